From an optimization exercise on the open Yosys and OpenROAD flow, aimed at a short achievable clock period and few clock cycles; shortcuts taken in it are not production practice. Function was checked by simulation only, so behaviour that the tests miss may differ from the original. Order is by start time. A run may have started before the one above it ended, and the first run may already hold edits. The series may have gaps, and a smaller design here may also do less where the tests do not look. The flow treats the clock pin as an ideal source, which a real chip does not have. Power is estimated from default activity; no workload was simulated.

### flow/config.mk
export PLATFORM = sky130hd
export DESIGN_NAME = mips_core
export DESIGN_NICKNAME = mips_core
export VERILOG_FILES = /design/flow/design.v
export SDC_FILE = /design/flow/constraint.sdc
export NUM_CORES = 4
export LEC_CHECK = 0
export CAP_MARGIN = 20
export CORE_MARGIN = 2
export CORE_UTILIZATION = 40
export PLACE_DENSITY = 0.6
export SLEW_MARGIN = 20
### flow/constraint.sdc
create_clock -name core_clock -period 8.0 [get_ports {clk}]
set_input_delay 1.6000 -clock core_clock [delete_from_list [all_inputs] [get_ports {clk}]]
set_output_delay 1.6000 -clock core_clock [all_outputs]
set_load 0.01 [all_outputs]
### flow/design.v
`timescale 1ns/1ps
package mips_pkg;
    typedef logic [31:0] word_t;
    typedef logic [31:0] addr_t;
    typedef logic [31:0] inst_t;
    typedef logic [4:0]  reg_addr_t;
    typedef logic [4:0]  shamt_t;
    typedef enum logic [3:0] {
        ALU_ADD,
        ALU_SUB,
        ALU_AND,
        ALU_OR,
        ALU_XOR,
        ALU_SLT,
        ALU_SLL,
        ALU_SRL,
        ALU_LUI
    } alu_op_e;
    localparam addr_t RESET_PC = 32'h0000_0000;
    localparam logic [5:0] OP_SPECIAL = 6'h00;
    localparam logic [5:0] OP_BEQ     = 6'h04;
    localparam logic [5:0] OP_BNE     = 6'h05;
    localparam logic [5:0] OP_ADDIU   = 6'h09;
    localparam logic [5:0] OP_ANDI    = 6'h0c;
    localparam logic [5:0] OP_ORI     = 6'h0d;
    localparam logic [5:0] OP_LUI     = 6'h0f;
    localparam logic [5:0] OP_LW      = 6'h23;
    localparam logic [5:0] OP_SW      = 6'h2b;
    localparam logic [5:0] FUNCT_SLL  = 6'h00;
    localparam logic [5:0] FUNCT_SRL  = 6'h02;
    localparam logic [5:0] FUNCT_ADDU = 6'h21;
    localparam logic [5:0] FUNCT_SUBU = 6'h23;
    localparam logic [5:0] FUNCT_AND  = 6'h24;
    localparam logic [5:0] FUNCT_OR   = 6'h25;
    localparam logic [5:0] FUNCT_XOR  = 6'h26;
    localparam logic [5:0] FUNCT_SLT  = 6'h2a;
endpackage
`timescale 1ns/1ps
module fetch_stage (
    input  logic  clk,
    input  logic  reset_i,
    input  logic  stall_i,
    input  logic  hold_i,
    input  logic  branch_taken_i,
    input  mips_pkg::addr_t branch_target_i,
    output mips_pkg::addr_t rom_addr_o,
    input  mips_pkg::inst_t rom_data_i,
    output mips_pkg::inst_t inst_o,
    output mips_pkg::addr_t inst_pc_o
);
    mips_pkg::addr_t pc_q;
    assign rom_addr_o = pc_q;
    always_ff @(posedge clk) begin
        if (reset_i) begin
            pc_q   <= mips_pkg::RESET_PC;
            inst_o <= '0;
        end else if (!(stall_i || hold_i)) begin
            pc_q   <= branch_taken_i ? branch_target_i : pc_q + 32'd4;
            inst_o <= rom_data_i;
        end
    end
    always_ff @(posedge clk) begin
        if (!(stall_i || hold_i)) begin
            inst_pc_o <= pc_q;
        end
    end
endmodule
`timescale 1ns/1ps
module decode_stage (
    input  logic       clk,
    input  logic       reset_i,
    input  logic       stall_i,
    input  logic       load_stall_i,
    input  mips_pkg::inst_t      inst_i,
    input  mips_pkg::addr_t      inst_pc_i,
    output logic       rd_en_1,
    output mips_pkg::reg_addr_t rd_addr_1,
    output logic       rd_en_2,
    output mips_pkg::reg_addr_t rd_addr_2,
    input  mips_pkg::word_t rd_data_1,
    input  mips_pkg::word_t rd_data_2,
    output logic       branch_taken_o,
    output mips_pkg::addr_t      branch_target_o,
    output mips_pkg::alu_op_e    alu_op_o,
    output mips_pkg::word_t      operand_a_o,
    output mips_pkg::word_t      operand_b_o,
    output mips_pkg::word_t      store_data_o,
    output mips_pkg::shamt_t     shamt_o,
    output logic       is_load_o,
    output logic       is_store_o,
    output logic       wr_en_o,
    output mips_pkg::reg_addr_t  wr_addr_o,
    output mips_pkg::addr_t      pc_o
);
    logic [5:0] opcode;
    logic [5:0] funct;
    mips_pkg::word_t      imm_sext;
    mips_pkg::alu_op_e    alu_op;
    mips_pkg::word_t      imm;
    logic       use_imm;
    logic       is_load;
    logic       is_store;
    logic       wr_en;
    mips_pkg::reg_addr_t  wr_addr;
    assign opcode    = inst_i[31:26];
    assign funct     = inst_i[5:0];
    assign imm_sext  = {{16{inst_i[15]}}, inst_i[15:0]};
    assign rd_addr_1 = inst_i[25:21];
    assign rd_addr_2 = inst_i[20:16];
    always_comb begin
        alu_op   = mips_pkg::ALU_ADD;
        imm      = imm_sext;
        use_imm  = 1'b0;
        rd_en_1  = 1'b0;
        rd_en_2  = 1'b0;
        is_load  = 1'b0;
        is_store = 1'b0;
        wr_en    = 1'b0;
        wr_addr  = inst_i[20:16];
        case (opcode)
            mips_pkg::OP_SPECIAL: begin
                rd_en_1 = 1'b1;
                rd_en_2 = 1'b1;
                wr_en   = 1'b1;
                wr_addr = inst_i[15:11];
                case (funct)
                    mips_pkg::FUNCT_ADDU: alu_op = mips_pkg::ALU_ADD;
                    mips_pkg::FUNCT_SUBU: alu_op = mips_pkg::ALU_SUB;
                    mips_pkg::FUNCT_AND:  alu_op = mips_pkg::ALU_AND;
                    mips_pkg::FUNCT_OR:   alu_op = mips_pkg::ALU_OR;
                    mips_pkg::FUNCT_XOR:  alu_op = mips_pkg::ALU_XOR;
                    mips_pkg::FUNCT_SLT:  alu_op = mips_pkg::ALU_SLT;
                    mips_pkg::FUNCT_SLL:  alu_op = mips_pkg::ALU_SLL;
                    mips_pkg::FUNCT_SRL:  alu_op = mips_pkg::ALU_SRL;
                    default: begin
                        rd_en_2 = 1'b0;
                        wr_en   = 1'b0;
                    end
                endcase
                if (!rd_en_2 || alu_op == mips_pkg::ALU_SLL || alu_op == mips_pkg::ALU_SRL) begin
                    rd_en_1 = 1'b0;
                end
            end
            mips_pkg::OP_ADDIU, mips_pkg::OP_LW: begin
                rd_en_1 = 1'b1;
                use_imm = 1'b1;
                wr_en   = 1'b1;
                is_load = (opcode == mips_pkg::OP_LW);
            end
            mips_pkg::OP_ANDI, mips_pkg::OP_ORI: begin
                rd_en_1 = 1'b1;
                use_imm = 1'b1;
                wr_en   = 1'b1;
                imm     = {16'h0000, inst_i[15:0]};
                alu_op  = (opcode == mips_pkg::OP_ANDI) ? mips_pkg::ALU_AND : mips_pkg::ALU_OR;
            end
            mips_pkg::OP_LUI: begin
                use_imm = 1'b1;
                wr_en   = 1'b1;
                imm     = {inst_i[15:0], 16'h0000};
                alu_op  = mips_pkg::ALU_LUI;
            end
            mips_pkg::OP_SW: begin
                rd_en_1  = 1'b1;
                rd_en_2  = 1'b1;
                use_imm  = 1'b1;
                is_store = 1'b1;
            end
            mips_pkg::OP_BEQ, mips_pkg::OP_BNE: begin
                rd_en_1 = 1'b1;
                rd_en_2 = 1'b1;
            end
            default: ;
        endcase
    end
    assign branch_taken_o = (opcode == mips_pkg::OP_BEQ && rd_data_1 == rd_data_2) ||
                            (opcode == mips_pkg::OP_BNE && rd_data_1 != rd_data_2);
    assign branch_target_o = inst_pc_i + 32'd4 + {imm_sext[29:0], 2'b00};
    always_ff @(posedge clk) begin
        if (reset_i) begin
            is_load_o  <= 1'b0;
            is_store_o <= 1'b0;
            wr_en_o    <= 1'b0;
        end else if (!stall_i) begin
            is_load_o  <= is_load && !load_stall_i;
            is_store_o <= is_store && !load_stall_i;
            wr_en_o    <= wr_en && !load_stall_i;
        end
    end
    always_ff @(posedge clk) begin
        if (!stall_i) begin
            alu_op_o     <= alu_op;
            operand_a_o  <= rd_data_1;
            operand_b_o  <= use_imm ? imm : rd_data_2;
            store_data_o <= rd_data_2;
            shamt_o      <= inst_i[10:6];
            wr_addr_o    <= wr_addr;
            pc_o         <= inst_pc_i;
        end
    end
endmodule
`timescale 1ns/1ps
module execute_stage (
    input  logic      clk,
    input  logic      reset_i,
    input  logic      stall_i,
    input  mips_pkg::alu_op_e   alu_op_i,
    input  mips_pkg::word_t     operand_a_i,
    input  mips_pkg::word_t     operand_b_i,
    input  mips_pkg::word_t     store_data_i,
    input  mips_pkg::shamt_t    shamt_i,
    input  logic      is_load_i,
    input  logic      is_store_i,
    input  logic      wr_en_i,
    input  mips_pkg::reg_addr_t wr_addr_i,
    input  mips_pkg::addr_t     pc_i,
    output mips_pkg::word_t     ex_result_o,
    output logic      ex_wr_en_o,
    output mips_pkg::reg_addr_t ex_wr_addr_o,
    output logic      ex_is_load_o,
    output mips_pkg::word_t     mem_result_o,
    output mips_pkg::word_t     mem_store_data_o,
    output logic      mem_is_load_o,
    output logic      mem_is_store_o,
    output logic      mem_wr_en_o,
    output mips_pkg::reg_addr_t mem_wr_addr_o,
    output mips_pkg::addr_t     mem_pc_o
);
    always_comb begin
        case (alu_op_i)
            mips_pkg::ALU_ADD: ex_result_o = operand_a_i + operand_b_i;
            mips_pkg::ALU_SUB: ex_result_o = operand_a_i - operand_b_i;
            mips_pkg::ALU_AND: ex_result_o = operand_a_i & operand_b_i;
            mips_pkg::ALU_OR:  ex_result_o = operand_a_i | operand_b_i;
            mips_pkg::ALU_XOR: ex_result_o = operand_a_i ^ operand_b_i;
            mips_pkg::ALU_SLT: ex_result_o = {31'b0, $signed(operand_a_i) < $signed(operand_b_i)};
            mips_pkg::ALU_SLL: ex_result_o = operand_b_i << shamt_i;
            mips_pkg::ALU_SRL: ex_result_o = operand_b_i >> shamt_i;
            mips_pkg::ALU_LUI: ex_result_o = operand_b_i;
            default: ex_result_o = '0;
        endcase
    end
    assign ex_wr_en_o   = wr_en_i;
    assign ex_wr_addr_o = wr_addr_i;
    assign ex_is_load_o = is_load_i;
    always_ff @(posedge clk) begin
        if (reset_i) begin
            mem_is_load_o  <= 1'b0;
            mem_is_store_o <= 1'b0;
            mem_wr_en_o    <= 1'b0;
        end else if (!stall_i) begin
            mem_is_load_o  <= is_load_i;
            mem_is_store_o <= is_store_i;
            mem_wr_en_o    <= wr_en_i;
        end
    end
    always_ff @(posedge clk) begin
        if (!stall_i) begin
            mem_result_o     <= ex_result_o;
            mem_store_data_o <= store_data_i;
            mem_wr_addr_o    <= wr_addr_i;
            mem_pc_o         <= pc_i;
        end
    end
endmodule
`timescale 1ns/1ps
module memory_stage (
    input  logic      clk,
    input  logic      reset_i,
    input  logic      stall_i,
    input  mips_pkg::word_t     mem_result_i,
    input  mips_pkg::word_t     mem_store_data_i,
    input  logic      mem_is_load_i,
    input  logic      mem_is_store_i,
    input  logic      mem_wr_en_i,
    input  mips_pkg::reg_addr_t mem_wr_addr_i,
    input  mips_pkg::addr_t     mem_pc_i,
    output logic      ram_en_o,
    output logic      ram_we_o,
    output mips_pkg::addr_t     ram_addr_o,
    output mips_pkg::word_t     ram_wdata_o,
    input  mips_pkg::word_t     ram_rdata_i,
    output logic      wb_en_o,
    output mips_pkg::reg_addr_t wb_addr_o,
    output mips_pkg::word_t     wb_data_o,
    output mips_pkg::addr_t     wb_pc_o
);
    logic  wb_wr_en_q;
    logic  wb_is_load_q;
    mips_pkg::word_t wb_result_q;
    mips_pkg::word_t wb_load_q;
    assign ram_en_o    = mem_is_load_i || mem_is_store_i;
    assign ram_we_o    = mem_is_store_i && !stall_i;
    assign ram_addr_o  = mem_result_i;
    assign ram_wdata_o = mem_store_data_i;
    always_ff @(posedge clk) begin
        if (reset_i) begin
            wb_wr_en_q   <= 1'b0;
            wb_is_load_q <= 1'b0;
        end else if (!stall_i) begin
            wb_wr_en_q   <= mem_wr_en_i;
            wb_is_load_q <= mem_is_load_i;
        end
    end
    always_ff @(posedge clk) begin
        if (!stall_i) begin
            wb_result_q <= mem_result_i;
            wb_load_q   <= ram_rdata_i;
            wb_addr_o   <= mem_wr_addr_i;
            wb_pc_o     <= mem_pc_i;
        end
    end
    assign wb_en_o   = wb_wr_en_q && !stall_i && (wb_addr_o != '0);
    assign wb_data_o = wb_is_load_q ? wb_load_q : wb_result_q;
endmodule
`timescale 1ns/1ps
module reg_file (
    input  logic        clk,
    input  logic        reset_i,
    input  logic        rd_en_1,
    input  mips_pkg::reg_addr_t rd_addr_1,
    input  logic        rd_en_2,
    input  mips_pkg::reg_addr_t rd_addr_2,
    output mips_pkg::word_t raw_data_0_o,
    output mips_pkg::word_t raw_data_1_o,
    input  logic        wb_en_i,
    input  mips_pkg::reg_addr_t   wb_addr_i,
    input  mips_pkg::word_t       wb_data_i
);
    mips_pkg::word_t regs [1:31];
    always_ff @(posedge clk) begin
        if (reset_i) begin
            for (int i = 1; i < 32; i++) begin
                regs[i] <= '0;
            end
        end else if (wb_en_i && wb_addr_i != '0) begin
            regs[wb_addr_i] <= wb_data_i;
        end
    end
    function automatic logic [31:0] read_port(input logic en, input logic [4:0] addr);
        logic [31:0] data;
        data = '0;
        if (en && addr != '0) begin
            data = (wb_en_i && wb_addr_i == addr) ? wb_data_i : regs[addr];
        end
        read_port = data;
    endfunction
    assign raw_data_0_o = read_port(rd_en_1, rd_addr_1);
    assign raw_data_1_o = read_port(rd_en_2, rd_addr_2);
endmodule
`timescale 1ns/1ps
module hazard_unit (
    input  logic       rd_en_1,
    input  mips_pkg::reg_addr_t rd_addr_1,
    input  logic       rd_en_2,
    input  mips_pkg::reg_addr_t rd_addr_2,
    output mips_pkg::word_t rd_data_1,
    output mips_pkg::word_t rd_data_2,
    input  mips_pkg::word_t raw_data_0_i,
    input  mips_pkg::word_t raw_data_1_i,
    input  mips_pkg::word_t      ex_result_i,
    input  logic       ex_wr_en_i,
    input  mips_pkg::reg_addr_t  ex_wr_addr_i,
    input  logic       ex_is_load_i,
    input  mips_pkg::word_t      mem_result_i,
    input  logic       mem_wr_en_i,
    input  mips_pkg::reg_addr_t  mem_wr_addr_i,
    input  logic       mem_is_load_i,
    output logic       load_stall_o
);
    logic [1:0] ex_hit;
    logic [1:0] mem_hit;
    function automatic logic hit(input logic en, input mips_pkg::reg_addr_t addr,
                                 input logic wr_en, input mips_pkg::reg_addr_t wr_addr);
        hit = en && addr != '0 && wr_en && wr_addr == addr;
    endfunction
    assign ex_hit[0]  = hit(rd_en_1, rd_addr_1, ex_wr_en_i, ex_wr_addr_i);
    assign ex_hit[1]  = hit(rd_en_2, rd_addr_2, ex_wr_en_i, ex_wr_addr_i);
    assign mem_hit[0] = hit(rd_en_1, rd_addr_1, mem_wr_en_i, mem_wr_addr_i);
    assign mem_hit[1] = hit(rd_en_2, rd_addr_2, mem_wr_en_i, mem_wr_addr_i);
    assign rd_data_1 = ex_hit[0] ? ex_result_i :
                       (mem_hit[0] && !mem_is_load_i) ? mem_result_i : raw_data_0_i;
    assign rd_data_2 = ex_hit[1] ? ex_result_i :
                       (mem_hit[1] && !mem_is_load_i) ? mem_result_i : raw_data_1_i;
    assign load_stall_o = (ex_is_load_i && |ex_hit) || (mem_is_load_i && |mem_hit);
endmodule
`timescale 1ns/1ps
module mips_core (
    input  logic      clk,
    input  logic      reset_i,
    input  logic      stall_i,
    output mips_pkg::addr_t     rom_addr_o,
    input  mips_pkg::inst_t     rom_data_i,
    output logic      ram_en_o,
    output logic      ram_we_o,
    output mips_pkg::addr_t     ram_addr_o,
    output mips_pkg::word_t     ram_wdata_o,
    input  mips_pkg::word_t     ram_rdata_i,
    output logic      debug_wb_en_o,
    output mips_pkg::reg_addr_t debug_wb_addr_o,
    output mips_pkg::word_t     debug_wb_data_o,
    output mips_pkg::addr_t     debug_wb_pc_o
);
    mips_pkg::inst_t     if_inst;
    mips_pkg::addr_t     if_pc;
    logic      branch_taken;
    mips_pkg::addr_t     branch_target;
    logic      load_stall;
    mips_pkg::alu_op_e   id_alu_op;
    mips_pkg::word_t     id_operand_a;
    mips_pkg::word_t     id_operand_b;
    mips_pkg::word_t     id_store_data;
    mips_pkg::shamt_t    id_shamt;
    logic      id_is_load;
    logic      id_is_store;
    logic      id_wr_en;
    mips_pkg::reg_addr_t id_wr_addr;
    mips_pkg::addr_t     id_pc;
    mips_pkg::word_t     ex_result;
    logic      ex_wr_en;
    mips_pkg::reg_addr_t ex_wr_addr;
    logic      ex_is_load;
    mips_pkg::word_t     mem_result;
    mips_pkg::word_t     mem_store_data;
    logic      mem_is_load;
    logic      mem_is_store;
    logic      mem_wr_en;
    mips_pkg::reg_addr_t mem_wr_addr;
    mips_pkg::addr_t     mem_pc;
    mips_pkg::word_t     rf_raw_data_0;
    mips_pkg::word_t     rf_raw_data_1;
    logic                rd_en_1;
    mips_pkg::reg_addr_t rd_addr_1;
    logic                rd_en_2;
    mips_pkg::reg_addr_t rd_addr_2;
    mips_pkg::word_t     rd_data_1;
    mips_pkg::word_t     rd_data_2;
    fetch_stage u_fetch_stage (
        .clk             (clk),
        .reset_i         (reset_i),
        .stall_i         (stall_i),
        .hold_i          (load_stall),
        .branch_taken_i  (branch_taken),
        .branch_target_i (branch_target),
        .rom_addr_o      (rom_addr_o),
        .rom_data_i      (rom_data_i),
        .inst_o          (if_inst),
        .inst_pc_o       (if_pc)
    );
    decode_stage u_decode_stage (
        .clk             (clk),
        .reset_i         (reset_i),
        .stall_i         (stall_i),
        .load_stall_i    (load_stall),
        .inst_i          (if_inst),
        .inst_pc_i       (if_pc),
        .rd_en_1         (rd_en_1),
        .rd_addr_1       (rd_addr_1),
        .rd_en_2         (rd_en_2),
        .rd_addr_2       (rd_addr_2),
        .rd_data_1       (rd_data_1),
        .rd_data_2       (rd_data_2),
        .branch_taken_o  (branch_taken),
        .branch_target_o (branch_target),
        .alu_op_o        (id_alu_op),
        .operand_a_o     (id_operand_a),
        .operand_b_o     (id_operand_b),
        .store_data_o    (id_store_data),
        .shamt_o         (id_shamt),
        .is_load_o       (id_is_load),
        .is_store_o      (id_is_store),
        .wr_en_o         (id_wr_en),
        .wr_addr_o       (id_wr_addr),
        .pc_o            (id_pc)
    );
    execute_stage u_execute_stage (
        .clk              (clk),
        .reset_i          (reset_i),
        .stall_i          (stall_i),
        .alu_op_i         (id_alu_op),
        .operand_a_i      (id_operand_a),
        .operand_b_i      (id_operand_b),
        .store_data_i     (id_store_data),
        .shamt_i          (id_shamt),
        .is_load_i        (id_is_load),
        .is_store_i       (id_is_store),
        .wr_en_i          (id_wr_en),
        .wr_addr_i        (id_wr_addr),
        .pc_i             (id_pc),
        .ex_result_o      (ex_result),
        .ex_wr_en_o       (ex_wr_en),
        .ex_wr_addr_o     (ex_wr_addr),
        .ex_is_load_o     (ex_is_load),
        .mem_result_o     (mem_result),
        .mem_store_data_o (mem_store_data),
        .mem_is_load_o    (mem_is_load),
        .mem_is_store_o   (mem_is_store),
        .mem_wr_en_o      (mem_wr_en),
        .mem_wr_addr_o    (mem_wr_addr),
        .mem_pc_o         (mem_pc)
    );
    memory_stage u_memory_stage (
        .clk              (clk),
        .reset_i          (reset_i),
        .stall_i          (stall_i),
        .mem_result_i     (mem_result),
        .mem_store_data_i (mem_store_data),
        .mem_is_load_i    (mem_is_load),
        .mem_is_store_i   (mem_is_store),
        .mem_wr_en_i      (mem_wr_en),
        .mem_wr_addr_i    (mem_wr_addr),
        .mem_pc_i         (mem_pc),
        .ram_en_o         (ram_en_o),
        .ram_we_o         (ram_we_o),
        .ram_addr_o       (ram_addr_o),
        .ram_wdata_o      (ram_wdata_o),
        .ram_rdata_i      (ram_rdata_i),
        .wb_en_o          (debug_wb_en_o),
        .wb_addr_o        (debug_wb_addr_o),
        .wb_data_o        (debug_wb_data_o),
        .wb_pc_o          (debug_wb_pc_o)
    );
    reg_file u_reg_file (
        .clk        (clk),
        .reset_i    (reset_i),
        .rd_en_1         (rd_en_1),
        .rd_addr_1       (rd_addr_1),
        .rd_en_2         (rd_en_2),
        .rd_addr_2       (rd_addr_2),
        .raw_data_0_o    (rf_raw_data_0),
        .raw_data_1_o    (rf_raw_data_1),
        .wb_en_i    (debug_wb_en_o),
        .wb_addr_i  (debug_wb_addr_o),
        .wb_data_i  (debug_wb_data_o)
    );
    hazard_unit u_hazard_unit (
        .rd_en_1         (rd_en_1),
        .rd_addr_1       (rd_addr_1),
        .rd_en_2         (rd_en_2),
        .rd_addr_2       (rd_addr_2),
        .rd_data_1       (rd_data_1),
        .rd_data_2       (rd_data_2),
        .raw_data_0_i    (rf_raw_data_0),
        .raw_data_1_i    (rf_raw_data_1),
        .ex_result_i   (ex_result),
        .ex_wr_en_i    (ex_wr_en),
        .ex_wr_addr_i  (ex_wr_addr),
        .ex_is_load_i  (ex_is_load),
        .mem_result_i  (mem_result),
        .mem_wr_en_i   (mem_wr_en),
        .mem_wr_addr_i (mem_wr_addr),
        .mem_is_load_i (mem_is_load),
        .load_stall_o  (load_stall)
    );
endmodule
### flow/run.sh
#!/bin/bash
# synth_recipe.tcl (not shown) runs the flow's synth.tcl, then flattens the netlist and writes it again
# the make line also repeats each setting of config.mk as NAME=value (left out here)
make -C /OpenROAD-flow-scripts/flow DESIGN_CONFIG=/design/flow/config.mk WORK_HOME=/design/flow/orfs CLKGATE_MAP_FILE= SYNTH_SCRIPT=/design/flow/synth_recipe.tcl finish
==> flow_metrics.env, run 1 <==
export IMPL_synth_main_ff_cell="sky130_fd_sc_hd__edfxtp_1"
export IMPL_status="no timing/DRC/antenna violations"
export IMPL_pwr_share_clk_pct=38.5
export IMPL_die_height_um=460.0
export IMPL_switchingPower_mw=5.878
export IMPL_drt_total_wl_um=361400
export IMPL_setup_viol=0
export IMPL_tritoncts_clock_tree="done"
export IMPL_part_of_the_yosys_area_used_for_sequential_elements_pct=52.51
export IMPL_drv_slew=0
export IMPL_count_of_flip_flops_with_a_built_in_enable_after_synthesis=1400
export IMPL_place_gp_congestion=1.017
export IMPL_synthMostInstantiatedCell="sky130_fd_sc_hd__edfxtp_1"
export IMPL_fp_dieW_um=460.0
export IMPL_total_i_o_pin_count=235
export IMPL_seqCellArea_um2=43710
export IMPL_max_slew_margin_pct=14.65
export IMPL_start_kind="input pin"
export IMPL_worstPathArrival_ns=7.80
export IMPL_power_density_nw_per_um2=212.7
export IMPL_p_leak_nw=34.64
export IMPL_placement_io_buffers=234
export IMPL_share_of_the_clock_period_used_by_the_worst_path_pct=88.57
export IMPL_ctsResizeCount=0
export IMPL_worst_pin_slew_ns=1.276
export IMPL_hp_class="flop to flop"
export IMPL_worst_setup_hold_path_clk_slew_ns=0.06
export IMPL_number_of_flip_flops_and_latches_in_the_synthesized_netlist=1482
export IMPL_critical_path_reg2reg_endpoint="u_fetch_stage.pc_q[12]"
export IMPL_ir_drop_mv=0.2510
export IMPL_min_path_cells=0
export IMPL_yosys_top_cells_area="sky130_fd_sc_hd__edfxtp_1 (51%), sky130_fd_sc_hd__mux4_2 (16%), sky130_fd_sc_hd__nor2_1 (5.7%), sky130_fd_sc_hd__mux2i_1 (3.3%), sky130_fd_sc_hd__ha_1 (2.3%)"
export IMPL_max_cap_violations=0
export IMPL_cts_root_to_sink_buffers=3
export IMPL_report_final_hold_viol_count=0
export IMPL_finish_net_count=7172
export IMPL_fill_cells=18540
export IMPL_detail_route_iter0_violations=10030
export IMPL_antenna_violating_nets_post_route=0
export IMPL_worst_endpoint_required_ns=8.72
export IMPL_design_area_um2=95840
export IMPL_p_seq_share_pct=45.2
export IMPL_clock_fmax_ghz=0.1411
export IMPL_multi_input_comb_area_um2=37040
export IMPL_detailed_place_area_um2=90140
export IMPL_area_growth_pct=15.21
export IMPL_start_util_pct=40.21
export IMPL_htree_levels=4
export IMPL_power_combinational_fraction_pct=16.3
export IMPL_post_cts_repair_setup_buffers=0
export IMPL_skew_ns=0.03949
export IMPL_total_power_mw=20.39
export IMPL_ys_top_cells_by_count="sky130_fd_sc_hd__edfxtp_1 (1400), sky130_fd_sc_hd__nor2_1 (1261), sky130_fd_sc_hd__mux4_2 (573)"
export IMPL_critPathMaxFanout=34
export IMPL_timing_final_crit_period_ns=7.085
export IMPL_cts_buffers_inserted=164
export IMPL_avgSynthCellArea_um2=12.28
export IMPL_detail_route_vias_per_cell=6.678
export IMPL_post_synthesis_cell_type_count=98
export IMPL_dp_hpwl_um=239400
export IMPL_rsz_0062_raised_after_global_routing="false"
export IMPL_synth_async_reset_ratio_pct=0
export IMPL_sw_frac_of_total_pct=28.83
export IMPL_root_buffer="sky130_fd_sc_hd__clkbuf_16"
export IMPL_firstDrtPassIters=8
export IMPL_timing_hold_worst_endpoint="u_execute_stage.mem_pc_o[4]"
export IMPL_synth_largest_area_cell="sky130_fd_sc_hd__edfxtp_1"
export IMPL_numClockSinks=1482
export IMPL_rrSetupSlack_ns=1.03
export IMPL_drc=0
export IMPL_gr_usage_all_layers_pct=33.56
export IMPL_drive_gt1_share_pct=19.36
export IMPL_end_kind="flop"
export IMPL_floorplan_core_area_um2=206900
export IMPL_cell_internal_pwr_mw=14.51
export IMPL_grt_start_max_net_pins=82
export IMPL_placementRows=167
export IMPL_route_vias_total=65440
export IMPL_via_count_of_the_first_global_routing_pass=63060
export IMPL_synthesis_yosys_warnings=6
export IMPL_cts_hold_buffers=0
export IMPL_worstRegToRegCells=20
export IMPL_netlist_area_um2=83190
export IMPL_grt_remaining_overflow=0
export IMPL_criticalPathCategory="input pin to flop"
export IMPL_clkLatencyLatePin_ns=0.87
export IMPL_yosysTopAreaCellShare_pct=50.54
export IMPL_fp_dieArea_um2=211600
export IMPL_synth_cells=6772
export IMPL_grt_antenna_before_repair=20
export IMPL_wl_per_cell_um=36.88
export IMPL_grt_first_pass_wirelength_um=497500
export IMPL_hp_start="u_decode_stage.pc_o[4]"
per-layer routing:
metal / wire length (µm) / track usage [%]
met5: 131 / 0
met4: 29110 / 22.67
met3: 45160 / 10.17
met1: 124500 / 40.57
met2: 162400 / 51.68
power groups by stage:
stage	combinational, mW	sequential (mW)	clock [mW]
after floorplan	1.84	9.17	0
after global placement	3.17	9.35	0
after detailed placement	3.18	9.37	0
after CTS	3.19	9.21	7.88
after global routing	3.41	9.24	8.18
final	3.31	9.22	7.85
final cells by class:
class,count,area share (%)
sequential,1482,45.61
multi-input combinational,4520,38.65
timing repair buffer,594,5.757
clock buffer,212,4.602
tap,2704,3.530
clock inverter,92,1.094
inverter,186,0.7350
antenna,9,0.02350
state kept, by name, indices dropped and copies added, names as in the netlist, 32 cells and up, named ones only:
signal and count:
u_execute_stage.mem_result_o 32, u_decode_stage.operand_a_o 32, u_decode_stage.store_data_o 32, u_memory_stage.wb_load_q 32, u_fetch_stage.inst_o 32, u_decode_stage.operand_b_o 32, u_decode_stage.pc_o 32, u_execute_stage.mem_pc_o 32
u_fetch_stage.pc_q 32, u_memory_stage.wb_pc_o 32, u_reg_file.regs 1024, u_memory_stage.wb_result_q 32, u_execute_stage.mem_store_data_o 32, u_fetch_stage.inst_pc_o 32
cell usage in the layout, fill, tap and decap left out, types with 34 or more instances in the layout:
cell type                         Yosys  layout
sky130_fd_sc_hd__mux2i_1            275     241
sky130_fd_sc_hd__a21oi_1            222     222
sky130_fd_sc_hd__nor4_1              48      45
sky130_fd_sc_hd__edfxtp_1          1400    1400
sky130_fd_sc_hd__mux2_2              34      34
sky130_fd_sc_hd__a22oi_1             85      85
sky130_fd_sc_hd__clkdlybuf4s50_1      0     233
sky130_fd_sc_hd__nor3_1             106     104
sky130_fd_sc_hd__nand2b_1            39      39
sky130_fd_sc_hd__nand2_1            457     393
sky130_fd_sc_hd__o21ai_0            158     155
sky130_fd_sc_hd__nand3_1            106     106
sky130_fd_sc_hd__a221oi_1            43      43
sky130_fd_sc_hd__xor2_1              48      48
sky130_fd_sc_hd__or3_1               35      35
sky130_fd_sc_hd__xnor2_1             35      35
sky130_fd_sc_hd__buf_4               33     328
sky130_fd_sc_hd__dfxtp_1             82      72
sky130_fd_sc_hd__clkbuf_1           409      41
sky130_fd_sc_hd__ha_1               154     154
sky130_fd_sc_hd__mux4_2             573     573
sky130_fd_sc_hd__nand2_2              0      45
sky130_fd_sc_hd__a31oi_1             37      37
sky130_fd_sc_hd__clkbuf_16            0     171
sky130_fd_sc_hd__o211ai_1            47      47
sky130_fd_sc_hd__o22ai_1             63      63
sky130_fd_sc_hd__a211oi_1            57      57
sky130_fd_sc_hd__nor2_1            1261    1256
sky130_fd_sc_hd__and3_1              43      43
sky130_fd_sc_hd__nor2b_1             37      37
sky130_fd_sc_hd__inv_1              178     175
sky130_fd_sc_hd__nand4_1             42      42
per-stage QoR:
stage	setup TNS [ns]	setup slack (ns)	util (%)	instances	hold slack, ns
final	0	0.9147	46.33	9799	0.4119
after global routing	0	0.7548	46.32	9792	0.4203
after CTS	0	1.060	46.22	9782	0.4153
after detailed placement	0	0.1969	43.58	9478	0.4045
after global placement	0	0.2211	43.56	9477	0.4011
after floorplan	-8.432	-0.1351	-	6803	0.4003
how the worst max path moves through the flow:
stage                              startpoint                      to  slack [ns]  cells past startpoint
6_report                              stall_i  u_fetch_stage.pc_q[12]        0.91                     22
5_1_grt        u_decode_stage.operand_b_o[10]  u_fetch_stage.pc_q[12]        0.75                     24
3_5_place_dp                          stall_i  u_fetch_stage.pc_q[30]        0.20                     23
4_1_cts                               stall_i  u_fetch_stage.pc_q[12]        1.06                     22
2_1_floorplan                         stall_i  u_fetch_stage.pc_q[14]       -0.14                      8
3_3_place_gp                          stall_i  u_fetch_stage.pc_q[12]        0.22                     22
critical path, stage by stage:
cell and delay [ns]:
sky130_fd_sc_hd__clkdlybuf4s50_1 0.55, sky130_fd_sc_hd__nand2b_1 0.33, sky130_fd_sc_hd__or4_1 0.64, sky130_fd_sc_hd__or2_0 0.39, sky130_fd_sc_hd__buf_4 0.27, sky130_fd_sc_hd__nor2_1 0.42
sky130_fd_sc_hd__a221oi_1 0.16, sky130_fd_sc_hd__a221oi_1 0.46, sky130_fd_sc_hd__xnor2_1 0.17, sky130_fd_sc_hd__nand3_1 0.13, sky130_fd_sc_hd__nor4_1 0.31, sky130_fd_sc_hd__buf_4 0.18
sky130_fd_sc_hd__nand4_1 0.14, sky130_fd_sc_hd__nor4_1 0.32, sky130_fd_sc_hd__o211ai_1 0.14, sky130_fd_sc_hd__buf_4 0.19, sky130_fd_sc_hd__a311oi_4 0.28, sky130_fd_sc_hd__buf_4 0.20
sky130_fd_sc_hd__mux2i_4 0.25, sky130_fd_sc_hd__buf_12 0.22, sky130_fd_sc_hd__nor4_1 0.07, sky130_fd_sc_hd__or3_1 0.37
cells by family after synthesis:
family | Yosys count | share of synthesized area (%)
other | 1 | 0.004508
buffers and inverters | 801 | 3.990
and+or+nand+nor | 2287 | 11.88
adders and majority gates | 157 | 2.388
muxes | 885 | 19.32
AOI/OAI and AO/OA | 1076 | 9.029
DFF | 1482 | 52.51
xor gates and xnor gates | 83 | 0.8739
Testbench counts, summed over its fixed seeds: cycles 11,683.
==> inputs of run 2 (changes only) <==
==> flow/design.v (replaced) <==
`timescale 1ns/1ps
package mips_pkg;
    typedef logic [31:0] word_t;
    typedef logic [31:0] addr_t;
    typedef logic [31:0] inst_t;
    typedef logic [4:0]  reg_addr_t;
    typedef logic [4:0]  shamt_t;
    typedef enum logic [3:0] {
        ALU_ADD,
        ALU_SUB,
        ALU_AND,
        ALU_OR,
        ALU_XOR,
        ALU_SLT,
        ALU_SLL,
        ALU_SRL,
        ALU_LUI
    } alu_op_e;
    localparam addr_t RESET_PC = 32'h0000_0000;
    localparam logic [5:0] OP_SPECIAL = 6'h00;
    localparam logic [5:0] OP_BEQ     = 6'h04;
    localparam logic [5:0] OP_BNE     = 6'h05;
    localparam logic [5:0] OP_ADDIU   = 6'h09;
    localparam logic [5:0] OP_ANDI    = 6'h0c;
    localparam logic [5:0] OP_ORI     = 6'h0d;
    localparam logic [5:0] OP_LUI     = 6'h0f;
    localparam logic [5:0] OP_LW      = 6'h23;
    localparam logic [5:0] OP_SW      = 6'h2b;
    localparam logic [5:0] FUNCT_SLL  = 6'h00;
    localparam logic [5:0] FUNCT_SRL  = 6'h02;
    localparam logic [5:0] FUNCT_ADDU = 6'h21;
    localparam logic [5:0] FUNCT_SUBU = 6'h23;
    localparam logic [5:0] FUNCT_AND  = 6'h24;
    localparam logic [5:0] FUNCT_OR   = 6'h25;
    localparam logic [5:0] FUNCT_XOR  = 6'h26;
    localparam logic [5:0] FUNCT_SLT  = 6'h2a;
endpackage
`timescale 1ns/1ps
`timescale 1ns/1ps
`timescale 1ns/1ps
`timescale 1ns/1ps
`timescale 1ns/1ps
`timescale 1ns/1ps
`timescale 1ns/1ps
module mips_core (
    input  logic      clk,
    input  logic      reset_i,
    input  logic      stall_i,
    output mips_pkg::addr_t     rom_addr_o,
    input  mips_pkg::inst_t     rom_data_i,
    output logic      ram_en_o,
    output logic      ram_we_o,
    output mips_pkg::addr_t     ram_addr_o,
    output mips_pkg::word_t     ram_wdata_o,
    input  mips_pkg::word_t     ram_rdata_i,
    output logic      debug_wb_en_o,
    output mips_pkg::reg_addr_t debug_wb_addr_o,
    output mips_pkg::word_t     debug_wb_data_o,
    output mips_pkg::addr_t     debug_wb_pc_o
);
    logic [31:0] pc_q;
    logic        x_wr;         
    logic [4:0]  x_dst;
    logic [31:0] x_pc;
    logic [31:0] x_npc;        
    logic [31:0] x_a;          
    logic [31:0] x_b;          
    logic [31:0] x_imm;        
    logic        x_fa;         
    logic        x_fb;         
    logic        x_luse;       
    logic        x_use_imm;
    logic        x_sub;
    logic [4:0]  x_shamt;
    logic        x_r_add, x_r_and, x_r_or, x_r_xor, x_r_slt, x_r_sll, x_r_srl;
    logic        x_is_load, x_is_store, x_beq, x_bne;
    logic        m_wb;
    logic [4:0]  m_dst;
    logic [31:0] m_pc;
    logic [31:0] m_res;
    logic [31:0] m_sd;
    logic        m_is_load;
    logic        m_is_store;
    logic        m_ram_en;
    mips_pkg::word_t regs [1:31];
    logic [31:0] m_wdata;
    assign m_wdata = m_is_load ? ram_rdata_i : m_res;
    assign ram_en_o        = m_ram_en;
    assign ram_we_o        = m_is_store && !stall_i;
    assign ram_addr_o      = m_res;
    assign ram_wdata_o     = m_sd;
    assign debug_wb_en_o   = m_wb && !stall_i;
    assign debug_wb_addr_o = m_dst;
    assign debug_wb_data_o = m_wdata;
    assign debug_wb_pc_o   = m_pc;
    always_ff @(posedge clk) begin
        if (reset_i) begin
            for (int i = 1; i < 32; i++) begin
                regs[i] <= '0;
            end
        end else if (m_wb && !stall_i) begin
            regs[m_dst] <= m_wdata;
        end
    end
    logic [5:0]  f_op, f_fn;
    logic [4:0]  f_rs, f_rt, f_rd;
    logic        f_rtype, f_shift;
    logic        f_addiu, f_andi, f_ori, f_lui, f_lw, f_sw, f_beq, f_bne;
    logic        f_uses_rs, f_uses_rt, f_wr, f_use_imm;
    logic [4:0]  f_dst;
    logic [31:0] f_imm;
    logic [31:0] f_a, f_b;
    logic        f_fa, f_fb;
    assign f_op = rom_data_i[31:26];
    assign f_fn = rom_data_i[5:0];
    assign f_rs = rom_data_i[25:21];
    assign f_rt = rom_data_i[20:16];
    assign f_rd = rom_data_i[15:11];
    assign f_shift = (f_fn == mips_pkg::FUNCT_SLL) || (f_fn == mips_pkg::FUNCT_SRL);
    assign f_rtype = (f_op == mips_pkg::OP_SPECIAL) &&
                     (f_shift ||
                      f_fn == mips_pkg::FUNCT_ADDU || f_fn == mips_pkg::FUNCT_SUBU ||
                      f_fn == mips_pkg::FUNCT_AND  || f_fn == mips_pkg::FUNCT_OR   ||
                      f_fn == mips_pkg::FUNCT_XOR  || f_fn == mips_pkg::FUNCT_SLT);
    assign f_addiu = (f_op == mips_pkg::OP_ADDIU);
    assign f_andi  = (f_op == mips_pkg::OP_ANDI);
    assign f_ori   = (f_op == mips_pkg::OP_ORI);
    assign f_lui   = (f_op == mips_pkg::OP_LUI);
    assign f_lw    = (f_op == mips_pkg::OP_LW);
    assign f_sw    = (f_op == mips_pkg::OP_SW);
    assign f_beq   = (f_op == mips_pkg::OP_BEQ);
    assign f_bne   = (f_op == mips_pkg::OP_BNE);
    assign f_uses_rs = (f_rtype && !f_shift) || f_addiu || f_andi || f_ori || f_lw || f_sw ||
                       f_beq || f_bne;
    assign f_uses_rt = f_rtype || f_sw || f_beq || f_bne;
    assign f_use_imm = f_addiu || f_andi || f_ori || f_lui || f_lw || f_sw;
    assign f_dst     = f_rtype ? f_rd : f_rt;
    assign f_wr      = (f_rtype || f_addiu || f_andi || f_ori || f_lui || f_lw) && (f_dst != 5'd0);
    always_comb begin
        if (f_andi || f_ori)  f_imm = {16'h0000, rom_data_i[15:0]};
        else if (f_lui)       f_imm = {rom_data_i[15:0], 16'h0000};
        else                  f_imm = {{16{rom_data_i[15]}}, rom_data_i[15:0]};
    end
    function automatic logic [31:0] read_port(input logic [4:0] addr);
        logic [31:0] data;
        data = '0;
        if (addr != 5'd0) begin
            data = (m_wb && m_dst == addr) ? m_wdata : regs[addr];
        end
        read_port = data;
    endfunction
    assign f_a  = f_uses_rs ? read_port(f_rs) : 32'd0;
    assign f_b  = read_port(f_rt);
    assign f_fa = f_uses_rs && x_wr && (x_dst == f_rs);
    assign f_fb = f_uses_rt && x_wr && (x_dst == f_rt);
    logic [31:0] a, b, rt_val, sd_val;
    logic [31:0] sum, res;
    logic        slt, taken;
    logic [31:0] tgt, pc_next;
    assign a      = x_fa ? m_res : x_a;
    assign rt_val = x_fb ? m_res : x_b;
    assign b      = x_use_imm ? x_imm : rt_val;
    assign sd_val = x_fb ? m_wdata : x_b;
    assign sum = a + (b ^ {32{x_sub}}) + {31'd0, x_sub};
    assign slt = (a[31] & ~b[31]) | (~(a[31] ^ b[31]) & sum[31]);
    assign res = ({32{x_r_add}} & sum) |
                 ({32{x_r_and}} & (a & b)) |
                 ({32{x_r_or}}  & (a | b)) |
                 ({32{x_r_xor}} & (a ^ b)) |
                 ({32{x_r_slt}} & {31'd0, slt}) |
                 ({32{x_r_sll}} & (b << x_shamt)) |
                 ({32{x_r_srl}} & (b >> x_shamt));
    assign taken   = (x_beq && a == rt_val) || (x_bne && a != rt_val);
    assign tgt     = x_npc + {x_imm[29:0], 2'b00};
    assign pc_next = taken ? tgt : pc_q + 32'd4;
    assign rom_addr_o = pc_q;
    always_ff @(posedge clk) begin
        if (reset_i) begin
            pc_q       <= mips_pkg::RESET_PC;
            x_wr       <= 1'b0;
            x_fa       <= 1'b0;
            x_fb       <= 1'b0;
            x_luse     <= 1'b0;
            x_is_load  <= 1'b0;
            x_is_store <= 1'b0;
            x_beq      <= 1'b0;
            x_bne      <= 1'b0;
            m_wb       <= 1'b0;
            m_is_load  <= 1'b0;
            m_is_store <= 1'b0;
            m_ram_en   <= 1'b0;
        end else if (!stall_i) begin
            if (!x_luse) begin
                pc_q       <= pc_next;
                x_wr       <= f_wr;
                x_fa       <= f_fa;
                x_fb       <= f_fb;
                x_luse     <= x_is_load && (f_fa || (f_fb && !f_sw));
                x_is_load  <= f_lw;
                x_is_store <= f_sw;
                x_beq      <= f_beq;
                x_bne      <= f_bne;
                m_wb       <= x_wr;
                m_is_load  <= x_is_load;
                m_is_store <= x_is_store;
                m_ram_en   <= x_is_load || x_is_store;
            end else begin
                x_fa       <= 1'b0;
                x_fb       <= 1'b0;
                x_luse     <= 1'b0;
                m_wb       <= 1'b0;
                m_is_load  <= 1'b0;
                m_is_store <= 1'b0;
                m_ram_en   <= 1'b0;
            end
        end
    end
    always_ff @(posedge clk) begin
        if (!stall_i) begin
            if (!x_luse) begin
                x_dst     <= f_dst;
                x_pc      <= pc_q;
                x_npc     <= pc_q + 32'd4;
                x_a       <= f_a;
                x_b       <= f_b;
                x_imm     <= f_imm;
                x_use_imm <= f_use_imm;
                x_sub     <= (f_op == mips_pkg::OP_SPECIAL) &&
                             (f_fn == mips_pkg::FUNCT_SUBU || f_fn == mips_pkg::FUNCT_SLT);
                x_shamt   <= rom_data_i[10:6];
                x_r_add   <= f_addiu || f_lui || f_lw || f_sw ||
                             (f_op == mips_pkg::OP_SPECIAL &&
                              (f_fn == mips_pkg::FUNCT_ADDU || f_fn == mips_pkg::FUNCT_SUBU));
                x_r_and   <= f_andi || (f_op == mips_pkg::OP_SPECIAL && f_fn == mips_pkg::FUNCT_AND);
                x_r_or    <= f_ori  || (f_op == mips_pkg::OP_SPECIAL && f_fn == mips_pkg::FUNCT_OR);
                x_r_xor   <= (f_op == mips_pkg::OP_SPECIAL && f_fn == mips_pkg::FUNCT_XOR);
                x_r_slt   <= (f_op == mips_pkg::OP_SPECIAL && f_fn == mips_pkg::FUNCT_SLT);
                x_r_sll   <= (f_op == mips_pkg::OP_SPECIAL && f_fn == mips_pkg::FUNCT_SLL);
                x_r_srl   <= (f_op == mips_pkg::OP_SPECIAL && f_fn == mips_pkg::FUNCT_SRL);
                m_dst     <= x_dst;
                m_pc      <= x_pc;
                m_res     <= res;
                m_sd      <= sd_val;
            end else begin
                if (x_fa) x_a <= m_wdata;
                if (x_fb) x_b <= m_wdata;
            end
        end
    end
endmodule
--- a/flow/config.mk
+++ b/flow/config.mk
@@ -5,8 +5,11 @@
 export SDC_FILE = /design/flow/constraint.sdc
 export NUM_CORES = 4
 export LEC_CHECK = 0
+export ABC_CLOCK_PERIOD_IN_PS = 3000
 export CAP_MARGIN = 20
 export CORE_MARGIN = 2
 export CORE_UTILIZATION = 40
 export PLACE_DENSITY = 0.6
+export SETUP_SLACK_MARGIN = 4.7
 export SLEW_MARGIN = 20
+export TNS_END_PERCENT = 100
==> flow_metrics.env, run 2 <==
export IMPL_yosys_top_cells_area="sky130_fd_sc_hd__edfxtp_1 (51%), sky130_fd_sc_hd__mux4_2 (15%), sky130_fd_sc_hd__nor2_1 (6.1%), sky130_fd_sc_hd__mux2i_1 (4.3%), sky130_fd_sc_hd__ha_1 (2.0%)"
export IMPL_design_area_um2=95900
export IMPL_placementRows=160
export IMPL_worst_pin_slew_ns=1.167
export IMPL_antenna_violating_nets_post_route=0
export IMPL_mostFrequentLayoutCells="sky130_fd_sc_hd__edfxtp_1 (1302), sky130_fd_sc_hd__nor2_1 (1232), sky130_fd_sc_hd__mux4_2 (492), sky130_fd_sc_hd__buf_4 (386), sky130_fd_sc_hd__mux2i_1 (278)"
export IMPL_synth_largest_area_cell="sky130_fd_sc_hd__edfxtp_1"
export IMPL_yosys_area_share_adder_pct=2.102
export IMPL_cts_root_to_sink_buffers=3
export IMPL_pwr_share_clk_pct=37.2
export IMPL_synth_async_reset_ratio_pct=0
export IMPL_synth_comb_area_leader="multiplexers"
export IMPL_worst_setup_hold_path_clk_slew_ns=0.06
export IMPL_synthMostInstantiatedCell="sky130_fd_sc_hd__edfxtp_1"
export IMPL_clkLatencyLatePin_ns=0.84
export IMPL_start_kind="input pin"
export IMPL_grt_antenna_before_repair=15
export IMPL_synthesis_yosys_warnings=1
export IMPL_drc=0
export IMPL_registers_top_by_ff_count="regs"
export IMPL_xor_and_xnor_area_share_after_synthesis_pct=2.398
export IMPL_hold_worst_slack_ns=0.4171
export IMPL_detail_route_vias_per_cell=6.553
export IMPL_detailed_place_area_um2=81750
export IMPL_fin_tns_setup_ns=0
export IMPL_count_of_flip_flops_with_a_built_in_enable_after_synthesis=1302
export IMPL_avgSynthCellArea_um2=12.41
export IMPL_number_of_flip_flops_and_latches_in_the_synthesized_netlist=1346
export IMPL_route_vias_total=60940
export IMPL_place_gp_congestion=0.9556
export IMPL_fp_dieW_um=440.8
export IMPL_synth_main_ff_cell="sky130_fd_sc_hd__edfxtp_1"
export IMPL_synth_compound_gate_area_share_pct=8.486
export IMPL_part_of_the_yosys_area_used_for_sequential_elements_pct=52.38
export IMPL_die_height_um=440.8
export IMPL_power_density_nw_per_um2=193.2
export IMPL_htree_levels=4
export IMPL_synth_cells=6150
export IMPL_via_count_of_the_first_global_routing_pass=57800
export IMPL_numClockSinks=1346
export IMPL_skew_ns=0.03288
export IMPL_floorplan_core_area_um2=189800
export IMPL_ys_top_cells_by_count="sky130_fd_sc_hd__edfxtp_1 (1302), sky130_fd_sc_hd__nor2_1 (1239), sky130_fd_sc_hd__mux4_2 (492)"
export IMPL_cts_hold_buffers=0
export IMPL_mostFrequentLayoutCell="sky130_fd_sc_hd__edfxtp_1"
export IMPL_drive_gt1_share_pct=29.88
export IMPL_setup_viol=0
export IMPL_worst_slack_ns=3.959
export IMPL_clock_fmax_ghz=0.2475
export IMPL_grt_start_max_net_pins=91
export IMPL_gr_usage_all_layers_pct=33.32
export IMPL_worst_endpoint_required_ns=6.40
export IMPL_end_kind="primary output"
export IMPL_sw_frac_of_total_pct=28.20
export IMPL_place_ws_ns=2.614
export IMPL_max_slew_margin_pct=22.05
export IMPL_area_growth_pct=25.64
export IMPL_power_combinational_fraction_pct=18.4
export IMPL_largest_register_ff_count=1024
export IMPL_hp_class="flop to flop"
export IMPL_switchingPower_mw=5.226
export IMPL_fill_cells=16030
export IMPL_yosysTopAreaCellShare_pct=51.22
export IMPL_netlist_area_um2=76330
export IMPL_max_cap_violations=0
export IMPL_root_buffer="sky130_fd_sc_hd__clkbuf_16"
export IMPL_timing_final_crit_period_ns=4.041
export IMPL_fp_dieArea_um2=194300
export IMPL_rsz_0062_raised_after_global_routing="true"
export IMPL_synth_mux_area_fraction_pct=21.30
export IMPL_cell_internal_pwr_mw=13.31
export IMPL_finish_net_count=6856
export IMPL_drt_total_wl_um=338000
export IMPL_worstPathArrival_ns=2.44
export IMPL_min_path_cells=0
export IMPL_p_leak_nw=35.68
export IMPL_criticalPathCategory="input pin to primary output"
export IMPL_p_seq_share_pct=44.4
export IMPL_critPathMaxFanout=2
export IMPL_detail_route_iter0_violations=8702
export IMPL_placement_io_buffers=234
export IMPL_status="no timing/DRC/antenna violations"
export IMPL_cts_buffers_inserted=148
export IMPL_tritoncts_clock_tree="done"
export IMPL_total_i_o_pin_count=235
export IMPL_grt_remaining_overflow=0
export IMPL_drv_slew=0
export IMPL_worstRegToRegCells=14
export IMPL_total_power_mw=18.53
export IMPL_firstDrtPassIters=8
export IMPL_report_final_hold_viol_count=0
export IMPL_post_synthesis_cell_type_count=84
export IMPL_wl_per_cell_um=36.35
export IMPL_grt_first_pass_wirelength_um=451200
export IMPL_start_util_pct=40.22
export IMPL_dp_hpwl_um=187500
export IMPL_ir_drop_mv=0.2028
export IMPL_synthesized_area_fraction_occupied_by_and_or_nand_nor_cells_pct=9.755
export IMPL_share_of_the_clock_period_used_by_the_worst_path_pct=50.51
## run 2: cell type report
cell class                 instances  area, µm²  share of cell area (%)
tap                             2511       3142                   3.276
sequential                      1346      40040                   41.75
clock buffer                     193       4030                   4.202
antenna                            4      10.01                 0.01044
timing repair inverter             2      17.52                 0.01827
clock inverter                    79      706.9                  0.7371
timing repair buffer             902      11080                   11.56
inverter                         142      679.4                  0.7084
multi-input combinational       4120      36190                   37.74
## run 2: worst paths after layout
path / startpoint / to / slack, ns
max: ram_rdata_i[31] / debug_wb_data_o[31] / 3.96
min: x_pc[18] / m_pc[18] / 0.42
max reg2reg: m_res[18] / m_res[25] / 4.15
min reg2reg: x_pc[18] / m_pc[18] / 0.42
## run 2: worst max-delay path, stage by stage
cell and delay [ns]:
sky130_fd_sc_hd__buf_8 0.11, sky130_fd_sc_hd__mux2i_4 0.18, sky130_fd_sc_hd__buf_12 0.15, sky130_fd_sc_hd__clkinvlp_4 0.20, sky130_fd_sc_hd__buf_6 0.19
## run 2: cell families (layout without fill, tap and decap cells)
group                    Yosys count  after routing
buffers and inverters            689           1318
other                              0              4
AO/OA/AOI/OAI                    993            993
multiplexers                     974            976
adder cells (fa/ha/maj)          127            127
XOR/XNOR                         209            209
AND/OR/NAND/NOR                 1812           1815
flip-flops                      1346           1346
## run 2: power groups by stage
stage	sequential (mW)	clock, mW	combinational (mW)
after floorplan	8.29	0	1.60
after global placement	8.38	0	2.57
after detailed placement	8.39	0	2.59
after CTS	8.22	6.91	3.08
after global routing	8.24	7.17	3.49
final	8.23	6.90	3.40
## run 2: through the flow
step / utilization [%] / instances
2_1_floorplan: - / 6150
3_3_place_gp: 43.08 / 8520
3_5_place_dp: 43.08 / 8520
4_1_cts: 48.92 / 9125
5_1_grt: 50.53 / 9295
6_report: 50.53 / 9299
## run 2: timing repair
action                                   CTS  global route
cloned                                    67            28
pin swaps                                 95           108
resized for setup                       1075           281
endpoints found under the setup margin  1609           626
setup buffers                            266           141
## run 2: per-layer routing
layer  routed length (µm)  global-route usage, %
met1               112500                  40.00
met2               152700                  51.74
met4                30130                  23.92
met5                   65                      0
met3                42640                  9.128
Testbench counts for the RTL of run 2, summed over its fixed seeds: cycles 11,025.
==> inputs of run 3 (changes only) <==
==> flow/design.v (replaced) <==
`timescale 1ns/1ps
package mips_pkg;
    typedef logic [31:0] word_t;
    typedef logic [31:0] addr_t;
    typedef logic [31:0] inst_t;
    typedef logic [4:0]  reg_addr_t;
    typedef logic [4:0]  shamt_t;
    typedef enum logic [3:0] {
        ALU_ADD,
        ALU_SUB,
        ALU_AND,
        ALU_OR,
        ALU_XOR,
        ALU_SLT,
        ALU_SLL,
        ALU_SRL,
        ALU_LUI
    } alu_op_e;
    localparam addr_t RESET_PC = 32'h0000_0000;
    localparam logic [5:0] OP_SPECIAL = 6'h00;
    localparam logic [5:0] OP_BEQ     = 6'h04;
    localparam logic [5:0] OP_BNE     = 6'h05;
    localparam logic [5:0] OP_ADDIU   = 6'h09;
    localparam logic [5:0] OP_ANDI    = 6'h0c;
    localparam logic [5:0] OP_ORI     = 6'h0d;
    localparam logic [5:0] OP_LUI     = 6'h0f;
    localparam logic [5:0] OP_LW      = 6'h23;
    localparam logic [5:0] OP_SW      = 6'h2b;
    localparam logic [5:0] FUNCT_SLL  = 6'h00;
    localparam logic [5:0] FUNCT_SRL  = 6'h02;
    localparam logic [5:0] FUNCT_ADDU = 6'h21;
    localparam logic [5:0] FUNCT_SUBU = 6'h23;
    localparam logic [5:0] FUNCT_AND  = 6'h24;
    localparam logic [5:0] FUNCT_OR   = 6'h25;
    localparam logic [5:0] FUNCT_XOR  = 6'h26;
    localparam logic [5:0] FUNCT_SLT  = 6'h2a;
endpackage
`timescale 1ns/1ps
`timescale 1ns/1ps
`timescale 1ns/1ps
`timescale 1ns/1ps
`timescale 1ns/1ps
`timescale 1ns/1ps
`timescale 1ns/1ps
module mips_core (
    input  logic      clk,
    input  logic      reset_i,
    input  logic      stall_i,
    output mips_pkg::addr_t     rom_addr_o,
    input  mips_pkg::inst_t     rom_data_i,
    output logic      ram_en_o,
    output logic      ram_we_o,
    output mips_pkg::addr_t     ram_addr_o,
    output mips_pkg::word_t     ram_wdata_o,
    input  mips_pkg::word_t     ram_rdata_i,
    output logic      debug_wb_en_o,
    output mips_pkg::reg_addr_t debug_wb_addr_o,
    output mips_pkg::word_t     debug_wb_data_o,
    output mips_pkg::addr_t     debug_wb_pc_o
);
    logic [31:0] pc_q;
    logic        x_wr;         
    logic [4:0]  x_dst;
    logic [31:0] x_pc;
    logic [31:0] x_npc;        
    logic [31:0] x_a;          
    logic [31:0] x_b;          
    logic [31:0] x_sd;         
    logic [31:0] x_off;        
    logic        x_la;         
    logic        x_lb;         
    logic        x_ls;         
    logic        x_luse;       
    logic        x_sub;
    logic [4:0]  x_shamt;
    logic        x_r_add, x_r_and, x_r_or, x_r_xor, x_r_slt, x_r_sll, x_r_srl;
    logic        x_is_load, x_is_store, x_beq, x_bne;
    logic        m_wb;
    logic [4:0]  m_dst;
    logic [31:0] m_pc;
    logic [31:0] m_res;
    logic [31:0] m_sd;
    logic        m_is_load;
    logic        m_is_store;
    logic        m_ram_en;
    logic        w_wb;
    logic [4:0]  w_dst;
    logic [31:0] w_pc;
    logic [31:0] w_data;
    mips_pkg::word_t regs [1:31];
    logic [31:0] m_wdata;
    assign m_wdata = m_is_load ? ram_rdata_i : m_res;
    assign ram_en_o        = m_ram_en;
    assign ram_we_o        = m_is_store && !stall_i;
    assign ram_addr_o      = m_res;
    assign ram_wdata_o     = m_sd;
    assign debug_wb_en_o   = w_wb && !stall_i;
    assign debug_wb_addr_o = w_dst;
    assign debug_wb_data_o = w_data;
    assign debug_wb_pc_o   = w_pc;
    always_ff @(posedge clk) begin
        if (reset_i) begin
            for (int i = 1; i < 32; i++) begin
                regs[i] <= '0;
            end
        end else if (m_wb) begin
            regs[m_dst] <= m_wdata;
        end
    end
    logic [5:0]  f_op, f_fn;
    logic [4:0]  f_rs, f_rt, f_rd;
    logic        f_special, f_rtype, f_shift;
    logic        f_addiu, f_andi, f_ori, f_lui, f_lw, f_sw, f_beq, f_bne;
    logic        f_uses_rs, f_uses_rt, f_wr, f_use_imm;
    logic [4:0]  f_dst;
    logic [31:0] f_imm;
    logic [31:0] f_rs_val, f_rt_val;
    logic        f_hit_a, f_hit_b;
    assign f_op = rom_data_i[31:26];
    assign f_fn = rom_data_i[5:0];
    assign f_rs = rom_data_i[25:21];
    assign f_rt = rom_data_i[20:16];
    assign f_rd = rom_data_i[15:11];
    assign f_special = (f_op == mips_pkg::OP_SPECIAL);
    assign f_shift   = (f_fn == mips_pkg::FUNCT_SLL) || (f_fn == mips_pkg::FUNCT_SRL);
    assign f_rtype   = f_special &&
                       (f_shift ||
                        f_fn == mips_pkg::FUNCT_ADDU || f_fn == mips_pkg::FUNCT_SUBU ||
                        f_fn == mips_pkg::FUNCT_AND  || f_fn == mips_pkg::FUNCT_OR   ||
                        f_fn == mips_pkg::FUNCT_XOR  || f_fn == mips_pkg::FUNCT_SLT);
    assign f_addiu = (f_op == mips_pkg::OP_ADDIU);
    assign f_andi  = (f_op == mips_pkg::OP_ANDI);
    assign f_ori   = (f_op == mips_pkg::OP_ORI);
    assign f_lui   = (f_op == mips_pkg::OP_LUI);
    assign f_lw    = (f_op == mips_pkg::OP_LW);
    assign f_sw    = (f_op == mips_pkg::OP_SW);
    assign f_beq   = (f_op == mips_pkg::OP_BEQ);
    assign f_bne   = (f_op == mips_pkg::OP_BNE);
    assign f_uses_rs = (f_rtype && !f_shift) || f_addiu || f_andi || f_ori || f_lw || f_sw ||
                       f_beq || f_bne;
    assign f_uses_rt = f_rtype || f_sw || f_beq || f_bne;
    assign f_use_imm = f_addiu || f_andi || f_ori || f_lui || f_lw || f_sw;
    assign f_dst     = f_rtype ? f_rd : f_rt;
    assign f_wr      = (f_rtype || f_addiu || f_andi || f_ori || f_lui || f_lw) && (f_dst != 5'd0);
    always_comb begin
        if (f_andi || f_ori)  f_imm = {16'h0000, rom_data_i[15:0]};
        else if (f_lui)       f_imm = {rom_data_i[15:0], 16'h0000};
        else                  f_imm = {{16{rom_data_i[15]}}, rom_data_i[15:0]};
    end
    function automatic logic [31:0] read_port(input logic [4:0] addr);
        logic [31:0] data;
        data = '0;
        if (addr != 5'd0) begin
            data = (m_wb && m_dst == addr) ? m_wdata : regs[addr];
        end
        read_port = data;
    endfunction
    assign f_rs_val = read_port(f_rs);
    assign f_rt_val = read_port(f_rt);
    assign f_hit_a  = x_wr && (x_dst == f_rs);
    assign f_hit_b  = x_wr && (x_dst == f_rt);
    logic [31:0] bx, sum, res;
    logic [31:0] gen, prp, gg, pp, ng, np, carry;
    logic        slt, taken;
    logic [31:0] tgt, pc_next;
    assign bx = x_b ^ {32{x_sub}};
    always_comb begin
        gen = x_a & bx;
        prp = x_a ^ bx;
        gg  = gen;
        pp  = prp;
        gg[0] = gen[0] | (prp[0] & x_sub);
        for (int k = 0; k < 5; k++) begin
            ng = gg;
            np = pp;
            for (int i = (1 << k); i < 32; i++) begin
                ng[i] = gg[i] | (pp[i] & gg[i - (1 << k)]);
                np[i] = pp[i] & pp[i - (1 << k)];
            end
            gg = ng;
            pp = np;
        end
        carry = {gg[30:0], x_sub};
        sum   = prp ^ carry;
    end
    assign slt = (x_a[31] & ~x_b[31]) | (~(x_a[31] ^ x_b[31]) & sum[31]);
    assign res = ({32{x_r_add}} & sum) |
                 ({32{x_r_and}} & (x_a & x_b)) |
                 ({32{x_r_or}}  & (x_a | x_b)) |
                 ({32{x_r_xor}} & (x_a ^ x_b)) |
                 ({32{x_r_slt}} & {31'd0, slt}) |
                 ({32{x_r_sll}} & (x_b << x_shamt)) |
                 ({32{x_r_srl}} & (x_b >> x_shamt));
    assign taken   = (x_beq && x_a == x_b) || (x_bne && x_a != x_b);
    assign tgt     = x_npc + x_off;
    assign pc_next = taken ? tgt : pc_q + 32'd4;
    assign rom_addr_o = pc_q;
    always_ff @(posedge clk) begin
        if (reset_i) begin
            pc_q       <= mips_pkg::RESET_PC;
            x_wr       <= 1'b0;
            x_la       <= 1'b0;
            x_lb       <= 1'b0;
            x_ls       <= 1'b0;
            x_luse     <= 1'b0;
            x_is_load  <= 1'b0;
            x_is_store <= 1'b0;
            x_beq      <= 1'b0;
            x_bne      <= 1'b0;
            m_wb       <= 1'b0;
            m_is_load  <= 1'b0;
            m_is_store <= 1'b0;
            m_ram_en   <= 1'b0;
            w_wb       <= 1'b0;
        end else if (!stall_i) begin
            w_wb <= m_wb;
            if (!x_luse) begin
                pc_q       <= pc_next;
                x_wr       <= f_wr;
                x_la       <= x_is_load && f_uses_rs && f_hit_a;
                x_lb       <= x_is_load && !f_use_imm && f_uses_rt && f_hit_b;
                x_ls       <= x_is_load && f_sw && f_hit_b;
                x_luse     <= x_is_load && ((f_uses_rs && f_hit_a) ||
                                            (!f_use_imm && f_uses_rt && f_hit_b));
                x_is_load  <= f_lw;
                x_is_store <= f_sw;
                x_beq      <= f_beq;
                x_bne      <= f_bne;
                m_wb       <= x_wr;
                m_is_load  <= x_is_load;
                m_is_store <= x_is_store;
                m_ram_en   <= x_is_load || x_is_store;
            end else begin
                x_la       <= 1'b0;
                x_lb       <= 1'b0;
                x_ls       <= 1'b0;
                x_luse     <= 1'b0;
                m_wb       <= 1'b0;
                m_is_load  <= 1'b0;
                m_is_store <= 1'b0;
                m_ram_en   <= 1'b0;
            end
        end
    end
    always_ff @(posedge clk) begin
        if (!stall_i) begin
            w_dst  <= m_dst;
            w_pc   <= m_pc;
            w_data <= m_wdata;
            if (!x_luse) begin
                x_dst   <= f_dst;
                x_pc    <= pc_q;
                x_npc   <= pc_q + 32'd4;
                x_a     <= !f_uses_rs ? 32'd0 : f_hit_a ? res : f_rs_val;
                x_b     <= f_use_imm ? f_imm : f_hit_b ? res : f_rt_val;
                x_sd    <= f_hit_b ? res : f_rt_val;
                x_off   <= {{14{rom_data_i[15]}}, rom_data_i[15:0], 2'b00};
                x_sub   <= f_special &&
                           (f_fn == mips_pkg::FUNCT_SUBU || f_fn == mips_pkg::FUNCT_SLT);
                x_shamt <= rom_data_i[10:6];
                x_r_add <= f_addiu || f_lui || f_lw || f_sw ||
                           (f_special && (f_fn == mips_pkg::FUNCT_ADDU ||
                                          f_fn == mips_pkg::FUNCT_SUBU));
                x_r_and <= f_andi || (f_special && f_fn == mips_pkg::FUNCT_AND);
                x_r_or  <= f_ori  || (f_special && f_fn == mips_pkg::FUNCT_OR);
                x_r_xor <= f_special && f_fn == mips_pkg::FUNCT_XOR;
                x_r_slt <= f_special && f_fn == mips_pkg::FUNCT_SLT;
                x_r_sll <= f_special && f_fn == mips_pkg::FUNCT_SLL;
                x_r_srl <= f_special && f_fn == mips_pkg::FUNCT_SRL;
                m_dst   <= x_dst;
                m_pc    <= x_pc;
                m_res   <= res;
                m_sd    <= x_ls ? m_wdata : x_sd;
            end else begin
                if (x_la) x_a  <= m_wdata;
                if (x_lb) x_b  <= m_wdata;
                if (x_ls) x_sd <= m_wdata;
            end
        end
    end
endmodule
--- a/flow/config.mk
+++ b/flow/config.mk
@@ -5,7 +5,7 @@
 export SDC_FILE = /design/flow/constraint.sdc
 export NUM_CORES = 4
 export LEC_CHECK = 0
-export ABC_CLOCK_PERIOD_IN_PS = 3000
+export ABC_CLOCK_PERIOD_IN_PS = 2500
 export CAP_MARGIN = 20
 export CORE_MARGIN = 2
 export CORE_UTILIZATION = 40
==> flow_metrics.env, run 3 <==
export IMPL_status="no timing/DRC/antenna violations"
export IMPL_htree_levels=4
export IMPL_number_of_flip_flops_and_latches_in_the_synthesized_netlist=1427
export IMPL_synth_largest_area_cell="sky130_fd_sc_hd__edfxtp_1"
export IMPL_grt_start_max_net_pins=109
export IMPL_max_cap_violations=0
export IMPL_yosys_area_share_adder_pct=2.049
export IMPL_avgSynthCellArea_um2=13.09
export IMPL_total_i_o_pin_count=235
export IMPL_end_kind="primary output"
export IMPL_wl_per_cell_um=36.02
export IMPL_clkLatencyLatePin_ns=0.83
export IMPL_post_synthesis_cell_type_count=98
export IMPL_grt_remaining_overflow=0
export IMPL_xor_and_xnor_area_share_after_synthesis_pct=1.253
export IMPL_design_area_um2=95990
export IMPL_critPathMaxFanout=3
export IMPL_rsz_0062_raised_after_global_routing="true"
export IMPL_numClockSinks=1427
export IMPL_synth_async_reset_ratio_pct=0
export IMPL_drc=0
export IMPL_tritoncts_clock_tree="done"
export IMPL_mostFrequentLayoutCell="sky130_fd_sc_hd__edfxtp_1"
export IMPL_synth_comb_area_leader="multiplexers"
export IMPL_count_of_flip_flops_with_a_built_in_enable_after_synthesis=1381
export IMPL_largest_register_ff_count=1024
export IMPL_ir_drop_mv=0.1527
export IMPL_cts_hold_buffers=0
export IMPL_power_density_nw_per_um2=200.6
export IMPL_cts_buffers_inserted=152
export IMPL_synthesis_yosys_warnings=1
export IMPL_area_growth_pct=22.64
export IMPL_placedCellCount=8347
export IMPL_clock_fmax_ghz=0.2704
export IMPL_timing_final_crit_period_ns=3.698
export IMPL_fin_tns_setup_ns=0
export IMPL_floorplan_core_area_um2=194600
export IMPL_placement_io_buffers=234
export IMPL_report_final_hold_viol_count=0
export IMPL_worstPathArrival_ns=2.10
export IMPL_yosys_top_cells_area="sky130_fd_sc_hd__edfxtp_1 (53%), sky130_fd_sc_hd__mux4_2 (18%), sky130_fd_sc_hd__nor2_1 (6.0%), sky130_fd_sc_hd__mux2i_1 (2.6%), sky130_fd_sc_hd__ha_1 (2.0%)"
export IMPL_total_power_mw=19.26
export IMPL_synth_compound_gate_area_share_pct=7.777
export IMPL_criticalPathCategory="input pin to primary output"
export IMPL_synthesized_area_fraction_occupied_by_and_or_nand_nor_cells_pct=9.761
export IMPL_via_count_of_the_first_global_routing_pass=56830
export IMPL_gr_usage_all_layers_pct=31.89
export IMPL_drt_total_wl_um=324200
export IMPL_synth_cells=5978
export IMPL_final_cell_count_no_fill=9002
export IMPL_mostFrequentLayoutCells="sky130_fd_sc_hd__edfxtp_1 (1381), sky130_fd_sc_hd__nor2_1 (1222), sky130_fd_sc_hd__mux4_2 (616), sky130_fd_sc_hd__buf_4 (302), sky130_fd_sc_hd__nand2_1 (261)"
export IMPL_start_util_pct=40.22
export IMPL_max_slew_margin_pct=19.54
export IMPL_synth_mux_area_fraction_pct=20.99
export IMPL_cts_root_to_sink_buffers=3
export IMPL_synthMostInstantiatedCell="sky130_fd_sc_hd__edfxtp_1"
export IMPL_registers_top_by_ff_count="regs"
export IMPL_share_of_the_clock_period_used_by_the_worst_path_pct=46.23
export IMPL_root_buffer="sky130_fd_sc_hd__clkbuf_16"
export IMPL_drv_slew=0
export IMPL_placementRows=162
export IMPL_hp_class="flop to flop"
export IMPL_part_of_the_yosys_area_used_for_sequential_elements_pct=54.16
export IMPL_worst_endpoint_required_ns=6.40
export IMPL_synth_main_ff_cell="sky130_fd_sc_hd__edfxtp_1"
export IMPL_antenna_violating_nets_post_route=0
export IMPL_detail_route_vias_per_cell=6.658
export IMPL_worst_setup_hold_path_clk_slew_ns=0.06
export IMPL_finish_utilization_pct=49.33
export IMPL_route_vias_total=59930
export IMPL_detail_route_iter0_violations=9157
export IMPL_p_leak_nw=35.26
export IMPL_yosysTopAreaCellShare_pct=52.98
export IMPL_finish_net_count=6527
export IMPL_place_gp_congestion=0.9664
export IMPL_netlist_area_um2=78270
export IMPL_die_height_um=446.4
export IMPL_skew_ns=0.04311
export IMPL_detailed_place_area_um2=83330
export IMPL_worst_pin_slew_ns=1.207
export IMPL_ys_top_cells_by_count="sky130_fd_sc_hd__edfxtp_1 (1381), sky130_fd_sc_hd__nor2_1 (1242), sky130_fd_sc_hd__mux4_2 (616)"
export IMPL_grt_antenna_before_repair=13
export IMPL_setup_viol=0
export IMPL_start_kind="input pin"
export IMPL_dp_hpwl_um=186800
export IMPL_firstDrtPassIters=9
export IMPL_fp_dieW_um=446.4
export IMPL_drive_gt1_share_pct=29.96
export IMPL_fp_dieArea_um2=199200
export IMPL_grt_first_pass_wirelength_um=444000
-- run 3: cell count changes after synthesis, moves of 38 or more --
cell                       delta
sky130_fd_sc_hd__a211oi_1    +73
sky130_fd_sc_hd__mux2i_1    -127
sky130_fd_sc_hd__a22oi_1     -38
sky130_fd_sc_hd__buf_2       +39
sky130_fd_sc_hd__mux4_2     +124
sky130_fd_sc_hd__xnor2_1     -87
sky130_fd_sc_hd__buf_1       -48
sky130_fd_sc_hd__o211ai_1    -59
sky130_fd_sc_hd__o21ai_0    -112
sky130_fd_sc_hd__edfxtp_1    +79
sky130_fd_sc_hd__mux2_2      -86
-- run 3: timing repair --
item                                    4_1_cts  5_1_grt
pin swaps                                   111      126
gates cloned                                 54        8
resized for setup                           754      239
endpoints found under the setup margin     1397      222
setup buffers                               220       92
-- run 3: per-layer routing --
layer  up-vias  routed length (µm)  GRT usage [%]
met1     30490              109000          39.19
met2      4689              145300          48.54
li1      23600                   -              -
met4        16               27390          22.08
met3      1131               42340          9.214
met5         -                 127         0.1465
-- run 3: where the power goes --
part | internal (mW) | leakage [nW] | total, mW | switching [mW]
combinational | 1.35 | 18.3 | 3.26 | 1.92
sequential | 8.52 | 14.5 | 8.73 | 0.210
clock | 4.13 | 2.44 | 7.27 | 3.14
total | 14.0 | 35.3 | 19.3 | 5.27
-- run 3: logic make-up (layout without fill, tap and decap cells) --
| family | after synthesis | count (layout) |
|---|---|---|
| DFF | 1427 | 1427 |
| other | 0 | 8 |
| AOI/OAI and AO/OA | 899 | 899 |
| and+or+nand+nor | 1846 | 1856 |
| buffers and inverters | 702 | 1166 |
| adders and majority gates | 127 | 127 |
| muxes | 865 | 865 |
| xor gates and xnor gates | 112 | 112 |
-- run 3: through the flow --
stage / setup WS (ns) / hold WS, ns
2_1_floorplan: 3.697 / 0.4003
3_3_place_gp: 2.276 / 0.4009
3_5_place_dp: 2.309 / 0.4045
4_1_cts: 4.299 / 0.4159
5_1_grt: 4.294 / 0.4254
6_report: 4.302 / 0.4134
-- run 3: worst max-delay path, stage by stage --
cell,delay (ns)
sky130_fd_sc_hd__buf_6,0.09
sky130_fd_sc_hd__buf_8,0.12
sky130_fd_sc_hd__nor2b_4,0.16
sky130_fd_sc_hd__buf_6,0.12
-- run 3: area by class of cell --
type                    count  area, µm²
well taps                2542       3181
clock inverters            81      954.7
repair buffers            754       8783
diodes                      8      20.02
fillers                 16530      98590
flip-flops and latches   1427      42440
clock buffers             192       4058
multi-input cells        3859      35990
inverters                 139      559.3
-- run 3: worst paths after layout --
path / startpoint / depth (start not counted) / slack (ns) / to
max: stall_i / 4 / 4.30 / ram_we_o
min: x_pc[27] / 0 / 0.41 / m_pc[27]
max reg2reg: x_sub / 16 / 4.41 / x_sd[0]
min reg2reg: x_pc[27] / 0 / 0.41 / m_pc[27]
Testbench counts for the RTL of run 3, summed over its fixed seeds: cycles 11,063.
==> inputs of run 4 (changes only) <==
--- a/flow/design.v
+++ b/flow/design.v
@@ -65,11 +65,13 @@
     logic [31:0] x_npc;        
     logic [31:0] x_a;          
     logic [31:0] x_b;          
+    logic [31:0] x_bx;         
     logic [31:0] x_sd;         
     logic [31:0] x_off;        
     logic        x_la;         
     logic        x_lb;         
     logic        x_ls;         
+    logic        x_sf;         
     logic        x_luse;       
     logic        x_sub;
     logic [4:0]  x_shamt;
@@ -116,6 +118,7 @@
     logic [31:0] f_imm;
     logic [31:0] f_rs_val, f_rt_val;
     logic        f_hit_a, f_hit_b;
+    logic        f_sub;
     assign f_op = rom_data_i[31:26];
     assign f_fn = rom_data_i[5:0];
     assign f_rs = rom_data_i[25:21];
@@ -136,6 +139,8 @@
     assign f_sw    = (f_op == mips_pkg::OP_SW);
     assign f_beq   = (f_op == mips_pkg::OP_BEQ);
     assign f_bne   = (f_op == mips_pkg::OP_BNE);
+    assign f_sub     = f_special &&
+                       (f_fn == mips_pkg::FUNCT_SUBU || f_fn == mips_pkg::FUNCT_SLT);
     assign f_uses_rs = (f_rtype && !f_shift) || f_addiu || f_andi || f_ori || f_lw || f_sw ||
                        f_beq || f_bne;
     assign f_uses_rt = f_rtype || f_sw || f_beq || f_bne;
@@ -163,7 +168,7 @@
     logic [31:0] gen, prp, gg, pp, ng, np, carry;
     logic        slt, taken;
     logic [31:0] tgt, pc_next;
-    assign bx = x_b ^ {32{x_sub}};
+    assign bx = x_bx;
     always_comb begin
         gen = x_a & bx;
         prp = x_a ^ bx;
@@ -202,6 +207,7 @@
             x_la       <= 1'b0;
             x_lb       <= 1'b0;
             x_ls       <= 1'b0;
+            x_sf       <= 1'b0;
             x_luse     <= 1'b0;
             x_is_load  <= 1'b0;
             x_is_store <= 1'b0;
@@ -220,6 +226,7 @@
                 x_la       <= x_is_load && f_uses_rs && f_hit_a;
                 x_lb       <= x_is_load && !f_use_imm && f_uses_rt && f_hit_b;
                 x_ls       <= x_is_load && f_sw && f_hit_b;
+                x_sf       <= !x_is_load && f_sw && f_hit_b;
                 x_luse     <= x_is_load && ((f_uses_rs && f_hit_a) ||
                                             (!f_use_imm && f_uses_rt && f_hit_b));
                 x_is_load  <= f_lw;
@@ -234,6 +241,7 @@
                 x_la       <= 1'b0;
                 x_lb       <= 1'b0;
                 x_ls       <= 1'b0;
+                x_sf       <= 1'b0;
                 x_luse     <= 1'b0;
                 m_wb       <= 1'b0;
                 m_is_load  <= 1'b0;
@@ -253,10 +261,10 @@
                 x_npc   <= pc_q + 32'd4;
                 x_a     <= !f_uses_rs ? 32'd0 : f_hit_a ? res : f_rs_val;
                 x_b     <= f_use_imm ? f_imm : f_hit_b ? res : f_rt_val;
-                x_sd    <= f_hit_b ? res : f_rt_val;
+                x_bx    <= f_use_imm ? f_imm : (f_hit_b ? res : f_rt_val) ^ {32{f_sub}};
+                x_sd    <= f_rt_val;
                 x_off   <= {{14{rom_data_i[15]}}, rom_data_i[15:0], 2'b00};
-                x_sub   <= f_special &&
-                           (f_fn == mips_pkg::FUNCT_SUBU || f_fn == mips_pkg::FUNCT_SLT);
+                x_sub   <= f_sub;
                 x_shamt <= rom_data_i[10:6];
                 x_r_add <= f_addiu || f_lui || f_lw || f_sw ||
                            (f_special && (f_fn == mips_pkg::FUNCT_ADDU ||
@@ -270,10 +278,11 @@
                 m_dst   <= x_dst;
                 m_pc    <= x_pc;
                 m_res   <= res;
-                m_sd    <= x_ls ? m_wdata : x_sd;
+                m_sd    <= (x_ls || x_sf) ? m_wdata : x_sd;
             end else begin
                 if (x_la) x_a  <= m_wdata;
                 if (x_lb) x_b  <= m_wdata;
+                if (x_lb) x_bx <= m_wdata ^ {32{x_sub}};
                 if (x_ls) x_sd <= m_wdata;
             end
         end
==> flow/flow/run.sh (new file) <==
#!/bin/bash
# The standard layout with one extra step after clock tree synthesis:
# flow/post_cts.tcl moves the stall gates of the event outputs onto the
# input buffer of stall_i. The make output goes to standard.log; ORFS keeps
# each tool's own log under orfs/logs/.
set -euo pipefail
export POST_CTS_TCL="$PWD/flow/post_cts.tcl"
bash standard.sh finish > standard.log 2>&1
==> flow/flow/post_cts.tcl (new file) <==
# Hang the stall gate of each event output (ram_we_o, debug_wb_en_o) directly on
# the input buffer of stall_i instead of deep in the buffer tree that serves
# the pipeline's enables.
set block [ord::get_db_block]

proc my_driver_of {net} {
  foreach it [$net getITerms] {
    if {[$it isOutputSignal]} { return $it }
  }
  return ""
}

proc my_input_net {inst} {
  foreach it [$inst getITerms] {
    if {[$it isInputSignal]} { return [$it getNet] }
  }
  return "NULL"
}

proc my_output_net {inst} {
  foreach it [$inst getITerms] {
    if {[$it isOutputSignal]} { return [$it getNet] }
  }
  return "NULL"
}

set in_net [[$block findBTerm stall_i] getNet]
set ibuf [[lindex [$in_net getITerms] 0] getInst]
set root [my_output_net $ibuf]
puts "stall_i input buffer [$ibuf getName], net [$root getName]"

foreach port {ram_we_o debug_wb_en_o} {
  set onet [[$block findBTerm $port] getNet]
  set obuf [[my_driver_of $onet] getInst]
  set gnet [my_input_net $obuf]
  set gate [[my_driver_of $gnet] getInst]
  foreach it [$gate getITerms] {
    if {![$it isInputSignal]} { continue }
    set n [$it getNet]
    set depth 0
    while {$n ne "NULL" && [$n getName] ne [$root getName] && $depth < 12} {
      set d [my_driver_of $n]
      if {$d eq ""} { break }
      set di [$d getInst]
      set master [[$di getMaster] getName]
      if {![regexp {__(buf|clkbuf)_[0-9]+$} $master]} { break }
      set n [my_input_net $di]
      incr depth
    }
    if {$n ne "NULL" && [$n getName] eq [$root getName] && $depth > 0} {
      $it disconnect
      $it connect $root
      puts "moved [$gate getName]/[[$it getMTerm] getName] ($port) onto [$root getName], $depth buffers up"
    }
  }
}
==> flow/standard.sh (new file) <==
#!/bin/bash
# synth_recipe.tcl (not shown) runs the flow's synth.tcl, then flattens the netlist and writes it again
# the make line also repeats each setting of config.mk as NAME=value (left out here)
make -C /OpenROAD-flow-scripts/flow DESIGN_CONFIG=/design/flow/config.mk WORK_HOME=/design/flow/orfs CLKGATE_MAP_FILE= SYNTH_SCRIPT=/design/flow/synth_recipe.tcl "${@:-finish}"
removed: flow/run.sh
==> flow_metrics.env, run 4 <==
export IMPL_total_i_o_pin_count=235
export IMPL_drv_slew=0
export IMPL_timing_final_crit_period_ns=3.671
export IMPL_placement_io_buffers=234
export IMPL_finish_net_count=6686
export IMPL_power_density_nw_per_um2=197.5
export IMPL_worstPathArrival_ns=4.30
export IMPL_avgSynthCellArea_um2=13.25
export IMPL_synth_main_ff_cell="sky130_fd_sc_hd__edfxtp_1"
export IMPL_sw_frac_of_total_pct=27.55
export IMPL_area_growth_pct=24.13
export IMPL_part_of_the_yosys_area_used_for_sequential_elements_pct=54.34
export IMPL_detail_route_vias_per_cell=6.669
export IMPL_drt_total_wl_um=335100
export IMPL_total_power_mw=19.57
export IMPL_count_of_flip_flops_with_a_built_in_enable_after_synthesis=1413
export IMPL_worst_slack_ns=4.329
export IMPL_hp_class="flop to flop"
export IMPL_yosys_top_cells_area="sky130_fd_sc_hd__edfxtp_1 (53%), sky130_fd_sc_hd__mux4_2 (20%), sky130_fd_sc_hd__nor2_1 (5.9%), sky130_fd_sc_hd__ha_1 (2.0%), sky130_fd_sc_hd__clkbuf_1 (1.9%)"
export IMPL_critical_path_reg2reg_startpoint="x_bx[0]"
export IMPL_clock_fmax_ghz=0.2724
export IMPL_crit_path_cell_trace="buf_12, buf_16, mux4_2, mux4_2, mux2_2, o21ai_4, nor2_1, a311o_1, mux2i_1, a221oi_1"
export IMPL_min_path_cells=0
export IMPL_numClockSinks=1460
export IMPL_design_area_um2=99070
export IMPL_report_final_hold_viol_count=0
export IMPL_largest_register_ff_count=1024
export IMPL_end_kind="flop"
export IMPL_antenna_violating_nets_post_route=0
export IMPL_route_vias_total=61740
export IMPL_yosysTopAreaCellShare_pct=53.16
export IMPL_placementRows=163
export IMPL_place_gp_congestion=0.9759
export IMPL_ir_drop_mv=0.2641
export IMPL_grt_first_pass_wirelength_um=461300
export IMPL_number_of_flip_flops_and_latches_in_the_synthesized_netlist=1460
export IMPL_share_of_the_clock_period_used_by_the_worst_path_pct=45.88
export IMPL_tritoncts_clock_tree="done"
export IMPL_die_height_um=450.7
export IMPL_mostFrequentLayoutCell="sky130_fd_sc_hd__edfxtp_1"
export IMPL_synthesis_yosys_warnings=1
export IMPL_start_kind="input pin"
export IMPL_firstDrtPassIters=9
export IMPL_registers_top_by_ff_count="regs"
export IMPL_critical_path_slowest_cell="sky130_fd_sc_hd__mux4_2"
export IMPL_pwr_share_clk_pct=36.9
export IMPL_ys_top_cells_by_count="sky130_fd_sc_hd__edfxtp_1 (1413), sky130_fd_sc_hd__nor2_1 (1246), sky130_fd_sc_hd__mux4_2 (697)"
export IMPL_max_slew_margin_pct=24.38
export IMPL_via_count_of_the_first_global_routing_pass=59260
export IMPL_p_seq_share_pct=45.6
export IMPL_post_synthesis_cell_type_count=87
export IMPL_grt_remaining_overflow=0
export IMPL_rsz_0062_raised_after_global_routing="true"
export IMPL_wl_per_cell_um=36.20
export IMPL_power_combinational_fraction_pct=17.5
export IMPL_drc=0
export IMPL_skew_ns=0.02701
export IMPL_worst_setup_hold_path_clk_slew_ns=0.06
export IMPL_crit_path_max_incr_delay_ns=0.52
export IMPL_hp_start="x_pc[24]"
export IMPL_grt_start_max_net_pins=80
export IMPL_fp_dieW_um=450.7
export IMPL_synthMostInstantiatedCell="sky130_fd_sc_hd__edfxtp_1"
export IMPL_rrSetupSlack_ns=4.33
export IMPL_status="no timing/DRC/antenna violations"
export IMPL_fp_dieArea_um2=203100
export IMPL_worst_endpoint_required_ns=8.63
export IMPL_critical_path_reg2reg_endpoint="x_bx[24]"
export IMPL_p_leak_nw=36.32
export IMPL_synth_largest_area_cell="sky130_fd_sc_hd__edfxtp_1"
export IMPL_place_ws_ns=2.067
export IMPL_max_cap_violations=0
export IMPL_critPathMaxFanout=25
export IMPL_clkLatencyLatePin_ns=0.84
export IMPL_mostFrequentLayoutCells="sky130_fd_sc_hd__edfxtp_1 (1413), sky130_fd_sc_hd__nor2_1 (1220), sky130_fd_sc_hd__mux4_2 (697), sky130_fd_sc_hd__buf_4 (355), sky130_fd_sc_hd__nand2_1 (226)"
export IMPL_netlist_area_um2=79820
export IMPL_timing_hold_worst_endpoint="m_pc[24]"
export IMPL_start_util_pct=40.35
export IMPL_cpMostUsedCell="sky130_fd_sc_hd__mux4_2"
export IMPL_floorplan_core_area_um2=197800
export IMPL_synth_cells=6025
export IMPL_detail_route_iter0_violations=9572
export IMPL_fin_tns_setup_ns=0
export IMPL_synth_async_reset_ratio_pct=0
export IMPL_switchingPower_mw=5.391
export IMPL_grt_antenna_before_repair=17
export IMPL_worstRegToRegCells=11
export IMPL_criticalPathCategory="input pin to flop"
export IMPL_gr_usage_all_layers_pct=32.19
export IMPL_worst_pin_slew_ns=1.112
export IMPL_cell_internal_pwr_mw=14.18
export IMPL_dp_hpwl_um=190500
export IMPL_drive_gt1_share_pct=31.26
export IMPL_setup_viol=0
export IMPL_detailed_place_area_um2=85620
export IMPL_finish_utilization_pct=50.08
==> run 4: cell types whose count changed after synthesis, sizes merged, moves of 18 or more <==
cell	change
mux4	+81
o21ai	+26
clkbuf	+18
a221oi	-41
a222oi	+28
edfxtp	+32
xnor2	+28
a31oi	-18
inv	+36
buf	-35
mux2	-22
nand2	-39
a211oi	-26
mux2i	-64
==> run 4: routing by layer <==
layer,GRT usage (%),share of wire (%),vias to the layer above,wire [µm]
met1,39.05,33,31230,111900
met2,50.12,46,5093,152500
met4,24.15,9.4,10,31370
li1,-,-,24080,-
met3,7.528,12,1322,39280
met5,0,0.018,-,59
==> run 4: worst max-delay path, delay by kind of cell <==
family	cells	cell delay, ns
buf+inv	2	0.50
simple gates	1	0.08
compound gates	3	0.74
mux	4	1.34
==> run 4: power by group through the flow <==
stage,clock [mW],sequential [mW],combinational (mW)
after floorplan,0,9.02,1.70
after global placement,0,9.12,2.60
after detailed placement,0,9.14,2.62
after global routing,7.50,8.95,3.52
final,7.21,8.93,3.43
==> run 4: how the worst max path moves through the flow <==
| stage | start | end | slack, ns | cells after the start |
|---|---|---|---|---|
| 6_report | rom_data_i[18] | x_bx[24] | 4.33 | 10 |
| 5_1_grt | x_bx[0] | x_bx[26] | 4.31 | 14 |
| 3_5_place_dp | rom_data_i[19] | x_bx[25] | 2.07 | 11 |
| 3_3_place_gp | rom_data_i[19] | x_bx[25] | 1.58 | 11 |
| 2_1_floorplan | rom_data_i[16] | x_bx[22] | 3.97 | 10 |
==> run 4: layout make-up <==
class | instances | area, µm²
flip-flops and latches | 1460 | 43430
multi-input cells | 3861 | 37010
repair inverters | 1 | 8.758
clock inverters | 87 | 813.3
repair buffers | 837 | 9721
fillers | 16710 | 98760
well taps | 2640 | 3303
clock buffers | 189 | 4080
inverters | 175 | 686.9
diodes | 7 | 17.52
==> run 4: metrics by stage <==
step / hold WS [ns] / instances
after global placement: 0.4016 / 8523
after detailed placement: 0.4045 / 8525
final: 0.4143 / 9257
after global routing: 0.4193 / 9251
after floorplan: 0.4003 / 6025
==> run 4: cell families after synthesis <==
kind of cell / count (synthesis) / share of synthesized area (%)
fa+ha+maj: 128 / 2.035
buf+inv: 721 / 3.519
compound gates: 868 / 7.167
mux: 860 / 21.76
flops: 1460 / 54.34
xor+xnor: 123 / 1.350
simple gates: 1865 / 9.834
Testbench counts for the RTL of run 4, summed over its fixed seeds: cycles 11,063.
==> inputs of run 5 (changes only) <==
--- a/flow/design.v
+++ b/flow/design.v
@@ -65,7 +65,7 @@
     logic [31:0] x_npc;        
     logic [31:0] x_a;          
     logic [31:0] x_b;          
-    logic [31:0] x_bx;         
+    logic [31:0] x_ax;         
     logic [31:0] x_sd;         
     logic [31:0] x_off;        
     logic        x_la;         
@@ -73,9 +73,9 @@
     logic        x_ls;         
     logic        x_sf;         
     logic        x_luse;       
-    logic        x_sub;
+    logic        x_sub;        
     logic [4:0]  x_shamt;
-    logic        x_r_add, x_r_and, x_r_or, x_r_xor, x_r_slt, x_r_sll, x_r_srl;
+    logic        x_r_arith, x_r_sub, x_r_and, x_r_or, x_r_xor, x_r_slt, x_r_sll, x_r_srl;
     logic        x_is_load, x_is_store, x_beq, x_bne;
     logic        m_wb;
     logic [4:0]  m_dst;
@@ -164,17 +164,15 @@
     assign f_rt_val = read_port(f_rt);
     assign f_hit_a  = x_wr && (x_dst == f_rs);
     assign f_hit_b  = x_wr && (x_dst == f_rt);
-    logic [31:0] bx, sum, res;
+    logic [31:0] sum, arith, other, res, fwd_a, fwd_b;
     logic [31:0] gen, prp, gg, pp, ng, np, carry;
     logic        slt, taken;
     logic [31:0] tgt, pc_next;
-    assign bx = x_bx;
     always_comb begin
-        gen = x_a & bx;
-        prp = x_a ^ bx;
+        gen = x_ax & x_b;
+        prp = x_ax ^ x_b;
         gg  = gen;
         pp  = prp;
-        gg[0] = gen[0] | (prp[0] & x_sub);
         for (int k = 0; k < 5; k++) begin
             ng = gg;
             np = pp;
@@ -185,17 +183,23 @@
             gg = ng;
             pp = np;
         end
-        carry = {gg[30:0], x_sub};
+        carry = {gg[30:0], 1'b0};
         sum   = prp ^ carry;
     end
-    assign slt = (x_a[31] & ~x_b[31]) | (~(x_a[31] ^ x_b[31]) & sum[31]);
-    assign res = ({32{x_r_add}} & sum) |
-                 ({32{x_r_and}} & (x_a & x_b)) |
-                 ({32{x_r_or}}  & (x_a | x_b)) |
-                 ({32{x_r_xor}} & (x_a ^ x_b)) |
-                 ({32{x_r_slt}} & {31'd0, slt}) |
-                 ({32{x_r_sll}} & (x_b << x_shamt)) |
-                 ({32{x_r_srl}} & (x_b >> x_shamt));
+    assign slt = (x_a[31] & ~x_b[31]) | (~(x_a[31] ^ x_b[31]) & ~sum[31]);
+    assign arith = sum ^ {32{x_r_sub}};
+    assign other = ({32{x_r_and}} & (x_a & x_b)) |
+                   ({32{x_r_or}}  & (x_a | x_b)) |
+                   ({32{x_r_xor}} & (x_a ^ x_b)) |
+                   ({32{x_r_sll}} & (x_b << x_shamt)) |
+                   ({32{x_r_srl}} & (x_b >> x_shamt));
+    assign res   = ({32{x_r_arith}} & arith) | other | {31'd0, x_r_slt & slt};
+    assign fwd_a = ({32{f_hit_a & x_r_arith}} & arith) |
+                   ({32{f_hit_a}} & (other | {31'd0, x_r_slt & slt})) |
+                   ({32{!f_hit_a}} & f_rs_val);
+    assign fwd_b = ({32{f_hit_b & x_r_arith}} & arith) |
+                   ({32{f_hit_b}} & (other | {31'd0, x_r_slt & slt})) |
+                   ({32{!f_hit_b}} & f_rt_val);
     assign taken   = (x_beq && x_a == x_b) || (x_bne && x_a != x_b);
     assign tgt     = x_npc + x_off;
     assign pc_next = taken ? tgt : pc_q + 32'd4;
@@ -259,16 +263,17 @@
                 x_dst   <= f_dst;
                 x_pc    <= pc_q;
                 x_npc   <= pc_q + 32'd4;
-                x_a     <= !f_uses_rs ? 32'd0 : f_hit_a ? res : f_rs_val;
-                x_b     <= f_use_imm ? f_imm : f_hit_b ? res : f_rt_val;
-                x_bx    <= f_use_imm ? f_imm : (f_hit_b ? res : f_rt_val) ^ {32{f_sub}};
+                x_a     <= {32{f_uses_rs}} & fwd_a;
+                x_ax    <= ({32{f_uses_rs}} & fwd_a) ^ {32{f_sub}};
+                x_b     <= f_use_imm ? f_imm : fwd_b;
                 x_sd    <= f_rt_val;
                 x_off   <= {{14{rom_data_i[15]}}, rom_data_i[15:0], 2'b00};
                 x_sub   <= f_sub;
                 x_shamt <= rom_data_i[10:6];
-                x_r_add <= f_addiu || f_lui || f_lw || f_sw ||
-                           (f_special && (f_fn == mips_pkg::FUNCT_ADDU ||
-                                          f_fn == mips_pkg::FUNCT_SUBU));
+                x_r_arith <= f_addiu || f_lui || f_lw || f_sw ||
+                             (f_special && (f_fn == mips_pkg::FUNCT_ADDU ||
+                                            f_fn == mips_pkg::FUNCT_SUBU));
+                x_r_sub <= f_special && f_fn == mips_pkg::FUNCT_SUBU;
                 x_r_and <= f_andi || (f_special && f_fn == mips_pkg::FUNCT_AND);
                 x_r_or  <= f_ori  || (f_special && f_fn == mips_pkg::FUNCT_OR);
                 x_r_xor <= f_special && f_fn == mips_pkg::FUNCT_XOR;
@@ -281,8 +286,8 @@
                 m_sd    <= (x_ls || x_sf) ? m_wdata : x_sd;
             end else begin
                 if (x_la) x_a  <= m_wdata;
+                if (x_la) x_ax <= m_wdata ^ {32{x_sub}};
                 if (x_lb) x_b  <= m_wdata;
-                if (x_lb) x_bx <= m_wdata ^ {32{x_sub}};
                 if (x_ls) x_sd <= m_wdata;
             end
         end
==> flow_metrics.env, run 5 <==
export IMPL_drc=0
export IMPL_end_kind="flop"
export IMPL_critPathMaxFanout=8
export IMPL_die_height_um=451.4
export IMPL_drt_total_wl_um=332000
export IMPL_worst_endpoint_required_ns=8.56
export IMPL_total_power_mw=19.65
export IMPL_timing_final_crit_period_ns=3.622
export IMPL_mostFrequentLayoutCells="sky130_fd_sc_hd__edfxtp_1 (1414), sky130_fd_sc_hd__nor2_1 (1249), sky130_fd_sc_hd__mux4_2 (710), sky130_fd_sc_hd__buf_4 (282), sky130_fd_sc_hd__a21oi_1 (232)"
export IMPL_detail_route_iter0_violations=8745
export IMPL_detailed_place_area_um2=85420
export IMPL_gr_usage_all_layers_pct=31.60
export IMPL_yosysTopAreaCellShare_pct=53.04
export IMPL_start_util_pct=40.18
export IMPL_fin_tns_setup_ns=0
export IMPL_drv_slew=0
export IMPL_timing_hold_worst_endpoint="m_pc[17]"
export IMPL_synth_largest_area_cell="sky130_fd_sc_hd__edfxtp_1"
export IMPL_grt_remaining_overflow=0
export IMPL_final_cell_count_no_fill=9149
export IMPL_drive_gt1_share_pct=30.58
export IMPL_detail_route_vias_per_cell=6.605
export IMPL_fill_cells=16820
export IMPL_grt_start_max_net_pins=93
export IMPL_start_kind="input pin"
export IMPL_wl_per_cell_um=36.29
export IMPL_route_vias_total=60430
export IMPL_worst_slack_ns=4.378
export IMPL_numClockSinks=1461
export IMPL_grt_first_pass_wirelength_um=452200
export IMPL_worst_setup_hold_path_clk_slew_ns=0.06
export IMPL_setup_viol=0
export IMPL_crit_path_max_incr_delay_ns=0.53
export IMPL_min_path_cells=0
export IMPL_antenna_violating_nets_post_route=0
export IMPL_report_final_hold_viol_count=0
export IMPL_grt_antenna_before_repair=23
export IMPL_placementRows=164
export IMPL_synth_async_reset_ratio_pct=0
export IMPL_area_growth_pct=23.11
export IMPL_synth_main_ff_cell="sky130_fd_sc_hd__edfxtp_1"
export IMPL_hold_worst_slack_ns=0.4171
export IMPL_finish_utilization_pct=49.46
export IMPL_placedCellCount=8479
export IMPL_mostFrequentLayoutCell="sky130_fd_sc_hd__edfxtp_1"
export IMPL_crit_path_cell_trace="buf_16, buf_4, buf_12, buf_16, mux4_2, mux4_2, mux2i_1, a21oi_1, nand4_1, o211ai_1"
export IMPL_design_area_um2=98550
export IMPL_largest_register_ff_count=1024
export IMPL_ys_top_cells_by_count="sky130_fd_sc_hd__edfxtp_1 (1414), sky130_fd_sc_hd__nor2_1 (1264), sky130_fd_sc_hd__mux4_2 (707)"
export IMPL_part_of_the_yosys_area_used_for_sequential_elements_pct=54.22
export IMPL_tritoncts_clock_tree="done"
export IMPL_ir_drop_mv=0.2346
export IMPL_finish_net_count=6556
export IMPL_rrSetupSlack_ns=4.54
export IMPL_floorplan_core_area_um2=199200
export IMPL_total_i_o_pin_count=235
export IMPL_hp_class="flop to flop"
export IMPL_post_synthesis_cell_type_count=90
export IMPL_critical_path_reg2reg_startpoint="x_b[21]"
export IMPL_power_density_nw_per_um2=199.4
export IMPL_critPathBufInv=4
export IMPL_via_count_of_the_first_global_routing_pass=58000
export IMPL_rsz_0062_raised_after_global_routing="true"
export IMPL_fp_dieArea_um2=203700
export IMPL_hp_start="x_pc[17]"
export IMPL_clock_fmax_ghz=0.2761
export IMPL_place_gp_congestion=0.9449
export IMPL_netlist_area_um2=80050
export IMPL_place_ws_ns=2.154
export IMPL_critical_path_reg2reg_endpoint="x_b[14]"
export IMPL_synthMostInstantiatedCell="sky130_fd_sc_hd__edfxtp_1"
export IMPL_number_of_flip_flops_and_latches_in_the_synthesized_netlist=1461
export IMPL_share_of_the_clock_period_used_by_the_worst_path_pct=45.28
export IMPL_critical_path_slowest_cell="sky130_fd_sc_hd__mux4_2"
export IMPL_skew_ns=0.05268
export IMPL_clkLatencyLatePin_ns=0.84
export IMPL_yosys_top_cells_area="sky130_fd_sc_hd__edfxtp_1 (53%), sky130_fd_sc_hd__mux4_2 (20%), sky130_fd_sc_hd__nor2_1 (5.9%), sky130_fd_sc_hd__ha_1 (2.0%), sky130_fd_sc_hd__clkbuf_1 (1.9%)"
export IMPL_synthesis_yosys_warnings=1
export IMPL_avgSynthCellArea_um2=13.30
export IMPL_timing_critical_path_max_delay_family="multiplexers"
export IMPL_p_leak_nw=35.81
export IMPL_synth_cells=6020
export IMPL_fp_dieW_um=451.4
export IMPL_registers_top_by_ff_count="regs"
export IMPL_multi_input_comb_area_um2=37000
export IMPL_count_of_flip_flops_with_a_built_in_enable_after_synthesis=1414
export IMPL_crit_start="rom_data_i[16]"
export IMPL_status="no timing/DRC/antenna violations"
export IMPL_seqCellArea_um2=43460
export IMPL_max_cap_violations=0
export IMPL_placement_io_buffers=234
export IMPL_dp_hpwl_um=179700
export IMPL_worstPathArrival_ns=4.18
export IMPL_worstRegToRegCells=9
export IMPL_worst_pin_slew_ns=1.058
export IMPL_firstDrtPassIters=8
export IMPL_max_slew_margin_pct=29.49
export IMPL_criticalPathCategory="input pin to flop"
-- run 5: report_power, final --
group          internal, mW  switching (mW)  total [mW]
clock network          4.18            3.23        7.41
logic                  1.41            1.91        3.32
registers              8.72           0.196        8.91
-- run 5: area by class of cell --
type / count / share of cell area, %
Sequential cell: 1461 / 44.10
Multi-Input combinational cell: 3855 / 37.54
Timing Repair Buffer: 726 / 9.172
Clock buffer: 197 / 4.182
Tap cell: 2656 / 3.372
Clock inverter: 85 / 0.9472
Inverter: 156 / 0.6412
Antenna cell: 11 / 0.02793
Timing Repair inverter: 2 / 0.01397
-- run 5: cell families after synthesis --
logic type / after synthesis / synth area share (%)
xor+xnor: 170 / 1.860
flops: 1461 / 54.22
mux: 877 / 22.13
fa+ha+maj: 128 / 2.019
buf+inv: 729 / 3.784
simple gates: 1850 / 9.585
compound gates: 805 / 6.405
-- run 5: how the worst max path moves through the flow --
stage / depth (start not counted) / slack (ns) / endpoint
final: 10 / 4.38 / x_b[23]
after global routing: 11 / 4.36 / x_b[29]
after global placement: 11 / 2.18 / x_b[29]
after detailed placement: 11 / 2.15 / x_b[29]
after floorplan: 11 / 3.98 / x_ax[14]
-- run 5: worst register-to-register path, cell delays in order (launching register included) --
cell and delay (ns):
sky130_fd_sc_hd__edfxtp_1 0.51, sky130_fd_sc_hd__buf_6 0.20, sky130_fd_sc_hd__buf_4 0.18, sky130_fd_sc_hd__mux4_2 0.54
sky130_fd_sc_hd__mux4_2 0.51, sky130_fd_sc_hd__o211ai_1 0.36, sky130_fd_sc_hd__o2111a_2 0.41, sky130_fd_sc_hd__o21ai_1 0.11
sky130_fd_sc_hd__a221oi_1 0.27, sky130_fd_sc_hd__a21oi_1 0.07
-- run 5: per-layer routing --
| metal | up-vias | wire (µm) | GRT usage, % |
|---|---|---|---|
| li1 | 23760 | - | - |
| met1 | 30530 | 110500 | 38.09 |
| met2 | 4812 | 151600 | 49.31 |
| met3 | 1313 | 40140 | 8.194 |
| met4 | 12 | 29700 | 22.91 |
| met5 | - | 86 | 0 |
Testbench counts for the RTL of run 5, summed over its fixed seeds: cycles 11,063.
==> inputs of run 6 (changes only) <==
--- a/flow/design.v
+++ b/flow/design.v
@@ -65,7 +65,6 @@
     logic [31:0] x_npc;        
     logic [31:0] x_a;          
     logic [31:0] x_b;          
-    logic [31:0] x_ax;         
     logic [31:0] x_sd;         
     logic [31:0] x_off;        
     logic        x_la;         
@@ -73,7 +72,6 @@
     logic        x_ls;         
     logic        x_sf;         
     logic        x_luse;       
-    logic        x_sub;        
     logic [4:0]  x_shamt;
     logic        x_r_arith, x_r_sub, x_r_and, x_r_or, x_r_xor, x_r_slt, x_r_sll, x_r_srl;
     logic        x_is_load, x_is_store, x_beq, x_bne;
@@ -164,30 +162,33 @@
     assign f_rt_val = read_port(f_rt);
     assign f_hit_a  = x_wr && (x_dst == f_rs);
     assign f_hit_b  = x_wr && (x_dst == f_rt);
-    logic [31:0] sum, arith, other, res, fwd_a, fwd_b;
-    logic [31:0] gen, prp, gg, pp, ng, np, carry;
+    logic [31:0] sum, diff, arith, other, res, fwd_a, fwd_b;
     logic        slt, taken;
     logic [31:0] tgt, pc_next;
-    always_comb begin
-        gen = x_ax & x_b;
-        prp = x_ax ^ x_b;
-        gg  = gen;
-        pp  = prp;
+    function automatic logic [31:0] ks_add(input logic [31:0] x, input logic [31:0] y,
+                                           input logic cin);
+        logic [31:0] g, p, gk, pk, gn, pn;
+        g  = x & y;
+        p  = x ^ y;
+        gk = g;
+        pk = p;
+        gk[0] = g[0] | (p[0] & cin);
         for (int k = 0; k < 5; k++) begin
-            ng = gg;
-            np = pp;
+            gn = gk;
+            pn = pk;
             for (int i = (1 << k); i < 32; i++) begin
-                ng[i] = gg[i] | (pp[i] & gg[i - (1 << k)]);
-                np[i] = pp[i] & pp[i - (1 << k)];
-            end
-            gg = ng;
-            pp = np;
-        end
-        carry = {gg[30:0], 1'b0};
-        sum   = prp ^ carry;
-    end
-    assign slt = (x_a[31] & ~x_b[31]) | (~(x_a[31] ^ x_b[31]) & ~sum[31]);
-    assign arith = sum ^ {32{x_r_sub}};
+                gn[i] = gk[i] | (pk[i] & gk[i - (1 << k)]);
+                pn[i] = pk[i] & pk[i - (1 << k)];
+            end
+            gk = gn;
+            pk = pn;
+        end
+        ks_add = p ^ {gk[30:0], cin};
+    endfunction
+    assign sum  = ks_add(x_a, x_b, 1'b0);
+    assign diff = ks_add(x_a, ~x_b, 1'b1);
+    assign slt = (x_a[31] & ~x_b[31]) | (~(x_a[31] ^ x_b[31]) & diff[31]);
+    assign arith = x_r_sub ? diff : sum;
     assign other = ({32{x_r_and}} & (x_a & x_b)) |
                    ({32{x_r_or}}  & (x_a | x_b)) |
                    ({32{x_r_xor}} & (x_a ^ x_b)) |
@@ -264,11 +265,9 @@
                 x_pc    <= pc_q;
                 x_npc   <= pc_q + 32'd4;
                 x_a     <= {32{f_uses_rs}} & fwd_a;
-                x_ax    <= ({32{f_uses_rs}} & fwd_a) ^ {32{f_sub}};
                 x_b     <= f_use_imm ? f_imm : fwd_b;
                 x_sd    <= f_rt_val;
                 x_off   <= {{14{rom_data_i[15]}}, rom_data_i[15:0], 2'b00};
-                x_sub   <= f_sub;
                 x_shamt <= rom_data_i[10:6];
                 x_r_arith <= f_addiu || f_lui || f_lw || f_sw ||
                              (f_special && (f_fn == mips_pkg::FUNCT_ADDU ||
@@ -286,7 +285,6 @@
                 m_sd    <= (x_ls || x_sf) ? m_wdata : x_sd;
             end else begin
                 if (x_la) x_a  <= m_wdata;
-                if (x_la) x_ax <= m_wdata ^ {32{x_sub}};
                 if (x_lb) x_b  <= m_wdata;
                 if (x_ls) x_sd <= m_wdata;
             end
==> flow/flow/run.sh (replaced) <==
#!/bin/bash
# The standard layout, with two changes:
#  - synthesis leaves adders to ABC (ADDER_MAP_FILE empty: no full/half adder
#    cells), which keeps the Kogge-Stone adders of the ALU as log-depth logic;
#    the registers are those of the standard synthesis;
#  - flow/post_cts.tcl moves the stall gates of the event outputs onto the
#    input buffer of stall_i after clock tree synthesis.
# The make output goes to standard.log; ORFS keeps each tool's own log under
# orfs/logs/.
set -euo pipefail
export POST_CTS_TCL="$PWD/flow/post_cts.tcl"
bash standard.sh finish ADDER_MAP_FILE= > standard.log 2>&1
==> flow_metrics.env, run 6 <==
export IMPL_clkLatencyLatePin_ns=0.85
export IMPL_max_slew_margin_pct=15.39
export IMPL_fill_cells=16310
export IMPL_area_growth_pct=24.86
export IMPL_clock_fmax_ghz=0.2734
export IMPL_mostFrequentLayoutCells="sky130_fd_sc_hd__edfxtp_1 (1381), sky130_fd_sc_hd__nor2_1 (1260), sky130_fd_sc_hd__mux4_2 (602), sky130_fd_sc_hd__buf_4 (427), sky130_fd_sc_hd__nand2_1 (280)"
export IMPL_grt_remaining_overflow=0
export IMPL_worstRegToRegCells=12
export IMPL_place_gp_congestion=0.9441
export IMPL_placement_io_buffers=234
export IMPL_crit_end="x_a[0]"
export IMPL_setup_viol=0
export IMPL_synth_async_reset_ratio_pct=0
export IMPL_crit_start="x_b[0]"
export IMPL_p_leak_nw=35.01
export IMPL_ys_top_cells_by_count="sky130_fd_sc_hd__edfxtp_1 (1381), sky130_fd_sc_hd__nor2_1 (1287), sky130_fd_sc_hd__mux4_2 (602)"
export IMPL_criticalPathCategory="flop to flop"
export IMPL_route_vias_total=61130
export IMPL_grt_first_pass_wirelength_um=440200
export IMPL_power_density_nw_per_um2=197.5
export IMPL_drt_total_wl_um=319400
export IMPL_netlist_area_um2=77880
export IMPL_tritoncts_clock_tree="done"
export IMPL_status="no timing/DRC/antenna violations"
export IMPL_synth_largest_area_cell="sky130_fd_sc_hd__edfxtp_1"
export IMPL_rrSetupSlack_ns=4.34
export IMPL_critical_path_reg2reg_startpoint="x_b[0]"
export IMPL_synth_main_ff_cell="sky130_fd_sc_hd__edfxtp_1"
export IMPL_drv_slew=0
export IMPL_worstPathArrival_ns=4.21
export IMPL_count_of_flip_flops_with_a_built_in_enable_after_synthesis=1381
export IMPL_worst_slack_ns=4.343
export IMPL_share_of_the_clock_period_used_by_the_worst_path_pct=45.72
export IMPL_die_height_um=445.2
export IMPL_critical_path_reg2reg_endpoint="x_a[0]"
export IMPL_max_cap_violations=0
export IMPL_total_i_o_pin_count=235
export IMPL_avgSynthCellArea_um2=12.69
export IMPL_finish_net_count=6668
export IMPL_min_path_cells=0
export IMPL_end_kind="flop"
export IMPL_wl_per_cell_um=34.54
export IMPL_gr_usage_all_layers_pct=31.25
export IMPL_fp_dieW_um=445.2
export IMPL_via_count_of_the_first_global_routing_pass=58360
export IMPL_detail_route_vias_per_cell=6.610
export IMPL_detailed_place_area_um2=83210
export IMPL_mostFrequentLayoutCell="sky130_fd_sc_hd__edfxtp_1"
export IMPL_place_ws_ns=2.594
export IMPL_numClockSinks=1428
export IMPL_critPathMaxFanout=4
export IMPL_part_of_the_yosys_area_used_for_sequential_elements_pct=54.46
export IMPL_post_synthesis_cell_type_count=99
export IMPL_number_of_flip_flops_and_latches_in_the_synthesized_netlist=1428
export IMPL_fin_tns_setup_ns=0
export IMPL_yosysTopAreaCellShare_pct=53.25
export IMPL_grt_start_max_net_pins=83
export IMPL_synthMostInstantiatedCell="sky130_fd_sc_hd__edfxtp_1"
export IMPL_placementRows=161
export IMPL_worst_setup_hold_path_clk_slew_ns=0.06
export IMPL_start_kind="flop"
export IMPL_largest_register_ff_count=1024
export IMPL_dp_hpwl_um=182900
export IMPL_drc=0
export IMPL_registers_top_by_ff_count="regs"
export IMPL_worst_pin_slew_ns=1.269
export IMPL_start_util_pct=40.36
export IMPL_floorplan_core_area_um2=193000
export IMPL_hp_class="flop to flop"
export IMPL_drive_gt1_share_pct=31.64
export IMPL_skew_ns=0.05281
export IMPL_grt_antenna_before_repair=15
export IMPL_rsz_0062_raised_after_global_routing="true"
export IMPL_synth_cells=6135
export IMPL_detail_route_iter0_violations=9490
export IMPL_design_area_um2=97240
export IMPL_yosys_top_cells_area="sky130_fd_sc_hd__edfxtp_1 (53%), sky130_fd_sc_hd__mux4_2 (17%), sky130_fd_sc_hd__nor2_1 (6.2%), sky130_fd_sc_hd__mux2i_1 (2.5%), sky130_fd_sc_hd__clkbuf_1 (2.1%)"
export IMPL_fp_dieArea_um2=198200
export IMPL_worst_endpoint_required_ns=8.55
export IMPL_synthesis_yosys_warnings=1
export IMPL_firstDrtPassIters=10
export IMPL_timing_final_crit_period_ns=3.657
export IMPL_report_final_hold_viol_count=0
export IMPL_antenna_violating_nets_post_route=0
export IMPL_ir_drop_mv=0.1468
run 6: changes by cell type in the layout (fill, tap and decap cells not counted), moves of 23 or more:
cell	before	now
sky130_fd_sc_hd__nand2_1	211	280
sky130_fd_sc_hd__o22ai_1	4	76
sky130_fd_sc_hd__nand3_1	81	42
sky130_fd_sc_hd__mux2i_1	62	143
sky130_fd_sc_hd__ha_1	105	0
sky130_fd_sc_hd__edfxtp_1	1414	1381
sky130_fd_sc_hd__nand2b_4	50	16
sky130_fd_sc_hd__inv_1	146	90
sky130_fd_sc_hd__nand2b_1	15	40
sky130_fd_sc_hd__buf_16	82	59
sky130_fd_sc_hd__buf_4	282	427
sky130_fd_sc_hd__buf_6	34	85
sky130_fd_sc_hd__xnor2_1	97	61
sky130_fd_sc_hd__mux4_2	710	602
run 6: metal layers:
layer / GRT usage (%) / part of all wire, % / vias to the layer above
li1: - / - / 24390
met1: 38.76 / 34 / 30870
met2: 48.83 / 46 / 4795
met3: 8.358 / 12 / 1062
met4: 19.21 / 7.6 / 20
met5: 0 / 0.039 / -
run 6: metrics by stage:
stage          hold WS, ns  cells  power (mW)  utilization, %
2_1_floorplan       0.4003   6135       10.49               -
3_3_place_gp        0.4004   8473       11.47           43.12
3_5_place_dp        0.4045   8473       11.49           43.12
5_1_grt             0.4198   9243       19.62           50.38
6_report            0.4101   9248       19.21           50.39
run 6: worst min path at each step:
stage              from  endpoint  slack (ns)
3_5_place_dp   x_pc[12]  m_pc[12]        0.40
2_1_floorplan  x_pc[10]  m_pc[10]        0.40
6_report        m_pc[8]   w_pc[8]        0.41
3_3_place_gp   x_pc[10]  m_pc[10]        0.40
5_1_grt         m_pc[8]   w_pc[8]        0.42
run 6: area by class of cell:
type,instances,area (µm²),share of cell area (%)
Antenna cell,5,12.51,0.01287
Clock buffer,200,4089,4.205
Clock inverter,70,709.4,0.7296
Inverter,101,411.6,0.4233
Multi-Input combinational cell,4012,36260,37.29
Sequential cell,1428,42480,43.68
Tap cell,2526,3161,3.250
Timing Repair Buffer,903,10100,10.38
Timing Repair inverter,3,22.52,0.02316
run 6: cells by family (layout without fill, tap and decap cells):
logic type,Yosys count,count (layout),synth area share [%]
AO/OA/AOI/OAI,1016,1016,8.496
XOR/XNOR,157,157,1.814
adder cells (fa/ha/maj),36,36,0.4756
buffers and inverters,705,1277,3.666
flip-flops,1428,1428,54.46
multiplexers,845,849,20.60
other,0,5,0
AND/OR/NAND/NOR,1948,1954,10.49
run 6: power by group:
part | switching (mW) | internal, mW | leakage [nW] | total [mW]
clock network | 3.11 | 3.91 | 2.33 | 7.02
registers | 0.197 | 8.50 | 14.6 | 8.70
logic | 2.04 | 1.44 | 18.1 | 3.49
run 6: worst max-delay path, cell delays in order (launching register included):
cell	delay, ns
sky130_fd_sc_hd__edfxtp_1	0.51
sky130_fd_sc_hd__nor2b_4	0.18
sky130_fd_sc_hd__maj3_2	0.35
sky130_fd_sc_hd__o22ai_4	0.22
sky130_fd_sc_hd__buf_12	0.15
sky130_fd_sc_hd__o311ai_4	0.17
sky130_fd_sc_hd__o2111ai_2	0.26
sky130_fd_sc_hd__nand4b_4	0.17
sky130_fd_sc_hd__a21oi_2	0.22
sky130_fd_sc_hd__nor3_2	0.08
sky130_fd_sc_hd__maj3_2	0.41
sky130_fd_sc_hd__a311o_2	0.47
sky130_fd_sc_hd__a21o_1	0.19
Testbench counts for the RTL of run 6, summed over its fixed seeds: cycles 11,063.
==> inputs of run 7 (changes only) <==
--- a/flow/design.v
+++ b/flow/design.v
@@ -65,6 +65,7 @@
     logic [31:0] x_npc;        
     logic [31:0] x_a;          
     logic [31:0] x_b;          
+    logic [31:0] x_ax;         
     logic [31:0] x_sd;         
     logic [31:0] x_off;        
     logic        x_la;         
@@ -72,6 +73,7 @@
     logic        x_ls;         
     logic        x_sf;         
     logic        x_luse;       
+    logic        x_sub;        
     logic [4:0]  x_shamt;
     logic        x_r_arith, x_r_sub, x_r_and, x_r_or, x_r_xor, x_r_slt, x_r_sll, x_r_srl;
     logic        x_is_load, x_is_store, x_beq, x_bne;
@@ -84,9 +86,10 @@
     logic        m_is_store;
     logic        m_ram_en;
     logic        w_wb;
-    logic [4:0]  w_dst;
-    logic [31:0] w_pc;
-    logic [31:0] w_data;
+    logic        o_en;
+    logic [4:0]  o_dst;
+    logic [31:0] o_pc;
+    logic [31:0] o_data;
     mips_pkg::word_t regs [1:31];
     logic [31:0] m_wdata;
     assign m_wdata = m_is_load ? ram_rdata_i : m_res;
@@ -94,10 +97,13 @@
     assign ram_we_o        = m_is_store && !stall_i;
     assign ram_addr_o      = m_res;
     assign ram_wdata_o     = m_sd;
-    assign debug_wb_en_o   = w_wb && !stall_i;
-    assign debug_wb_addr_o = w_dst;
-    assign debug_wb_data_o = w_data;
-    assign debug_wb_pc_o   = w_pc;
+    assign debug_wb_en_o   = o_en && !stall_i;
+    assign debug_wb_addr_o = o_dst;
+    assign debug_wb_data_o = o_data;
+    assign debug_wb_pc_o   = o_pc;
+    logic w_wb_next, m_alu_next;
+    assign w_wb_next  = m_wb && (w_wb || m_is_load);
+    assign m_alu_next = !x_luse && x_wr && !x_is_load;
     always_ff @(posedge clk) begin
         if (reset_i) begin
             for (int i = 1; i < 32; i++) begin
@@ -162,33 +168,30 @@
     assign f_rt_val = read_port(f_rt);
     assign f_hit_a  = x_wr && (x_dst == f_rs);
     assign f_hit_b  = x_wr && (x_dst == f_rt);
-    logic [31:0] sum, diff, arith, other, res, fwd_a, fwd_b;
+    logic [31:0] sum, arith, other, res, fwd_a, fwd_b;
+    logic [31:0] gen, prp, gg, pp, ng, np, carry;
     logic        slt, taken;
     logic [31:0] tgt, pc_next;
-    function automatic logic [31:0] ks_add(input logic [31:0] x, input logic [31:0] y,
-                                           input logic cin);
-        logic [31:0] g, p, gk, pk, gn, pn;
-        g  = x & y;
-        p  = x ^ y;
-        gk = g;
-        pk = p;
-        gk[0] = g[0] | (p[0] & cin);
+    always_comb begin
+        gen = x_ax & x_b;
+        prp = x_ax ^ x_b;
+        gg  = gen;
+        pp  = prp;
         for (int k = 0; k < 5; k++) begin
-            gn = gk;
-            pn = pk;
+            ng = gg;
+            np = pp;
             for (int i = (1 << k); i < 32; i++) begin
-                gn[i] = gk[i] | (pk[i] & gk[i - (1 << k)]);
-                pn[i] = pk[i] & pk[i - (1 << k)];
+                ng[i] = gg[i] | (pp[i] & gg[i - (1 << k)]);
+                np[i] = pp[i] & pp[i - (1 << k)];
             end
-            gk = gn;
-            pk = pn;
-        end
-        ks_add = p ^ {gk[30:0], cin};
-    endfunction
-    assign sum  = ks_add(x_a, x_b, 1'b0);
-    assign diff = ks_add(x_a, ~x_b, 1'b1);
-    assign slt = (x_a[31] & ~x_b[31]) | (~(x_a[31] ^ x_b[31]) & diff[31]);
-    assign arith = x_r_sub ? diff : sum;
+            gg = ng;
+            pp = np;
+        end
+        carry = {gg[30:0], 1'b0};
+        sum   = prp ^ carry;
+    end
+    assign slt = (x_a[31] & ~x_b[31]) | (~(x_a[31] ^ x_b[31]) & ~sum[31]);
+    assign arith = sum ^ {32{x_r_sub}};
     assign other = ({32{x_r_and}} & (x_a & x_b)) |
                    ({32{x_r_or}}  & (x_a | x_b)) |
                    ({32{x_r_xor}} & (x_a ^ x_b)) |
@@ -201,7 +204,10 @@
     assign fwd_b = ({32{f_hit_b & x_r_arith}} & arith) |
                    ({32{f_hit_b}} & (other | {31'd0, x_r_slt & slt})) |
                    ({32{!f_hit_b}} & f_rt_val);
-    assign taken   = (x_beq && x_a == x_b) || (x_bne && x_a != x_b);
+    logic [31:0] cmp_a, cmp_b;
+    assign cmp_a   = x_la ? ram_rdata_i : x_a;
+    assign cmp_b   = x_lb ? ram_rdata_i : x_b;
+    assign taken   = (x_beq && cmp_a == cmp_b) || (x_bne && cmp_a != cmp_b);
     assign tgt     = x_npc + x_off;
     assign pc_next = taken ? tgt : pc_q + 32'd4;
     assign rom_addr_o = pc_q;
@@ -223,8 +229,10 @@
             m_is_store <= 1'b0;
             m_ram_en   <= 1'b0;
             w_wb       <= 1'b0;
+            o_en       <= 1'b0;
         end else if (!stall_i) begin
-            w_wb <= m_wb;
+            w_wb <= w_wb_next;
+            o_en <= w_wb_next || m_alu_next;
             if (!x_luse) begin
                 pc_q       <= pc_next;
                 x_wr       <= f_wr;
@@ -232,8 +240,8 @@
                 x_lb       <= x_is_load && !f_use_imm && f_uses_rt && f_hit_b;
                 x_ls       <= x_is_load && f_sw && f_hit_b;
                 x_sf       <= !x_is_load && f_sw && f_hit_b;
-                x_luse     <= x_is_load && ((f_uses_rs && f_hit_a) ||
-                                            (!f_use_imm && f_uses_rt && f_hit_b));
+                x_luse     <= x_is_load && !f_beq && !f_bne &&
+                              ((f_uses_rs && f_hit_a) || (!f_use_imm && f_uses_rt && f_hit_b));
                 x_is_load  <= f_lw;
                 x_is_store <= f_sw;
                 x_beq      <= f_beq;
@@ -257,17 +265,19 @@
     end
     always_ff @(posedge clk) begin
         if (!stall_i) begin
-            w_dst  <= m_dst;
-            w_pc   <= m_pc;
-            w_data <= m_wdata;
+            o_dst  <= w_wb_next ? m_dst   : x_dst;
+            o_pc   <= w_wb_next ? m_pc    : x_pc;
+            o_data <= w_wb_next ? m_wdata : res;
             if (!x_luse) begin
                 x_dst   <= f_dst;
                 x_pc    <= pc_q;
                 x_npc   <= pc_q + 32'd4;
                 x_a     <= {32{f_uses_rs}} & fwd_a;
+                x_ax    <= ({32{f_uses_rs}} & fwd_a) ^ {32{f_sub}};
                 x_b     <= f_use_imm ? f_imm : fwd_b;
                 x_sd    <= f_rt_val;
                 x_off   <= {{14{rom_data_i[15]}}, rom_data_i[15:0], 2'b00};
+                x_sub   <= f_sub;
                 x_shamt <= rom_data_i[10:6];
                 x_r_arith <= f_addiu || f_lui || f_lw || f_sw ||
                              (f_special && (f_fn == mips_pkg::FUNCT_ADDU ||
@@ -285,6 +295,7 @@
                 m_sd    <= (x_ls || x_sf) ? m_wdata : x_sd;
             end else begin
                 if (x_la) x_a  <= m_wdata;
+                if (x_la) x_ax <= m_wdata ^ {32{x_sub}};
                 if (x_lb) x_b  <= m_wdata;
                 if (x_ls) x_sd <= m_wdata;
             end
==> flow/flow/run.sh (replaced) <==
#!/bin/bash
# The standard layout with one extra step after clock tree synthesis:
# flow/post_cts.tcl moves the stall gates of the event outputs onto the
# input buffer of stall_i. The make output goes to standard.log; ORFS keeps
# each tool's own log under orfs/logs/.
set -euo pipefail
export POST_CTS_TCL="$PWD/flow/post_cts.tcl"
bash standard.sh finish > standard.log 2>&1
==> flow_metrics.env, run 7 <==
export IMPL_drv_slew=0
export IMPL_count_of_flip_flops_with_a_built_in_enable_after_synthesis=1414
export IMPL_worst_slack_ns=4.356
export IMPL_synthesis_yosys_warnings=1
export IMPL_critPathMaxFanout=3
export IMPL_wl_per_cell_um=35.25
export IMPL_report_final_hold_viol_count=0
export IMPL_avgSynthCellArea_um2=12.69
export IMPL_finish_utilization_pct=50.48
export IMPL_fp_dieW_um=456.0
export IMPL_firstDrtPassIters=8
export IMPL_area_growth_pct=25.12
export IMPL_place_gp_congestion=1.006
export IMPL_clock_fmax_ghz=0.2744
export IMPL_netlist_area_um2=81710
export IMPL_hold_worst_slack_ns=0.4452
export IMPL_placementRows=165
export IMPL_part_of_the_yosys_area_used_for_sequential_elements_pct=53.14
export IMPL_max_slew_margin_pct=34.83
export IMPL_finish_net_count=7043
export IMPL_hp_class="flop to flop"
export IMPL_end_kind="primary output"
export IMPL_mostFrequentLayoutCells="sky130_fd_sc_hd__edfxtp_1 (1414), sky130_fd_sc_hd__nor2_1 (1295), sky130_fd_sc_hd__mux4_2 (621), sky130_fd_sc_hd__buf_4 (344), sky130_fd_sc_hd__nand2_1 (343)"
export IMPL_start_util_pct=40.35
export IMPL_crit_path_max_incr_delay_ns=0.19
export IMPL_drt_total_wl_um=340300
export IMPL_number_of_flip_flops_and_latches_in_the_synthesized_netlist=1462
export IMPL_synth_main_ff_cell="sky130_fd_sc_hd__edfxtp_1"
export IMPL_post_synthesis_cell_type_count=95
export IMPL_via_count_of_the_first_global_routing_pass=61100
export IMPL_criticalPathCategory="input pin to primary output"
export IMPL_grt_start_max_net_pins=65
export IMPL_gr_usage_all_layers_pct=31.65
export IMPL_power_density_nw_per_um2=196.0
export IMPL_synth_largest_area_cell="sky130_fd_sc_hd__edfxtp_1"
export IMPL_route_vias_total=63190
export IMPL_synth_async_reset_ratio_pct=0
export IMPL_skew_ns=0.04300
export IMPL_detail_route_iter0_violations=9266
export IMPL_ir_drop_mv=0.2341
export IMPL_grt_antenna_before_repair=7
export IMPL_mostFrequentLayoutCell="sky130_fd_sc_hd__edfxtp_1"
export IMPL_share_of_the_clock_period_used_by_the_worst_path_pct=45.56
export IMPL_die_height_um=456.0
export IMPL_detail_route_vias_per_cell=6.546
export IMPL_critical_path_slowest_cell="sky130_fd_sc_hd__nor2b_4"
export IMPL_numClockSinks=1462
export IMPL_grt_remaining_overflow=0
export IMPL_antenna_violating_nets_post_route=0
export IMPL_drive_gt1_share_pct=31.08
export IMPL_max_cap_violations=0
export IMPL_drc=0
export IMPL_total_i_o_pin_count=235
export IMPL_floorplan_core_area_um2=202500
export IMPL_worst_pin_slew_ns=0.9722
export IMPL_timing_final_crit_period_ns=3.644
export IMPL_place_ws_ns=2.555
export IMPL_worst_setup_hold_path_clk_slew_ns=0.06
export IMPL_placement_io_buffers=234
export IMPL_yosysTopAreaCellShare_pct=51.97
export IMPL_synthMostInstantiatedCell="sky130_fd_sc_hd__edfxtp_1"
export IMPL_clkLatencyLatePin_ns=0.85
export IMPL_start_kind="input pin"
export IMPL_setup_viol=0
export IMPL_ys_top_cells_by_count="sky130_fd_sc_hd__edfxtp_1 (1414), sky130_fd_sc_hd__nor2_1 (1331), sky130_fd_sc_hd__mux4_2 (621)"
export IMPL_fp_dieArea_um2=207900
export IMPL_grt_first_pass_wirelength_um=468200
export IMPL_p_leak_nw=37.54
export IMPL_rsz_0062_raised_after_global_routing="true"
export IMPL_yosys_top_cells_area="sky130_fd_sc_hd__edfxtp_1 (52%), sky130_fd_sc_hd__mux4_2 (17%), sky130_fd_sc_hd__nor2_1 (6.1%), sky130_fd_sc_hd__mux2i_1 (2.6%), sky130_fd_sc_hd__clkbuf_1 (2.1%)"
export IMPL_registers_top_by_ff_count="regs"
export IMPL_crit_path_cell_trace="buf_12, nor2b_4, buf_6"
export IMPL_fin_tns_setup_ns=0
export IMPL_tritoncts_clock_tree="done"
export IMPL_synth_cells=6439
export IMPL_worst_endpoint_required_ns=6.40
export IMPL_largest_register_ff_count=1024
export IMPL_status="no timing/DRC/antenna violations"
export IMPL_worstPathArrival_ns=2.04
export IMPL_dp_hpwl_um=199400
==> run 7: cell types whose count changed after synthesis, moves of 34 or more <==
cell	delta
sky130_fd_sc_hd__o22ai_1	-34
sky130_fd_sc_hd__nor2_1	+44
sky130_fd_sc_hd__nand2_1	+54
sky130_fd_sc_hd__inv_1	+57
sky130_fd_sc_hd__xnor2_1	+57
sky130_fd_sc_hd__ha_1	+126
sky130_fd_sc_hd__a21oi_1	-44
==> run 7: cell families (layout without fill, tap and decap cells) <==
kind of cell               count (synthesis)  count (layout)  synth area share [%]
other                                      0               3                     0
muxes                                    903             903                 20.67
and+or+nand+nor                         2018            2025                 10.24
buffers and inverters                    763            1295                 3.902
AOI/OAI and AO/OA                        934             935                 7.589
adders and majority gates                128             128                 1.978
xor gates and xnor gates                 231             231                 2.476
DFF                                     1462            1462                 53.14
==> run 7: worst max-delay path, delay by kind of cell <==
family	cells	cell delay, ns
AND/OR/NAND/NOR	1	0.19
buffers and inverters	2	0.25
==> run 7: worst paths after layout <==
check / from / end / slack, ns / cells after the start
hold reg to reg: x_pc[25] / m_pc[25] / 0.45 / 0
setup / recovery: stall_i / ram_we_o / 4.36 / 3
hold / removal: x_pc[25] / m_pc[25] / 0.45 / 0
setup reg to reg: x_r_or / x_b[12] / 4.56 / 10
==> run 7: power by group <==
group / switching (mW) / internal, mW / total (mW)
combinational: 2.03 / 1.49 / 3.52
clock: 3.32 / 4.28 / 7.60
sequential: 0.207 / 8.72 / 8.93
==> run 7: layout make-up <==
type | instances | area, µm²
fillers | 17120 | 100300
flip-flops and latches | 1462 | 43480
multi-input cells | 4222 | 39260
repair buffers | 843 | 10260
clock buffers | 190 | 4223
well taps | 2672 | 3343
clock inverters | 104 | 1039
inverters | 156 | 615.6
repair inverters | 2 | 13.76
diodes | 3 | 7.507
==> run 7: routing by layer <==
layer | vias up | GRT usage, % | share of wire, %
met3 | 1132 | 7.178 | 12
met2 | 4678 | 50.62 | 46
li1 | 25220 | - | -
met1 | 32160 | 39.70 | 35
met5 | - | 0 | 0.014
met4 | 8 | 17.88 | 7.3
==> run 7: metrics by stage <==
stage	cell area (µm²)	power, mW	cells
2_1_floorplan	82580	10.74	6439
3_3_place_gp	87170	11.78	8934
3_5_place_dp	87170	11.81	8934
5_1_grt	102200	20.48	9652
6_report	102200	20.04	9654
Testbench counts for the RTL of run 7, summed over its fixed seeds: cycles 11,013.
==> inputs of run 8 (changes only) <==
--- a/flow/config.mk
+++ b/flow/config.mk
@@ -10,6 +10,6 @@
 export CORE_MARGIN = 2
 export CORE_UTILIZATION = 40
 export PLACE_DENSITY = 0.6
-export SETUP_SLACK_MARGIN = 4.7
+export SETUP_SLACK_MARGIN = 4.55
 export SLEW_MARGIN = 20
 export TNS_END_PERCENT = 100
==> flow_metrics.env, run 8 <==
export IMPL_status="no timing/DRC/antenna violations"
export IMPL_placement_io_buffers=234
export IMPL_fill_cells=17450
export IMPL_drv_slew=0
export IMPL_report_final_hold_viol_count=0
export IMPL_worst_endpoint_required_ns=6.40
export IMPL_timing_final_crit_period_ns=3.627
export IMPL_drt_total_wl_um=335100
export IMPL_detailed_place_area_um2=87170
export IMPL_finish_net_count=6896
export IMPL_drive_gt1_share_pct=27.21
export IMPL_synth_largest_area_cell="sky130_fd_sc_hd__edfxtp_1"
export IMPL_wl_met2_um=155300
export IMPL_met3WireLength_um=38700
export IMPL_grt_antenna_before_repair=8
export IMPL_worst_slack_ns=4.373
export IMPL_netlist_area_um2=81710
export IMPL_firstDrtPassIters=6
export IMPL_clock_fmax_ghz=0.2757
export IMPL_place_gp_congestion=1.006
export IMPL_part_of_the_yosys_area_used_for_sequential_elements_pct=53.14
export IMPL_avgSynthCellArea_um2=12.69
export IMPL_yosys_top_cells_area="sky130_fd_sc_hd__edfxtp_1 (52%), sky130_fd_sc_hd__mux4_2 (17%), sky130_fd_sc_hd__nor2_1 (6.1%), sky130_fd_sc_hd__mux2i_1 (2.6%), sky130_fd_sc_hd__clkbuf_1 (2.1%)"
export IMPL_mostFrequentLayoutCells="sky130_fd_sc_hd__edfxtp_1 (1414), sky130_fd_sc_hd__nor2_1 (1310), sky130_fd_sc_hd__mux4_2 (621), sky130_fd_sc_hd__nand2_1 (353), sky130_fd_sc_hd__buf_4 (292)"
export IMPL_criticalPathCategory="input pin to primary output"
export IMPL_finish_utilization_pct=48.75
export IMPL_synthMostInstantiatedCell="sky130_fd_sc_hd__edfxtp_1"
export IMPL_grt_remaining_overflow=0
export IMPL_gr_usage_all_layers_pct=31.20
export IMPL_start_util_pct=40.35
export IMPL_detail_route_vias_per_cell=6.549
export IMPL_p_leak_nw=35.89
export IMPL_design_area_um2=98720
export IMPL_worst_pin_slew_ns=1.146
export IMPL_antenna_violating_nets_post_route=0
export IMPL_synth_async_reset_ratio_pct=0
export IMPL_registers_top_by_ff_count="regs"
export IMPL_worstPathArrival_ns=2.03
export IMPL_dr_max_layer_used="met5"
export IMPL_grt_start_max_net_pins=65
export IMPL_max_cap_violations=0
export IMPL_power_density_nw_per_um2=200.5
export IMPL_fp_dieW_um=456.0
export IMPL_drc=0
export IMPL_placementRows=165
export IMPL_hp_class="flop to flop"
export IMPL_place_ws_ns=2.555
export IMPL_crit_start="stall_i"
export IMPL_die_height_um=456.0
export IMPL_mostFrequentLayoutCell="sky130_fd_sc_hd__edfxtp_1"
export IMPL_numClockSinks=1462
export IMPL_rsz_0062_raised_after_global_routing="true"
export IMPL_fp_dieArea_um2=207900
export IMPL_worst_setup_hold_path_clk_slew_ns=0.06
export IMPL_ir_drop_mv=0.2330
export IMPL_total_i_o_pin_count=235
export IMPL_sum_of_routed_wire_segments_on_met1_um=118400
export IMPL_skew_ns=0.03932
export IMPL_via_count_of_the_first_global_routing_pass=59970
export IMPL_start_kind="input pin"
export IMPL_critPathMaxFanout=3
export IMPL_area_growth_pct=20.82
export IMPL_number_of_flip_flops_and_latches_in_the_synthesized_netlist=1462
export IMPL_synth_cells=6439
export IMPL_clkLatencyLatePin_ns=0.84
export IMPL_wl_per_cell_um=35.25
export IMPL_synth_main_ff_cell="sky130_fd_sc_hd__edfxtp_1"
export IMPL_setup_viol=0
export IMPL_hold_worst_slack_ns=0.4466
export IMPL_hp_start="x_pc[22]"
export IMPL_detail_route_iter0_violations=9010
export IMPL_ys_top_cells_by_count="sky130_fd_sc_hd__edfxtp_1 (1414), sky130_fd_sc_hd__nor2_1 (1331), sky130_fd_sc_hd__mux4_2 (621)"
export IMPL_post_synthesis_cell_type_count=95
export IMPL_route_vias_total=62250
export IMPL_largest_register_ff_count=1024
export IMPL_fin_tns_setup_ns=0
export IMPL_critical_path_reg2reg_startpoint="x_shamt[0]"
export IMPL_tritoncts_clock_tree="done"
export IMPL_yosysTopAreaCellShare_pct=51.97
export IMPL_end_kind="primary output"
export IMPL_dp_hpwl_um=199400
export IMPL_floorplan_core_area_um2=202500
export IMPL_synthesis_yosys_warnings=1
export IMPL_max_slew_margin_pct=22.80
export IMPL_share_of_the_clock_period_used_by_the_worst_path_pct=45.34
export IMPL_count_of_flip_flops_with_a_built_in_enable_after_synthesis=1414
export IMPL_grt_first_pass_wirelength_um=460700
## run 8: cell counts after synthesis
No cell type changed its count.
## run 8: cell families after synthesis
group	synth area share, %
compound gates	7.589
xor+xnor	2.476
fa+ha+maj	1.978
buf+inv	3.902
flops	53.14
mux	20.67
simple gates	10.24
## run 8: path summary, 6_finish.rpt
| path | slack [ns] | endpoint | cells after the start |
|---|---|---|---|
| hold reg to reg | 0.45 | m_pc[22] | 0 |
| setup / recovery | 4.37 | ram_we_o | 3 |
| setup reg to reg | 4.50 | o_data[22] | 11 |
| hold / removal | 0.45 | m_pc[22] | 0 |
## run 8: area by class of cell
cell class | instances | area [µm²] | share of cell area, %
flip-flops and latches | 1462 | 43470 | 44.04
multi-input cells | 4221 | 37840 | 38.33
repair buffers | 697 | 8172 | 8.277
clock buffers | 190 | 4223 | 4.277
well taps | 2672 | 3343 | 3.386
clock inverters | 104 | 1039 | 1.052
inverters | 156 | 613.1 | 0.6210
repair inverters | 2 | 13.76 | 0.01394
diodes | 2 | 5.005 | 0.005070
## run 8: routing by layer
metal	up-vias	track usage (%)
met5	-	0
met4	10	17.42
met3	999	7.095
met2	4709	49.84
met1	31620	39.25
li1	24920	-
## run 8: worst max-delay path, cell delays in order
cell and delay [ns]:
sky130_fd_sc_hd__buf_12 0.11, sky130_fd_sc_hd__nor2b_4 0.18, sky130_fd_sc_hd__buf_6 0.13
## run 8: metrics by stage
step           instances  total power [mW]
3_3_place_gp        8934             11.78
6_report            9506             19.80
2_1_floorplan       6439             10.74
5_1_grt             9505             20.24
3_5_place_dp        8934             11.81
## run 8: where the power goes
| group | switching (mW) | total [mW] | internal [mW] |
|---|---|---|---|
| logic | 1.94 | 3.28 | 1.35 |
| clock network | 3.31 | 7.59 | 4.28 |
| registers | 0.202 | 8.93 | 8.72 |
| total | 5.44 | 19.8 | 14.4 |
==> inputs of run 9 (changes only) <==
--- a/flow/design.v
+++ b/flow/design.v
@@ -120,7 +120,8 @@
     logic        f_uses_rs, f_uses_rt, f_wr, f_use_imm;
     logic [4:0]  f_dst;
     logic [31:0] f_imm;
-    logic [31:0] f_rs_val, f_rt_val;
+    logic [31:0] f_rt_val, f_rs_raw, f_rt_raw;
+    logic        f_wt_a, f_wt_b;
     logic        f_hit_a, f_hit_b;
     logic        f_sub;
     assign f_op = rom_data_i[31:26];
@@ -156,16 +157,11 @@
         else if (f_lui)       f_imm = {rom_data_i[15:0], 16'h0000};
         else                  f_imm = {{16{rom_data_i[15]}}, rom_data_i[15:0]};
     end
-    function automatic logic [31:0] read_port(input logic [4:0] addr);
-        logic [31:0] data;
-        data = '0;
-        if (addr != 5'd0) begin
-            data = (m_wb && m_dst == addr) ? m_wdata : regs[addr];
-        end
-        read_port = data;
-    endfunction
-    assign f_rs_val = read_port(f_rs);
-    assign f_rt_val = read_port(f_rt);
+    assign f_rs_raw = regs[f_rs];
+    assign f_rt_raw = regs[f_rt];
+    assign f_wt_a   = m_wb && (m_dst == f_rs);
+    assign f_wt_b   = m_wb && (m_dst == f_rt);
+    assign f_rt_val = ({32{f_wt_b}} & m_wdata) | ({32{!f_wt_b && f_rt != 5'd0}} & f_rt_raw);
     assign f_hit_a  = x_wr && (x_dst == f_rs);
     assign f_hit_b  = x_wr && (x_dst == f_rt);
     logic [31:0] sum, arith, other, res, fwd_a, fwd_b;
@@ -200,10 +196,12 @@
     assign res   = ({32{x_r_arith}} & arith) | other | {31'd0, x_r_slt & slt};
     assign fwd_a = ({32{f_hit_a & x_r_arith}} & arith) |
                    ({32{f_hit_a}} & (other | {31'd0, x_r_slt & slt})) |
-                   ({32{!f_hit_a}} & f_rs_val);
+                   ({32{!f_hit_a && f_wt_a}} & m_wdata) |
+                   ({32{!f_hit_a && !f_wt_a && f_rs != 5'd0}} & f_rs_raw);
     assign fwd_b = ({32{f_hit_b & x_r_arith}} & arith) |
                    ({32{f_hit_b}} & (other | {31'd0, x_r_slt & slt})) |
-                   ({32{!f_hit_b}} & f_rt_val);
+                   ({32{!f_hit_b && f_wt_b}} & m_wdata) |
+                   ({32{!f_hit_b && !f_wt_b && f_rt != 5'd0}} & f_rt_raw);
     logic [31:0] cmp_a, cmp_b;
     assign cmp_a   = x_la ? ram_rdata_i : x_a;
     assign cmp_b   = x_lb ? ram_rdata_i : x_b;
==> flow/flow/run.sh (replaced) <==
#!/bin/bash
# The standard layout with two additions:
#  - flow/io.tcl (before pin placement) keeps stall_i beside ram_we_o and
#    debug_wb_en_o;
#  - flow/post_cts.tcl (after clock tree synthesis) moves the stall gates of
#    those two outputs onto the input buffer of stall_i.
# The make output goes to standard.log; ORFS keeps each tool's own log under
# orfs/logs/.
set -euo pipefail
export PRE_IO_PLACEMENT_TCL="$PWD/flow/io.tcl"
export POST_CTS_TCL="$PWD/flow/post_cts.tcl"
bash standard.sh finish > standard.log 2>&1
==> flow/flow/io.tcl (new file) <==
# Keep stall_i next to the two outputs it gates (ram_we_o, debug_wb_en_o), so
# that the path stall_i -> gate -> output stays short.
set_io_pin_constraint -group -order -pin_names {ram_we_o stall_i debug_wb_en_o}
--- a/flow/config.mk
+++ b/flow/config.mk
@@ -10,6 +10,6 @@
 export CORE_MARGIN = 2
 export CORE_UTILIZATION = 40
 export PLACE_DENSITY = 0.6
-export SETUP_SLACK_MARGIN = 4.55
+export SETUP_SLACK_MARGIN = 4.7
 export SLEW_MARGIN = 20
 export TNS_END_PERCENT = 100
==> flow_metrics.env, run 9 <==
export IMPL_status="no timing/DRC/antenna violations"
export IMPL_drv_slew=0
export IMPL_yosysTopAreaCellShare_pct=52.18
export IMPL_synthesis_yosys_warnings=1
export IMPL_criticalPathCategory="flop to flop"
export IMPL_gr_usage_all_layers_pct=32.38
export IMPL_xor_and_xnor_area_share_after_synthesis_pct=2.712
export IMPL_skew_ns=0.03275
export IMPL_worst_slack_ns=4.255
export IMPL_critical_path_reg2reg_startpoint="x_b[0]"
export IMPL_synth_cells=6123
export IMPL_timing_critical_path_max_delay_family="compound AO/OA/AOI/OAI gates"
export IMPL_drive_gt1_share_pct=33.13
export IMPL_critPathBufInv=2
export IMPL_total_power_mw=20.14
export IMPL_hp_class="flop to flop"
export IMPL_number_of_flip_flops_and_latches_in_the_synthesized_netlist=1462
export IMPL_synth_async_reset_ratio_pct=0
export IMPL_wl_per_cell_um=36.71
export IMPL_firstDrtPassIters=8
export IMPL_post_synthesis_cell_type_count=91
export IMPL_rrSetupSlack_ns=4.25
export IMPL_synth_main_ff_cell="sky130_fd_sc_hd__edfxtp_1"
export IMPL_place_gp_congestion=0.9699
export IMPL_crit_end="x_ax[24]"
export IMPL_critical_path_slowest_cell="sky130_fd_sc_hd__o32a_4"
export IMPL_tritoncts_clock_tree="done"
export IMPL_drt_total_wl_um=343100
export IMPL_largest_register_ff_count=1024
export IMPL_total_i_o_pin_count=235
export IMPL_avgSynthCellArea_um2=13.29
export IMPL_yosys_top_cells_area="sky130_fd_sc_hd__edfxtp_1 (52%), sky130_fd_sc_hd__mux4_2 (20%), sky130_fd_sc_hd__nor2_1 (5.6%), sky130_fd_sc_hd__mux2i_1 (2.2%), sky130_fd_sc_hd__ha_1 (1.9%)"
export IMPL_worst_endpoint_required_ns=8.55
export IMPL_crit_path_cell_trace="buf_8, ha_4, fa_2, a21o_1, a221o_1, a221o_1, o31ai_4, buf_6, nor3_2, o32a_4, o211ai_1, mux2i_1, o21ai_1"
export IMPL_start_util_pct=40.26
export IMPL_floorplan_core_area_um2=202100
export IMPL_mostFrequentLayoutCell="sky130_fd_sc_hd__edfxtp_1"
export IMPL_p_leak_nw=37.40
export IMPL_registers_top_by_ff_count="regs"
export IMPL_grt_start_max_net_pins=127
export IMPL_timing_final_crit_period_ns=3.745
export IMPL_synth_mux_area_fraction_pct=22.62
export IMPL_clkLatencyLatePin_ns=0.84
export IMPL_yosys_area_share_adder_pct=1.986
export IMPL_route_vias_total=62020
export IMPL_placementRows=165
export IMPL_numClockSinks=1462
export IMPL_grt_first_pass_wirelength_um=467200
export IMPL_detail_route_iter0_violations=9601
export IMPL_count_of_flip_flops_with_a_built_in_enable_after_synthesis=1414
export IMPL_worst_pin_slew_ns=1.087
export IMPL_end_kind="flop"
export IMPL_synth_compound_gate_area_share_pct=6.336
export IMPL_share_of_the_clock_period_used_by_the_worst_path_pct=46.81
export IMPL_max_cap_violations=0
export IMPL_synthesized_area_fraction_occupied_by_and_or_nand_nor_cells_pct=9.354
export IMPL_cpMostUsedCell="sky130_fd_sc_hd__a221o_1"
export IMPL_dp_hpwl_um=187200
export IMPL_area_growth_pct=25.51
export IMPL_clock_fmax_ghz=0.2670
export IMPL_critical_path_reg2reg_endpoint="x_ax[24]"
export IMPL_detail_route_vias_per_cell=6.636
export IMPL_start_kind="flop"
export IMPL_drc=0
export IMPL_via_count_of_the_first_global_routing_pass=59220
export IMPL_synth_comb_area_leader="multiplexers"
export IMPL_grt_remaining_overflow=0
export IMPL_ys_top_cells_by_count="sky130_fd_sc_hd__edfxtp_1 (1414), sky130_fd_sc_hd__nor2_1 (1216), sky130_fd_sc_hd__mux4_2 (720)"
export IMPL_worstRegToRegCells=13
export IMPL_fp_dieArea_um2=207100
export IMPL_synthMostInstantiatedCell="sky130_fd_sc_hd__edfxtp_1"
export IMPL_cp_num_cells=13
export IMPL_mostFrequentLayoutCells="sky130_fd_sc_hd__edfxtp_1 (1414), sky130_fd_sc_hd__nor2_1 (1207), sky130_fd_sc_hd__mux4_2 (720), sky130_fd_sc_hd__buf_4 (283), sky130_fd_sc_hd__nand2_1 (262)"
export IMPL_placement_io_buffers=234
export IMPL_worst_setup_hold_path_clk_slew_ns=0.06
export IMPL_part_of_the_yosys_area_used_for_sequential_elements_pct=53.36
export IMPL_place_ws_ns=2.481
export IMPL_grt_antenna_before_repair=14
export IMPL_crit_start="x_b[0]"
export IMPL_max_slew_margin_pct=27.56
export IMPL_power_density_nw_per_um2=197.2
export IMPL_rsz_0062_raised_after_global_routing="true"
export IMPL_setup_viol=0
export IMPL_synth_largest_area_cell="sky130_fd_sc_hd__edfxtp_1"
export IMPL_crit_path_max_incr_delay_ns=0.42
export IMPL_ir_drop_mv=0.2256
export IMPL_min_path_cells=0
export IMPL_hold_worst_slack_ns=0.4460
export IMPL_worstPathArrival_ns=4.30
export IMPL_fp_dieW_um=455.1
export IMPL_die_height_um=455.1
export IMPL_antenna_violating_nets_post_route=0
export IMPL_finish_net_count=6730
export IMPL_fin_tns_setup_ns=0
export IMPL_critPathMaxFanout=2
export IMPL_report_final_hold_viol_count=0
export IMPL_netlist_area_um2=81380
run 9: cell count changes in the layout (fill, tap and decap cells not counted), moves of 29 or more:
cell,delta
sky130_fd_sc_hd__nand2_1,-91
sky130_fd_sc_hd__mux2i_1,-68
sky130_fd_sc_hd__mux4_2,+99
sky130_fd_sc_hd__a21oi_1,-43
sky130_fd_sc_hd__buf_12,+42
sky130_fd_sc_hd__dlygate4sd2_1,+118
sky130_fd_sc_hd__a211oi_1,-48
sky130_fd_sc_hd__nor2_1,-103
sky130_fd_sc_hd__o21ai_0,-54
sky130_fd_sc_hd__buf_6,+56
sky130_fd_sc_hd__clkdlybuf4s50_1,-121
sky130_fd_sc_hd__mux2i_4,+35
sky130_fd_sc_hd__nand2b_4,+47
sky130_fd_sc_hd__o22ai_1,-29
run 9: worst register-to-register path, delay by kind of cell (launching register included):
family | cells | cell delay, ns
DFF | 1 | 0.41
adders and majority gates | 2 | 0.52
AOI/OAI and AO/OA | 7 | 1.94
buffers and inverters | 2 | 0.32
and+or+nand+nor | 1 | 0.05
muxes | 1 | 0.22
run 9: worst min-delay path by stage:
stage | slack (ns) | start | to
after floorplan | 0.43 | x_pc[10] | m_pc[10]
after global placement | 0.43 | x_pc[21] | m_pc[21]
after detailed placement | 0.43 | x_pc[29] | m_pc[29]
after global routing | 0.45 | x_pc[9] | m_pc[9]
final | 0.45 | x_pc[15] | m_pc[15]
run 9: layer usage:
| layer | vias up | share of wire [%] | track usage, % |
|---|---|---|---|
| met5 | - | 0.0038 | 0 |
| met4 | 2 | 8.6 | 23.09 |
| met3 | 1261 | 12 | 8.922 |
| met2 | 5026 | 45 | 50.05 |
| met1 | 31430 | 34 | 39.23 |
| li1 | 24300 | - | - |
run 9: power breakdown:
group	internal [mW]	switching (mW)	leakage, nW
Clock	4.25	3.30	2.55
Combinational	1.60	2.07	19.9
Sequential	8.72	0.205	14.9
run 9: kinds of logic (layout without fill, tap and decap cells):
kind of cell / Yosys count / after routing
compound gates: 774 / 775
fa+ha+maj: 128 / 128
flops: 1462 / 1462
xor+xnor: 252 / 252
simple gates: 1835 / 1857
other cells: 0 / 8
mux: 934 / 938
buf+inv: 738 / 1253
run 9: stage by stage:
step	instance area (µm²)	instances	utilization (%)
3_3_place_gp	86930	8582	43.01
6_report	102100	9345	50.54
2_1_floorplan	82420	6123	-
3_5_place_dp	86950	8583	43.02
5_1_grt	102100	9339	50.53
run 9: layout make-up:
class | instances | area [µm²]
flip-flops and latches | 1462 | 43490
repair buffers | 818 | 10120
repair inverters | 1 | 5.005
clock inverters | 103 | 1049
inverters | 146 | 591.8
clock buffers | 185 | 4118
multi-input cells | 3950 | 39400
fillers | 16670 | 99970
well taps | 2672 | 3343
diodes | 8 | 20.02
Testbench counts for the RTL of run 9, summed over its fixed seeds: cycles 11,013.
==> inputs of run 10 (changes only) <==
--- a/flow/design.v
+++ b/flow/design.v
@@ -120,8 +120,7 @@
     logic        f_uses_rs, f_uses_rt, f_wr, f_use_imm;
     logic [4:0]  f_dst;
     logic [31:0] f_imm;
-    logic [31:0] f_rt_val, f_rs_raw, f_rt_raw;
-    logic        f_wt_a, f_wt_b;
+    logic [31:0] f_rs_val, f_rt_val;
     logic        f_hit_a, f_hit_b;
     logic        f_sub;
     assign f_op = rom_data_i[31:26];
@@ -157,11 +156,16 @@
         else if (f_lui)       f_imm = {rom_data_i[15:0], 16'h0000};
         else                  f_imm = {{16{rom_data_i[15]}}, rom_data_i[15:0]};
     end
-    assign f_rs_raw = regs[f_rs];
-    assign f_rt_raw = regs[f_rt];
-    assign f_wt_a   = m_wb && (m_dst == f_rs);
-    assign f_wt_b   = m_wb && (m_dst == f_rt);
-    assign f_rt_val = ({32{f_wt_b}} & m_wdata) | ({32{!f_wt_b && f_rt != 5'd0}} & f_rt_raw);
+    function automatic logic [31:0] read_port(input logic [4:0] addr);
+        logic [31:0] data;
+        data = '0;
+        if (addr != 5'd0) begin
+            data = (m_wb && m_dst == addr) ? m_wdata : regs[addr];
+        end
+        read_port = data;
+    endfunction
+    assign f_rs_val = read_port(f_rs);
+    assign f_rt_val = read_port(f_rt);
     assign f_hit_a  = x_wr && (x_dst == f_rs);
     assign f_hit_b  = x_wr && (x_dst == f_rt);
     logic [31:0] sum, arith, other, res, fwd_a, fwd_b;
@@ -196,12 +200,10 @@
     assign res   = ({32{x_r_arith}} & arith) | other | {31'd0, x_r_slt & slt};
     assign fwd_a = ({32{f_hit_a & x_r_arith}} & arith) |
                    ({32{f_hit_a}} & (other | {31'd0, x_r_slt & slt})) |
-                   ({32{!f_hit_a && f_wt_a}} & m_wdata) |
-                   ({32{!f_hit_a && !f_wt_a && f_rs != 5'd0}} & f_rs_raw);
+                   ({32{!f_hit_a}} & f_rs_val);
     assign fwd_b = ({32{f_hit_b & x_r_arith}} & arith) |
                    ({32{f_hit_b}} & (other | {31'd0, x_r_slt & slt})) |
-                   ({32{!f_hit_b && f_wt_b}} & m_wdata) |
-                   ({32{!f_hit_b && !f_wt_b && f_rt != 5'd0}} & f_rt_raw);
+                   ({32{!f_hit_b}} & f_rt_val);
     logic [31:0] cmp_a, cmp_b;
     assign cmp_a   = x_la ? ram_rdata_i : x_a;
     assign cmp_b   = x_lb ? ram_rdata_i : x_b;
==> flow/flow/run.sh (replaced) <==
#!/bin/bash
# The standard layout with one extra step after clock tree synthesis:
# flow/post_cts.tcl moves the stall gates of the event outputs onto the
# input buffer of stall_i. The make output goes to standard.log; ORFS keeps
# each tool's own log under orfs/logs/.
set -euo pipefail
export POST_CTS_TCL="$PWD/flow/post_cts.tcl"
bash standard.sh finish > standard.log 2>&1
--- a/flow/config.mk
+++ b/flow/config.mk
@@ -9,7 +9,7 @@
 export CAP_MARGIN = 20
 export CORE_MARGIN = 2
 export CORE_UTILIZATION = 40
-export PLACE_DENSITY = 0.6
-export SETUP_SLACK_MARGIN = 4.7
+export PLACE_DENSITY = 0.65
+export SETUP_SLACK_MARGIN = 4.55
 export SLEW_MARGIN = 20
 export TNS_END_PERCENT = 100
removed: flow/flow/io.tcl
==> flow_metrics.env, run 10 <==
export IMPL_floorplan_core_area_um2=202500
export IMPL_p_leak_nw=35.90
export IMPL_worstPathArrival_ns=4.30
export IMPL_netlist_area_um2=81710
export IMPL_antenna_violating_nets_post_route=0
export IMPL_worst_pin_slew_ns=1.337
export IMPL_wl_met2_um=148400
export IMPL_worst_endpoint_required_ns=8.66
export IMPL_worst_setup_hold_path_clk_slew_ns=0.06
export IMPL_status="no timing/DRC/antenna violations"
export IMPL_drc=0
export IMPL_grt_first_pass_wirelength_um=443500
export IMPL_design_area_um2=98900
export IMPL_finish_net_count=6922
export IMPL_met3WireLength_um=41480
export IMPL_place_gp_congestion=0.9881
export IMPL_share_of_the_clock_period_used_by_the_worst_path_pct=45.56
export IMPL_mostFrequentLayoutCell="sky130_fd_sc_hd__edfxtp_1"
export IMPL_power_density_nw_per_um2=199.2
export IMPL_dp_hpwl_um=189600
export IMPL_yosys_top_cells_area="sky130_fd_sc_hd__edfxtp_1 (52%), sky130_fd_sc_hd__mux4_2 (17%), sky130_fd_sc_hd__nor2_1 (6.1%), sky130_fd_sc_hd__mux2i_1 (2.6%), sky130_fd_sc_hd__clkbuf_1 (2.1%)"
export IMPL_skew_ns=0.04149
export IMPL_rsz_0062_raised_after_global_routing="true"
export IMPL_fin_tns_setup_ns=0
export IMPL_report_final_hold_viol_count=0
export IMPL_dr_max_layer_used="met5"
export IMPL_total_i_o_pin_count=235
export IMPL_drive_gt1_share_pct=27.37
export IMPL_die_height_um=456.0
export IMPL_number_of_flip_flops_and_latches_in_the_synthesized_netlist=1462
export IMPL_ys_top_cells_by_count="sky130_fd_sc_hd__edfxtp_1 (1414), sky130_fd_sc_hd__nor2_1 (1331), sky130_fd_sc_hd__mux4_2 (621)"
export IMPL_end_kind="flop"
export IMPL_clkLatencyLatePin_ns=0.83
export IMPL_firstDrtPassIters=10
export IMPL_hp_class="flop to flop"
export IMPL_area_growth_pct=21.04
export IMPL_mostFrequentLayoutCells="sky130_fd_sc_hd__edfxtp_1 (1414), sky130_fd_sc_hd__nor2_1 (1309), sky130_fd_sc_hd__mux4_2 (621), sky130_fd_sc_hd__nand2_1 (353), sky130_fd_sc_hd__buf_4 (317)"
export IMPL_criticalPathCategory="input pin to flop"
export IMPL_drt_total_wl_um=322300
export IMPL_placement_io_buffers=234
export IMPL_detail_route_vias_per_cell=6.532
export IMPL_fp_dieW_um=456.0
export IMPL_start_util_pct=40.35
export IMPL_synth_cells=6439
export IMPL_timing_final_crit_period_ns=3.645
export IMPL_yosysTopAreaCellShare_pct=51.97
export IMPL_grt_remaining_overflow=0
export IMPL_avgSynthCellArea_um2=12.69
export IMPL_grt_antenna_before_repair=6
export IMPL_largest_register_ff_count=1024
export IMPL_drv_slew=0
export IMPL_place_ws_ns=2.506
export IMPL_synthesis_yosys_warnings=1
export IMPL_clock_fmax_ghz=0.2743
export IMPL_placementRows=165
export IMPL_critPathMaxFanout=7
export IMPL_post_synthesis_cell_type_count=95
export IMPL_registers_top_by_ff_count="regs"
export IMPL_wl_per_cell_um=33.81
export IMPL_sum_of_routed_wire_segments_on_met1_um=109300
export IMPL_detailed_place_area_um2=87130
export IMPL_synth_main_ff_cell="sky130_fd_sc_hd__edfxtp_1"
export IMPL_fp_dieArea_um2=207900
export IMPL_hold_worst_slack_ns=0.4447
export IMPL_count_of_flip_flops_with_a_built_in_enable_after_synthesis=1414
export IMPL_max_cap_violations=0
export IMPL_numClockSinks=1462
export IMPL_worst_slack_ns=4.355
export IMPL_detail_route_iter0_violations=9652
export IMPL_ir_drop_mv=0.2381
export IMPL_max_slew_margin_pct=9.928
export IMPL_synthMostInstantiatedCell="sky130_fd_sc_hd__edfxtp_1"
export IMPL_start_kind="input pin"
export IMPL_grt_start_max_net_pins=109
export IMPL_part_of_the_yosys_area_used_for_sequential_elements_pct=53.14
export IMPL_tritoncts_clock_tree="done"
export IMPL_synth_largest_area_cell="sky130_fd_sc_hd__edfxtp_1"
export IMPL_route_vias_total=62250
export IMPL_setup_viol=0
export IMPL_gr_usage_all_layers_pct=29.73
export IMPL_synth_async_reset_ratio_pct=0
export IMPL_via_count_of_the_first_global_routing_pass=60080
==> run 10: cell types whose count changed after synthesis, sizes merged, moves of 32 or more <==
cell    before   now
nor2      1216  1332
mux4       720   621
o21ai      120   190
nand2      306   364
clkbuf     401   450
a221oi      26    73
a211oi      30    75
xnor2      178   141
mux2i      180   216
buf        191   157
mux2        34    66
==> run 10: power breakdown <==
group / total [mW] / switching (mW) / internal [mW]
sequential: 8.93 / 0.207 / 8.72
combinational: 3.26 / 1.91 / 1.36
clock: 7.51 / 3.25 / 4.27
total: 19.7 / 5.36 / 14.3
==> run 10: worst paths after layout <==
kind | start | end | slack, ns | cells after the start
worst max-delay path | rom_data_i[21] | x_ax[7] | 4.35 | 12
worst min-delay path | x_pc[31] | m_pc[31] | 0.44 | 0
worst max register to register | x_shamt[0] | o_data[21] | 4.47 | 9
worst min register to register | x_pc[31] | m_pc[31] | 0.44 | 0
==> run 10: per-layer routing <==
layer  GRT usage [%]  up-vias
met5               0        -
met4           17.88       10
met3           7.520     1114
met2           47.14     5010
met1           36.69    31150
li1                -    24970
==> run 10: cell type report <==
type,count,area [µm²]
clock inverter,85,1049
timing repair inverter,1,5.005
antenna,5,12.51
inverter,156,613.1
clock buffer,202,4160
multi-input combinational,4223,37900
sequential,1462,43480
timing repair buffer,725,8343
tap,2672,3343
fill,17120,103600
==> run 10: logic make-up after synthesis <==
family                     after synthesis  synth area share (%)
muxes                                  903                 20.67
and+or+nand+nor                       2018                 10.24
AOI/OAI and AO/OA                      934                 7.589
buffers and inverters                  763                 3.902
xor gates and xnor gates               231                 2.476
DFF                                   1462                 53.14
adders and majority gates              128                 1.978
==> run 10: critical path, stage by stage <==
cell,delay (ns)
sky130_fd_sc_hd__buf_16,0.16
sky130_fd_sc_hd__buf_12,0.16
sky130_fd_sc_hd__buf_4,0.12
sky130_fd_sc_hd__buf_6,0.10
sky130_fd_sc_hd__buf_16,0.13
sky130_fd_sc_hd__mux4_2,0.51
sky130_fd_sc_hd__mux4_2,0.57
sky130_fd_sc_hd__mux2_4,0.31
sky130_fd_sc_hd__o211ai_1,0.24
sky130_fd_sc_hd__buf_4,0.16
sky130_fd_sc_hd__a21oi_1,0.05
sky130_fd_sc_hd__a211oi_1,0.17
==> run 10: through the flow <==
step	utilization (%)	power, mW	std cells
6_report	48.84	19.71	9531
5_1_grt	48.83	20.13	9526
3_5_place_dp	43.02	11.76	8931
3_3_place_gp	43.02	11.72	8931
2_1_floorplan	-	10.74	6439
Testbench counts for the RTL of run 10, summed over its fixed seeds: cycles 11,013.
==> inputs of run 11 (changes only) <==
--- a/flow/config.mk
+++ b/flow/config.mk
@@ -9,7 +9,7 @@
 export CAP_MARGIN = 20
 export CORE_MARGIN = 2
 export CORE_UTILIZATION = 40
-export PLACE_DENSITY = 0.65
+export PLACE_DENSITY = 0.7
 export SETUP_SLACK_MARGIN = 4.55
 export SLEW_MARGIN = 20
 export TNS_END_PERCENT = 100
==> flow_metrics.env, run 11 <==
export IMPL_status="no timing/DRC/antenna violations"
export IMPL_number_of_flip_flops_and_latches_in_the_synthesized_netlist=1462
export IMPL_power_density_nw_per_um2=200.9
export IMPL_timing_final_crit_period_ns=3.618
export IMPL_critical_path_reg2reg_startpoint="x_shamt[1]"
export IMPL_fp_dieW_um=456.0
export IMPL_area_growth_pct=19.22
export IMPL_hold_worst_slack_ns=0.4458
export IMPL_design_area_um2=97410
export IMPL_clock_fmax_ghz=0.2764
export IMPL_post_synthesis_cell_type_count=95
export IMPL_report_final_hold_viol_count=0
export IMPL_setup_viol=0
export IMPL_max_slew_margin_pct=22.95
export IMPL_hp_class="flop to flop"
export IMPL_worstPathArrival_ns=4.27
export IMPL_mostFrequentLayoutCells="sky130_fd_sc_hd__edfxtp_1 (1414), sky130_fd_sc_hd__nor2_1 (1314), sky130_fd_sc_hd__mux4_2 (621), sky130_fd_sc_hd__nand2_1 (356), sky130_fd_sc_hd__buf_4 (320)"
export IMPL_floorplan_core_area_um2=202500
export IMPL_crit_path_cell_trace="buf_16, buf_12, buf_16, mux4_2, mux4_2, mux2i_4, nand2_1, a32o_1, a21o_1, a221oi_2"
export IMPL_place_ws_ns=2.473
export IMPL_part_of_the_yosys_area_used_for_sequential_elements_pct=53.14
export IMPL_worst_endpoint_required_ns=8.65
export IMPL_place_gp_congestion=1.035
export IMPL_synth_main_ff_cell="sky130_fd_sc_hd__edfxtp_1"
export IMPL_antenna_violating_nets_post_route=0
export IMPL_grt_start_max_net_pins=128
export IMPL_tritoncts_clock_tree="done"
export IMPL_grt_antenna_before_repair=9
export IMPL_fill_cells=17170
export IMPL_via_count_of_the_first_global_routing_pass=61220
export IMPL_placement_io_buffers=234
export IMPL_crit_start="rom_data_i[21]"
export IMPL_clkLatencyLatePin_ns=0.84
export IMPL_drc=0
export IMPL_finish_net_count=6861
export IMPL_mostFrequentLayoutCell="sky130_fd_sc_hd__edfxtp_1"
export IMPL_wl_per_cell_um=33.87
export IMPL_total_i_o_pin_count=235
export IMPL_ir_drop_mv=0.1658
export IMPL_route_vias_total=62970
export IMPL_avgSynthCellArea_um2=12.69
export IMPL_yosys_top_cells_area="sky130_fd_sc_hd__edfxtp_1 (52%), sky130_fd_sc_hd__mux4_2 (17%), sky130_fd_sc_hd__nor2_1 (6.1%), sky130_fd_sc_hd__mux2i_1 (2.6%), sky130_fd_sc_hd__clkbuf_1 (2.1%)"
export IMPL_synthMostInstantiatedCell="sky130_fd_sc_hd__edfxtp_1"
export IMPL_largest_register_ff_count=1024
export IMPL_yosysTopAreaCellShare_pct=51.97
export IMPL_netlist_area_um2=81710
export IMPL_p_leak_nw=35.34
export IMPL_synth_async_reset_ratio_pct=0
export IMPL_drive_gt1_share_pct=26.51
export IMPL_criticalPathCategory="input pin to flop"
export IMPL_dp_hpwl_um=188800
export IMPL_start_kind="input pin"
export IMPL_grt_first_pass_wirelength_um=445800
export IMPL_max_cap_violations=0
export IMPL_worst_setup_hold_path_clk_slew_ns=0.07
export IMPL_drv_slew=0
export IMPL_worst_pin_slew_ns=1.154
export IMPL_detailed_place_area_um2=87080
export IMPL_gr_usage_all_layers_pct=29.74
export IMPL_fin_tns_setup_ns=0
export IMPL_detail_route_vias_per_cell=6.658
export IMPL_ys_top_cells_by_count="sky130_fd_sc_hd__edfxtp_1 (1414), sky130_fd_sc_hd__nor2_1 (1331), sky130_fd_sc_hd__mux4_2 (621)"
export IMPL_end_kind="flop"
export IMPL_hp_start="x_pc[13]"
export IMPL_numClockSinks=1462
export IMPL_fp_dieArea_um2=207900
export IMPL_placementRows=165
export IMPL_rsz_0062_raised_after_global_routing="true"
export IMPL_crit_path_max_incr_delay_ns=0.57
export IMPL_start_util_pct=40.35
export IMPL_registers_top_by_ff_count="regs"
export IMPL_critPathMaxFanout=6
export IMPL_drt_total_wl_um=320400
export IMPL_skew_ns=0.04215
export IMPL_worst_slack_ns=4.382
export IMPL_die_height_um=456.0
export IMPL_synthesis_yosys_warnings=1
export IMPL_synth_largest_area_cell="sky130_fd_sc_hd__edfxtp_1"
export IMPL_synth_cells=6439
export IMPL_critical_path_slowest_cell="sky130_fd_sc_hd__mux4_2"
export IMPL_share_of_the_clock_period_used_by_the_worst_path_pct=45.22
export IMPL_firstDrtPassIters=7
export IMPL_count_of_flip_flops_with_a_built_in_enable_after_synthesis=1414
export IMPL_grt_remaining_overflow=0
export IMPL_detail_route_iter0_violations=11460
[run 11: cell count changes in the layout (fill, tap and decap cells not counted), sizes merged, moves of 2 or more]
cell	change
buf	-32
clkbuf	-9
clkdlybuf4s15	-12
clkdlybuf4s50	-6
clkinv	-3
clkinvlp	-4
diode	-2
dlygate4sd2	-2
dlymetal6s2s	+3
[run 11: cell families after synthesis]
logic type / share of synthesized area [%]
xor gates and xnor gates: 2.476
DFF: 53.14
muxes: 20.67
AOI/OAI and AO/OA: 7.589
and+or+nand+nor: 10.24
adders and majority gates: 1.978
buffers and inverters: 3.902
[run 11: cell type report]
class                      count  area (µm²)  area share (%)
sequential                  1462       43480           44.64
multi-input combinational   4219       37500           38.49
timing repair buffer         672        7337           7.532
clock buffer                 196        4104           4.213
tap                         2672        3343           3.432
clock inverter                78        1026           1.053
inverter                     156       613.1          0.6294
antenna                        3       7.507        0.007707
[run 11: metrics by stage]
stage,util [%],power (mW),std cells
after global routing,48.10,19.98,9456
after floorplan,-,10.74,6439
final,48.10,19.57,9458
after detailed placement,43.00,11.74,8925
after global placement,42.98,11.70,8921
[run 11: power breakdown]
group / switching (mW) / leakage (nW) / total (mW) / internal, mW
sequential: 0.208 / 14.9 / 8.93 / 8.72
clock: 3.26 / 2.48 / 7.48 / 4.22
combinational: 1.87 / 17.9 / 3.16 / 1.28
[run 11: path summary, 6_finish.rpt]
kind              end  slack [ns]  cells past startpoint
max          x_ax[17]        4.38                     10
min          m_pc[13]        0.45                      0
max reg2reg   x_a[14]        4.45                     11
min reg2reg  m_pc[13]        0.45                      0
[run 11: per-layer routing]
layer	track usage, %	vias up	wire length [µm]
li1	-	24810	-
met1	36.02	31220	104300
met2	45.88	5640	144600
met3	8.387	1304	45750
met4	20.94	6	25610
met5	0	-	30
[run 11: worst max-delay path: cells and delay by family]
kind | cells | cell delay, ns
AO/OA/AOI/OAI | 3 | 0.75
buffers and inverters | 3 | 0.48
multiplexers | 3 | 1.33
AND/OR/NAND/NOR | 1 | 0.09
==> inputs of run 12 (changes only) <==
--- a/flow/config.mk
+++ b/flow/config.mk
@@ -9,7 +9,7 @@
 export CAP_MARGIN = 20
 export CORE_MARGIN = 2
 export CORE_UTILIZATION = 40
-export PLACE_DENSITY = 0.7
+export PLACE_DENSITY = 0.75
 export SETUP_SLACK_MARGIN = 4.55
 export SLEW_MARGIN = 20
 export TNS_END_PERCENT = 100
==> flow_metrics.env, run 12 <==
export IMPL_grt_first_pass_wirelength_um=444700
export IMPL_skew_ns=0.04612
export IMPL_critPathMaxFanout=8
export IMPL_hp_class="flop to flop"
export IMPL_drv_slew=0
export IMPL_firstDrtPassIters=7
export IMPL_worst_setup_hold_path_clk_slew_ns=0.06
export IMPL_design_area_um2=97570
export IMPL_placement_io_buffers=234
export IMPL_finish_net_count=6842
export IMPL_worstPathArrival_ns=4.27
export IMPL_synthesis_yosys_warnings=1
export IMPL_report_final_hold_viol_count=0
export IMPL_worst_pin_slew_ns=1.271
export IMPL_synth_main_ff_cell="sky130_fd_sc_hd__edfxtp_1"
export IMPL_timing_critical_path_max_delay_family="multiplexers"
export IMPL_die_height_um=456.0
export IMPL_detailed_place_area_um2=87100
export IMPL_critical_path_reg2reg_startpoint="x_r_arith"
export IMPL_critPathBufInv=3
export IMPL_min_path_cells=0
export IMPL_crit_path_max_incr_delay_ns=0.56
export IMPL_power_density_nw_per_um2=197.0
export IMPL_mostFrequentLayoutCell="sky130_fd_sc_hd__edfxtp_1"
export IMPL_tritoncts_clock_tree="done"
export IMPL_worstRegToRegCells=10
export IMPL_grt_antenna_before_repair=12
export IMPL_drive_gt1_share_pct=26.47
export IMPL_floorplan_core_area_um2=202500
export IMPL_fp_dieW_um=456.0
export IMPL_clkLatencyLatePin_ns=0.83
export IMPL_worst_endpoint_required_ns=8.63
export IMPL_max_cap_violations=0
export IMPL_drc=0
export IMPL_timing_hold_worst_endpoint="m_pc[8]"
export IMPL_grt_start_max_net_pins=86
export IMPL_share_of_the_clock_period_used_by_the_worst_path_pct=45.44
export IMPL_rrSetupSlack_ns=4.44
export IMPL_post_synthesis_cell_type_count=95
export IMPL_gr_usage_all_layers_pct=29.51
export IMPL_route_vias_total=64030
export IMPL_crit_path_cell_trace="buf_16, buf_12, buf_16, mux4_2, mux4_2, mux2i_4, nand2_1, a32o_1, a21o_1, a221oi_1"
export IMPL_registers_top_by_ff_count="regs"
export IMPL_yosys_top_cells_area="sky130_fd_sc_hd__edfxtp_1 (52%), sky130_fd_sc_hd__mux4_2 (17%), sky130_fd_sc_hd__nor2_1 (6.1%), sky130_fd_sc_hd__mux2i_1 (2.6%), sky130_fd_sc_hd__clkbuf_1 (2.1%)"
export IMPL_setup_viol=0
export IMPL_synth_cells=6439
export IMPL_timing_final_crit_period_ns=3.635
export IMPL_criticalPathCategory="input pin to flop"
export IMPL_fin_tns_setup_ns=0
export IMPL_start_kind="input pin"
export IMPL_status="no timing/DRC/antenna violations"
export IMPL_mostFrequentLayoutCells="sky130_fd_sc_hd__edfxtp_1 (1414), sky130_fd_sc_hd__nor2_1 (1315), sky130_fd_sc_hd__mux4_2 (621), sky130_fd_sc_hd__nand2_1 (359), sky130_fd_sc_hd__buf_4 (275)"
export IMPL_number_of_flip_flops_and_latches_in_the_synthesized_netlist=1462
export IMPL_avgSynthCellArea_um2=12.69
export IMPL_ir_drop_mv=0.2428
export IMPL_p_leak_nw=35.17
export IMPL_dp_hpwl_um=188900
export IMPL_netlist_area_um2=81710
export IMPL_part_of_the_yosys_area_used_for_sequential_elements_pct=53.14
export IMPL_clock_fmax_ghz=0.2751
export IMPL_fp_dieArea_um2=207900
export IMPL_antenna_violating_nets_post_route=0
export IMPL_start_util_pct=40.35
export IMPL_drt_total_wl_um=323300
export IMPL_hp_start="x_pc[8]"
export IMPL_synthMostInstantiatedCell="sky130_fd_sc_hd__edfxtp_1"
export IMPL_count_of_flip_flops_with_a_built_in_enable_after_synthesis=1414
export IMPL_synth_largest_area_cell="sky130_fd_sc_hd__edfxtp_1"
export IMPL_largest_register_ff_count=1024
export IMPL_wl_per_cell_um=34.23
export IMPL_synth_async_reset_ratio_pct=0
export IMPL_total_power_mw=19.23
export IMPL_detail_route_iter0_violations=11580
export IMPL_place_gp_congestion=1.015
export IMPL_critical_path_reg2reg_endpoint="x_ax[19]"
export IMPL_yosysTopAreaCellShare_pct=51.97
export IMPL_multi_input_comb_area_um2=37830
export IMPL_numClockSinks=1462
export IMPL_ys_top_cells_by_count="sky130_fd_sc_hd__edfxtp_1 (1414), sky130_fd_sc_hd__nor2_1 (1331), sky130_fd_sc_hd__mux4_2 (621)"
export IMPL_detail_route_vias_per_cell=6.780
export IMPL_via_count_of_the_first_global_routing_pass=62070
export IMPL_max_slew_margin_pct=14.40
export IMPL_grt_remaining_overflow=0
export IMPL_placementRows=165
export IMPL_end_kind="flop"
export IMPL_area_growth_pct=19.42
export IMPL_seqCellArea_um2=43480
export IMPL_fill_cells=16800
export IMPL_total_i_o_pin_count=235
export IMPL_critical_path_slowest_cell="sky130_fd_sc_hd__mux4_2"
export IMPL_rsz_0062_raised_after_global_routing="true"
[run 12: cell types whose count changed in the layout (fill, tap and decap cells not counted), sizes merged, moves of 5 or more]
cell / delta
dlygate4sd2: -7
clkbuf: -8
buf: -22
clkdlybuf4s50: +11
clkinv: +8
clkdlybuf4s15: +5
bufinv: -6
[run 12: worst max-delay path by stage]
stage	end	startpoint	slack, ns	cells after the start
finish	x_ax[17]	rom_data_i[21]	4.37	10
global route	x_ax[15]	rom_data_i[21]	4.34	12
global placement	pc_q[27]	ram_rdata_i[16]	2.55	10
detailed placement	pc_q[27]	ram_rdata_i[25]	2.46	10
floorplan	x_ax[24]	rom_data_i[21]	4.00	12
[run 12: report_power, final]
group          switching (mW)  internal [mW]
combinational            1.91           1.31
clock                    3.12           3.94
sequential              0.222           8.72
total                    5.26           14.0
[run 12: cells by family after synthesis]
family	share of synthesized area, %
AO/OA/AOI/OAI	7.589
buffers and inverters	3.902
multiplexers	20.67
flip-flops	53.14
XOR/XNOR	2.476
AND/OR/NAND/NOR	10.24
adder cells (fa/ha/maj)	1.978
[run 12: layout make-up]
type | count | area share [%]
tap | 2672 | 3.426
timing repair inverter | 1 | 0.008976
inverter | 156 | 0.6322
antenna | 3 | 0.007694
timing repair buffer | 657 | 7.684
clock inverter | 84 | 0.7822
clock buffer | 189 | 4.128
sequential | 1462 | 44.56
multi-input combinational | 4220 | 38.77
[run 12: layer usage]
layer	GRT usage, %	vias to the layer above	wire [µm]
met2	45.83	6274	144400
met5	0	-	88
met1	34.30	31280	100600
li1	-	24800	-
met3	9.118	1657	47810
met4	22.40	16	30370
[run 12: per-stage QoR]
step                utilization [%]  worst slack [ns]  hold slack (ns)  instances
floorplan                         -             4.003           0.4262       6439
global placement              42.99             2.548           0.4301       8932
detailed placement            43.00             2.456           0.4327       8933
global route                  48.17             4.344           0.4536       9441
finish                        48.18             4.365           0.4474       9444

[separate check: timing with driven ports]
No port has a modelled driver above. Below, the same layouts with a new extraction and two added sets of constraints. Step 1: set_driving_cell puts a clkbuf_16 on clk and a buf_2 on each other input, an assumption about the parent block. Step 2 moves the port delays by t, midway between the first and last clock arrival at a register: inputs arrive t later, outputs are due t later. That takes back most of the time a late clock gives input paths. Slacks: ideal ports / drivers / drivers and shift; pairs: ideal ports / drivers.
| run | t, ns | slack for setup (ns) | worst setup path at the end | slew at the worst register clock pin (ns) |
|---|---|---|---|---|
| run 1 | 0.941 | 0.915 / 0.972 / 0.032 | input to register | 0.07 / 0.07 |
| run 2 | 0.915 | 3.959 / 3.917 / 3.514 | input to register | 0.07 / 0.07 |
| run 3 | 0.909 | 4.302 / 4.123 / 3.214 | input to register | 0.08 / 0.08 |
| run 4 | 0.915 | 4.329 / 3.947 / 3.032 | input to register | 0.07 / 0.07 |
| run 5 | 0.907 | 4.378 / 3.838 / 2.931 | input to register | 0.07 / 0.07 |
| run 6 | 0.903 | 4.343 / 4.133 / 3.230 | input to register | 0.09 / 0.09 |
| run 7 | 0.910 | 4.356 / 4.046 / 3.136 | input to register | 0.08 / 0.08 |
| run 8 | 0.910 | 4.373 / 4.035 / 3.125 | input to register | 0.08 / 0.08 |
| run 9 | 0.911 | 4.255 / 3.889 / 2.978 | input to register | 0.08 / 0.08 |
| run 10 | 0.900 | 4.355 / 4.117 / 3.217 | input to register | 0.08 / 0.08 |
| run 11 | 0.908 | 4.382 / 4.114 / 3.206 | input to register | 0.07 / 0.07 |
| run 12 | 0.899 | 4.365 / 4.008 / 3.109 | input to register | 0.07 / 0.07 |
After both steps setup and hold are still met in every run listed. The setup slack of run 5, which loses most, moves by -0.540 ns with the drivers and by -1.447 ns with both steps.
